Source: an optimization exercise on an open RTL-to-GDS flow (aim: small area, a short achievable clock period and few clock cycles). Production flows keep margins and buffers that such runs may drop. RTL that was checked went through simulation tests only; none was proved equivalent to the original. Runs are listed by start time; runs that overlapped did not see each other's results, and the first one shown may already differ from the original design. The series may have gaps, and a smaller design here may also do less where the tests do not look. No functional check of the RTL was part of runs 5 to 15, 31, 34 and 36.

==> design.v <==
package aesKeyPkg;
    localparam int wordWidth = 32;
    localparam int keyWidth = 128;
    localparam int addrWidth = 12;
    localparam int numRounds = 10;
    localparam int numWords = 44;
    typedef logic [3:0] roundIdxT;
    typedef logic [5:0] wordIdxT;
    localparam logic [8*numRounds-1:0] rconTable = {
        8'h01,
        8'h02,
        8'h04,
        8'h08,
        8'h10,
        8'h20,
        8'h40,
        8'h80,
        8'h1b,
        8'h36
    };
    typedef logic [keyWidth-1:0] roundKeyT;
    localparam logic [addrWidth-1:0] keyAddr0 = 12'h000;
    localparam logic [addrWidth-1:0] keyAddr1 = 12'h004;
    localparam logic [addrWidth-1:0] keyAddr2 = 12'h008;
    localparam logic [addrWidth-1:0] keyAddr3 = 12'h00c;
    localparam logic [addrWidth-1:0] ctrlAddr = 12'h010;
    localparam logic [addrWidth-1:0] statusAddr = 12'h014;
    localparam logic [addrWidth-1:0] roundKeyBase = 12'h100;
endpackage
`timescale 1ns/1ns
module aesSbox (
    input  logic [7:0] in,
    output logic [7:0] out
);
    logic [0:255][7:0] sboxTable;
    assign sboxTable = {
        128'h637c777bf26b6fc53001672bfed7ab76,
        128'hca82c97dfa5947f0add4a2af9ca472c0,
        128'hb7fd9326363ff7cc34a5e5f171d83115,
        128'h04c723c31896059a071280e2eb27b275,
        128'h09832c1a1b6e5aa0523bd6b329e32f84,
        128'h53d100ed20fcb15b6acbbe394a4c58cf,
        128'hd0efaafb434d338545f9027f503c9fa8,
        128'h51a3408f929d38f5bcb6da2110fff3d2,
        128'hcd0c13ec5f974417c4a77e3d645d1973,
        128'h60814fdc222a908846eeb814de5e0bdb,
        128'he0323a0a4906245cc2d3ac629195e479,
        128'he7c8376d8dd54ea96c56f4ea657aae08,
        128'hba78252e1ca6b4c6e8dd741f4bbd8b8a,
        128'h703eb5664803f60e613557b986c11d9e,
        128'he1f8981169d98e949b1e87e9ce5528df,
        128'h8ca1890dbfe6426841992d0fb054bb16
    };
    assign out = sboxTable[in];
endmodule
`timescale 1ns/1ns
module roundKeyGen (
    input  aesKeyPkg::roundKeyT curKey,
    input  aesKeyPkg::roundIdxT round,
    output aesKeyPkg::roundKeyT nextKey
);
    logic [0:3][7:0]           subWord;
    logic [7:0]                rcon;
    aesKeyPkg::roundIdxT                  rconIdx;
    logic [aesKeyPkg::wordWidth-1:0]      tempWord;
    logic [aesKeyPkg::wordWidth-1:0]      chain;
    for (genvar i = 0; i < 4; i++) begin : sboxLane
        aesSbox sbox (
            .in  (curKey[aesKeyPkg::keyWidth-1-8*(12 + (i + 1) % 4) -: 8]),
            .out (subWord[i])
        );
    end
    assign rconIdx = round - 4'd1;
    assign rcon = (round != '0 && round <= aesKeyPkg::roundIdxT'(aesKeyPkg::numRounds)) ? aesKeyPkg::rconTable[8*(aesKeyPkg::numRounds-1-int'(rconIdx)) +: 8] : 8'h00;
    assign tempWord = subWord ^ {rcon, 24'h000000};
    always_comb begin
        chain = tempWord;
        for (int k = 0; k < aesKeyPkg::keyWidth / aesKeyPkg::wordWidth; k++) begin
            chain = chain ^ curKey[aesKeyPkg::keyWidth-1-aesKeyPkg::wordWidth*(k) -: aesKeyPkg::wordWidth];
            nextKey[aesKeyPkg::keyWidth-1-aesKeyPkg::wordWidth*(k) -: aesKeyPkg::wordWidth] = chain;
        end
    end
endmodule
`timescale 1ns/1ns
module keyExpansionCtrl (
    input  logic     clk,
    input  logic     reset,
    input  logic     startPulse,
    input  aesKeyPkg::roundKeyT cipherKey,
    output logic     busy,
    output logic     done,
    output logic     storeWrite,
    output aesKeyPkg::roundIdxT storeRound,
    output aesKeyPkg::roundKeyT storeKey
);
    aesKeyPkg::roundKeyT keyReg;
    aesKeyPkg::roundKeyT nextKey;
    aesKeyPkg::roundIdxT roundCnt;
    roundKeyGen keyGen (
        .curKey  (keyReg),
        .round   (roundCnt),
        .nextKey (nextKey)
    );
    always_ff @(posedge clk) begin
        if (reset) begin
            busy <= 1'b0;
            done <= 1'b0;
            roundCnt <= '0;
        end else if (startPulse) begin
            busy <= 1'b1;
            done <= 1'b0;
            roundCnt <= aesKeyPkg::roundIdxT'(1);
        end else if (busy) begin
            if (roundCnt == aesKeyPkg::roundIdxT'(aesKeyPkg::numRounds)) begin
                busy <= 1'b0;
                done <= 1'b1;
            end else begin
                roundCnt <= roundCnt + 4'd1;
            end
        end
    end
    always_ff @(posedge clk) begin
        if (startPulse) begin
            keyReg <= cipherKey;
        end else if (busy) begin
            keyReg <= nextKey;
        end
    end
    assign storeWrite = startPulse | busy;
    assign storeRound = startPulse ? aesKeyPkg::roundIdxT'(0) : roundCnt;
    assign storeKey = startPulse ? cipherKey : nextKey;
endmodule
`timescale 1ns/1ns
module roundKeyStore (
    input  logic                 clk,
    input  logic                 writeEn,
    input  aesKeyPkg::roundIdxT             writeRound,
    input  aesKeyPkg::roundKeyT             writeKey,
    input  logic                 readEn,
    input  aesKeyPkg::wordIdxT              readIdx,
    output logic [aesKeyPkg::wordWidth-1:0] readWord
);
    logic [aesKeyPkg::wordWidth-1:0] mem [0:aesKeyPkg::numWords-1];
    aesKeyPkg::wordIdxT              baseIdx;
    assign baseIdx = {writeRound, 2'b00};
    always_ff @(posedge clk) begin
        if (writeEn && writeRound <= aesKeyPkg::roundIdxT'(aesKeyPkg::numRounds)) begin
            for (int k = 0; k < aesKeyPkg::keyWidth / aesKeyPkg::wordWidth; k++) begin
                mem[baseIdx + k] <= writeKey[aesKeyPkg::keyWidth-1-aesKeyPkg::wordWidth*(k) -: aesKeyPkg::wordWidth];
            end
        end
    end
    always_ff @(posedge clk) begin
        if (readEn) begin
            readWord <= mem[readIdx];
        end
    end
endmodule
`timescale 1ns/1ns
module apbKeyRegs (
    input  logic                 clk,
    input  logic                 reset,
    input  logic                 psel,
    input  logic                 penable,
    input  logic                 pwrite,
    input  logic [aesKeyPkg::addrWidth-1:0] paddr,
    input  logic [aesKeyPkg::wordWidth-1:0] pwdata,
    output logic [aesKeyPkg::wordWidth-1:0] prdata,
    output logic                 pready,
    output logic                 pslverr,
    input  logic                 busy,
    input  logic                 done,
    output logic                 startPulse,
    output aesKeyPkg::roundKeyT             cipherKey,
    output logic                 readEn,
    output aesKeyPkg::wordIdxT              readIdx,
    input  logic [aesKeyPkg::wordWidth-1:0] readWord
);
    logic                   access;
    logic                   isKey;
    logic                   isCtrl;
    logic                   isStatus;
    logic                   isRk;
    logic [aesKeyPkg::addrWidth-1:0]   rkOffset;
    logic [aesKeyPkg::addrWidth-3:0]   rkIndex;
    logic                   rkRead;
    logic                   errNow;
    logic                   errRk;
    logic                   pending;
    logic                   pendErr;
    assign access = psel & penable;
    assign isKey = (paddr == aesKeyPkg::keyAddr0) | (paddr == aesKeyPkg::keyAddr1) |
                   (paddr == aesKeyPkg::keyAddr2) | (paddr == aesKeyPkg::keyAddr3);
    assign isCtrl = (paddr == aesKeyPkg::ctrlAddr);
    assign isStatus = (paddr == aesKeyPkg::statusAddr);
    assign isRk = (paddr >= aesKeyPkg::roundKeyBase);
    assign rkOffset = paddr - aesKeyPkg::roundKeyBase;
    assign rkIndex = rkOffset[aesKeyPkg::addrWidth-1:2];
    assign readIdx = rkIndex[5:0];
    assign rkRead = ~pwrite & isRk;
    assign errRk = busy | (rkIndex >= aesKeyPkg::numWords);
    assign errNow = ~(isKey | isCtrl | isStatus | isRk) |
                    (pwrite & isKey & busy) |
                    (pwrite & isCtrl & pwdata[0] & busy);
    assign startPulse = access & pwrite & isCtrl & pwdata[0] & ~errNow;
    assign readEn = access & rkRead & ~pending & ~errRk;
    always_ff @(posedge clk) begin
        if (reset) begin
            pending <= 1'b0;
            pendErr <= 1'b0;
        end else if (access & rkRead & ~pending) begin
            pending <= 1'b1;
            pendErr <= errRk;
        end else begin
            pending <= 1'b0;
            pendErr <= 1'b0;
        end
    end
    always_ff @(posedge clk) begin
        if (access & pwrite & isKey & ~busy) begin
            cipherKey[aesKeyPkg::keyWidth-1-aesKeyPkg::wordWidth*int'(paddr[3:2]) -: aesKeyPkg::wordWidth] <= pwdata;
        end
    end
    assign pready = access & (~rkRead | pending);
    assign pslverr = pready & (rkRead ? pendErr : errNow);
    always_comb begin
        prdata = '0;
        if (pready & ~pslverr & ~pwrite) begin
            if (isKey) begin
                prdata = cipherKey[aesKeyPkg::keyWidth-1-aesKeyPkg::wordWidth*int'(paddr[3:2]) -: aesKeyPkg::wordWidth];
            end else if (isStatus) begin
                prdata = {{(aesKeyPkg::wordWidth-2){1'b0}}, done, busy};
            end else if (isRk) begin
                prdata = readWord;
            end
        end
    end
endmodule
`timescale 1ns/1ns
module aesKeyExpansionApb (
    input  logic                 clk,
    input  logic                 reset,
    input  logic                 psel,
    input  logic                 penable,
    input  logic                 pwrite,
    input  logic [aesKeyPkg::addrWidth-1:0] paddr,
    input  logic [aesKeyPkg::wordWidth-1:0] pwdata,
    output logic [aesKeyPkg::wordWidth-1:0] prdata,
    output logic                 pready,
    output logic                 pslverr
);
    logic                 busy;
    logic                 done;
    logic                 startPulse;
    aesKeyPkg::roundKeyT             cipherKey;
    logic                 storeWrite;
    aesKeyPkg::roundIdxT             storeRound;
    aesKeyPkg::roundKeyT             storeKey;
    logic                 readEn;
    aesKeyPkg::wordIdxT              readIdx;
    logic [aesKeyPkg::wordWidth-1:0] readWord;
    apbKeyRegs apbRegs (
        .clk        (clk),
        .reset      (reset),
        .psel       (psel),
        .penable    (penable),
        .pwrite     (pwrite),
        .paddr      (paddr),
        .pwdata     (pwdata),
        .prdata     (prdata),
        .pready     (pready),
        .pslverr    (pslverr),
        .busy       (busy),
        .done       (done),
        .startPulse (startPulse),
        .cipherKey  (cipherKey),
        .readEn     (readEn),
        .readIdx    (readIdx),
        .readWord   (readWord)
    );
    keyExpansionCtrl expCtrl (
        .clk        (clk),
        .reset      (reset),
        .startPulse (startPulse),
        .cipherKey  (cipherKey),
        .busy       (busy),
        .done       (done),
        .storeWrite (storeWrite),
        .storeRound (storeRound),
        .storeKey   (storeKey)
    );
    roundKeyStore keyStore (
        .clk        (clk),
        .writeEn    (storeWrite),
        .writeRound (storeRound),
        .writeKey   (storeKey),
        .readEn     (readEn),
        .readIdx    (readIdx),
        .readWord   (readWord)
    );
endmodule
==> run.sh <==
#!/bin/bash
# synth_recipe.tcl (not shown) runs the flow's synth.tcl, then flattens the netlist and writes it again
# the make line also repeats each setting of config.mk as NAME=value (left out here)
make -C /OpenROAD-flow-scripts/flow DESIGN_CONFIG=/design/flow/config.mk WORK_HOME=/design/flow/orfs CLKGATE_MAP_FILE= SYNTH_SCRIPT=/design/flow/synth_recipe.tcl finish
==> config.mk <==
export PLATFORM = sky130hd
export DESIGN_NAME = aesKeyExpansionApb
export DESIGN_NICKNAME = aesKeyExpansionApb
export VERILOG_FILES = /design/flow/design.v
export SDC_FILE = /design/flow/constraint.sdc
export NUM_CORES = 4
export LEC_CHECK = 0
export CAP_MARGIN = 20
export CORE_MARGIN = 2
export CORE_UTILIZATION = 40
export SLEW_MARGIN = 20
==> constraint.sdc <==
create_clock -name core_clock -period 8.0 [get_ports {clk}]
set_input_delay 1.6000 -clock core_clock [delete_from_list [all_inputs] [get_ports {clk}]]
set_output_delay 1.6000 -clock core_clock [all_outputs]
set_load 0.01 [all_outputs]
==> results_dict.tcl, run 1 <==
set metrics [dict create \
    outcome "no timing/DRC/antenna violations" \
    dp_hpwl_um 156000 \
    ys_warn_count 4 \
    grt_pass1_vias 52802 \
    clock_skew_ns 0.0347 \
    clk_pin_slew_ns 0.06 \
    wl_um 253000 \
    cts_resized 0 \
    drtAntennaViolNets 0 \
    hold_buffers 0 \
    synth_compound_area_frac 0.0953 \
    worst_r2r_path_depth 12 \
    grt-ovfl-total 0 \
    cts_tree "built" \
    maxSlewViolCount 0 \
    synth.top_cells.by_area "edfxtp_1, mux4_2, o21ai_0" \
    worstReg2RegStart "expCtrl.keyReg[25]" \
    antenna_found_initial 12 \
    final_common_cell "edfxtp_1" \
    rsz0062_at_grt "false" \
    hold_path_end "apbRegs.pendErr" \
    top_usage_layer "met2" \
    coreArea_um2 209000 \
    cts.sinks 1704 \
    muxShareOfSynthArea 0.152 \
    synth_top_area_share 0.606 \
    start_util 0.402 \
    holdCritPathClass "reg -> reg" \
    fp.dieH_um 462 \
    boundaryPins 83 \
    drive_gt1_frac 0.180 \
    use_met1 0.328 \
    nNetsFinal 5907 \
    post_cts.repair.setup_buffers 0 \
    hold_viol_final 0 \
    fmax_ghz 0.147 \
    syn_avg_cell_area_um2 14.4 \
    via_count 54093 \
    clockBufferDepth 3 \
    die_area_um2 214000 \
    syn-num-nets 5960 \
    synthArstFlopShare 0 \
    synth_xor_area_frac 0.0228 \
    synth_cells 5839 \
    ys_seq_area_frac 0.608 \
    regToRegEndpoint "keyStore.mem[42][7]" \
    grtUsageMet3 0.0401 \
    syn-cell-area_um2 84000 \
    crit_path_end_kind "output pin" \
    critPathKind "in -> out" \
    grt_first_pass_wirelength_um 370000 \
    cts_root_buf "clkbuf_16" \
    hold_path_depth 3 \
    maxSlewHeadroom 0.240 \
    worst_slew_pin_slew_ns 1.13 \
    io_buffers 82 \
    synthFlopType "edfxtp_1" \
    finalSetupViolations 0 \
    ys_seq_elements 1704 \
    viasPerCell 6.20 \
    min-delay-start "apbRegs.pending" \
    clk_latency_ns 0.83 \
    final_cell_mix "edfxtp_1, mux4_2, nand2_1" \
    gp_congestion 0.962 \
    min_period_ns 6.79 \
    yosys.area_share.simple 0.0777 \
    rrSetupSlack_ns 2.10 \
    maxCapViolCount 0 \
    cp_data_arrival_time_ns 5.19 \
    critPathMaxFanout 21 \
    drt_iter0_drc 7185 \
    setup-tns-final_ns 0 \
    grt_max_degree 130 \
    synthAdderAreaFrac 0.0107 \
    die_w_um 462 \
    dr.pass1.iters 8 \
    ys_types 112 \
    drc_errors 0 \
    period_share 0.849 \
    use_met2 0.359 \
    synth_comb_area_leader "multiplexers" \
    synth_edf_count 1696 \
    pre_cts_ws_ns 1.21 \
    wire_per_inst_um 29.0 \
    area_growth_pct 11.5 \
    grt_util_all_layers 0.231 \
    required_ns 6.40 \
    rows 168 \
    numCtsBuffers 172 \
    start_kind "input pin" \
    fin_ws_ns 1.21 \
    htreeDepth 4 \
    synth_area_leader_cell "edfxtp_1" \
]
flip-flops by register name, indices dropped and copies added (netlist names):
register           flops
keyStore.readWord     32
expCtrl.done           1
expCtrl.busy           1
apbRegs.cipherKey    128
apbRegs.pendErr        1
expCtrl.roundCnt       4
apbRegs.pending        1
keyStore.mem        1408
expCtrl.keyReg       128
critical path: stages:
cell,delay [ns]
clkdlybuf4s50_1,0.42
or4_2,1.05
and3b_2,0.89
buf_4,0.35
a22oi_1,0.11
nor2_1,0.17
clkdlybuf4s50_1,0.56
metal layers:
layer,wire length (um),vias up,part of all wire
met1,106000,28022,0.42
met5,45,-,0.00018
met4,8920,8,0.035
met3,21400,487,0.084
met2,117000,2668,0.46
li1,-,22908,-
synth_stat cells (all sizes together) (43+ instances only):
cell type,count
a21oi,210
nand2,464
nand2b,94
nand3,98
o21ai,450
edfxtp,1696
o211ai,51
nor3,93
nor2,295
buf,211
a31oi,61
mux2i,101
a211oi,43
xor2,54
clkbuf,281
o311ai,48
xnor2,108
inv,177
nor2b,90
mux4,515
ha,72
layout make-up:
| cell class | instances | area (um^2) |
|---|---|---|
| antenna | 3 | 7.51 |
| inverter | 182 | 683 |
| timing repair buffer | 265 | 2490 |
| clock buffer | 200 | 4450 |
| multi-input combinational | 3461 | 30300 |
| sequential | 1704 | 51100 |
| tap | 2805 | 3510 |
| clock inverter | 111 | 1140 |
| fill | 18413 | 115000 |
worst max path at each step:
stage	slack [ns]	to	start	depth (start not counted)
after floorplan	-2.41	keyStore.mem[12][0]	paddr[3]	15
after global placement	1.30	pslverr	paddr[9]	7
after detailed placement	1.21	prdata[29]	paddr[9]	7
after CTS	1.21	prdata[29]	paddr[9]	7
after global routing	1.15	prdata[28]	paddr[9]	7
final	1.21	prdata[29]	paddr[9]	7
cells by family (layout without fill, tap and decap cells):
family / Yosys count / in the layout
fa+ha+maj: 72 / 72
other cells: 0 / 3
xor+xnor: 181 / 181
simple gates: 1359 / 1359
buf+inv: 674 / 758
flops: 1704 / 1704
compound gates: 1222 / 1222
mux: 627 / 627
per-stage QoR:
step	util	hold slack (ns)	area, um^2	instances
6_report	0.448	0.635	93700	8731
5_1_grt	0.448	0.665	93700	8730
4_1_cts	0.447	0.635	93600	8724
3_5_place_dp	0.421	0.628	88000	8413
3_3_place_gp	0.421	0.619	88000	8412
2_1_floorplan	-	0.490	84100	5839
Testbench counts, summed over its fixed seeds: cycles 27,456.
Power of run 1 is not shown: the default activity estimate is doubtful for this run.
==> inputs of run 2 (changes only) <==
==> design.v (replaced) <==
package aesKeyPkg;
    localparam int wordWidth = 32;
    localparam int keyWidth = 128;
    localparam int addrWidth = 12;
    localparam int numRounds = 10;
    localparam int numWords = 44;
    typedef logic [3:0] roundIdxT;
    typedef logic [5:0] wordIdxT;
    localparam logic [8*numRounds-1:0] rconTable = {
        8'h01,
        8'h02,
        8'h04,
        8'h08,
        8'h10,
        8'h20,
        8'h40,
        8'h80,
        8'h1b,
        8'h36
    };
    typedef logic [keyWidth-1:0] roundKeyT;
    localparam logic [addrWidth-1:0] keyAddr0 = 12'h000;
    localparam logic [addrWidth-1:0] keyAddr1 = 12'h004;
    localparam logic [addrWidth-1:0] keyAddr2 = 12'h008;
    localparam logic [addrWidth-1:0] keyAddr3 = 12'h00c;
    localparam logic [addrWidth-1:0] ctrlAddr = 12'h010;
    localparam logic [addrWidth-1:0] statusAddr = 12'h014;
    localparam logic [addrWidth-1:0] roundKeyBase = 12'h100;
endpackage
`timescale 1ns/1ns
module aesSbox (input logic [7:0] in, output logic [7:0] out);
    logic U0, U1, U2, U3, U4, U5, U6, U7;
    logic T1, T2, T3, T4, T5, T6, T7, T8, T9, T10, T11, T12, T13, T14, T15, T16, T17, T18, T19, T20, T21, T22, T23, T24, T25, T26, T27, M1, M2, M3, M4, M5, M6, M7, M8, M9, M10, M11, M12, M13, M14, M15, M16, M17, M18, M19, M20, M21, M22, M23, M24, M25, M26, M27, M28, M29, M30, M31, M32, M33, M34, M35, M36, M37, M38, M39, M40, M41, M42, M43, M44, M45, M46, M47, M48, M49, M50, M51, M52, M53, M54, M55, M56, M57, M58, M59, M60, M61, M62, M63, L0, L1, L2, L3, L4, L5, L6, L7, L8, L9, L10, L11, L12, L13, L14, L15, L16, L17, L18, L19, L20, L21, L22, L23, L24, L25, L26, L27, L28, L29;
    logic S0, S1, S2, S3, S4, S5, S6, S7;
    assign U0 = in[7];
    assign U1 = in[6];
    assign U2 = in[5];
    assign U3 = in[4];
    assign U4 = in[3];
    assign U5 = in[2];
    assign U6 = in[1];
    assign U7 = in[0];
    assign T1 = U0 ^ U3;
    assign T2 = U0 ^ U5;
    assign T3 = U0 ^ U6;
    assign T4 = U3 ^ U5;
    assign T5 = U4 ^ U6;
    assign T6 = T1 ^ T5;
    assign T7 = U1 ^ U2;
    assign T8 = U7 ^ T6;
    assign T9 = U7 ^ T7;
    assign T10 = T6 ^ T7;
    assign T11 = U1 ^ U5;
    assign T12 = U2 ^ U5;
    assign T13 = T3 ^ T4;
    assign T14 = T6 ^ T11;
    assign T15 = T5 ^ T11;
    assign T16 = T5 ^ T12;
    assign T17 = T9 ^ T16;
    assign T18 = U3 ^ U7;
    assign T19 = T7 ^ T18;
    assign T20 = T1 ^ T19;
    assign T21 = U6 ^ U7;
    assign T22 = T7 ^ T21;
    assign T23 = T2 ^ T22;
    assign T24 = T2 ^ T10;
    assign T25 = T20 ^ T17;
    assign T26 = T3 ^ T16;
    assign T27 = T1 ^ T12;
    assign M1 = T13 & T6;
    assign M2 = T23 & T8;
    assign M3 = T14 ^ M1;
    assign M4 = T19 & U7;
    assign M5 = M4 ^ M1;
    assign M6 = T3 & T16;
    assign M7 = T22 & T9;
    assign M8 = T26 ^ M6;
    assign M9 = T20 & T17;
    assign M10 = M9 ^ M6;
    assign M11 = T1 & T15;
    assign M12 = T4 & T27;
    assign M13 = M12 ^ M11;
    assign M14 = T2 & T10;
    assign M15 = M14 ^ M11;
    assign M16 = M3 ^ M2;
    assign M17 = M5 ^ T24;
    assign M18 = M8 ^ M7;
    assign M19 = M10 ^ M15;
    assign M20 = M16 ^ M13;
    assign M21 = M17 ^ M15;
    assign M22 = M18 ^ M13;
    assign M23 = M19 ^ T25;
    assign M24 = M22 ^ M23;
    assign M25 = M22 & M20;
    assign M26 = M21 ^ M25;
    assign M27 = M20 ^ M21;
    assign M28 = M23 ^ M25;
    assign M29 = M28 & M27;
    assign M30 = M26 & M24;
    assign M31 = M20 & M23;
    assign M32 = M27 & M31;
    assign M33 = M27 ^ M25;
    assign M34 = M21 & M22;
    assign M35 = M24 & M34;
    assign M36 = M24 ^ M25;
    assign M37 = M21 ^ M29;
    assign M38 = M32 ^ M33;
    assign M39 = M23 ^ M30;
    assign M40 = M35 ^ M36;
    assign M41 = M38 ^ M40;
    assign M42 = M37 ^ M39;
    assign M43 = M37 ^ M38;
    assign M44 = M39 ^ M40;
    assign M45 = M42 ^ M41;
    assign M46 = M44 & T6;
    assign M47 = M40 & T8;
    assign M48 = M39 & U7;
    assign M49 = M43 & T16;
    assign M50 = M38 & T9;
    assign M51 = M37 & T17;
    assign M52 = M42 & T15;
    assign M53 = M45 & T27;
    assign M54 = M41 & T10;
    assign M55 = M44 & T13;
    assign M56 = M40 & T23;
    assign M57 = M39 & T19;
    assign M58 = M43 & T3;
    assign M59 = M38 & T22;
    assign M60 = M37 & T20;
    assign M61 = M42 & T1;
    assign M62 = M45 & T4;
    assign M63 = M41 & T2;
    assign L0 = M61 ^ M62;
    assign L1 = M50 ^ M56;
    assign L2 = M46 ^ M48;
    assign L3 = M47 ^ M55;
    assign L4 = M54 ^ M58;
    assign L5 = M49 ^ M61;
    assign L6 = M62 ^ L5;
    assign L7 = M46 ^ L3;
    assign L8 = M51 ^ M59;
    assign L9 = M52 ^ M53;
    assign L10 = M53 ^ L4;
    assign L11 = M60 ^ L2;
    assign L12 = M48 ^ M51;
    assign L13 = M50 ^ L0;
    assign L14 = M52 ^ M61;
    assign L15 = M55 ^ L1;
    assign L16 = M56 ^ L0;
    assign L17 = M57 ^ L1;
    assign L18 = M58 ^ L8;
    assign L19 = M63 ^ L4;
    assign L20 = L0 ^ L1;
    assign L21 = L1 ^ L7;
    assign L22 = L3 ^ L12;
    assign L23 = L18 ^ L2;
    assign L24 = L15 ^ L9;
    assign L25 = L6 ^ L10;
    assign L26 = L7 ^ L9;
    assign L27 = L8 ^ L10;
    assign L28 = L11 ^ L14;
    assign L29 = L11 ^ L17;
    assign S0 = L6 ^ L24;
    assign S1 = ~(L16 ^ L26);
    assign S2 = ~(L19 ^ L28);
    assign S3 = L6 ^ L21;
    assign S4 = L20 ^ L22;
    assign S5 = L25 ^ L29;
    assign S6 = ~(L13 ^ L27);
    assign S7 = ~(L6 ^ L23);
    assign out[7] = S0;
    assign out[6] = S1;
    assign out[5] = S2;
    assign out[4] = S3;
    assign out[3] = S4;
    assign out[2] = S5;
    assign out[1] = S6;
    assign out[0] = S7;
endmodule
`timescale 1ns/1ns
module roundKeyGen (
    input  aesKeyPkg::roundKeyT curKey,
    input  logic [31:0]         tword,
    input  logic                down,
    output aesKeyPkg::roundKeyT nextKey
);
    logic [31:0] s0, s1, s2, s3;
    logic [31:0] n0, n1, n2, n3;
    assign s0 = curKey[127:96];
    assign s1 = curKey[95:64];
    assign s2 = curKey[63:32];
    assign s3 = curKey[31:0];
    assign n0 = s0 ^ tword;
    assign n1 = s1 ^ (down ? s0 : n0);
    assign n2 = s2 ^ (down ? s1 : n1);
    assign n3 = s3 ^ (down ? s2 : n2);
    assign nextKey = {n0, n1, n2, n3};
endmodule
`timescale 1ns/1ns
`timescale 1ns/1ns
`timescale 1ns/1ns
`timescale 1ns/1ns
module aesKeyExpansionApb (
    input  logic                 clk,
    input  logic                 reset,
    input  logic                 psel,
    input  logic                 penable,
    input  logic                 pwrite,
    input  logic [aesKeyPkg::addrWidth-1:0] paddr,
    input  logic [aesKeyPkg::wordWidth-1:0] pwdata,
    output logic [aesKeyPkg::wordWidth-1:0] prdata,
    output logic                 pready,
    output logic                 pslverr
);
    logic       setup;
    logic       isKey;
    logic       isCtrl;
    logic       isStatus;
    logic       isRk;
    logic       rkValid;
    logic       rkRead;
    logic       errIn;
    logic [3:0] tgtIn;
    assign setup = psel & ~penable;
    assign isKey = (paddr[11:4] == 8'h00) & (paddr[1:0] == 2'b00);
    assign isCtrl = (paddr == aesKeyPkg::ctrlAddr);
    assign isStatus = (paddr == aesKeyPkg::statusAddr);
    assign isRk = (paddr[11:8] != 4'h0);
    assign tgtIn = paddr[7:4];
    assign rkValid = (paddr[11:8] == 4'h1) & (tgtIn <= 4'd10);
    assign rkRead = ~pwrite & rkValid;
    assign errIn = ~(isKey | isCtrl | isStatus | isRk) | (~pwrite & isRk & ~rkValid);
    aesKeyPkg::roundKeyT keyReg;      
    aesKeyPkg::roundKeyT rk;          
    aesKeyPkg::roundKeyT nextRk;
    logic [3:0]  cur;                 
    logic [3:0]  nbr;                 
    logic        down;                
    logic [3:0]  tgt;                 
    logic        done;
    logic [2:0]  tcnt;                
    logic [31:0] tword;
    logic        readyReg;
    logic        errReg;
    logic [1:0]  wsel;
    logic        selKey;
    logic        selRk;
    logic        selStat;
    logic       tval;
    logic       waiting;
    logic       wantDown;
    logic       start;
    logic       stepSetup;
    logic       stepWait;
    logic       flip;
    logic       step;
    logic       newDown;
    assign tval = tcnt[2];
    assign waiting = ~readyReg;
    assign wantDown = (tgt < cur);
    assign start = setup & pwrite & isCtrl & pwdata[0];
    assign stepSetup = setup & rkRead & tval & (tgtIn == nbr);
    assign stepWait = waiting & tval & (wantDown == down);
    assign flip = waiting & (wantDown != down);
    assign step = stepSetup | stepWait;
    assign newDown = (nbr == 4'd10) ? 1'b1 : (nbr == 4'd0) ? 1'b0 : down;
    always_ff @(posedge clk) begin
        if (reset) begin
            cur <= 4'd0;
            nbr <= 4'd1;
            down <= 1'b0;
            done <= 1'b0;
            readyReg <= 1'b1;
            tcnt <= 3'd0;
        end else begin
            if (start) begin
                cur <= 4'd0;
                nbr <= 4'd1;
                down <= 1'b0;
                done <= 1'b1;
            end else if (step) begin
                cur <= nbr;
                down <= newDown;
                nbr <= newDown ? nbr - 4'd1 : nbr + 4'd1;
            end else if (flip) begin
                down <= ~down;
                nbr <= down ? cur + 4'd1 : cur - 4'd1;
            end
            if (start | step | flip) begin
                tcnt <= 3'd0;
            end else if (~tval) begin
                tcnt <= tcnt + 3'd1;
            end
            if (setup) begin
                readyReg <= ~rkRead | (tgtIn == cur) | stepSetup;
            end else if (stepWait) begin
                readyReg <= (nbr == tgt);
            end
        end
    end
    always_ff @(posedge clk) begin
        if (setup) begin
            tgt <= tgtIn;
            errReg <= errIn;
            wsel <= paddr[3:2];
            selKey <= ~pwrite & isKey;
            selRk <= rkRead;
            selStat <= ~pwrite & isStatus;
        end
    end
    always_ff @(posedge clk) begin
        if (setup & pwrite & isKey) begin
            case (paddr[3:2])
                2'd0: keyReg[127:96] <= pwdata;
                2'd1: keyReg[95:64] <= pwdata;
                2'd2: keyReg[63:32] <= pwdata;
                default: keyReg[31:0] <= pwdata;
            endcase
        end
    end
    roundKeyGen keyGen (
        .curKey  (rk),
        .tword   (tword),
        .down    (down),
        .nextKey (nextRk)
    );
    always_ff @(posedge clk) begin
        if (start) begin
            rk <= keyReg;
        end else if (step) begin
            rk <= nextRk;
        end
    end
    logic [31:0] xword;
    logic [7:0]  sboxIn;
    logic [7:0]  sboxOut;
    logic [3:0]  rconIdx;
    logic [7:0]  rcon;
    assign xword = down ? (rk[31:0] ^ rk[63:32]) : rk[31:0];
    always_comb begin
        case (tcnt[1:0])
            2'd0: sboxIn = xword[23:16];
            2'd1: sboxIn = xword[15:8];
            2'd2: sboxIn = xword[7:0];
            default: sboxIn = xword[31:24];
        endcase
    end
    aesSbox sbox (
        .in  (sboxIn),
        .out (sboxOut)
    );
    assign rconIdx = down ? cur : nbr;
    always_comb begin
        case (rconIdx)
            4'd1: rcon = 8'h01;
            4'd2: rcon = 8'h02;
            4'd3: rcon = 8'h04;
            4'd4: rcon = 8'h08;
            4'd5: rcon = 8'h10;
            4'd6: rcon = 8'h20;
            4'd7: rcon = 8'h40;
            4'd8: rcon = 8'h80;
            4'd9: rcon = 8'h1b;
            4'd10: rcon = 8'h36;
            default: rcon = 8'h00;
        endcase
    end
    always_ff @(posedge clk) begin
        if (~tval) begin
            case (tcnt[1:0])
                2'd0: tword[31:24] <= sboxOut ^ rcon;
                2'd1: tword[23:16] <= sboxOut;
                2'd2: tword[15:8] <= sboxOut;
                default: tword[7:0] <= sboxOut;
            endcase
        end
    end
    logic [31:0] keyWord;
    logic [31:0] rkWord;
    always_comb begin
        case (wsel)
            2'd0: keyWord = keyReg[127:96];
            2'd1: keyWord = keyReg[95:64];
            2'd2: keyWord = keyReg[63:32];
            default: keyWord = keyReg[31:0];
        endcase
        case (wsel)
            2'd0: rkWord = rk[127:96];
            2'd1: rkWord = rk[95:64];
            2'd2: rkWord = rk[63:32];
            default: rkWord = rk[31:0];
        endcase
    end
    assign prdata = ({32{selKey}} & keyWord) | ({32{selRk}} & rkWord) |
                    {30'h0, selStat & done, 1'b0};
    assign pready = readyReg;
    assign pslverr = errReg;
endmodule
==> results_dict.tcl, run 2 <==
set metrics [dict create \
    outcome "no timing/DRC/antenna violations" \
    n_antenna_cell 0 \
    grt_pass1_vias 12720 \
    critPathMaxFanout 13 \
    hold_ws_ns 0.484 \
    cp_data_arrival_time_ns 6.79 \
    die_area_um2 48500 \
    hold_buffers 0 \
    critPathKind "reg -> reg" \
    clk_pin_slew_ns 0.06 \
    nFillCells 4184 \
    fp.dieH_um 220 \
    worst_r2r_path_depth 18 \
    drtAntennaViolNets 0 \
    syn-num-nets 1645 \
    ys_seq_area_frac 0.493 \
    syn-cell-area_um2 18700 \
    final_common_cell "edfxtp_1" \
    ys_seq_elements 312 \
    ys_types 84 \
    cts_resized 0 \
    maxSlewViolCount 0 \
    cpPeakStageDelay_ns 0.59 \
    maxCapViolCount 0 \
    stdcell_count 2264 \
    dr.pass1.iters 7 \
    worst_slew_pin_slew_ns 1.04 \
    drt_iter0_drc 988 \
    crit_path_cell_trace "ha_1 > inv_1 > nand4_1 > o211a_1 > xnor2_4 > xnor2_1 > buf_4 > xnor2_1 > ha_1 > or3_1 > and2_1 > xnor3_1 > xnor2_2 > o21ai_1 > a221oi_2 > xor2_1 > xnor3_1 > xor2_1" \
    synthArstFlopShare 0 \
    nNetsFinal 1696 \
    required_ns 8.31 \
    syn_avg_cell_area_um2 11.9 \
    worstReg2RegStart "tcnt[0]" \
    grt_first_pass_wirelength_um 76100 \
    boundaryPins 83 \
    numCtsBuffers 37 \
    worst-path-buf-inv 2 \
    multi_input_area_um2 9030 \
    cts.sinks 312 \
    coreArea_um2 46400 \
    viasPerCell 5.55 \
    gp_congestion 0.896 \
    fin_ws_ns 1.52 \
    regToRegEndpoint "tword[26]" \
    crit_path_end_kind "flip-flop" \
    maxSlewHeadroom 0.309 \
    post_cts.repair.setup_buffers 0 \
    final_cell_mix "edfxtp_1, xnor2_1, nor2_1" \
    hold_path_depth 2 \
    pre_cts_ws_ns 1.61 \
    synth_edf_count 298 \
    min_period_ns 6.48 \
    antenna_found_initial 1 \
    hold_path_end "done" \
    clk_latency_ns 0.57 \
    slowest_stage "ha_1" \
    start_kind "flip-flop" \
    final-seq-area_um2 9230 \
    grt-ovfl-total 0 \
    cts_root_buf "clkbuf_16" \
    min-delay-start "done" \
    cts_tree "built" \
    cp_top_family "XOR/XNOR gates" \
    drc_errors 0 \
    rows 79 \
    grt_max_degree 93 \
    dp_hpwl_um 32700 \
    start_util 0.403 \
    period_share 0.810 \
    fmax_ghz 0.154 \
    die_w_um 220 \
    post-synth-top-count-cell "edfxtp_1" \
    synth_area_leader_cell "edfxtp_1" \
    rsz0062_at_grt "false" \
    synth.top_cells.by_area "edfxtp_1, xnor2_1, mux4_2" \
    rrSetupSlack_ns 1.52 \
    wire_per_inst_um 22.0 \
    yosys-top-cells-count "edfxtp_1, xnor2_1, nor2_1" \
    synth_cells 1578 \
    ys_warn_count 1 \
    hold_viol_final 0 \
    finalSetupViolations 0 \
    dp_cells 2197 \
    synthFlopType "edfxtp_1" \
    wl_um 49800 \
    via_count 12561 \
    grt_util_all_layers 0.209 \
    htreeDepth 2 \
    synth_top_area_share 0.478 \
    clockBufferDepth 3 \
    clock_skew_ns 0.0190 \
    drive_gt1_frac 0.112 \
    holdCritPathClass "reg -> reg" \
    setup-tns-final_ns 0 \
    area_growth_pct 14.1 \
    io_buffers 82 \
]
[run 2: cell types whose count changed after synthesis, moves of 138 or more]
cell and delta:
nor2_1 -138, inv_1 -153, edfxtp_1 -1398, o21ai_0 -315
mux4_2 -453, clkbuf_1 -216, nand2_1 -353
[run 2: worst register-to-register path, cell delays in order, from the launching register on]
cell	delay, ns
dfxtp_1	0.41
ha_1	0.59
inv_1	0.30
nand4_1	0.16
o211a_1	0.54
xnor2_4	0.24
xnor2_1	0.17
buf_4	0.18
xnor2_1	0.42
ha_1	0.33
or3_1	0.40
and2_1	0.20
xnor3_1	0.55
xnor2_2	0.25
o21ai_1	0.12
a221oi_2	0.41
xor2_1	0.27
xnor3_1	0.52
xor2_1	0.19
[run 2: metal layers]
layer / track usage / vias up / share of wire
li1: - / 5827 / -
met1: 0.281 / 6316 / 0.44
met2: 0.352 / 347 / 0.49
met3: 0.0256 / 71 / 0.049
met4: 0.0680 / 0 / 0.026
met5: 0 / - / 0
[run 2: cells by family after synthesis]
| kind of cell | after synthesis | synth area share |
|---|---|---|
| simple gates | 388 | 0.0971 |
| xor+xnor | 350 | 0.177 |
| compound gates | 315 | 0.108 |
| flops | 312 | 0.493 |
| buf+inv | 111 | 0.0253 |
| mux | 83 | 0.0860 |
| fa+ha+maj | 19 | 0.0134 |
[run 2: through the flow]
step	area (um^2)	util
floorplan	18700	-
global placement	20100	0.433
detailed placement	20100	0.433
CTS	21300	0.460
global route	21300	0.460
finish	21300	0.460
[run 2: area by class of cell]
cell class | instances | area share
Tap cell | 607 | 0.0356
Multi-Input combinational cell | 1155 | 0.423
Sequential cell | 312 | 0.433
Inverter | 19 | 0.00334
Clock buffer | 43 | 0.0455
Clock inverter | 24 | 0.0126
Timing Repair Buffer | 104 | 0.0468
[run 2: worst max path at each step]
stage / to / slack (ns) / cells after the start / start
floorplan: rk[0] / 1.33 / 7 / paddr[9]
global placement: tword[26] / 1.79 / 17 / down
detailed placement: tword[31] / 1.61 / 19 / tcnt[0]
CTS: tword[26] / 1.55 / 18 / tcnt[0]
global route: tword[31] / 1.05 / 19 / tcnt[0]
finish: tword[26] / 1.52 / 18 / tcnt[0]
Testbench counts for the RTL of run 2, summed over its fixed seeds: cycles 18,048.
Power of run 2 is left out: the tool's default activity adds up to more than one toggle a clock period on the data nets, which glitch-free logic cannot reach.
==> inputs of run 3 (changes only) <==
--- a/config.mk
+++ b/config.mk
@@ -7,2 +7,3 @@
 export LEC_CHECK = 0
+export ABC_CLOCK_PERIOD_IN_PS = 2500
 export CAP_MARGIN = 20
@@ -10,2 +11,3 @@
 export CORE_UTILIZATION = 40
+export SETUP_SLACK_MARGIN = 5.0
 export SLEW_MARGIN = 20
==> results_dict.tcl, run 3 <==
set metrics [dict create \
    outcome "no timing/DRC/antenna violations" \
    cpPeakStageDelay_ns 0.51 \
    synthFlopType "edfxtp_1" \
    grt_first_pass_wirelength_um 103000 \
    fp.dieH_um 220 \
    coreArea_um2 46400 \
    synthArstFlopShare 0 \
    required_ns 8.30 \
    critPathKind "reg -> reg" \
    clk_latency_ns 0.57 \
    maxCapViolCount 0 \
    maxSlewViolCount 0 \
    n_antenna_cell 0 \
    worst_r2r_path_depth 19 \
    grt-ovfl-total 0 \
    critPathMaxFanout 22 \
    syn-num-nets 1645 \
    drc_errors 0 \
    synth_edf_count 298 \
    boundaryPins 83 \
    min-delay-start "done" \
    hold_path_depth 2 \
    holdCritPathClass "reg -> reg" \
    dp_hpwl_um 34700 \
    rrSetupSlack_ns 2.90 \
    grt_pass1_vias 15075 \
    start_kind "flip-flop" \
    start_util 0.403 \
    ys_warn_count 1 \
    maxSlewHeadroom 0.446 \
    antenna_found_initial 0 \
    dr.pass1.iters 7 \
    drive_gt1_frac 0.432 \
    ys_seq_elements 312 \
    cts_root_buf "clkbuf_16" \
    clk_pin_slew_ns 0.06 \
    setup-tns-final_ns 0 \
    hold_path_end "done" \
    slowest_stage "dfxtp_4" \
    via_count 15375 \
    fmax_ghz 0.196 \
    rsz0062_at_grt "true" \
    worstReg2RegStart "down" \
    hold_viol_final 0 \
    final_common_cell "edfxtp_1" \
    critPathMostFrequentCell "xnor2_4" \
    synth.top_cells.by_area "edfxtp_1, xnor2_1, mux4_2" \
    wl_um 72800 \
    grt_util_all_layers 0.294 \
    finalSetupViolations 0 \
    cts_tree "built" \
    die_w_um 220 \
    wire_per_inst_um 28.4 \
    synth_area_leader_cell "edfxtp_1" \
    grt_max_degree 43 \
    rows 79 \
    cts.sinks 312 \
    post-synth-top-count-cell "edfxtp_1" \
    crit_path_cell_trace "buf_6 > nand2_1 > a211oi_2 > a32oi_4 > xnor2_4 > xnor2_4 > xnor2_4 > ha_4 > or3_4 > and2_4 > buf_4 > xor3_2 > nor2_2 > o21ai_0 > a32o_2 > a2bb2o_4 > xnor2_2 > xnor3_2 > xor2_1" \
    ys_types 84 \
    io_buffers 82 \
    cp_data_arrival_time_ns 5.41 \
    clockBufferDepth 3 \
    ys_seq_area_frac 0.493 \
    gp_congestion 0.897 \
    crit_path_end_kind "flip-flop" \
    synth_top_area_share 0.478 \
    nNetsFinal 1998 \
    final_cell_mix "edfxtp_1, xnor2_1, xor2_1" \
    regToRegEndpoint "tword[26]" \
    drtAntennaViolNets 0 \
    htreeDepth 2 \
    numCtsBuffers 38 \
    drt_iter0_drc 1858 \
    syn-cell-area_um2 18700 \
    die_area_um2 48500 \
    synth_cells 1578 \
    hold_buffers 0 \
    yosys-top-cells-count "edfxtp_1, xnor2_1, nor2_1" \
    area_growth_pct 50.7 \
    min_period_ns 5.10 \
    viasPerCell 5.99 \
    period_share 0.638 \
    syn_avg_cell_area_um2 11.9 \
    worst_slew_pin_slew_ns 0.828 \
    clock_skew_ns 0.0234 \
]
## run 3: timing repair
action	in CTS	in global routing
cloned	67	5
setup endpoints to repair	466	463
gates resized for setup	611	222
setup buffers	166	57
pin swaps	95	87
## run 3: layout make-up
class                   count  area [um^2]
clock buffers              45          998
clock inverters            23          312
fillers                  3347        18200
inverters                  19         77.6
multi-input cells        1172        11500
flip-flops and latches    312         9240
well taps                 607          759
repair buffers            388         5300
## run 3: worst max-delay path: cells and delay by family, from the launching register on
kind                       cells  cell delay (ns)
adders and majority gates      1             0.23
buffers and inverters          2             0.40
xor gates and xnor gates       7             1.69
DFF                            1             0.51
AOI/OAI and AO/OA              5             1.15
and+or+nand+nor                4             0.84
## run 3: logic make-up (layout without fill, tap and decap cells)
logic type	after synthesis	in the layout	share of synthesized area
xor gates and xnor gates	350	351	0.177
adders and majority gates	19	19	0.0134
DFF	312	312	0.493
and+or+nand+nor	388	404	0.0971
muxes	83	83	0.0860
buffers and inverters	111	475	0.0253
AOI/OAI and AO/OA	315	315	0.108
## run 3: worst max-delay path by stage
stage                     startpoint  slack (ns)   endpoint  depth (start not counted)
after CTS                    tcnt[0]        3.07  tword[30]                         19
after global routing            down        2.78  tword[26]                         19
after global placement          down        1.74  tword[26]                         18
final                           down        2.90  tword[26]                         19
after floorplan              tcnt[0]        3.08  tword[26]                         20
after detailed placement        down        1.64  tword[30]                         18
## run 3: per-layer routing
layer	share of wire	routed length [um]	global-route usage	vias up
met2	0.48	34600	0.483	842
met3	0.086	6260	0.0487	182
met5	0	0	0	-
li1	-	-	-	6500
met4	0.046	3380	0.102	0
met1	0.39	28600	0.396	7851
## run 3: metrics by stage
stage	cell area [um^2]	instances	utilization	setup WS, ns	hold slack [ns]
after floorplan	19400	1578	-	3.08	0.439
after global placement	20500	2203	0.441	1.74	0.452
after detailed placement	20500	2203	0.441	1.64	0.459
after CTS	26700	2504	0.577	3.07	0.470
after global routing	28200	2566	0.608	2.78	0.522
final	28200	2566	0.608	2.90	0.465
Power of run 3 is left out for the same reason.
==> inputs of run 4 (changes only) <==
--- a/config.mk
+++ b/config.mk
@@ -7,3 +7,2 @@
 export LEC_CHECK = 0
-export ABC_CLOCK_PERIOD_IN_PS = 2500
 export CAP_MARGIN = 20
==> results_dict.tcl, run 4 <==
set metrics [dict create \
    cp_top_family "XOR/XNOR gates" \
    die_area_um2 48500 \
    nNetsFinal 1998 \
    outcome "no timing/DRC/antenna violations" \
    hold_viol_final 0 \
    multi_input_area_um2 11500 \
    worst_r2r_path_depth 19 \
    start_util 0.403 \
    clk_latency_ns 0.57 \
    critPathMaxFanout 22 \
    period_share 0.638 \
    fin_area_um2 28200 \
    coreArea_um2 46400 \
    critPathMostFrequentCell "xnor2_4" \
    min_period_ns 5.10 \
    synth.top_cells.by_area "edfxtp_1, xnor2_1, mux4_2" \
    wire_per_inst_um 28.4 \
    fmax_ghz 0.196 \
    maxCapViolCount 0 \
    critPathKind "reg -> reg" \
    synth_top_area_share 0.478 \
    io_buffers 82 \
    final-seq-area_um2 9240 \
    worst-path-buf-inv 2 \
    place_area_um2 20500 \
    dp_hpwl_um 34700 \
    viasPerCell 5.99 \
    ys_seq_elements 312 \
    syn_avg_cell_area_um2 11.9 \
    htreeDepth 2 \
    ys_warn_count 1 \
    clk_pin_slew_ns 0.06 \
    area_growth_pct 50.7 \
    grt_util_all_layers 0.294 \
    maxSlewViolCount 0 \
    slowest_stage "dfxtp_4" \
    die_w_um 220 \
    start_kind "flip-flop" \
    numCtsBuffers 38 \
    fp.dieH_um 220 \
    stdcell_count 2566 \
    rows 79 \
    dr.pass1.iters 7 \
    syn-num-nets 1645 \
    rsz0062_at_grt "true" \
    grt_pass1_vias 15075 \
    ys_seq_area_frac 0.493 \
    setup-tns-final_ns 0 \
    drc_errors 0 \
    cpPeakStageDelay_ns 0.51 \
    clock_skew_ns 0.0234 \
    cp_data_arrival_time_ns 5.41 \
    dp_cells 2203 \
    final_common_cell "edfxtp_1" \
    n_antenna_cell 0 \
    synthFlopType "edfxtp_1" \
    grt-ovfl-total 0 \
    maxSlewHeadroom 0.446 \
    cts.sinks 312 \
    synth_area_leader_cell "edfxtp_1" \
    finalSetupViolations 0 \
    drtAntennaViolNets 0 \
    synth_cells 1578 \
    antenna_found_initial 0 \
    final_cell_mix "edfxtp_1, xnor2_1, xor2_1" \
    drt_iter0_drc 1858 \
    cts_tree "built" \
    post-synth-top-count-cell "edfxtp_1" \
    crit_path_end_kind "flip-flop" \
    synth_edf_count 298 \
    worst_slew_pin_slew_ns 0.828 \
    path_depth 19 \
    crit_path_cell_trace "buf_6 > nand2_1 > a211oi_2 > a32oi_4 > xnor2_4 > xnor2_4 > xnor2_4 > ha_4 > or3_4 > and2_4 > buf_4 > xor3_2 > nor2_2 > o21ai_0 > a32o_2 > a2bb2o_4 > xnor2_2 > xnor3_2 > xor2_1" \
    boundaryPins 83 \
    gp_congestion 0.897 \
    required_ns 8.30 \
    yosys-top-cells-count "edfxtp_1, xnor2_1, nor2_1" \
    syn-cell-area_um2 18700 \
    synthArstFlopShare 0 \
    nFillCells 3347 \
    ys_types 84 \
    grt_first_pass_wirelength_um 103000 \
    hold_path_depth 2 \
    wl_um 72800 \
    clockBufferDepth 3 \
    via_count 15375 \
    holdCritPathClass "reg -> reg" \
    drive_gt1_frac 0.432 \
    cts_root_buf "clkbuf_16" \
    grt_max_degree 43 \
]
-- run 4: what timing repair did --
item / CTS / global route
gates resized for setup: 611 / 222
pin swaps: 95 / 87
setup endpoints to repair: 466 / 463
gates cloned: 67 / 5
setup buffers: 166 / 57
hold buffers: 0 / 0
-- run 4: tightest hold or removal path: cells and delay by family, from the launching register on --
kind	cells	cell delay, ns
AND/OR/NAND/NOR	2	0.11
flip-flops	1	0.32
-- run 4: kinds of logic (layout without fill, tap and decap cells) --
logic type	count (synthesis)	after routing	synth area share
AND/OR/NAND/NOR	388	404	0.0971
AO/OA/AOI/OAI	315	315	0.108
multiplexers	83	83	0.0860
adder cells (fa/ha/maj)	19	19	0.0134
XOR/XNOR	350	351	0.177
flip-flops	312	312	0.493
buffers and inverters	111	475	0.0253
-- run 4: cell type report --
class,instances,area share
clock inverters,23,0.0111
clock buffers,45,0.0354
flip-flops and latches,312,0.328
inverters,19,0.00275
repair buffers,388,0.188
multi-input cells,1172,0.408
well taps,607,0.0269
-- run 4: metrics by stage --
step	hold WS [ns]	util	setup slack, ns
after floorplan	0.439	-	3.08
final	0.465	0.608	2.90
after global placement	0.452	0.441	1.74
after global routing	0.522	0.608	2.78
after CTS	0.470	0.577	3.07
after detailed placement	0.459	0.441	1.64
-- run 4: path summary, 6_finish.rpt --
kind	start	to	slack [ns]
hold / removal	done	done	0.47
setup / recovery	down	tword[26]	2.90
hold reg to reg	done	done	0.47
setup reg to reg	down	tword[26]	2.90
-- run 4: metal layers --
metal	track usage	part of all wire
met1	0.396	0.39
met2	0.483	0.48
met4	0.102	0.046
met5	0	0
met3	0.0487	0.086
Power of run 4 is left out for the same reason.
==> inputs of run 5 (changes only) <==
--- a/design.v
+++ b/design.v
@@ -30,6 +30,5 @@
 `timescale 1ns/1ns
-module aesSbox (input logic [7:0] in, output logic [7:0] out);
+module aesSboxTop (input logic [7:0] in, output logic [21:0] mid);
     logic U0, U1, U2, U3, U4, U5, U6, U7;
-    logic T1, T2, T3, T4, T5, T6, T7, T8, T9, T10, T11, T12, T13, T14, T15, T16, T17, T18, T19, T20, T21, T22, T23, T24, T25, T26, T27, M1, M2, M3, M4, M5, M6, M7, M8, M9, M10, M11, M12, M13, M14, M15, M16, M17, M18, M19, M20, M21, M22, M23, M24, M25, M26, M27, M28, M29, M30, M31, M32, M33, M34, M35, M36, M37, M38, M39, M40, M41, M42, M43, M44, M45, M46, M47, M48, M49, M50, M51, M52, M53, M54, M55, M56, M57, M58, M59, M60, M61, M62, M63, L0, L1, L2, L3, L4, L5, L6, L7, L8, L9, L10, L11, L12, L13, L14, L15, L16, L17, L18, L19, L20, L21, L22, L23, L24, L25, L26, L27, L28, L29;
-    logic S0, S1, S2, S3, S4, S5, S6, S7;
+    logic T1, T2, T3, T4, T5, T6, T7, T8, T9, T10, T11, T12, T13, T14, T15, T16, T17, T18, T19, T20, T21, T22, T23, T24, T25, T26, T27, M1, M2, M3, M4, M5, M6, M7, M8, M9, M10, M11, M12, M13, M14, M15, M16, M17, M18, M19, M20, M21, M22, M23;
     assign U0 = in[7];
@@ -92,2 +91,9 @@
     assign M23 = M19 ^ T25;
+    assign mid = {M20, M21, M22, M23, T1, T2, T3, T4, T6, T8, T9, T10, T13, T15, T16, T17, T19, T20, T22, T23, T27, U7};
+endmodule
+module aesSboxBot (input logic [21:0] mid, output logic [7:0] out);
+    logic M20, M21, M22, M23, T1, T2, T3, T4, T6, T8, T9, T10, T13, T15, T16, T17, T19, T20, T22, T23, T27, U7;
+    logic M24, M25, M26, M27, M28, M29, M30, M31, M32, M33, M34, M35, M36, M37, M38, M39, M40, M41, M42, M43, M44, M45, M46, M47, M48, M49, M50, M51, M52, M53, M54, M55, M56, M57, M58, M59, M60, M61, M62, M63, L0, L1, L2, L3, L4, L5, L6, L7, L8, L9, L10, L11, L12, L13, L14, L15, L16, L17, L18, L19, L20, L21, L22, L23, L24, L25, L26, L27, L28, L29;
+    logic S0, S1, S2, S3, S4, S5, S6, S7;
+    assign {M20, M21, M22, M23, T1, T2, T3, T4, T6, T8, T9, T10, T13, T15, T16, T17, T19, T20, T22, T23, T27, U7} = mid;
     assign M24 = M22 ^ M23;
@@ -244,5 +250,4 @@
     logic        errReg;
-    logic [1:0]  wsel;
-    logic        selKey;
-    logic        selRk;
+    logic [3:0]  selKey;
+    logic [3:0]  selRk;
     logic        selStat;
@@ -257,3 +262,3 @@
     logic       newDown;
-    assign tval = tcnt[2];
+    assign tval = (tcnt == 3'd5);
     assign waiting = ~readyReg;
@@ -304,5 +309,6 @@
             errReg <= errIn;
-            wsel <= paddr[3:2];
-            selKey <= ~pwrite & isKey;
-            selRk <= rkRead;
+            for (int k = 0; k < 4; k++) begin
+                selKey[k] <= ~pwrite & isKey & (paddr[3:2] == 2'(k));
+                selRk[k] <= rkRead & (paddr[3:2] == 2'(k));
+            end
             selStat <= ~pwrite & isStatus;
@@ -335,2 +341,4 @@
     logic [7:0]  sboxIn;
+    logic [21:0] sboxMid;
+    logic [21:0] sboxMidReg;
     logic [7:0]  sboxOut;
@@ -347,4 +355,11 @@
     end
-    aesSbox sbox (
+    aesSboxTop sboxTop (
         .in  (sboxIn),
+        .mid (sboxMid)
+    );
+    always_ff @(posedge clk) begin
+        sboxMidReg <= sboxMid;
+    end
+    aesSboxBot sboxBot (
+        .mid (sboxMidReg),
         .out (sboxOut)
@@ -368,10 +383,9 @@
     always_ff @(posedge clk) begin
-        if (~tval) begin
-            case (tcnt[1:0])
-                2'd0: tword[31:24] <= sboxOut ^ rcon;
-                2'd1: tword[23:16] <= sboxOut;
-                2'd2: tword[15:8] <= sboxOut;
-                default: tword[7:0] <= sboxOut;
-            endcase
-        end
+        case (tcnt)
+            3'd1: tword[31:24] <= sboxOut ^ rcon;
+            3'd2: tword[23:16] <= sboxOut;
+            3'd3: tword[15:8] <= sboxOut;
+            3'd4: tword[7:0] <= sboxOut;
+            default: ;
+        endcase
     end
@@ -380,17 +394,10 @@
     always_comb begin
-        case (wsel)
-            2'd0: keyWord = keyReg[127:96];
-            2'd1: keyWord = keyReg[95:64];
-            2'd2: keyWord = keyReg[63:32];
-            default: keyWord = keyReg[31:0];
-        endcase
-        case (wsel)
-            2'd0: rkWord = rk[127:96];
-            2'd1: rkWord = rk[95:64];
-            2'd2: rkWord = rk[63:32];
-            default: rkWord = rk[31:0];
-        endcase
+        keyWord = '0;
+        rkWord = '0;
+        for (int k = 0; k < 4; k++) begin
+            keyWord = keyWord | ({32{selKey[k]}} & keyReg[127-32*k -: 32]);
+            rkWord = rkWord | ({32{selRk[k]}} & rk[127-32*k -: 32]);
+        end
     end
-    assign prdata = ({32{selKey}} & keyWord) | ({32{selRk}} & rkWord) |
-                    {30'h0, selStat & done, 1'b0};
+    assign prdata = keyWord | rkWord | {30'h0, selStat & done, 1'b0};
     assign pready = readyReg;
--- a/config.mk
+++ b/config.mk
@@ -9,4 +9,4 @@
 export CORE_MARGIN = 2
-export CORE_UTILIZATION = 40
-export SETUP_SLACK_MARGIN = 5.0
+export CORE_UTILIZATION = 65
+export PLACE_DENSITY = 0.75
 export SLEW_MARGIN = 20
==> results_dict.tcl, run 5 <==
set metrics [dict create \
    outcome "no timing/DRC/antenna violations" \
    via_count 13777 \
    clk_latency_ns 0.53 \
    grt_max_degree 83 \
    yosys.area_share.simple 0.107 \
    hold_viol_final 0 \
    hold_path_end "done" \
    drive_gt1_frac 0.0656 \
    dp_hpwl_um 30100 \
    nNetsFinal 1807 \
    worst_slew_pin_slew_ns 1.12 \
    cts_tree "built" \
    maxSlewHeadroom 0.247 \
    cp_data_arrival_time_ns 4.91 \
    required_ns 8.16 \
    htreeDepth 2 \
    synth_area_leader_cell "edfxtp_1" \
    regToRegEndpoint "sboxMidReg[18]" \
    crit_path_end_kind "flip-flop" \
    numCtsBuffers 38 \
    ys_seq_elements 338 \
    syn-num-nets 1763 \
    syn-cell-area_um2 18800 \
    grt_pass1_vias 13477 \
    synth_comb_area_leader "XOR/XNOR gates" \
    synth.top_cells.by_area "edfxtp_1, xnor2_1, xor2_1" \
    start_util 0.657 \
    clk_pin_slew_ns 0.06 \
    dp_cells 2083 \
    grt_first_pass_wirelength_um 76700 \
    wire_per_inst_um 23.2 \
    setup-tns-final_ns 0 \
    rrSetupSlack_ns 3.40 \
    holdCritPathClass "reg -> reg" \
    boundaryPins 83 \
    critPathKind "in -> reg" \
    hold_buffers 0 \
    syn_avg_cell_area_um2 11.1 \
    rsz0062_at_grt "false" \
    synth_edf_count 302 \
    cpPeakStageDelay_ns 0.70 \
    grt-ovfl-total 0 \
    muxShareOfSynthArea 0.0126 \
    nFillCells 2023 \
    wl_um 49800 \
    n_antenna_cell 0 \
    synthFlopType "edfxtp_1" \
    min_period_ns 4.75 \
    grt_util_all_layers 0.328 \
    cts.sinks 338 \
    path_depth 9 \
    drc_errors 0 \
    synth_xor_area_frac 0.172 \
    drt_iter0_drc 1474 \
    yosys-top-cells-count "edfxtp_1, xnor2_1, nor2_1" \
    post-synth-top-count-cell "edfxtp_1" \
    clockBufferDepth 3 \
    area_growth_pct 12.1 \
    antenna_found_initial 0 \
    synth_top_area_share 0.483 \
    die_area_um2 30200 \
    coreArea_um2 28500 \
    fp.dieH_um 174 \
    hold_path_depth 2 \
    viasPerCell 6.40 \
    drtAntennaViolNets 0 \
    maxSlewViolCount 0 \
    worst-path-buf-inv 3 \
    min-delay-start "done" \
    maxCapViolCount 0 \
    stdcell_count 2151 \
    slowest_stage "nand2_4" \
    ys_seq_area_frac 0.522 \
    synth_cells 1695 \
    cts_resized 0 \
    final_cell_mix "edfxtp_1, xnor2_1, nor2_1" \
    die_w_um 174 \
    crit_path_cell_trace "clkdlybuf4s50_1 > or4_1 > nor2_1 > nand2_1 > nor2_1 > nand4_1 > buf_4 > nand2_4 > buf_4" \
    rows 62 \
    synthArstFlopShare 0 \
    clock_skew_ns 0.0136 \
    worstReg2RegStart "down" \
    io_buffers 82 \
    cts_root_buf "clkbuf_16" \
    finalSetupViolations 0 \
    synth_compound_area_frac 0.147 \
    fmax_ghz 0.210 \
    period_share 0.594 \
    synthAdderAreaFrac 0.0135 \
    dr.pass1.iters 6 \
    worst_r2r_path_depth 11 \
    start_kind "input pin" \
    gp_congestion 0.884 \
    final_common_cell "edfxtp_1" \
    post_cts.repair.setup_buffers 0 \
    ys_types 78 \
    ys_warn_count 1 \
    cp_top_family "simple AND/OR/NAND/NOR gates" \
    critPathMaxFanout 58 \
]
==> run 5: cell count changes after synthesis, moves of 8 or more <==
cell	delta
clkbuf_1	+14
nor2_1	+22
and3b_1	-8
a22o_1	-21
o21ai_1	-8
nand4_1	+25
nand2b_1	+9
o21ai_0	-18
mux4_2	-62
xor2_1	+20
a22oi_1	+125
dfxtp_1	+22
==> run 5: how the worst max path moves through the flow <==
stage	startpoint	endpoint
floorplan	psel	rk[0]
global placement	paddr[6]	rk[92]
detailed placement	paddr[6]	rk[34]
CTS	paddr[6]	rk[2]
global route	psel	rk[0]
finish	paddr[6]	rk[64]
==> run 5: per-layer routing <==
layer	vias to the layer above	share of wire	wire length, um	global-route usage
met4	0	0.046	2320	0.140
met3	138	0.099	4930	0.0497
met5	-	0	0	0
met2	727	0.46	22900	0.522
li1	6239	-	-	-
met1	6673	0.40	19700	0.454
==> run 5: area by class of cell <==
| type | instances | area (um^2) | area share |
|---|---|---|---|
| Clock inverter | 19 | 155 | 0.00737 |
| Sequential cell | 338 | 9790 | 0.465 |
| Timing Repair Buffer | 106 | 1000 | 0.0476 |
| Inverter | 19 | 71.3 | 0.00339 |
| Multi-Input combinational cell | 1236 | 8520 | 0.405 |
| Clock buffer | 49 | 1020 | 0.0486 |
| Tap cell | 384 | 480 | 0.0228 |
==> run 5: metrics by stage <==
step / area (um^2) / util / hold slack (ns) / setup slack, ns
global route: 21000 / 0.737 / 0.531 / 3.03
global placement: 19900 / 0.696 / 0.458 / 2.79
detailed placement: 19900 / 0.696 / 0.503 / 2.74
floorplan: 18800 / - / 0.440 / 1.33
CTS: 21000 / 0.737 / 0.515 / 3.27
finish: 21000 / 0.737 / 0.513 / 3.25
==> run 5: tightest hold or removal path, delay by kind of cell (launching register included) <==
kind | cells | cell delay (ns)
and+or+nand+nor | 2 | 0.15
DFF | 1 | 0.32
==> run 5: cell families after synthesis <==
logic type	count (synthesis)
simple gates	434
compound gates	407
xor+xnor	353
flops	338
buf+inv	121
mux	23
fa+ha+maj	19
Power of run 5 is not shown: the default activity estimate is doubtful for this run.
==> inputs of run 6 (changes only) <==
--- a/config.mk
+++ b/config.mk
@@ -9,4 +9,3 @@
 export CORE_MARGIN = 2
-export CORE_UTILIZATION = 65
-export PLACE_DENSITY = 0.75
+export CORE_UTILIZATION = 40
 export SLEW_MARGIN = 20
==> results_dict.tcl, run 6 <==
set metrics [dict create \
    hold_viol_final 0 \
    cts_resized 0 \
    critPathMaxFanout 74 \
    dr.pass1.iters 5 \
    crit_path_end_kind "flip-flop" \
    synth_cells 1695 \
    boundaryPins 83 \
    hold_buffers 0 \
    worst_slew_pin_slew_ns 1.27 \
    clockBufferDepth 3 \
    grt_pass1_vias 13229 \
    cts.sinks 338 \
    rows 79 \
    outcome "no timing/DRC/antenna violations" \
    maxSlewHeadroom 0.146 \
    numCtsBuffers 39 \
    syn-num-nets 1763 \
    dp_hpwl_um 33000 \
    holdCritPathClass "reg -> reg" \
    htreeDepth 2 \
    setup-tns-final_ns 0 \
    start_kind "input pin" \
    drt_iter0_drc 1367 \
    synthArstFlopShare 0 \
    fmax_ghz 0.220 \
    syn_avg_cell_area_um2 11.1 \
    final_common_cell "edfxtp_1" \
    yosys-top-cells-count "edfxtp_1, xnor2_1, nor2_1" \
    min_period_ns 4.55 \
    ys_types 78 \
    nFillCells 4302 \
    via_count 13529 \
    drtAntennaViolNets 0 \
    synth.top_cells.by_area "edfxtp_1, xnor2_1, xor2_1" \
    fp.dieH_um 221 \
    syn-cell-area_um2 18800 \
    start_util 0.404 \
    post-synth-top-count-cell "edfxtp_1" \
    rsz0062_at_grt "false" \
    grt-ovfl-total 0 \
    maxCapViolCount 0 \
    clock_skew_ns 0.0245 \
    clk_latency_ns 0.56 \
    wl_um 53700 \
    die_w_um 221 \
    post_cts.repair.setup_buffers 0 \
    ys_warn_count 1 \
    required_ns 8.28 \
    coreArea_um2 46500 \
    grt_util_all_layers 0.222 \
    final_cell_mix "edfxtp_1, xnor2_1, nor2_1" \
    grt_max_degree 129 \
    die_area_um2 48700 \
    area_growth_pct 13.8 \
    synth_edf_count 302 \
    cts_tree "built" \
    period_share 0.569 \
    synth_top_area_share 0.483 \
    drc_errors 0 \
    grt_first_pass_wirelength_um 80900 \
    gp_congestion 0.816 \
    drive_gt1_frac 0.0662 \
    ys_seq_area_frac 0.522 \
    synthFlopType "edfxtp_1" \
    ys_seq_elements 338 \
    clk_pin_slew_ns 0.06 \
    io_buffers 82 \
    finalSetupViolations 0 \
    synth_area_leader_cell "edfxtp_1" \
    nNetsFinal 1809 \
    wire_per_inst_um 22.6 \
    viasPerCell 5.70 \
    critPathKind "in -> reg" \
    maxSlewViolCount 0 \
    antenna_found_initial 2 \
    n_antenna_cell 0 \
    cp_data_arrival_time_ns 4.83 \
    cts_root_buf "clkbuf_16" \
]
[run 6: cell counts after synthesis]
Identical to the previous run, type by type.
[run 6: worst max-delay path: stages]
cell             delay [ns]
clkdlybuf4s50_1        0.51
or4_1                  0.56
nor2_1                 0.15
nand2_1                0.10
nor2_1                 0.23
and4_4                 0.81
buf_4                  0.60
o21ai_0                0.18
[run 6: layer usage]
metal	GRT usage	wire [um]	up-vias
met5	0	27	-
met4	0.0718	1440	4
met3	0.0400	4000	106
met2	0.366	25800	491
met1	0.297	22500	6690
li1	-	-	6238
[run 6: path summary, 6_finish.rpt]
path,from,end,slack [ns],cells after the start
worst min register to register,done,done,0.49,2
worst max register to register,down,sboxMidReg[18],3.70,11
worst min-delay path,done,done,0.49,2
worst max-delay path,paddr[6],rk[67],3.45,8
[run 6: stage by stage]
step	area, um^2	setup WS, ns	cells	hold slack [ns]	utilization
global placement	20200	2.99	2307	0.461	0.434
floorplan	18800	1.33	1695	0.440	-
CTS	21400	3.53	2374	0.488	0.460
finish	21400	3.45	2374	0.493	0.460
global route	21400	3.28	2374	0.520	0.460
detailed placement	20200	2.93	2307	0.475	0.434
[run 6: area by class of cell]
class                   count  area, um^2  area share
flip-flops and latches    338        9790       0.458
multi-input cells        1236        8510       0.398
clock buffers              50        1040      0.0486
repair buffers            107        1020      0.0478
well taps                 607         759      0.0355
clock inverters            17         168     0.00785
inverters                  19        71.3     0.00334
[run 6: cells by family (layout without fill, tap and decap cells)]
kind of cell / Yosys count / after routing / share of synthesized area
XOR/XNOR: 353 / 353 / 0.172
AO/OA/AOI/OAI: 407 / 407 / 0.147
AND/OR/NAND/NOR: 434 / 434 / 0.107
buffers and inverters: 121 / 193 / 0.0267
adder cells (fa/ha/maj): 19 / 19 / 0.0135
multiplexers: 23 / 23 / 0.0126
flip-flops: 338 / 338 / 0.522
Power of run 6 is not shown: the default activity estimate is doubtful for this run.
==> inputs of run 7 (changes only) <==
--- a/config.mk
+++ b/config.mk
@@ -10,2 +10,3 @@
 export CORE_UTILIZATION = 40
+export SETUP_SLACK_MARGIN = 3.5
 export SLEW_MARGIN = 20
==> results_dict.tcl, run 7 <==
set metrics [dict create \
    hold_path_depth 2 \
    critPathMostFrequentCell "nor2_1" \
    outcome "no timing/DRC/antenna violations" \
    start_util 0.404 \
    via_count 13602 \
    drt_iter0_drc 1388 \
    area_growth_pct 14.5 \
    post-synth-top-count-cell "edfxtp_1" \
    gp_congestion 0.837 \
    synth_edf_count 302 \
    crit_path_end_kind "flip-flop" \
    finalSetupViolations 0 \
    die_w_um 221 \
    setup-tns-final_ns 0 \
    drtAntennaViolNets 0 \
    coreArea_um2 46500 \
    wire_per_inst_um 22.6 \
    drive_gt1_frac 0.0707 \
    path_depth 8 \
    syn-num-nets 1763 \
    clk_pin_slew_ns 0.06 \
    wl_um 53900 \
    maxSlewHeadroom 0.204 \
    critPathKind "in -> reg" \
    ys_types 78 \
    worst-path-buf-inv 2 \
    worst_r2r_path_depth 10 \
    synthArstFlopShare 0 \
    io_buffers 82 \
    clk_latency_ns 0.56 \
    period_share 0.560 \
    hold_buffers 0 \
    clock_skew_ns 0.0231 \
    clockBufferDepth 3 \
    final_common_cell "edfxtp_1" \
    grt_first_pass_wirelength_um 80100 \
    cts.sinks 338 \
    dp_hpwl_um 32800 \
    antenna_found_initial 2 \
    rsz0062_at_grt "true" \
    crit_path_cell_trace "clkdlybuf4s50_1 > or4_1 > nor2_1 > nand2_1 > nor2_1 > and4_4 > buf_4 > o21ai_0" \
    worst_slew_pin_slew_ns 1.19 \
    synth_top_area_share 0.483 \
    synth_cells 1695 \
    grt_max_degree 129 \
    required_ns 8.26 \
    htreeDepth 2 \
    grt_util_all_layers 0.220 \
    final_cell_mix "edfxtp_1, xnor2_1, nor2_1" \
    synth.top_cells.by_area "edfxtp_1, xnor2_1, xor2_1" \
    syn_avg_cell_area_um2 11.1 \
    die_area_um2 48700 \
    fp.dieH_um 221 \
    viasPerCell 5.69 \
    start_kind "input pin" \
    slowest_stage "and4_4" \
    drc_errors 0 \
    n_antenna_cell 0 \
    grt-ovfl-total 0 \
    cpPeakStageDelay_ns 0.78 \
    ys_warn_count 1 \
    rows 79 \
    ys_seq_elements 338 \
    cp_data_arrival_time_ns 4.74 \
    synth_area_leader_cell "edfxtp_1" \
    holdCritPathClass "reg -> reg" \
    dr.pass1.iters 6 \
    fmax_ghz 0.223 \
    hold_viol_final 0 \
    maxSlewViolCount 0 \
    yosys-top-cells-count "edfxtp_1, xnor2_1, nor2_1" \
    syn-cell-area_um2 18800 \
    critPathMaxFanout 71 \
    nNetsFinal 1820 \
    synthFlopType "edfxtp_1" \
    min_period_ns 4.48 \
    grt_pass1_vias 13255 \
    boundaryPins 83 \
    maxCapViolCount 0 \
    cp_top_family "simple AND/OR/NAND/NOR gates" \
    numCtsBuffers 40 \
    ys_seq_area_frac 0.522 \
    cts_root_buf "clkbuf_16" \
    cts_tree "built" \
]
[run 7: cell type report]
| type | count | area [um^2] |
|---|---|---|
| fillers | 4262 | 25000 |
| inverters | 19 | 71.3 |
| well taps | 607 | 759 |
| clock inverters | 23 | 154 |
| repair buffers | 116 | 1100 |
| clock buffers | 49 | 1080 |
| flip-flops and latches | 338 | 9790 |
| multi-input cells | 1237 | 8540 |
[run 7: worst paths after layout]
path	from	to	slack [ns]
setup / recovery	paddr[7]	rk[92]	3.52
hold / removal	done	done	0.50
setup reg to reg	down	sboxMidReg[18]	3.87
hold reg to reg	done	done	0.50
[run 7: logic make-up after synthesis]
kind of cell | share of synthesized area
AO/OA/AOI/OAI | 0.147
flip-flops | 0.522
adder cells (fa/ha/maj) | 0.0135
XOR/XNOR | 0.172
AND/OR/NAND/NOR | 0.107
buffers and inverters | 0.0267
multiplexers | 0.0126
[run 7: timing repair]
action / 4_1_cts / 5_1_grt
setup buffers: 0 / 2
resized for setup: 0 / 0
setup endpoints to repair: 0 / 137
hold endpoints to repair: 0 / 0
[run 7: per-stage QoR]
| stage | hold WS, ns | setup slack (ns) | cell area, um^2 | utilization | instances |
|---|---|---|---|---|---|
| 2_1_floorplan | 0.440 | 3.40 | 18800 | - | 1695 |
| 3_3_place_gp | 0.471 | 3.01 | 20200 | 0.435 | 2313 |
| 3_5_place_dp | 0.479 | 2.94 | 20200 | 0.435 | 2313 |
| 4_1_cts | 0.496 | 3.52 | 21400 | 0.461 | 2385 |
| 5_1_grt | 0.522 | 3.23 | 21500 | 0.463 | 2389 |
| 6_report | 0.498 | 3.52 | 21500 | 0.463 | 2389 |
[run 7: per-layer routing]
metal,global-route usage,wire length (um),part of all wire,up-vias
met5,0,8,0.00015,-
met3,0.0448,4600,0.085,116
met1,0.288,21900,0.41,6650
met2,0.360,25500,0.47,564
met4,0.0853,1880,0.035,2
li1,-,-,-,6270
[run 7: worst reg2reg max path, stage by stage, from the launching register on]
cell,delay (ns)
dfxtp_4,0.83
buf_4,0.67
and4b_1,0.32
a221oi_2,0.05
a211oi_4,0.58
xnor3_2,0.57
xor2_1,0.21
ha_1,0.35
xor2_1,0.18
xnor2_1,0.19
xnor2_1,0.13
Power of run 7 is not shown: the default activity estimate is doubtful for this run.
==> inputs of run 8 (changes only) <==
--- a/config.mk
+++ b/config.mk
@@ -10,3 +10,3 @@
 export CORE_UTILIZATION = 40
-export SETUP_SLACK_MARGIN = 3.5
+export SETUP_SLACK_MARGIN = 4.5
 export SLEW_MARGIN = 20
==> results_dict.tcl, run 8 <==
set metrics [dict create \
    outcome "no timing/DRC/antenna violations" \
    synth_area_leader_cell "edfxtp_1" \
    min-delay-start "done" \
    numCtsBuffers 39 \
    drtAntennaViolNets 0 \
    crit_path_end_kind "output pin" \
    via_count 14536 \
    grt_first_pass_wirelength_um 90400 \
    synth.top_cells.by_area "edfxtp_1, xnor2_1, xor2_1" \
    nNetsFinal 1882 \
    boundaryPins 83 \
    gp_congestion 0.818 \
    nFillCells 4147 \
    synthArstFlopShare 0 \
    worst-path-buf-inv 2 \
    synth_top_area_share 0.483 \
    worst_slew_pin_slew_ns 1.21 \
    hold_viol_final 0 \
    die_w_um 221 \
    wl_um 62700 \
    worstReg2RegStart "tcnt[0]" \
    critPathKind "reg -> out" \
    holdCritPathClass "reg -> reg" \
    min_period_ns 3.64 \
    cpPeakStageDelay_ns 0.45 \
    die_area_um2 48700 \
    worst_r2r_path_depth 9 \
    viasPerCell 5.93 \
    setup-tns-final_ns 0 \
    drive_gt1_frac 0.153 \
    clk_latency_ns 0.58 \
    wire_per_inst_um 25.6 \
    synth_edf_count 302 \
    area_growth_pct 22.1 \
    dr.pass1.iters 6 \
    required_ns 6.40 \
    start_kind "flip-flop" \
    final_common_cell "edfxtp_1" \
    synthFlopType "edfxtp_1" \
    yosys-top-cells-count "edfxtp_1, xnor2_1, nor2_1" \
    final_cell_mix "edfxtp_1, xnor2_1, nor2_1" \
    cp_data_arrival_time_ns 2.04 \
    start_util 0.404 \
    coreArea_um2 46500 \
    dp_hpwl_um 32900 \
    grt-ovfl-total 0 \
    ys_warn_count 1 \
    maxSlewHeadroom 0.190 \
    syn_avg_cell_area_um2 11.1 \
    drt_iter0_drc 1676 \
    cts_tree "built" \
    antenna_found_initial 2 \
    post-synth-top-count-cell "edfxtp_1" \
    n_antenna_cell 0 \
    cp_top_family "buffers and inverters" \
    finalSetupViolations 0 \
    rows 79 \
    critPathMaxFanout 14 \
    fmax_ghz 0.275 \
    drc_errors 0 \
    post-route-util 0.493 \
    maxCapViolCount 0 \
    syn-cell-area_um2 18800 \
    slowest_stage "edfxtp_1" \
    maxSlewViolCount 0 \
    crit_start "selKey[3]" \
    fp.dieH_um 221 \
    htreeDepth 2 \
    clock_skew_ns 0.0320 \
    period_share 0.455 \
    clk_pin_slew_ns 0.06 \
    clockBufferDepth 3 \
    crit_path_cell_trace "buf_12 > a22o_1 > a221oi_2 > nand3_1 > clkdlybuf4s15_2" \
    synth_cells 1695 \
    syn-num-nets 1763 \
    grt_max_degree 46 \
    grt_util_all_layers 0.252 \
    ys_types 78 \
    endpoint "prdata[1]" \
    regToRegEndpoint "sboxMidReg[18]" \
    grt_pass1_vias 14195 \
    ys_seq_elements 338 \
    path_depth 5 \
    ys_seq_area_frac 0.522 \
    io_buffers 82 \
    rsz0062_at_grt "true" \
    cts.sinks 338 \
    rrSetupSlack_ns 4.61 \
    cts_root_buf "clkbuf_16" \
]
## run 8: how the worst min path moves through the flow
stage / slack (ns) / end / cells past startpoint
after floorplan: 0.44 / done / 2
after global placement: 0.47 / done / 2
after detailed placement: 0.48 / done / 2
after CTS: 0.49 / done / 2
after global routing: 0.50 / done / 2
final: 0.49 / done / 2
## run 8: kinds of logic (layout without fill, tap and decap cells)
group | after synthesis | count (layout) | synth area share
adders and majority gates | 19 | 19 | 0.0135
DFF | 338 | 338 | 0.522
AOI/OAI and AO/OA | 407 | 408 | 0.147
and+or+nand+nor | 434 | 445 | 0.107
muxes | 23 | 23 | 0.0126
xor gates and xnor gates | 353 | 353 | 0.172
buffers and inverters | 121 | 258 | 0.0267
## run 8: area by class of cell
class                           instances  area (um^2)  share of cell area
Timing Repair Buffer                  168         1870              0.0817
Clock inverter                         22          275              0.0120
Sequential cell                       338         9790               0.427
Inverter                               19         71.3             0.00311
Multi-Input combinational cell       1248         9060               0.396
Clock buffer                           49         1080              0.0471
Tap cell                              607          759              0.0331
## run 8: tightest hold or removal path, cell delays in order, from the launching register on
cell     delay (ns)
dfxtp_1        0.33
nor2_1         0.05
nor2_1         0.08
## run 8: routing by layer
| metal | GRT usage | vias up | wire [um] |
|---|---|---|---|
| met5 | 0 | - | 66 |
| met2 | 0.420 | 685 | 29600 |
| li1 | - | 6443 | - |
| met4 | 0.101 | 4 | 2350 |
| met1 | 0.322 | 7259 | 24800 |
| met3 | 0.0482 | 145 | 5850 |
## run 8: per-stage QoR
step           area, um^2  cells  worst slack [ns]  hold slack [ns]
2_1_floorplan       18900   1695              4.08            0.440
3_3_place_gp        20200   2308              3.10            0.466
3_5_place_dp        20200   2308              2.98            0.476
4_1_cts             22400   2424              4.29            0.491
5_1_grt             22900   2451              4.30            0.500
6_report            22900   2451              4.36            0.490
## run 8: timing repair
item                       in CTS  in global routing
hold buffers                    0                  0
gates cloned                   17                  7
setup buffers                  28                 20
pin swaps                      28                 23
gates resized for setup       189                 68
setup endpoints to repair     439                291
Power of run 8 is not shown: the default activity estimate is doubtful for this run.
==> inputs of run 9 (changes only) <==
--- a/design.v
+++ b/design.v
@@ -187,18 +187,15 @@
 module roundKeyGen (
-    input  aesKeyPkg::roundKeyT curKey,
-    input  logic [31:0]         tword,
-    input  logic                down,
-    output aesKeyPkg::roundKeyT nextKey
+    input  logic [31:0] newW0,
+    input  logic [31:0] w1,
+    input  logic [31:0] w2,
+    input  logic [31:0] w3,
+    input  logic [31:0] tword,
+    input  logic        down,
+    output logic [31:0] n1,
+    output logic [31:0] n2,
+    output logic [31:0] n3
 );
-    logic [31:0] s0, s1, s2, s3;
-    logic [31:0] n0, n1, n2, n3;
-    assign s0 = curKey[127:96];
-    assign s1 = curKey[95:64];
-    assign s2 = curKey[63:32];
-    assign s3 = curKey[31:0];
-    assign n0 = s0 ^ tword;
-    assign n1 = s1 ^ (down ? s0 : n0);
-    assign n2 = s2 ^ (down ? s1 : n1);
-    assign n3 = s3 ^ (down ? s2 : n2);
-    assign nextKey = {n0, n1, n2, n3};
+    assign n1 = w1 ^ newW0 ^ (down ? tword : 32'h0);
+    assign n2 = w2 ^ (down ? w1 : n1);
+    assign n3 = w3 ^ (down ? w2 : n2);
 endmodule
@@ -225,2 +222,3 @@
     logic       isRk;
+    logic       rkPage;
     logic       rkValid;
@@ -234,15 +232,17 @@
     assign isRk = (paddr[11:8] != 4'h0);
+    assign rkPage = (paddr[11:8] == 4'h1);
     assign tgtIn = paddr[7:4];
-    assign rkValid = (paddr[11:8] == 4'h1) & (tgtIn <= 4'd10);
+    assign rkValid = rkPage & (tgtIn <= 4'd10);
     assign rkRead = ~pwrite & rkValid;
     assign errIn = ~(isKey | isCtrl | isStatus | isRk) | (~pwrite & isRk & ~rkValid);
-    aesKeyPkg::roundKeyT keyReg;      
-    aesKeyPkg::roundKeyT rk;          
-    aesKeyPkg::roundKeyT nextRk;
-    logic [3:0]  cur;                 
-    logic [3:0]  nbr;                 
-    logic        down;                
-    logic [3:0]  tgt;                 
+    logic [31:0] key0, key1, key2, key3;   
+    logic [31:0] w0, w1, w2, w3;           
+    logic [31:0] n1, n2, n3;
+    logic [3:0]  cur;                      
+    logic [3:0]  nbr;                      
+    logic        down;                     
+    logic        half;                     
+    logic [3:0]  tgt;                      
     logic        done;
-    logic [2:0]  tcnt;                
+    logic [2:0]  tcnt;                     
     logic [31:0] tword;
@@ -250,2 +250,4 @@
     logic        errReg;
+    logic [3:0]  keyWr;                    
+    logic        startPend;                
     logic [3:0]  selKey;
@@ -256,3 +258,2 @@
     logic       wantDown;
-    logic       start;
     logic       stepSetup;
@@ -260,3 +261,3 @@
     logic       flip;
-    logic       step;
+    logic       stepA;
     logic       newDown;
@@ -265,8 +266,7 @@
     assign wantDown = (tgt < cur);
-    assign start = setup & pwrite & isCtrl & pwdata[0];
-    assign stepSetup = setup & rkRead & tval & (tgtIn == nbr);
-    assign stepWait = waiting & tval & (wantDown == down);
-    assign flip = waiting & (wantDown != down);
-    assign step = stepSetup | stepWait;
-    assign newDown = (nbr == 4'd10) ? 1'b1 : (nbr == 4'd0) ? 1'b0 : down;
+    assign stepSetup = setup & rkRead & (paddr[3:2] == 2'd0) & tval & (tgtIn == nbr);
+    assign stepWait = waiting & ~half & tval & (wantDown == down);
+    assign flip = waiting & ~half & (wantDown != down);
+    assign stepA = stepSetup | stepWait;
+    assign newDown = (cur == 4'd10) ? 1'b1 : (cur == 4'd0) ? 1'b0 : down;
     always_ff @(posedge clk) begin
@@ -276,2 +276,3 @@
             down <= 1'b0;
+            half <= 1'b0;
             done <= 1'b0;
@@ -279,4 +280,6 @@
             tcnt <= 3'd0;
+            keyWr <= 4'd0;
+            startPend <= 1'b0;
         end else begin
-            if (start) begin
+            if (startPend) begin
                 cur <= 4'd0;
@@ -284,7 +287,11 @@
                 down <= 1'b0;
+                half <= 1'b0;
                 done <= 1'b1;
-            end else if (step) begin
-                cur <= nbr;
+            end else if (half) begin
+                half <= 1'b0;
                 down <= newDown;
-                nbr <= newDown ? nbr - 4'd1 : nbr + 4'd1;
+                nbr <= newDown ? cur - 4'd1 : cur + 4'd1;
+            end else if (stepA) begin
+                half <= 1'b1;
+                cur <= nbr;
             end else if (flip) begin
@@ -293,3 +300,3 @@
             end
-            if (start | step | flip) begin
+            if (startPend | half | flip) begin
                 tcnt <= 3'd0;
@@ -300,4 +307,12 @@
                 readyReg <= ~rkRead | (tgtIn == cur) | stepSetup;
-            end else if (stepWait) begin
-                readyReg <= (nbr == tgt);
+            end else if (half & waiting) begin
+                readyReg <= (cur == tgt);
+            end
+            keyWr <= '0;
+            startPend <= 1'b0;
+            if (setup & pwrite & isKey) begin
+                keyWr[paddr[3:2]] <= 1'b1;
+            end
+            if (setup & pwrite & isCtrl & pwdata[0]) begin
+                startPend <= 1'b1;
             end
@@ -317,22 +332,32 @@
     always_ff @(posedge clk) begin
-        if (setup & pwrite & isKey) begin
-            case (paddr[3:2])
-                2'd0: keyReg[127:96] <= pwdata;
-                2'd1: keyReg[95:64] <= pwdata;
-                2'd2: keyReg[63:32] <= pwdata;
-                default: keyReg[31:0] <= pwdata;
-            endcase
-        end
+        if (keyWr[0]) key0 <= pwdata;
+        if (keyWr[1]) key1 <= pwdata;
+        if (keyWr[2]) key2 <= pwdata;
+        if (keyWr[3]) key3 <= pwdata;
     end
     roundKeyGen keyGen (
-        .curKey  (rk),
-        .tword   (tword),
-        .down    (down),
-        .nextKey (nextRk)
+        .newW0 (w0),
+        .w1    (w1),
+        .w2    (w2),
+        .w3    (w3),
+        .tword (tword),
+        .down  (down),
+        .n1    (n1),
+        .n2    (n2),
+        .n3    (n3)
     );
     always_ff @(posedge clk) begin
-        if (start) begin
-            rk <= keyReg;
-        end else if (step) begin
-            rk <= nextRk;
+        if (startPend) begin
+            w0 <= key0;
+        end else if (stepA) begin
+            w0 <= w0 ^ tword;
+        end
+        if (startPend) begin
+            w1 <= key1;
+            w2 <= key2;
+            w3 <= key3;
+        end else if (half) begin
+            w1 <= n1;
+            w2 <= n2;
+            w3 <= n3;
         end
@@ -346,3 +371,3 @@
     logic [7:0]  rcon;
-    assign xword = down ? (rk[31:0] ^ rk[63:32]) : rk[31:0];
+    assign xword = down ? (w3 ^ w2) : w3;
     always_comb begin
@@ -391,13 +416,7 @@
     end
-    logic [31:0] keyWord;
-    logic [31:0] rkWord;
-    always_comb begin
-        keyWord = '0;
-        rkWord = '0;
-        for (int k = 0; k < 4; k++) begin
-            keyWord = keyWord | ({32{selKey[k]}} & keyReg[127-32*k -: 32]);
-            rkWord = rkWord | ({32{selRk[k]}} & rk[127-32*k -: 32]);
-        end
-    end
-    assign prdata = keyWord | rkWord | {30'h0, selStat & done, 1'b0};
+    assign prdata = ({32{selKey[0]}} & key0) | ({32{selKey[1]}} & key1) |
+                    ({32{selKey[2]}} & key2) | ({32{selKey[3]}} & key3) |
+                    ({32{selRk[0]}} & w0) | ({32{selRk[1]}} & w1) |
+                    ({32{selRk[2]}} & w2) | ({32{selRk[3]}} & w3) |
+                    {30'h0, selStat & done, 1'b0};
     assign pready = readyReg;
--- a/config.mk
+++ b/config.mk
@@ -10,3 +10,3 @@
 export CORE_UTILIZATION = 40
-export SETUP_SLACK_MARGIN = 4.5
+export SETUP_SLACK_MARGIN = 5.0
 export SLEW_MARGIN = 20
==> results_dict.tcl, run 9 <==
set metrics [dict create \
    outcome "no timing/DRC/antenna violations" \
    ys_seq_elements 344 \
    worstReg2RegStart "tcnt[0]" \
    cp_data_arrival_time_ns 1.98 \
    rows 78 \
    die_area_um2 47900 \
    finalSetupViolations 0 \
    clock_skew_ns 0.0215 \
    area_growth_pct 26.2 \
    synth_top_area_share 0.491 \
    ys_types 70 \
    syn-cell-area_um2 18500 \
    nNetsFinal 1897 \
    syn_avg_cell_area_um2 11.1 \
    maxSlewViolCount 0 \
    fmax_ghz 0.279 \
    min_period_ns 3.58 \
    required_ns 6.40 \
    drtAntennaViolNets 0 \
    final_common_cell "edfxtp_1" \
    hold_viol_final 0 \
    gp_congestion 0.864 \
    critPathKind "reg -> out" \
    dp_hpwl_um 33900 \
    die_w_um 219 \
    final-seq-area_um2 9930 \
    syn-num-nets 1737 \
    cpPeakStageDelay_ns 0.41 \
    post-synth-top-count-cell "edfxtp_1" \
    crit_path_end_kind "output pin" \
    via_count 14069 \
    numCtsBuffers 39 \
    boundaryPins 83 \
    slowest_stage "edfxtp_1" \
    drc_errors 0 \
    cts.sinks 344 \
    maxSlewHeadroom 0.267 \
    grt_first_pass_wirelength_um 85100 \
    cp_top_family "buffers and inverters" \
    period_share 0.448 \
    use_met1 0.335 \
    drive_gt1_frac 0.212 \
    worst_slew_pin_slew_ns 1.10 \
    io_buffers 82 \
    grt_pass1_vias 13199 \
    grtUsageMet3 0.0538 \
    dr.pass1.iters 5 \
    clk_latency_ns 0.57 \
    synth_cells 1670 \
    critPathMaxFanout 5 \
    viasPerCell 5.72 \
    setup-tns-final_ns 0 \
    drt_iter0_drc 1599 \
    grt_util_all_layers 0.240 \
    htreeDepth 2 \
    yosys-top-cells-count "edfxtp_1, xnor2_1, nand2_1" \
    top_usage_layer "met2" \
    rsz0062_at_grt "true" \
    start_util 0.406 \
    coreArea_um2 45500 \
    clockBufferDepth 3 \
    wire_per_inst_um 24.0 \
    min-delay-start "done" \
    maxCapViolCount 0 \
    synth_area_leader_cell "edfxtp_1" \
    use_met2 0.375 \
    hold_buffers 0 \
    nFillCells 3957 \
    cts_root_buf "clkbuf_16" \
    synthFlopType "edfxtp_1" \
    cts_tree "built" \
    fp.dieH_um 219 \
    holdCritPathClass "reg -> reg" \
    final_cell_mix "edfxtp_1, nand2_1, xnor2_1" \
    critPathMostFrequentCell "buf_6" \
    crit_path_cell_trace "buf_6 > buf_12 > a222oi_1 > nand3_2 > buf_6" \
    grt_max_degree 109 \
    crit_start "selKey[2]" \
    ys_seq_area_frac 0.536 \
    antenna_found_initial 2 \
    synth.top_cells.by_area "edfxtp_1, xnor2_1, a22oi_1" \
    wl_um 59000 \
    clk_pin_slew_ns 0.06 \
    n_antenna_cell 0 \
    multi_input_area_um2 8950 \
    start_kind "flip-flop" \
    grt-ovfl-total 0 \
    synth_edf_count 302 \
    ys_warn_count 1 \
    worst-path-buf-inv 3 \
    synthArstFlopShare 0 \
]
## run 9: changes by cell type after synthesis, sizes merged, moves of 6 or more
| cell | delta |
|---|---|
| o21ai | +68 |
| dfxtp | +6 |
| a2111oi | -7 |
| xnor2 | +48 |
| nand2 | +102 |
| xor2 | -72 |
| nand2b | -6 |
| a21oi | -59 |
| nor2 | -90 |
## run 9: cell type report
class / count / share of cell area
tap: 600 / 0.0322
multi-input combinational: 1206 / 0.384
sequential: 344 / 0.426
inverter: 22 / 0.00365
timing repair buffer: 217 / 0.0979
clock inverter: 18 / 0.00848
clock buffer: 52 / 0.0480
## run 9: timing repair
action	in CTS	in global routing
gates cloned	11	4
setup buffers	56	43
endpoints found under the setup margin	125	144
resized for setup	309	91
pin swaps	50	60
## run 9: stage by stage
| stage | hold WS [ns] | setup WS [ns] | instance area (um^2) | util | instances |
|---|---|---|---|---|---|
| floorplan | 0.441 | 3.93 | 18500 | - | 1670 |
| global placement | 0.468 | 3.75 | 19800 | 0.436 | 2275 |
| detailed placement | 0.478 | 3.71 | 19800 | 0.436 | 2275 |
| CTS | 0.494 | 4.39 | 22400 | 0.493 | 2412 |
| global route | 0.540 | 4.37 | 23300 | 0.513 | 2459 |
| finish | 0.494 | 4.42 | 23300 | 0.513 | 2459 |
## run 9: kinds of logic (layout without fill, tap and decap cells)
logic type      count (synthesis)  after routing  synth area share
flops                         344            344             0.536
fa+ha+maj                      18             18            0.0122
buf+inv                       121            309            0.0279
compound gates                395            396             0.140
mux                            23             23            0.0129
xor+xnor                      323            323             0.159
simple gates                  446            446             0.112
## run 9: worst reg2reg max path, stage by stage (launching register included)
cell and delay (ns):
dfxtp_4 0.39, inv_2 0.07, ha_4 0.20, buf_2 0.19, buf_4 0.16, a221oi_4 0.30
a211oi_4 0.10, buf_6 0.16, xnor2_4 0.14, xnor2_2 0.24, xor2_2 0.19, ha_1 0.26
xor2_1 0.17, xnor2_1 0.18, xnor2_1 0.13
## run 9: per-layer routing
layer  share of wire  wire length (um)
met5         0.00022                13
met4           0.026              1550
met3           0.087              5130
met2            0.46             27300
met1            0.42             25100
## run 9: worst paths after layout
check	end	slack (ns)	depth (start not counted)
max reg2reg	sboxMidReg[20]	5.03	14
min	done	0.49	2
max	prdata[1]	4.42	5
min reg2reg	done	0.49	2
Power of run 9 is not shown: the default activity estimate is doubtful for this run.
==> inputs of run 10 (changes only) <==
--- a/config.mk
+++ b/config.mk
@@ -10,3 +10,3 @@
 export CORE_UTILIZATION = 40
-export SETUP_SLACK_MARGIN = 5.0
+export SETUP_SLACK_MARGIN = 4.5
 export SLEW_MARGIN = 20
==> results_dict.tcl, run 10 <==
set metrics [dict create \
    die_w_um 219 \
    regToRegEndpoint "sboxMidReg[18]" \
    rrSetupSlack_ns 4.64 \
    synth_area_leader_cell "edfxtp_1" \
    n_antenna_cell 0 \
    hold_buffers 0 \
    coreArea_um2 45500 \
    via_count 13541 \
    outcome "no timing/DRC/antenna violations" \
    min_period_ns 3.59 \
    synth_edf_count 302 \
    drtAntennaViolNets 0 \
    boundaryPins 83 \
    synth.top_cells.by_area "edfxtp_1, xnor2_1, a22oi_1" \
    grt_max_degree 113 \
    wire_per_inst_um 23.1 \
    dr.pass1.iters 5 \
    synthFlopType "edfxtp_1" \
    ys_types 70 \
    rows 78 \
    drc_errors 0 \
    period_share 0.449 \
    holdCritPathClass "reg -> reg" \
    slowest_stage "edfxtp_1" \
    numCtsBuffers 40 \
    dp_cells 2277 \
    hold_path_depth 2 \
    gp_congestion 0.860 \
    critPathMaxFanout 20 \
    clk_latency_ns 0.55 \
    grt-ovfl-total 0 \
    synth_top_area_share 0.491 \
    crit_path_end_kind "output pin" \
    fp.dieH_um 219 \
    final_common_cell "edfxtp_1" \
    hold_viol_final 0 \
    ys_seq_area_frac 0.536 \
    cts_root_buf "clkbuf_16" \
    ys_seq_elements 344 \
    cpPeakStageDelay_ns 0.38 \
    syn_avg_cell_area_um2 11.1 \
    maxSlewViolCount 0 \
    io_buffers 82 \
    syn-num-nets 1737 \
    stdcell_count 2390 \
    wl_um 55300 \
    fmax_ghz 0.278 \
    cts_tree "built" \
    die_area_um2 47900 \
    required_ns 6.40 \
    syn-cell-area_um2 18500 \
    rsz0062_at_grt "true" \
    clock_skew_ns 0.0142 \
    worst_r2r_path_depth 11 \
    worstReg2RegStart "tcnt[0]" \
    htreeDepth 2 \
    start_kind "flip-flop" \
    nNetsFinal 1828 \
    final_cell_mix "edfxtp_1, xnor2_1, nand2_1" \
    yosys-top-cells-count "edfxtp_1, xnor2_1, nand2_1" \
    ys_warn_count 1 \
    maxCapViolCount 0 \
    antenna_found_initial 0 \
    worst_slew_pin_slew_ns 1.03 \
    grt_util_all_layers 0.228 \
    finalSetupViolations 0 \
    cts.sinks 344 \
    post-synth-top-count-cell "edfxtp_1" \
    synthArstFlopShare 0 \
    drive_gt1_frac 0.132 \
    nFillCells 4143 \
    critPathMostFrequentCell "buf_6" \
    hold_ws_ns 0.478 \
    setup-tns-final_ns 0 \
    crit_path_cell_trace "buf_6 > buf_12 > a222oi_1 > nand3_2 > buf_6" \
    dp_hpwl_um 33700 \
    critPathKind "reg -> out" \
    grt_first_pass_wirelength_um 81000 \
    start_util 0.406 \
    viasPerCell 5.67 \
    clk_pin_slew_ns 0.06 \
    synth_cells 1670 \
    area_growth_pct 18.6 \
    drt_iter0_drc 1545 \
    grt_pass1_vias 12957 \
    cp_data_arrival_time_ns 1.99 \
    hold_path_end "done" \
    clockBufferDepth 3 \
    min-delay-start "done" \
    maxSlewHeadroom 0.313 \
]
==> run 10: cell counts after synthesis <==
Identical to the previous run, type by type.
==> run 10: cell families (layout without fill, tap and decap cells) <==
family / Yosys count / count (layout) / share of synthesized area
simple gates: 446 / 446 / 0.112
buf+inv: 121 / 241 / 0.0279
flops: 344 / 344 / 0.536
compound gates: 395 / 395 / 0.140
fa+ha+maj: 18 / 18 / 0.0122
xor+xnor: 323 / 323 / 0.159
mux: 23 / 23 / 0.0129
==> run 10: repair_timing <==
action | in CTS | in global routing
endpoints found under the setup margin | 72 | 71
pin swaps | 16 | 32
cloned | 4 | 3
endpoints found under the hold margin | 0 | 0
setup buffers | 16 | 19
resized for setup | 169 | 45
==> run 10: routing by layer <==
metal / track usage / part of all wire / vias up
met5: 0 / 0 / -
met1: 0.311 / 0.43 / 6682
met3: 0.0424 / 0.080 / 94
met2: 0.362 / 0.46 / 558
li1: - / - / 6207
met4: 0.0815 / 0.028 / 0
==> run 10: critical path: cells and delay by family, from the launching register on <==
| family | cells | cell delay, ns |
|---|---|---|
| DFF | 1 | 0.38 |
| AOI/OAI and AO/OA | 1 | 0.38 |
| and+or+nand+nor | 1 | 0.19 |
| buffers and inverters | 3 | 0.50 |
==> run 10: cell type report <==
cell class	instances	area, um^2	share of cell area
sequential	344	9920	0.453
clock inverter	14	140	0.00639
tap	600	751	0.0343
inverter	22	82.6	0.00377
timing repair buffer	148	1580	0.0721
clock buffer	57	1130	0.0514
multi-input combinational	1205	8320	0.379
==> run 10: stage by stage <==
stage / worst slack [ns] / util / instance area (um^2)
5_1_grt: 4.34 / 0.482 / 21900
3_5_place_dp: 3.70 / 0.436 / 19800
6_report: 4.41 / 0.482 / 21900
4_1_cts: 4.40 / 0.472 / 21500
2_1_floorplan: 3.93 / - / 18500
3_3_place_gp: 3.72 / 0.436 / 19800
==> run 10: how the worst max path moves through the flow <==
stage	startpoint	endpoint	slack, ns	cells past startpoint
floorplan	paddr[4]	w0[0]	3.93	7
global placement	paddr[4]	w0[15]	3.72	7
detailed placement	paddr[4]	w0[15]	3.70	7
CTS	selRk[2]	prdata[1]	4.40	6
global route	selKey[3]	prdata[1]	4.34	6
finish	selKey[2]	prdata[1]	4.41	5
Power of run 10 is not shown: the default activity estimate is doubtful for this run.
==> inputs of run 11 (changes only) <==
--- a/design.v
+++ b/design.v
@@ -252,5 +252,3 @@
     logic        startPend;                
-    logic [3:0]  selKey;
-    logic [3:0]  selRk;
-    logic        selStat;
+    logic [31:0] rdata;                    
     logic       tval;
@@ -307,4 +305,4 @@
                 readyReg <= ~rkRead | (tgtIn == cur) | stepSetup;
-            end else if (half & waiting) begin
-                readyReg <= (cur == tgt);
+            end else if (waiting) begin
+                readyReg <= ~half & (cur == tgt);
             end
@@ -324,7 +322,2 @@
             errReg <= errIn;
-            for (int k = 0; k < 4; k++) begin
-                selKey[k] <= ~pwrite & isKey & (paddr[3:2] == 2'(k));
-                selRk[k] <= rkRead & (paddr[3:2] == 2'(k));
-            end
-            selStat <= ~pwrite & isStatus;
         end
@@ -416,7 +409,30 @@
     end
-    assign prdata = ({32{selKey[0]}} & key0) | ({32{selKey[1]}} & key1) |
-                    ({32{selKey[2]}} & key2) | ({32{selKey[3]}} & key3) |
-                    ({32{selRk[0]}} & w0) | ({32{selRk[1]}} & w1) |
-                    ({32{selRk[2]}} & w2) | ({32{selRk[3]}} & w3) |
-                    {30'h0, selStat & done, 1'b0};
+    logic [31:0] rkW0;
+    logic [31:0] rkWord;
+    logic [31:0] keyWord;
+    assign rkW0 = (tgtIn == cur) ? w0 : (w0 ^ tword);
+    always_comb begin
+        case (paddr[3:2])
+            2'd0: rkWord = rkW0;
+            2'd1: rkWord = w1;
+            2'd2: rkWord = w2;
+            default: rkWord = w3;
+        endcase
+        case (paddr[3:2])
+            2'd0: keyWord = key0;
+            2'd1: keyWord = key1;
+            2'd2: keyWord = key2;
+            default: keyWord = key3;
+        endcase
+    end
+    always_ff @(posedge clk) begin
+        if (paddr[8]) begin
+            rdata <= rkWord;
+        end else if (~paddr[4]) begin
+            rdata <= keyWord;
+        end else begin
+            rdata <= {30'h0, paddr[2] & done, 1'b0};
+        end
+    end
+    assign prdata = rdata;
     assign pready = readyReg;
==> results_dict.tcl, run 11 <==
set metrics [dict create \
    gp_congestion 0.838 \
    grt_util_all_layers 0.213 \
    dp_hpwl_um 33500 \
    ys_warn_count 1 \
    worst_slew_pin_slew_ns 1.17 \
    grtUsageMet3 0.0427 \
    rsz0062_at_grt "true" \
    coreArea_um2 48700 \
    min-delay-start "done" \
    top_usage_layer "met2" \
    maxSlewHeadroom 0.212 \
    final_common_cell "nand2_1" \
    use_met1 0.275 \
    worst_r2r_path_depth 7 \
    maxSlewViolCount 0 \
    syn-num-nets 1842 \
    grt_pass1_vias 13201 \
    maxCapViolCount 0 \
    nFillCells 4411 \
    final_cell_mix "nand2_1, edfxtp_1, xnor2_1" \
    fp.dieH_um 226 \
    ys_seq_area_frac 0.523 \
    critPathKind "reg -> reg" \
    synthFlopType "edfxtp_1" \
    dr.pass1.iters 7 \
    synth_cells 1775 \
    htreeDepth 2 \
    wire_per_inst_um 21.5 \
    start_util 0.403 \
    finalSetupViolations 0 \
    hold_viol_final 0 \
    drive_gt1_frac 0.104 \
    ys_seq_elements 367 \
    hold_path_depth 2 \
    cp_data_arrival_time_ns 3.74 \
    synth.top_cells.by_area "edfxtp_1, xnor2_1, dfxtp_1" \
    area_growth_pct 15.5 \
    syn-cell-area_um2 19700 \
    wl_um 54400 \
    use_met2 0.355 \
    critPathMaxFanout 24 \
    clockBufferDepth 3 \
    outcome "no timing/DRC/antenna violations" \
    boundaryPins 83 \
    grt-ovfl-total 0 \
    cts_tree "built" \
    numCtsBuffers 43 \
    clk_pin_slew_ns 0.06 \
    drc_errors 0 \
    hold_buffers 0 \
    dp_cells 2436 \
    required_ns 8.24 \
    clk_latency_ns 0.57 \
    stdcell_count 2525 \
    holdCritPathClass "reg -> reg" \
    crit_path_end_kind "flip-flop" \
    yosys-top-cells-count "nand2_1, edfxtp_1, xnor2_1" \
    post-synth-top-count-cell "nand2_1" \
    worstReg2RegStart "sboxMidReg[20]" \
    fmax_ghz 0.286 \
    synth_edf_count 293 \
    crit_start "sboxMidReg[20]" \
    clock_skew_ns 0.0190 \
    grt_max_degree 107 \
    min_period_ns 3.49 \
    die_w_um 226 \
    synth_xor_area_frac 0.164 \
    cts.sinks 367 \
    nNetsFinal 1894 \
    io_buffers 82 \
    synthArstFlopShare 0 \
    synth_compound_area_frac 0.105 \
    synthAdderAreaFrac 0.0120 \
    die_area_um2 50900 \
    start_kind "flip-flop" \
    yosys.area_share.simple 0.117 \
    cts_root_buf "clkbuf_16" \
    ys_types 67 \
    muxShareOfSynthArea 0.0525 \
    period_share 0.437 \
    drtAntennaViolNets 0 \
    synth_top_area_share 0.448 \
    grt_first_pass_wirelength_um 80800 \
    setup-tns-final_ns 0 \
    antenna_found_initial 2 \
    syn_avg_cell_area_um2 11.1 \
    via_count 13460 \
    synth_area_leader_cell "edfxtp_1" \
    drt_iter0_drc 1048 \
    viasPerCell 5.33 \
    synth_comb_area_leader "XOR/XNOR gates" \
    rows 81 \
]
==> run 11: worst paths after layout <==
check	slack, ns	end
worst min register to register	0.49	done
worst max register to register	4.51	tword[2]
worst min-delay path	0.49	done
worst max-delay path	4.51	tword[2]
==> run 11: worst max-delay path, cell delays in order (launching register included) <==
cell and delay [ns]:
dfxtp_2 0.62, nand2b_1 0.41, o22a_1 0.18, o22ai_1 0.10, nor4_4 0.27, xnor3_1 0.56
xor2_2 0.26, xnor2_1 0.75
==> run 11: logic make-up (layout without fill, tap and decap cells) <==
kind of cell	Yosys count	after routing
AO/OA/AOI/OAI	341	341
XOR/XNOR	347	347
adder cells (fa/ha/maj)	19	19
buffers and inverters	122	206
flip-flops	367	367
multiplexers	63	63
other	0	1
AND/OR/NAND/NOR	516	517
==> run 11: repair_timing <==
item | in CTS | in global routing
setup buffers | 3 | 5
pin swaps | 1 | 4
setup endpoints to repair | 57 | 51
resized for setup | 18 | 18
cloned | 1 | 1
==> run 11: metal layers <==
layer | vias to the layer above | wire length, um
li1 | 6351 | -
met1 | 6626 | 23300
met2 | 383 | 26000
met3 | 100 | 3120
met4 | 0 | 1920
met5 | - | 0
==> run 11: cell type report <==
class                   instances  area, um^2  area share
clock inverters                29         290      0.0128
well taps                     664         831      0.0366
flip-flops and latches        367       10300       0.454
inverters                      15        56.3     0.00248
clock buffers                  49        1100      0.0484
repair buffers                113        1130      0.0496
multi-input cells            1287        8990       0.396
diodes                          1        2.50    0.000110
==> run 11: metrics by stage <==
step / instance area (um^2) / setup WS, ns / utilization / hold slack, ns
4_1_cts: 22500 / 4.43 / 0.462 / 0.489
6_report: 22700 / 4.51 / 0.465 / 0.491
3_5_place_dp: 21000 / 3.54 / 0.431 / 0.479
5_1_grt: 22700 / 4.36 / 0.465 / 0.500
2_1_floorplan: 19700 / 4.36 / - / 0.435
3_3_place_gp: 21000 / 3.61 / 0.431 / 0.461
Power of run 11 is not shown: the default activity estimate is doubtful for this run.
==> inputs of run 12 (changes only) <==
--- a/config.mk
+++ b/config.mk
@@ -10,3 +10,3 @@
 export CORE_UTILIZATION = 40
-export SETUP_SLACK_MARGIN = 4.5
+export SETUP_SLACK_MARGIN = 5.0
 export SLEW_MARGIN = 20
==> results_dict.tcl, run 12 <==
set metrics [dict create \
    outcome "no timing/DRC/antenna violations" \
    coreArea_um2 48700 \
    synth_area_leader_cell "edfxtp_1" \
    synth_cells 1775 \
    post-route-util 0.488 \
    endpoint "sboxMidReg[18]" \
    syn_avg_cell_area_um2 11.1 \
    grt-ovfl-total 0 \
    clk_pin_slew_ns 0.06 \
    crit_path_end_kind "flip-flop" \
    synthFlopType "edfxtp_1" \
    die_w_um 226 \
    antenna_found_initial 0 \
    rsz0062_at_grt "true" \
    synth_compound_area_frac 0.105 \
    io_buffers 82 \
    final_cell_mix "nand2_1, edfxtp_1, xnor2_1" \
    synthAdderAreaFrac 0.0120 \
    htreeDepth 2 \
    holdCritPathClass "reg -> reg" \
    grt_util_all_layers 0.226 \
    clockBufferDepth 3 \
    dr.pass1.iters 6 \
    rrSetupSlack_ns 5.02 \
    synth.top_cells.by_area "edfxtp_1, xnor2_1, dfxtp_1" \
    dp_hpwl_um 34000 \
    die_area_um2 50900 \
    synth_xor_area_frac 0.164 \
    maxSlewViolCount 0 \
    drive_gt1_frac 0.156 \
    regToRegEndpoint "sboxMidReg[18]" \
    synth_comb_area_leader "XOR/XNOR gates" \
    nNetsFinal 1960 \
    drc_errors 0 \
    ys_types 67 \
    cpPeakStageDelay_ns 0.40 \
    ys_seq_elements 367 \
    min_period_ns 2.98 \
    hold_viol_final 0 \
    cts.sinks 367 \
    numCtsBuffers 43 \
    maxSlewHeadroom 0.301 \
    grt_max_degree 119 \
    gp_congestion 0.848 \
    muxShareOfSynthArea 0.0525 \
    maxCapViolCount 0 \
    boundaryPins 83 \
    worst_slew_pin_slew_ns 1.05 \
    clock_skew_ns 0.0193 \
    crit_path_cell_trace "clkbuf_16 > and3b_1 > o21ai_1 > a32o_2 > xor2_4 > xor2_4 > xor2_2 > ha_1 > xor2_1 > xnor2_1 > xnor2_1" \
    place_area_um2 21000 \
    drt_iter0_drc 1409 \
    final_common_cell "nand2_1" \
    syn-num-nets 1842 \
    slowest_stage "dfxtp_4" \
    crit_start "down" \
    ys_warn_count 1 \
    setup-tns-final_ns 0 \
    final-seq-area_um2 10300 \
    via_count 14078 \
    worstReg2RegStart "down" \
    critPathMaxFanout 21 \
    fmax_ghz 0.336 \
    clk_latency_ns 0.57 \
    wire_per_inst_um 22.1 \
    post-synth-top-count-cell "nand2_1" \
    wl_um 57300 \
    synthArstFlopShare 0 \
    required_ns 8.50 \
    start_util 0.403 \
    ys_seq_area_frac 0.523 \
    cts_root_buf "clkbuf_16" \
    viasPerCell 5.43 \
    period_share 0.372 \
    multi_input_area_um2 9280 \
    finalSetupViolations 0 \
    syn-cell-area_um2 19700 \
    worst_r2r_path_depth 11 \
    drtAntennaViolNets 0 \
    rows 81 \
    synth_edf_count 293 \
    fin_area_um2 23800 \
    fp.dieH_um 226 \
    grt_first_pass_wirelength_um 85700 \
    yosys.area_share.simple 0.117 \
    synth_top_area_share 0.448 \
    critPathKind "reg -> reg" \
    start_kind "flip-flop" \
    yosys-top-cells-count "nand2_1, edfxtp_1, xnor2_1" \
    cts_tree "built" \
    nFillCells 4372 \
    cp_data_arrival_time_ns 3.48 \
    grt_pass1_vias 14060 \
    area_growth_pct 21.2 \
]
## run 12: cell types whose count changed in the layout (fill, tap and decap cells not counted), sizes merged
cell	change
dlygate4sd2	+37
clkinv	-10
or2	-1
dlymetal6s2s	+3
bufbuf	+3
bufinv	-1
buf	+63
clkinvlp	-1
clkbuf	+16
clkdlybuf4s50	-43
## run 12: kinds of logic (layout without fill, tap and decap cells)
group	count (synthesis)	after routing
AND/OR/NAND/NOR	516	516
flip-flops	367	367
XOR/XNOR	347	347
AO/OA/AOI/OAI	341	341
buffers and inverters	122	273
multiplexers	63	63
adder cells (fa/ha/maj)	19	19
other	0	1
## run 12: through the flow
| stage | worst slack, ns | cells | hold WS (ns) |
|---|---|---|---|
| after floorplan | 4.36 | 1775 | 0.435 |
| after global placement | 3.19 | 2434 | 0.446 |
| after detailed placement | 3.21 | 2434 | 0.456 |
| after CTS | 4.88 | 2565 | 0.470 |
| after global routing | 4.92 | 2590 | 0.548 |
| final | 5.02 | 2591 | 0.471 |
## run 12: worst min-delay path by stage
| stage | slack, ns | start | cells after the start | end |
|---|---|---|---|---|
| finish | 0.47 | done | 2 | done |
| global route | 0.55 | tcnt[1] | 2 | tcnt[1] |
| CTS | 0.47 | done | 2 | done |
| detailed placement | 0.46 | done | 2 | done |
| global placement | 0.45 | done | 2 | done |
| floorplan | 0.43 | done | 2 | done |
## run 12: layer usage
metal,up-vias,wire length [um],GRT usage
met2,493,27100,0.368
met5,-,0,0
li1,6481,-,-
met4,0,2740,0.112
met1,6957,23900,0.289
met3,147,3560,0.0405
## run 12: layout make-up
| cell class | count | area share |
|---|---|---|
| timing repair buffer | 180 | 0.0780 |
| clock inverter | 17 | 0.00883 |
| tap | 664 | 0.0349 |
| clock buffer | 61 | 0.0528 |
| inverter | 15 | 0.00236 |
| sequential | 367 | 0.433 |
| antenna | 1 | 0.000105 |
| multi-input combinational | 1286 | 0.390 |
## run 12: what timing repair did
action | CTS | global route
setup endpoints to repair | 163 | 92
gates cloned | 6 | 1
gates resized for setup | 114 | 53
pin swaps | 24 | 33
setup buffers | 47 | 24
hold buffers | 0 | 0
## run 12: critical path, delay by kind of cell, from the launching register on
family | cells | cell delay (ns)
AO/OA/AOI/OAI | 2 | 0.60
XOR/XNOR | 6 | 1.22
adder cells (fa/ha/maj) | 1 | 0.27
buffers and inverters | 1 | 0.22
flip-flops | 1 | 0.40
AND/OR/NAND/NOR | 1 | 0.19
Power of run 12 is not shown: the default activity estimate is doubtful for this run.
==> inputs of run 13 (changes only) <==
--- a/config.mk
+++ b/config.mk
@@ -10,2 +10,5 @@
 export CORE_UTILIZATION = 40
+export CTS_BUF_LIST = sky130_fd_sc_hd__clkbuf_8
+export CTS_CLUSTER_DIAMETER = 60
+export CTS_CLUSTER_SIZE = 16
 export SETUP_SLACK_MARGIN = 5.0
==> results_dict.tcl, run 13 <==
set metrics [dict create \
    fmax_ghz 0.333 \
    rsz0062_at_grt "true" \
    coreArea_um2 48700 \
    drt_iter0_drc 1293 \
    dp_hpwl_um 34000 \
    area_growth_pct 18.3 \
    wl_met3_um 3560 \
    gp_congestion 0.848 \
    critPathMostFrequentCell "xor2_4" \
    wl_met1_um 24100 \
    highest_layer "met4" \
    drive_gt1_frac 0.155 \
    synth_cells 1775 \
    io_buffers 82 \
    syn-cell-area_um2 19700 \
    critPathMaxFanout 5 \
    outcome "no timing/DRC/antenna violations" \
    clockBufferDepth 3 \
    syn_avg_cell_area_um2 11.1 \
    viasPerCell 5.43 \
    boundaryPins 83 \
    pre_cts_ws_ns 3.21 \
    crit_path_cell_trace "buf_12 > clkbuf_16 > and3b_1 > o21ai_1 > a32o_2 > xor2_4 > xor2_4 > xor2_2 > ha_2 > xor2_4 > xnor3_1" \
    post-synth-top-count-cell "nand2_1" \
    final_cell_mix "nand2_1, edfxtp_1, xnor2_1" \
    clock_skew_ns 0.0321 \
    period_share 0.376 \
    maxSlewHeadroom 0.267 \
    via_count 13993 \
    die_w_um 226 \
    slowest_stage "dfxtp_4" \
    n_antenna_cell 0 \
    required_ns 8.51 \
    wire_per_inst_um 22.3 \
    cts.sinks 367 \
    clk_pin_slew_ns 0.10 \
    synth_top_area_share 0.448 \
    holdCritPathClass "reg -> reg" \
    nNetsFinal 1954 \
    cts_root_buf "clkbuf_8" \
    start_kind "flip-flop" \
    yosys-top-cells-count "nand2_1, edfxtp_1, xnor2_1" \
    min_period_ns 3.00 \
    ys_types 67 \
    wl_met2_um 27700 \
    worst_slew_pin_slew_ns 1.10 \
    grt_pass1_vias 13933 \
    die_area_um2 50900 \
    setup-tns-final_ns 0 \
    hold_path_depth 2 \
    maxSlewViolCount 0 \
    hold_ws_ns 0.474 \
    worst_r2r_path_depth 11 \
    grt-ovfl-total 0 \
    grt_max_degree 119 \
    rows 81 \
    synth_area_leader_cell "edfxtp_1" \
    dr.pass1.iters 6 \
    start_util 0.403 \
    fin_ws_ns 5.00 \
    critPathKind "reg -> reg" \
    ys_seq_elements 367 \
    post-route-util 0.477 \
    final_common_cell "nand2_1" \
    crit_path_end_kind "flip-flop" \
    synth.top_cells.by_area "edfxtp_1, xnor2_1, dfxtp_1" \
    drtAntennaViolNets 0 \
    grt_first_pass_wirelength_um 85300 \
    clk_latency_ns 0.64 \
    fp.dieH_um 226 \
    numCtsBuffers 37 \
    cpPeakStageDelay_ns 0.41 \
    antenna_found_initial 1 \
    drc_errors 0 \
    cp_data_arrival_time_ns 3.52 \
    wl_um 57600 \
    finalSetupViolations 0 \
    synth_edf_count 293 \
    maxCapViolCount 0 \
    grt_util_all_layers 0.224 \
    synthArstFlopShare 0 \
    ys_seq_area_frac 0.523 \
    hold_viol_final 0 \
    synthFlopType "edfxtp_1" \
    cts_tree "built" \
    ys_warn_count 1 \
    htreeDepth 2 \
    syn-num-nets 1842 \
]
[run 13: cell counts after synthesis]
Identical to the previous run, type by type.
[run 13: kinds of logic (layout without fill, tap and decap cells)]
logic type | after synthesis | after routing | synth area share
and+or+nand+nor | 516 | 516 | 0.117
AOI/OAI and AO/OA | 341 | 341 | 0.105
adders and majority gates | 19 | 19 | 0.0120
xor gates and xnor gates | 347 | 347 | 0.164
DFF | 367 | 367 | 0.523
buffers and inverters | 122 | 261 | 0.0266
muxes | 63 | 63 | 0.0525
[run 13: stage by stage]
stage          cell area [um^2]  std cells
6_report                  23200       2578
5_1_grt                   23200       2578
4_1_cts                   22600       2548
3_5_place_dp              21000       2434
3_3_place_gp              21000       2434
2_1_floorplan             19700       1775
[run 13: worst max-delay path, delay by kind of cell (launching register included)]
family                     cells  cell delay (ns)
AOI/OAI and AO/OA              2             0.64
adders and majority gates      1             0.25
and+or+nand+nor                1             0.18
xor gates and xnor gates       5             1.10
buffers and inverters          2             0.30
DFF                            1             0.41
[run 13: what timing repair did]
item	4_1_cts	5_1_grt
pin swaps	26	27
gates resized for setup	106	60
hold buffers	0	0
setup buffers	42	25
setup endpoints to repair	163	69
cloned	6	5
hold endpoints to repair	0	0
[run 13: worst paths after layout]
check,slack (ns),startpoint,to
setup / recovery,5.00,down,sboxMidReg[20]
hold / removal,0.47,done,done
hold reg to reg,0.47,done,done
setup reg to reg,5.00,down,sboxMidReg[20]
[run 13: layer usage]
metal  up-vias  track usage
li1       6448            -
met1      6947        0.292
met2       476        0.368
met3       122       0.0364
met4         0       0.0974
met5         -            0
[run 13: layout make-up]
class	count	area, um^2
repair buffers	180	1890
multi-input cells	1286	9340
well taps	664	831
clock buffers	41	564
flip-flops and latches	367	10300
inverters	15	56.3
fillers	4420	25500
clock inverters	25	253
Power of run 13 is not shown: the default activity estimate is doubtful for this run.
==> inputs of run 14 (changes only) <==
--- a/design.v
+++ b/design.v
@@ -409,29 +409,24 @@
     end
-    logic [31:0] rkW0;
-    logic [31:0] rkWord;
-    logic [31:0] keyWord;
-    assign rkW0 = (tgtIn == cur) ? w0 : (w0 ^ tword);
+    logic        same;
+    logic [3:0]  wordIs;
+    logic [31:0] w0Step;
+    logic [31:0] rdataNext;
+    assign same = (tgtIn == cur);
+    assign wordIs = 4'b0001 << paddr[3:2];
+    assign w0Step = w0 ^ tword;
     always_comb begin
-        case (paddr[3:2])
-            2'd0: rkWord = rkW0;
-            2'd1: rkWord = w1;
-            2'd2: rkWord = w2;
-            default: rkWord = w3;
-        endcase
-        case (paddr[3:2])
-            2'd0: keyWord = key0;
-            2'd1: keyWord = key1;
-            2'd2: keyWord = key2;
-            default: keyWord = key3;
-        endcase
-    end
-    always_ff @(posedge clk) begin
+        rdataNext = {30'h0, ~paddr[8] & paddr[4] & paddr[2] & done, 1'b0};
         if (paddr[8]) begin
-            rdata <= rkWord;
+            rdataNext = rdataNext | ({32{wordIs[0] & same}} & w0) |
+                        ({32{wordIs[0] & ~same}} & w0Step) |
+                        ({32{wordIs[1]}} & w1) | ({32{wordIs[2]}} & w2) |
+                        ({32{wordIs[3]}} & w3);
         end else if (~paddr[4]) begin
-            rdata <= keyWord;
-        end else begin
-            rdata <= {30'h0, paddr[2] & done, 1'b0};
+            rdataNext = rdataNext | ({32{wordIs[0]}} & key0) | ({32{wordIs[1]}} & key1) |
+                        ({32{wordIs[2]}} & key2) | ({32{wordIs[3]}} & key3);
         end
     end
+    always_ff @(posedge clk) begin
+        rdata <= rdataNext;
+    end
     assign prdata = rdata;
==> flow/run.sh (new file) <==
#!/bin/bash
set -euo pipefail
MARGIN=$(cat flow/margin.txt)
bash standard.sh SETUP_SLACK_MARGIN=$MARGIN finish > flow_make.log 2>&1
==> flow/margin.txt (new file) <==
5.6
==> standard.sh (new file) <==
#!/bin/bash
# synth_recipe.tcl (not shown) runs the flow's synth.tcl, then flattens the netlist and writes it again
# the make line also repeats each setting of config.mk as NAME=value (left out here)
make -C /OpenROAD-flow-scripts/flow DESIGN_CONFIG=/design/flow/config.mk WORK_HOME=/design/flow/orfs CLKGATE_MAP_FILE= SYNTH_SCRIPT=/design/flow/synth_recipe.tcl "${@:-finish}"
--- a/config.mk
+++ b/config.mk
@@ -13,3 +13,2 @@
 export CTS_CLUSTER_SIZE = 16
-export SETUP_SLACK_MARGIN = 5.0
 export SLEW_MARGIN = 20
removed: run.sh
==> results_dict.tcl, run 14 <==
set metrics [dict create \
    worst_r2r_path_depth 15 \
    hold_path_end "done" \
    ys_seq_elements 367 \
    maxCapViolCount 0 \
    start_kind "flip-flop" \
    yosys-top-cells-count "edfxtp_1, nand2_1, xnor2_1" \
    syn-cell-area_um2 19800 \
    antenna_found_initial 0 \
    area_growth_pct 25.1 \
    dp_cells 2357 \
    hold_buffers 0 \
    wl_um 59100 \
    critPathMaxFanout 8 \
    holdCritPathClass "reg -> reg" \
    drive_gt1_frac 0.281 \
    synthArstFlopShare 0 \
    maxSlewViolCount 0 \
    path_depth 15 \
    grt_util_all_layers 0.229 \
    synth_area_leader_cell "edfxtp_1" \
    crit_path_cell_trace "inv_4 > ha_4 > buf_4 > a22o_1 > or4_4 > o211ai_1 > buf_4 > and2_4 > nor2b_4 > xnor2_4 > xnor2_2 > ha_2 > xnor2_2 > xnor2_1 > xnor2_1" \
    rows 81 \
    synth_edf_count 293 \
    cts_root_buf "clkbuf_8" \
    clock_skew_ns 0.0374 \
    fp.dieH_um 226 \
    period_share 0.378 \
    via_count 14123 \
    multi_input_area_um2 10000 \
    io_buffers 82 \
    boundaryPins 83 \
    cts_tree "built" \
    cpPeakStageDelay_ns 0.45 \
    fmax_ghz 0.331 \
    coreArea_um2 48800 \
    ys_warn_count 1 \
    synthFlopType "edfxtp_1" \
    syn-num-nets 1755 \
    dr.pass1.iters 6 \
    crit_path_end_kind "flip-flop" \
    post-route-util 0.506 \
    stdcell_count 2549 \
    rrSetupSlack_ns 4.98 \
    min-delay-start "done" \
    viasPerCell 5.54 \
    drtAntennaViolNets 0 \
    htreeDepth 2 \
    min_period_ns 3.02 \
    start_util 0.405 \
    nNetsFinal 1925 \
    outcome "no timing/DRC/antenna violations" \
    grt_pass1_vias 13904 \
    gp_congestion 0.858 \
    cp_top_family "XOR/XNOR gates" \
    dp_hpwl_um 32600 \
    rsz0062_at_grt "true" \
    cts.sinks 367 \
    regToRegEndpoint "sboxMidReg[20]" \
    drc_errors 0 \
    final-seq-area_um2 10400 \
    final_cell_mix "edfxtp_1, xnor2_1, nand2_1" \
    hold_viol_final 0 \
    numCtsBuffers 36 \
    ys_types 75 \
    critPathKind "reg -> reg" \
    drt_iter0_drc 1299 \
    die_area_um2 51200 \
    synth_cells 1688 \
    setup-tns-final_ns 0 \
    syn_avg_cell_area_um2 11.7 \
    clk_pin_slew_ns 0.10 \
    worst-path-buf-inv 3 \
    clk_latency_ns 0.63 \
    nFillCells 4259 \
    worstReg2RegStart "tcnt[1]" \
    wire_per_inst_um 23.2 \
    synth.top_cells.by_area "edfxtp_1, xnor2_1, dfxtp_1" \
    worst_slew_pin_slew_ns 0.977 \
    hold_path_depth 2 \
    ys_seq_area_frac 0.520 \
    required_ns 8.52 \
    n_antenna_cell 0 \
    synth_top_area_share 0.445 \
    grt_max_degree 106 \
    maxSlewHeadroom 0.347 \
    finalSetupViolations 0 \
    final_common_cell "edfxtp_1" \
    cp_data_arrival_time_ns 3.54 \
    die_w_um 226 \
    clockBufferDepth 3 \
    grt-ovfl-total 0 \
    grt_first_pass_wirelength_um 86700 \
    slowest_stage "or4_4" \
    post-synth-top-count-cell "edfxtp_1" \
]
-- run 14: metal layers --
metal	track usage	wire length, um	up-vias
li1	-	-	6354
met1	0.304	24600	7170
met2	0.383	28900	502
met3	0.0382	3870	97
met4	0.0698	1680	0
met5	0	0	-
-- run 14: repair_timing --
action | CTS | global route
cloned | 11 | 2
setup buffers | 82 | 32
pin swaps | 112 | 51
endpoints found under the setup margin | 296 | 253
gates resized for setup | 444 | 76
-- run 14: tightest hold or removal path, cell delays in order, from the launching register on --
cell	delay [ns]
dfxtp_1	0.33
nor2_1	0.08
nor2_1	0.04
-- run 14: logic make-up after synthesis --
| kind of cell | share of synthesized area |
|---|---|
| AOI/OAI and AO/OA | 0.0995 |
| xor gates and xnor gates | 0.157 |
| adders and majority gates | 0.0114 |
| buffers and inverters | 0.0279 |
| DFF | 0.520 |
| muxes | 0.0842 |
| and+or+nand+nor | 0.100 |
-- run 14: how the worst max path moves through the flow --
stage	from	to	slack (ns)
after floorplan	paddr[9]	nbr[0]	4.63
after global placement	paddr[4]	w0[20]	3.71
after detailed placement	paddr[4]	rdata[27]	3.69
after CTS	tcnt[1]	sboxMidReg[18]	4.99
after global routing	tcnt[1]	sboxMidReg[18]	4.86
final	tcnt[1]	sboxMidReg[20]	4.98
-- run 14: through the flow --
stage	instance area (um^2)	setup slack, ns	hold WS, ns
3_3_place_gp	21300	3.71	0.471
5_1_grt	24700	4.86	0.518
4_1_cts	24100	4.99	0.483
2_1_floorplan	20100	4.63	0.435
6_report	24700	4.98	0.485
3_5_place_dp	21300	3.69	0.463
-- run 14: layout make-up --
type / count / share of cell area
flip-flops and latches: 367 / 0.419
multi-input cells: 1197 / 0.406
repair buffers: 231 / 0.106
well taps: 664 / 0.0336
clock buffers: 38 / 0.0212
clock inverters: 27 / 0.00947
inverters: 25 / 0.00420
Power of run 14 is not shown: the default activity estimate is doubtful for this run.
==> inputs of run 15 (changes only) <==
==> run.sh (new file) <==
#!/bin/bash
# synth_recipe.tcl (not shown) runs the flow's synth.tcl, then flattens the netlist and writes it again
# the make line also repeats each setting of config.mk as NAME=value (left out here)
make -C /OpenROAD-flow-scripts/flow DESIGN_CONFIG=/design/flow/config.mk WORK_HOME=/design/flow/orfs CLKGATE_MAP_FILE= SYNTH_SCRIPT=/design/flow/synth_recipe.tcl finish
--- a/config.mk
+++ b/config.mk
@@ -9,3 +9,3 @@
 export CORE_MARGIN = 2
-export CORE_UTILIZATION = 40
+export CORE_UTILIZATION = 55
 export CTS_BUF_LIST = sky130_fd_sc_hd__clkbuf_8
@@ -13,2 +13,4 @@
 export CTS_CLUSTER_SIZE = 16
+export PLACE_DENSITY = 0.68
+export SETUP_SLACK_MARGIN = 5.0
 export SLEW_MARGIN = 20
removed: flow/run.sh
removed: flow/margin.txt
removed: standard.sh
==> results_dict.tcl, run 15 <==
set metrics [dict create \
    htreeDepth 1 \
    cp_data_arrival_time_ns 3.69 \
    holdCritPathClass "reg -> reg" \
    synth_area_leader_cell "edfxtp_1" \
    maxSlewHeadroom 0.308 \
    maxCapViolCount 0 \
    ys_seq_elements 367 \
    clk_pin_slew_ns 0.10 \
    start_kind "flip-flop" \
    crit_path_end_kind "flip-flop" \
    hold_viol_final 0 \
    crit_start "tcnt[1]" \
    area_growth_pct 14.8 \
    grt_util_all_layers 0.272 \
    min_period_ns 3.13 \
    ys_types 75 \
    grt_first_pass_wirelength_um 78000 \
    wl_um 52400 \
    synth.top_cells.by_area "edfxtp_1, xnor2_1, dfxtp_1" \
    period_share 0.391 \
    cts.sinks 367 \
    ys_seq_area_frac 0.520 \
    boundaryPins 83 \
    n_antenna_cell 0 \
    yosys-top-cells-count "edfxtp_1, nand2_1, xnor2_1" \
    clock_skew_ns 0.0358 \
    die_area_um2 37500 \
    clockBufferDepth 3 \
    rows 69 \
    drc_errors 0 \
    syn_avg_cell_area_um2 11.7 \
    critPathMaxFanout 19 \
    grt-ovfl-total 0 \
    via_count 13529 \
    synth_edf_count 293 \
    worstReg2RegStart "tcnt[1]" \
    clk_latency_ns 0.65 \
    wire_per_inst_um 23.1 \
    viasPerCell 5.96 \
    fin_area_um2 22700 \
    synth_cells 1688 \
    syn-num-nets 1755 \
    start_util 0.557 \
    cts_tree "built" \
    required_ns 8.56 \
    endpoint "sboxMidReg[18]" \
    fmax_ghz 0.320 \
    gp_congestion 0.881 \
    worst_slew_pin_slew_ns 1.04 \
    io_buffers 82 \
    synthFlopType "edfxtp_1" \
    synthArstFlopShare 0 \
    antenna_found_initial 2 \
    post-synth-top-count-cell "edfxtp_1" \
    rsz0062_at_grt "true" \
    regToRegEndpoint "sboxMidReg[18]" \
    final_common_cell "edfxtp_1" \
    drtAntennaViolNets 0 \
    setup-tns-final_ns 0 \
    drive_gt1_frac 0.161 \
    final_cell_mix "edfxtp_1, nand2_1, xnor2_1" \
    numCtsBuffers 31 \
    synth_top_area_share 0.445 \
    dr.pass1.iters 5 \
    finalSetupViolations 0 \
    cts_root_buf "clkbuf_8" \
    fp.dieH_um 194 \
    place_area_um2 20900 \
    die_w_um 194 \
    nNetsFinal 1853 \
    drt_iter0_drc 1179 \
    outcome "no timing/DRC/antenna violations" \
    critPathKind "reg -> reg" \
    ys_warn_count 1 \
    rrSetupSlack_ns 4.87 \
    grt_max_degree 94 \
    syn-cell-area_um2 19800 \
    dp_hpwl_um 32000 \
    maxSlewViolCount 0 \
    worst_r2r_path_depth 13 \
    coreArea_um2 35500 \
    grt_pass1_vias 13335 \
]
-- run 15: logic make-up after synthesis --
logic type,after synthesis,share of synthesized area
adder cells (fa/ha/maj),18,0.0114
multiplexers,85,0.0842
AND/OR/NAND/NOR,433,0.100
buffers and inverters,125,0.0279
AO/OA/AOI/OAI,314,0.0995
flip-flops,367,0.520
XOR/XNOR,346,0.157
-- run 15: worst min path at each step --
| stage | start | to | cells past startpoint |
|---|---|---|---|
| 6_report | done | done | 2 |
| 3_3_place_gp | done | done | 2 |
| 4_1_cts | done | done | 2 |
| 3_5_place_dp | done | done | 2 |
| 2_1_floorplan | done | done | 2 |
| 5_1_grt | nbr[2] | cur[2] | 2 |
-- run 15: layer usage --
metal | share of wire | track usage | vias to the layer above
met5 | 0.00025 | 0 | -
li1 | - | - | 6210
met4 | 0.040 | 0.104 | 2
met1 | 0.41 | 0.378 | 6690
met3 | 0.081 | 0.0467 | 119
met2 | 0.47 | 0.432 | 508
-- run 15: stage by stage --
| stage | setup slack (ns) | hold slack, ns | std cells | util |
|---|---|---|---|---|
| final | 4.87 | 0.474 | 2271 | 0.639 |
| after global routing | 4.78 | 0.511 | 2271 | 0.639 |
| after CTS | 4.84 | 0.477 | 2246 | 0.626 |
| after detailed placement | 3.78 | 0.461 | 2152 | 0.590 |
| after global placement | 3.81 | 0.449 | 2152 | 0.590 |
| after floorplan | 4.63 | 0.435 | 1688 | - |
-- run 15: what timing repair did --
item	4_1_cts	5_1_grt
gates cloned	2	2
hold buffers	0	0
pin swaps	20	28
setup endpoints to repair	157	66
gates resized for setup	98	54
setup buffers	35	22
-- run 15: final cells by class --
class,count,area (um^2)
fillers,2744,12800
inverters,25,96.3
clock inverters,25,200
clock buffers,32,440
repair buffers,164,1660
multi-input cells,1197,9410
well taps,461,577
flip-flops and latches,367,10300
-- run 15: worst max-delay path: stages, from the launching register on --
cell	delay, ns
dfxtp_4	0.40
ha_2	0.28
buf_12	0.20
nand2b_2	0.22
a221oi_2	0.05
o22ai_2	0.27
nand2_4	0.15
xor2_4	0.23
xnor2_4	0.31
xor2_2	0.20
ha_1	0.26
xnor2_1	0.18
xnor2_1	0.16
xnor2_1	0.14
Power of run 15 is not shown: the default activity estimate is doubtful for this run.
==> inputs of run 16 (changes only) <==
--- a/design.v
+++ b/design.v
@@ -244,3 +244,2 @@
     logic        half;                     
-    logic [3:0]  tgt;                      
     logic        done;
@@ -261,6 +260,6 @@
     logic       newDown;
-    assign tval = (tcnt == 3'd5);
+    assign tval = (tcnt == 3'd6);
     assign waiting = ~readyReg;
-    assign wantDown = (tgt < cur);
-    assign stepSetup = setup & rkRead & (paddr[3:2] == 2'd0) & tval & (tgtIn == nbr);
+    assign wantDown = (tgtIn < cur);
+    assign stepSetup = setup & ~pwrite & rkPage & (paddr[3:2] == 2'd0) & (tgtIn == nbr) & tval;
     assign stepWait = waiting & ~half & tval & (wantDown == down);
@@ -268,3 +267,3 @@
     assign stepA = stepSetup | stepWait;
-    assign newDown = (cur == 4'd10) ? 1'b1 : (cur == 4'd0) ? 1'b0 : down;
+    assign newDown = (nbr == 4'd10) ? 1'b1 : (nbr == 4'd0) ? 1'b0 : down;
     always_ff @(posedge clk) begin
@@ -289,7 +288,7 @@
                 half <= 1'b0;
+                cur <= nbr;
                 down <= newDown;
-                nbr <= newDown ? cur - 4'd1 : cur + 4'd1;
+                nbr <= newDown ? nbr - 4'd1 : nbr + 4'd1;
             end else if (stepA) begin
                 half <= 1'b1;
-                cur <= nbr;
             end else if (flip) begin
@@ -306,3 +305,3 @@
             end else if (waiting) begin
-                readyReg <= ~half & (cur == tgt);
+                readyReg <= ~half & (cur == tgtIn);
             end
@@ -320,3 +319,2 @@
         if (setup) begin
-            tgt <= tgtIn;
             errReg <= errIn;
@@ -359,2 +357,3 @@
     logic [7:0]  sboxIn;
+    logic [7:0]  sboxInReg;
     logic [21:0] sboxMid;
@@ -373,4 +372,7 @@
     end
+    always_ff @(posedge clk) begin
+        sboxInReg <= sboxIn;
+    end
     aesSboxTop sboxTop (
-        .in  (sboxIn),
+        .in  (sboxInReg),
         .mid (sboxMid)
@@ -402,6 +404,6 @@
         case (tcnt)
-            3'd1: tword[31:24] <= sboxOut ^ rcon;
-            3'd2: tword[23:16] <= sboxOut;
-            3'd3: tword[15:8] <= sboxOut;
-            3'd4: tword[7:0] <= sboxOut;
+            3'd2: tword[31:24] <= sboxOut ^ rcon;
+            3'd3: tword[23:16] <= sboxOut;
+            3'd4: tword[15:8] <= sboxOut;
+            3'd5: tword[7:0] <= sboxOut;
             default: ;
==> flow/run.sh (new file) <==
#!/bin/bash
set -euo pipefail
MARGIN=$(cat flow/margin.txt)
bash standard.sh SETUP_SLACK_MARGIN=$MARGIN finish > flow_make.log 2>&1
==> flow/margin.txt (new file) <==
5.4
==> standard.sh (new file) <==
#!/bin/bash
# synth_recipe.tcl (not shown) runs the flow's synth.tcl, then flattens the netlist and writes it again
# the make line also repeats each setting of config.mk as NAME=value (left out here)
make -C /OpenROAD-flow-scripts/flow DESIGN_CONFIG=/design/flow/config.mk WORK_HOME=/design/flow/orfs CLKGATE_MAP_FILE= SYNTH_SCRIPT=/design/flow/synth_recipe.tcl "${@:-finish}"
--- a/config.mk
+++ b/config.mk
@@ -9,3 +9,3 @@
 export CORE_MARGIN = 2
-export CORE_UTILIZATION = 55
+export CORE_UTILIZATION = 40
 export CTS_BUF_LIST = sky130_fd_sc_hd__clkbuf_8
@@ -13,4 +13,2 @@
 export CTS_CLUSTER_SIZE = 16
-export PLACE_DENSITY = 0.68
-export SETUP_SLACK_MARGIN = 5.0
 export SLEW_MARGIN = 20
removed: run.sh
==> results_dict.tcl, run 16 <==
set metrics [dict create \
    cts_tree "built" \
    post-route-util 0.482 \
    die_w_um 227 \
    clock_skew_ns 0.0249 \
    io_buffers 82 \
    wire_per_inst_um 22.4 \
    synth_top_area_share 0.435 \
    gp_congestion 0.838 \
    start_kind "input pin" \
    post-synth-top-count-cell "edfxtp_1" \
    outcome "no timing/DRC/antenna violations" \
    critPathMaxFanout 5 \
    clk_pin_slew_ns 0.10 \
    numCtsBuffers 31 \
    cts.sinks 371 \
    finalSetupViolations 0 \
    syn-cell-area_um2 19900 \
    place_area_um2 21400 \
    yosys-top-cells-count "edfxtp_1, nand2_1, xnor2_1" \
    period_share 0.353 \
    final_cell_mix "edfxtp_1, xnor2_1, nand2_1" \
    final_common_cell "edfxtp_1" \
    nNetsFinal 1876 \
    start_util 0.406 \
    grt_max_degree 113 \
    dr.pass1.iters 7 \
    drive_gt1_frac 0.202 \
    rows 81 \
    synth.top_cells.by_area "edfxtp_1, xnor2_1, dfxtp_1" \
    syn_avg_cell_area_um2 11.5 \
    grt_first_pass_wirelength_um 84400 \
    hold_buffers 0 \
    worstReg2RegStart "sboxMidReg[21]" \
    drtAntennaViolNets 0 \
    area_growth_pct 18.7 \
    min_period_ns 2.83 \
    worst_slew_pin_slew_ns 0.794 \
    dp_hpwl_um 33600 \
    fp.dieH_um 227 \
    synth_area_leader_cell "edfxtp_1" \
    synth_edf_count 289 \
    drc_errors 0 \
    drt_iter0_drc 1322 \
    grt-ovfl-total 0 \
    viasPerCell 5.53 \
    clockBufferDepth 3 \
    maxSlewViolCount 0 \
    coreArea_um2 49100 \
    die_area_um2 51600 \
    setup-tns-final_ns 0 \
    crit_path_cell_trace "buf_8 > ha_4 > a21o_1 > a211oi_2 > xnor2_2 > nor3_4 > buf_6 > mux2_4 > a21oi_2 > nor2_1" \
    cp_data_arrival_time_ns 3.38 \
    slowest_stage "a211oi_2" \
    multi_input_area_um2 9690 \
    synthArstFlopShare 0 \
    via_count 13800 \
    wl_um 56000 \
    syn-num-nets 1800 \
    hold_viol_final 0 \
    synthFlopType "edfxtp_1" \
    crit_start "paddr[6]" \
    fin_area_um2 23700 \
    clk_latency_ns 0.67 \
    rsz0062_at_grt "true" \
    boundaryPins 83 \
    required_ns 8.55 \
    synth_cells 1731 \
    antenna_found_initial 2 \
    ys_types 74 \
    grt_pass1_vias 13672 \
    cpPeakStageDelay_ns 0.30 \
    critPathKind "in -> reg" \
    hold_ws_ns 0.499 \
    maxSlewHeadroom 0.470 \
    holdCritPathClass "reg -> reg" \
    ys_seq_area_frac 0.518 \
    final-seq-area_um2 10400 \
    ys_warn_count 1 \
    min-delay-start "done" \
    cts_root_buf "clkbuf_8" \
    maxCapViolCount 0 \
    ys_seq_elements 371 \
    grt_util_all_layers 0.217 \
    nFillCells 4336 \
    crit_path_end_kind "flip-flop" \
    fmax_ghz 0.354 \
    htreeDepth 1 \
]
==> run 16: cell count changes after synthesis, moves of 7 or more <==
| cell | delta |
|---|---|
| clkbuf_1 | +20 |
| xor2_1 | -13 |
| a31oi_1 | +8 |
| a32oi_1 | +8 |
| dfxtp_1 | +8 |
| a22oi_1 | +7 |
| nor2b_1 | +7 |
==> run 16: timing repair <==
action	in CTS	in global routing
setup endpoints to repair	204	251
cloned	10	2
pin swaps	31	23
setup buffers	30	7
gates resized for setup	351	52
==> run 16: cell families after synthesis <==
group / share of synthesized area
XOR/XNOR: 0.150
flip-flops: 0.518
AO/OA/AOI/OAI: 0.104
multiplexers: 0.0854
buffers and inverters: 0.0302
adder cells (fa/ha/maj): 0.0138
AND/OR/NAND/NOR: 0.0984
==> run 16: area by class of cell <==
class                           count  share of cell area
Inverter                           34             0.00619
Clock buffer                       32              0.0186
Clock inverter                     24              0.0109
Sequential cell                   371               0.439
Antenna cell                        1            0.000106
Multi-Input combinational cell   1217               0.410
Timing Repair Buffer              152              0.0802
Tap cell                          664              0.0351
==> run 16: metal layers <==
layer,vias to the layer above,GRT usage,share of wire
met5,-,0,0
met1,6922,0.304,0.44
met3,83,0.0284,0.059
li1,6344,-,-
met2,451,0.356,0.48
met4,0,0.0601,0.026
==> run 16: path summary, 6_finish.rpt <==
check / to / slack [ns] / depth (start not counted)
worst max-delay path: nbr[2] / 5.17 / 10
worst min register to register: done / 0.50 / 2
worst min-delay path: done / 0.50 / 2
worst max register to register: tword[2] / 5.38 / 8
==> run 16: stage by stage <==
| step | setup slack, ns | std cells |
|---|---|---|
| floorplan | 4.63 | 1731 |
| global placement | 3.57 | 2389 |
| detailed placement | 3.51 | 2389 |
| CTS | 5.16 | 2485 |
| global route | 5.13 | 2495 |
| finish | 5.17 | 2495 |
==> run 16: worst max-delay path: cells and delay by family <==
kind / cells / cell delay (ns)
XOR/XNOR: 1 / 0.17
multiplexers: 1 / 0.30
buffers and inverters: 2 / 0.25
AO/OA/AOI/OAI: 3 / 0.59
AND/OR/NAND/NOR: 2 / 0.25
adder cells (fa/ha/maj): 1 / 0.21
Testbench counts for the RTL of run 16, summed over its fixed seeds: cycles 18,048.
Power of run 16 is not shown: the default activity estimate is doubtful for this run.
==> inputs of run 17 (changes only) <==
==> run.sh (new file) <==
#!/bin/bash
# synth_recipe.tcl (not shown) runs the flow's synth.tcl, then flattens the netlist and writes it again
# the make line also repeats each setting of config.mk as NAME=value (left out here)
make -C /OpenROAD-flow-scripts/flow DESIGN_CONFIG=/design/flow/config.mk WORK_HOME=/design/flow/orfs CLKGATE_MAP_FILE= SYNTH_SCRIPT=/design/flow/synth_recipe.tcl finish
--- a/config.mk
+++ b/config.mk
@@ -13,2 +13,3 @@
 export CTS_CLUSTER_SIZE = 16
+export SETUP_SLACK_MARGIN = 5.0
 export SLEW_MARGIN = 20
removed: flow/run.sh
removed: flow/margin.txt
removed: standard.sh
==> results_dict.tcl, run 17 <==
set metrics [dict create \
    dp_hpwl_um 33200 \
    boundaryPins 83 \
    drive_gt1_frac 0.131 \
    start_util 0.406 \
    worst_slew_pin_slew_ns 1.04 \
    clockBufferDepth 3 \
    maxSlewHeadroom 0.305 \
    rrSetupSlack_ns 5.06 \
    hold_path_end "done" \
    period_share 0.368 \
    worst_r2r_path_depth 8 \
    cp_data_arrival_time_ns 3.35 \
    rows 81 \
    numCtsBuffers 31 \
    synthFlopType "edfxtp_1" \
    ys_seq_area_frac 0.518 \
    io_buffers 82 \
    synth.top_cells.by_area "edfxtp_1, xnor2_1, dfxtp_1" \
    die_area_um2 51600 \
    clk_latency_ns 0.66 \
    grt_first_pass_wirelength_um 81700 \
    viasPerCell 5.52 \
    setup-tns-final_ns 0 \
    grt_max_degree 113 \
    nNetsFinal 1845 \
    fmax_ghz 0.340 \
    grt_pass1_vias 13326 \
    required_ns 8.41 \
    synth_edf_count 289 \
    cts_root_buf "clkbuf_8" \
    rsz0062_at_grt "false" \
    outcome "no timing/DRC/antenna violations" \
    post-synth-top-count-cell "edfxtp_1" \
    maxCapViolCount 0 \
    min_period_ns 2.94 \
    ys_warn_count 1 \
    min-delay-start "done" \
    critPathKind "reg -> reg" \
    synth_area_leader_cell "edfxtp_1" \
    die_w_um 227 \
    clk_pin_slew_ns 0.11 \
    fp.dieH_um 227 \
    critPathMaxFanout 42 \
    hold_ws_ns 0.498 \
    maxSlewViolCount 0 \
    crit_start "sboxMidReg[21]" \
    htreeDepth 1 \
    worst-path-buf-inv 1 \
    regToRegEndpoint "tword[31]" \
    grt_util_all_layers 0.211 \
    hold_viol_final 0 \
    syn-num-nets 1800 \
    crit_path_end_kind "flip-flop" \
    drc_errors 0 \
    finalSetupViolations 0 \
    synth_cells 1731 \
    gp_congestion 0.826 \
    dr.pass1.iters 5 \
    syn_avg_cell_area_um2 11.5 \
    via_count 13599 \
    crit_path_cell_trace "buf_12 > and2b_1 > a221oi_1 > a211oi_1 > a221oi_2 > xnor3_2 > xnor2_4 > xnor2_1" \
    drt_iter0_drc 1211 \
    wire_per_inst_um 21.8 \
    ys_types 74 \
    start_kind "flip-flop" \
    syn-cell-area_um2 19900 \
    synthArstFlopShare 0 \
    worstReg2RegStart "sboxMidReg[21]" \
    cts.sinks 371 \
    holdCritPathClass "reg -> reg" \
    final_cell_mix "edfxtp_1, xnor2_1, nand2_1" \
    cts_tree "built" \
    cpPeakStageDelay_ns 0.62 \
    clock_skew_ns 0.0203 \
    hold_path_depth 2 \
    yosys-top-cells-count "edfxtp_1, nand2_1, xnor2_1" \
    ys_seq_elements 371 \
    drtAntennaViolNets 0 \
    final_common_cell "edfxtp_1" \
    coreArea_um2 49100 \
    synth_top_area_share 0.435 \
    slowest_stage "xnor3_2" \
    cp_top_family "XOR/XNOR gates" \
    hold_buffers 0 \
    antenna_found_initial 4 \
    wl_um 53800 \
    grt-ovfl-total 0 \
    area_growth_pct 12.8 \
]
-- run 17: area by class of cell --
cell class	instances	area (um^2)
fill	4545	26600
sequential	371	10300
multi-input combinational	1217	9280
timing repair buffer	121	1210
tap	664	831
clock buffer	33	454
clock inverter	22	226
inverter	34	143
antenna	1	2.50
-- run 17: layer usage --
metal | vias up | wire, um | track usage
met3 | 98 | 3620 | 0.0391
met5 | - | 12 | 0
li1 | 6273 | - | -
met1 | 6754 | 23100 | 0.286
met2 | 472 | 25200 | 0.340
met4 | 2 | 1830 | 0.0719
-- run 17: cells by family after synthesis --
kind of cell / synth area share
XOR/XNOR: 0.150
multiplexers: 0.0854
flip-flops: 0.518
buffers and inverters: 0.0302
adder cells (fa/ha/maj): 0.0138
AND/OR/NAND/NOR: 0.0984
AO/OA/AOI/OAI: 0.104
-- run 17: worst min-delay path: cells and delay by family, from the launching register on --
family / cells / cell delay [ns]
flip-flops: 1 / 0.33
AND/OR/NAND/NOR: 2 / 0.14
-- run 17: repair_timing --
item                                    4_1_cts  5_1_grt
endpoints found under the setup margin      125      138
resized for setup                            73       31
setup buffers                                 8        6
cloned                                        3        0
pin swaps                                     6        9
-- run 17: metrics by stage --
step	setup slack [ns]	area, um^2	instances	utilization
after floorplan	4.62	20100	1731	-
after global placement	3.57	21400	2390	0.437
after detailed placement	3.54	21400	2390	0.437
after CTS	5.00	22400	2456	0.456
after global routing	5.00	22500	2463	0.458
final	5.06	22500	2463	0.458
-- run 17: worst max-delay path by stage --
stage                            end  slack (ns)  depth (start not counted)
final                      tword[31]        5.06                          8
after global routing          nbr[2]        5.00                          9
after CTS                 prdata[28]        5.00                          1
after detailed placement    rdata[3]        3.54                          9
after global placement      rdata[0]        3.57                          9
after floorplan               nbr[2]        4.62                         10
Power of run 17 is not shown: the default activity estimate is doubtful for this run.
==> inputs of run 18 (changes only) <==
--- a/config.mk
+++ b/config.mk
@@ -7,2 +7,3 @@
 export LEC_CHECK = 0
+export ABC_AREA = 1
 export CAP_MARGIN = 20
==> results_dict.tcl, run 18 <==
set metrics [dict create \
    outcome "no timing/DRC/antenna violations" \
    synth_area_leader_cell "edfxtp_1" \
    maxCapViolCount 0 \
    start_util 0.406 \
    synth_cells 2139 \
    required_ns 8.53 \
    syn-num-nets 2208 \
    regToRegEndpoint "tword[27]" \
    io_buffers 82 \
    period_share 0.368 \
    ys_seq_elements 371 \
    clock_skew_ns 0.0324 \
    cpPeakStageDelay_ns 0.45 \
    multi_input_area_um2 8150 \
    synthAdderAreaFrac 0.0137 \
    numCtsBuffers 34 \
    setup-tns-final_ns 0 \
    htreeDepth 2 \
    clockBufferDepth 3 \
    start_kind "input pin" \
    coreArea_um2 47800 \
    cp_top_family "buffers and inverters" \
    yosys-top-cells-count "nand2_1, edfxtp_1, o21ai_0" \
    drtAntennaViolNets 0 \
    fin_area_um2 22000 \
    finalSetupViolations 0 \
    ys_types 41 \
    synth_comb_area_leader "simple AND/OR/NAND/NOR gates" \
    worstReg2RegStart "down" \
    synth_xor_area_frac 0.0832 \
    cp_data_arrival_time_ns 3.48 \
    syn_avg_cell_area_um2 9.07 \
    ys_seq_area_frac 0.532 \
    muxShareOfSynthArea 0 \
    maxSlewHeadroom 0.409 \
    nNetsFinal 2267 \
    critPathKind "in -> reg" \
    worst-path-buf-inv 3 \
    dr.pass1.iters 6 \
    synth_top_area_share 0.447 \
    final-seq-area_um2 10300 \
    syn-cell-area_um2 19400 \
    grt_util_all_layers 0.251 \
    clk_latency_ns 0.63 \
    clk_pin_slew_ns 0.09 \
    hold_buffers 0 \
    rsz0062_at_grt "true" \
    fp.dieH_um 224 \
    ys_warn_count 1 \
    gp_congestion 0.883 \
    viasPerCell 5.70 \
    nFillCells 4521 \
    synthArstFlopShare 0 \
    final_common_cell "nand2_1" \
    via_count 16201 \
    min-delay-start "sboxInReg[0]" \
    synthFlopType "edfxtp_1" \
    synth.top_cells.by_area "edfxtp_1, nand2_1, dfxtp_1" \
    grt_max_degree 80 \
    worst_r2r_path_depth 13 \
    crit_path_end_kind "flip-flop" \
    worst_slew_pin_slew_ns 0.886 \
    hold_viol_final 0 \
    grt-ovfl-total 0 \
    post-synth-top-count-cell "nand2_1" \
    drive_gt1_frac 0.0774 \
    wire_per_inst_um 22.7 \
    drc_errors 0 \
    slowest_stage "clkdlybuf4s50_1" \
    drt_iter0_drc 1861 \
    die_w_um 224 \
    final_cell_mix "nand2_1, edfxtp_1, o21ai_0" \
    grt_pass1_vias 15250 \
    cts_root_buf "clkbuf_8" \
    antenna_found_initial 4 \
    yosys.area_share.simple 0.193 \
    crit_path_cell_trace "clkdlybuf4s50_1 > inv_1 > nor2_4 > o21ai_0 > nor4_1 > nand4_1 > buf_4 > a21oi_2 > o21ai_0 > a21oi_1" \
    area_growth_pct 13.6 \
    rows 80 \
    post-route-util 0.461 \
    fmax_ghz 0.339 \
    rrSetupSlack_ns 5.12 \
    place_area_um2 20800 \
    hold_path_end "sboxMidReg[0]" \
    dp_hpwl_um 38700 \
    synth_edf_count 289 \
    critPathMaxFanout 4 \
    cts.sinks 371 \
    holdCritPathClass "reg -> reg" \
    die_area_um2 50300 \
    hold_path_depth 0 \
    boundaryPins 83 \
    synth_compound_area_frac 0.121 \
    maxSlewViolCount 0 \
    cts_tree "built" \
    min_period_ns 2.95 \
    grt_first_pass_wirelength_um 94800 \
    critPathMostFrequentCell "o21ai_0" \
    wl_um 64400 \
]
run 18: cell types whose count changed in the layout (fill, tap and decap cells not counted), moves of 24 or more:
| cell | change |
|---|---|
| nand2_1 | +216 |
| nand3_1 | +184 |
| inv_1 | +159 |
| xnor2_1 | -156 |
| nor2_1 | +108 |
| a221oi_1 | +71 |
| mux4_2 | -64 |
| o21ai_0 | +56 |
| nor2b_1 | -48 |
| a22o_1 | -36 |
| o21bai_1 | +25 |
| or2_2 | +24 |
run 18: worst register-to-register path, cell delays in order, from the launching register on:
cell      delay [ns]
dfxtp_4         0.76
inv_2           0.05
buf_4           0.37
or2_2           0.41
o21ai_0         0.17
inv_1           0.13
ha_1            0.20
inv_1           0.07
nor2_1          0.07
inv_1           0.11
nand2_1         0.06
nand2_1         0.09
nand3b_1        0.12
nand2_1         0.06
run 18: cells by family (layout without fill, tap and decap cells):
family                   after synthesis  count (layout)
other                                  0               3
AO/OA/AOI/OAI                        388             388
adder cells (fa/ha/maj)               20              20
flip-flops                           371             371
AND/OR/NAND/NOR                      886             890
buffers and inverters                296             375
XOR/XNOR                             178             178
run 18: worst max path at each step:
stage | cells after the start | end | startpoint | slack, ns
floorplan | 10 | w0[0] | paddr[7] | 5.02
global placement | 9 | rdata[8] | paddr[3] | 2.83
detailed placement | 9 | rdata[11] | paddr[3] | 2.71
CTS | 5 | rdata[24] | paddr[3] | 4.95
global route | 10 | down | psel | 4.92
finish | 10 | down | psel | 5.05
run 18: layout make-up:
class	instances	area share
multi-input cells	1476	0.370
repair buffers	115	0.0546
repair inverters	1	0.000511
flip-flops and latches	371	0.469
well taps	615	0.0349
inverters	199	0.0371
diodes	3	0.000340
clock inverters	23	0.0108
clock buffers	37	0.0231
run 18: layer usage:
| metal | wire length [um] | part of all wire | track usage | vias up |
|---|---|---|---|---|
| met2 | 29100 | 0.45 | 0.397 | 857 |
| met4 | 2470 | 0.038 | 0.107 | 2 |
| met3 | 5810 | 0.090 | 0.0374 | 161 |
| met1 | 27000 | 0.42 | 0.347 | 7752 |
| met5 | 14 | 0.00022 | 0 | - |
| li1 | - | - | - | 7429 |
run 18: what timing repair did:
item,CTS,global route
resized for setup,79,22
setup buffers,4,6
endpoints found under the setup margin,127,136
cloned,9,1
pin swaps,6,5
run 18: per-stage QoR:
stage	std cells	setup slack (ns)	hold WS (ns)
after floorplan	2139	5.02	0.385
after global placement	2757	2.83	0.430
after detailed placement	2757	2.71	0.445
after CTS	2830	4.95	0.453
after global routing	2838	4.92	0.465
final	2840	5.05	0.462
Power of run 18 is not shown: the default activity estimate is doubtful for this run.
==> inputs of run 19 (changes only) <==
--- a/design.v
+++ b/design.v
@@ -339,19 +339,18 @@
     );
+    logic        ld;
+    logic        st0;
+    logic        hold0;
+    logic        st;
+    logic        hold;
+    assign ld = startPend;
+    assign st0 = ~startPend & stepA;
+    assign hold0 = ~startPend & ~stepA;
+    assign st = ~startPend & half;
+    assign hold = ~startPend & ~half;
     always_ff @(posedge clk) begin
-        if (startPend) begin
-            w0 <= key0;
-        end else if (stepA) begin
-            w0 <= w0 ^ tword;
-        end
-        if (startPend) begin
-            w1 <= key1;
-            w2 <= key2;
-            w3 <= key3;
-        end else if (half) begin
-            w1 <= n1;
-            w2 <= n2;
-            w3 <= n3;
-        end
+        w0 <= ({32{hold0}} & w0) | ({32{ld}} & key0) | ({32{st0}} & w0Step);
+        w1 <= ({32{hold}} & w1) | ({32{ld}} & key1) | ({32{st}} & n1);
+        w2 <= ({32{hold}} & w2) | ({32{ld}} & key2) | ({32{st}} & n2);
+        w3 <= ({32{hold}} & w3) | ({32{ld}} & key3) | ({32{st}} & n3);
     end
-    logic [31:0] xword;
     logic [7:0]  sboxIn;
@@ -363,11 +362,13 @@
     logic [7:0]  rcon;
-    assign xword = down ? (w3 ^ w2) : w3;
+    logic [7:0]  byte3;
+    logic [7:0]  byte2;
     always_comb begin
         case (tcnt[1:0])
-            2'd0: sboxIn = xword[23:16];
-            2'd1: sboxIn = xword[15:8];
-            2'd2: sboxIn = xword[7:0];
-            default: sboxIn = xword[31:24];
+            2'd0: begin byte3 = w3[23:16]; byte2 = w2[23:16]; end
+            2'd1: begin byte3 = w3[15:8]; byte2 = w2[15:8]; end
+            2'd2: begin byte3 = w3[7:0]; byte2 = w2[7:0]; end
+            default: begin byte3 = w3[31:24]; byte2 = w2[31:24]; end
         endcase
     end
+    assign sboxIn = byte3 ^ (byte2 & {8{down}});
     always_ff @(posedge clk) begin
--- a/config.mk
+++ b/config.mk
@@ -7,3 +7,2 @@
 export LEC_CHECK = 0
-export ABC_AREA = 1
 export CAP_MARGIN = 20
==> results_dict.tcl, run 19 <==
set metrics [dict create \
    outcome "no timing/DRC/antenna violations" \
    ys_seq_area_frac 0.463 \
    grt-ovfl-total 0 \
    grt_max_degree 82 \
    synth.top_cells.by_area "edfxtp_1, dfxtp_1, xnor2_1" \
    drt_iter0_drc 1037 \
    rows 80 \
    hold_viol_final 0 \
    grt_first_pass_wirelength_um 80400 \
    clk_pin_slew_ns 0.10 \
    worst-path-buf-inv 3 \
    wire_per_inst_um 21.9 \
    critPathKind "in -> reg" \
    fin_area_um2 22100 \
    maxSlewViolCount 0 \
    nFillCells 4361 \
    cts_tree "built" \
    start_kind "input pin" \
    cts_root_buf "clkbuf_8" \
    start_util 0.407 \
    final_cell_mix "nand2_1, xnor2_1, dfxtp_1" \
    viasPerCell 5.48 \
    clk_latency_ns 0.62 \
    clockBufferDepth 3 \
    coreArea_um2 47900 \
    drive_gt1_frac 0.198 \
    worst_r2r_path_depth 8 \
    syn-cell-area_um2 19500 \
    slowest_stage "a21o_4" \
    hold_buffers 0 \
    post-synth-top-count-cell "nand2_1" \
    via_count 13471 \
    ys_types 66 \
    die_area_um2 50500 \
    dr.pass1.iters 7 \
    period_share 0.368 \
    worst_slew_pin_slew_ns 1.03 \
    maxCapViolCount 0 \
    boundaryPins 83 \
    drtAntennaViolNets 0 \
    synth_area_leader_cell "edfxtp_1" \
    syn_avg_cell_area_um2 10.8 \
    antenna_found_initial 0 \
    gp_congestion 0.850 \
    drc_errors 0 \
    crit_path_end_kind "flip-flop" \
    final_common_cell "nand2_1" \
    wl_um 53800 \
    rsz0062_at_grt "true" \
    synth_edf_count 161 \
    synth_top_area_share 0.248 \
    dp_cells 2379 \
    fp.dieH_um 225 \
    syn-num-nets 1873 \
    finalSetupViolations 0 \
    cpPeakStageDelay_ns 0.26 \
    yosys-top-cells-count "nand2_1, xnor2_1, dfxtp_1" \
    required_ns 8.54 \
    synthFlopType "dfxtp_1" \
    io_buffers 82 \
    maxSlewHeadroom 0.312 \
    ys_seq_elements 371 \
    crit_path_cell_trace "buf_6 > ha_4 > a21o_1 > a211oi_4 > xnor2_2 > a21o_4 > buf_12 > buf_16 > nand2_2 > xor2_1 > o21ai_1" \
    grt_pass1_vias 13319 \
    path_depth 11 \
    min-delay-start "done" \
    setup-tns-final_ns 0 \
    stdcell_count 2456 \
    numCtsBuffers 34 \
    htreeDepth 2 \
    die_w_um 225 \
    grt_util_all_layers 0.210 \
    critPathMaxFanout 8 \
    dp_hpwl_um 32800 \
    synthArstFlopShare 0 \
    cts.sinks 371 \
    ys_warn_count 1 \
    holdCritPathClass "reg -> reg" \
    clock_skew_ns 0.0419 \
    nNetsFinal 1885 \
    min_period_ns 2.95 \
    cp_data_arrival_time_ns 3.49 \
    fmax_ghz 0.339 \
    cp_top_family "compound AO/OA/AOI/OAI gates" \
    place_area_um2 20900 \
    hold_path_depth 2 \
    area_growth_pct 13.3 \
    synth_cells 1804 \
    worstReg2RegStart "sboxMidReg[21]" \
    crit_start "paddr[6]" \
]
## run 19: stage by stage
| step | worst slack (ns) | hold slack [ns] | util |
|---|---|---|---|
| CTS | 4.88 | 0.482 | 0.457 |
| global placement | 3.60 | 0.462 | 0.436 |
| global route | 4.99 | 0.507 | 0.461 |
| detailed placement | 3.57 | 0.467 | 0.436 |
| floorplan | 4.65 | 0.431 | - |
| finish | 5.05 | 0.484 | 0.461 |
## run 19: logic make-up after synthesis
group / count (synthesis) / share of synthesized area
xor+xnor: 363 / 0.167
buf+inv: 171 / 0.0345
compound gates: 223 / 0.0794
mux: 180 / 0.140
simple gates: 476 / 0.102
flops: 371 / 0.463
fa+ha+maj: 20 / 0.0136
## run 19: worst paths after layout
| kind | slack, ns | to |
|---|---|---|
| setup / recovery | 5.05 | w0[2] |
| hold / removal | 0.48 | done |
| setup reg to reg | 5.06 | tword[30] |
| hold reg to reg | 0.48 | done |
## run 19: layout make-up
| class | instances | area (um^2) | share of cell area |
|---|---|---|---|
| multi-input combinational | 1262 | 10100 | 0.459 |
| clock inverter | 22 | 186 | 0.00843 |
| clock buffer | 38 | 523 | 0.0237 |
| tap | 615 | 769 | 0.0348 |
| antenna | 1 | 2.50 | 0.000113 |
| timing repair buffer | 121 | 1330 | 0.0601 |
| sequential | 371 | 9060 | 0.410 |
| inverter | 26 | 103 | 0.00464 |
## run 19: routing by layer
layer	share of wire	global-route usage
met1	0.45	0.295
met2	0.45	0.328
met3	0.068	0.0362
met4	0.032	0.0731
met5	0	0
## run 19: what timing repair did
item	4_1_cts	5_1_grt
gates resized for setup	95	29
setup endpoints to repair	122	58
setup buffers	6	4
cloned	5	1
pin swaps	9	13
## run 19: worst register-to-register path, cell delays in order (launching register included)
cell,delay (ns)
dfxtp_1,0.35
buf_8,0.26
xor2_1,0.26
a21oi_1,0.12
a31o_1,0.23
a211oi_4,0.37
xnor3_1,0.47
xor2_4,0.48
xnor2_1,0.14
Testbench counts for the RTL of run 19, summed over its fixed seeds: cycles 18,048.
Power of run 19 is not shown: the default activity estimate is doubtful for this run.
==> inputs of run 20 (changes only) <==
--- a/config.mk
+++ b/config.mk
@@ -7,2 +7,3 @@
 export LEC_CHECK = 0
+export ABC_AREA = 1
 export CAP_MARGIN = 20
==> results_dict.tcl, run 20 <==
set metrics [dict create \
    cts.sinks 371 \
    grt_util_all_layers 0.250 \
    cpPeakStageDelay_ns 0.40 \
    htreeDepth 1 \
    synthFlopType "dfxtp_1" \
    fp.dieH_um 219 \
    boundaryPins 83 \
    viasPerCell 5.66 \
    die_area_um2 48100 \
    wl_um 60500 \
    clock_skew_ns 0.0255 \
    antenna_found_initial 3 \
    final_cell_mix "nand2_1, inv_1, dfxtp_1" \
    clk_pin_slew_ns 0.10 \
    drc_errors 0 \
    numCtsBuffers 31 \
    ys_warn_count 1 \
    crit_path_end_kind "output pin" \
    coreArea_um2 45600 \
    post-synth-top-count-cell "nand2_1" \
    gp_congestion 0.892 \
    clockBufferDepth 3 \
    grt-ovfl-total 0 \
    worst-path-buf-inv 1 \
    holdCritPathClass "reg -> reg" \
    maxCapViolCount 0 \
    syn-num-nets 2184 \
    critPathMaxFanout 1 \
    synth_cells 2115 \
    nNetsFinal 2234 \
    start_kind "flip-flop" \
    start_util 0.407 \
    worst_slew_pin_slew_ns 0.951 \
    fmax_ghz 0.337 \
    finalSetupViolations 0 \
    yosys-top-cells-count "nand2_1, inv_1, dfxtp_1" \
    syn-cell-area_um2 18500 \
    drtAntennaViolNets 0 \
    period_share 0.371 \
    dp_hpwl_um 38400 \
    maxSlewViolCount 0 \
    cts_tree "built" \
    setup-tns-final_ns 0 \
    ys_types 43 \
    ys_seq_area_frac 0.488 \
    area_growth_pct 12.8 \
    rsz0062_at_grt "true" \
    grt_first_pass_wirelength_um 91100 \
    dr.pass1.iters 6 \
    cp_data_arrival_time_ns 1.37 \
    hold_ws_ns 0.505 \
    hold_viol_final 0 \
    synth_top_area_share 0.261 \
    synthArstFlopShare 0 \
    drive_gt1_frac 0.0676 \
    via_count 15813 \
    slowest_stage "dfxtp_1" \
    cts_root_buf "clkbuf_8" \
    grt_max_degree 96 \
    crit_path_cell_trace "dlygate4sd2_1" \
    outcome "no timing/DRC/antenna violations" \
    rows 78 \
    synth_edf_count 161 \
    cp_top_family "flip-flops" \
    required_ns 6.40 \
    clk_latency_ns 0.67 \
    io_buffers 82 \
    synth_area_leader_cell "edfxtp_1" \
    ys_seq_elements 371 \
    syn_avg_cell_area_um2 8.76 \
    final_common_cell "nand2_1" \
    die_w_um 219 \
    synth.top_cells.by_area "edfxtp_1, dfxtp_1, xnor2_1" \
    grt_pass1_vias 15434 \
    maxSlewHeadroom 0.366 \
    critPathKind "reg -> out" \
    min_period_ns 2.97 \
    wire_per_inst_um 21.7 \
    drt_iter0_drc 1512 \
]
==> run 20: cell count changes in the layout (fill, tap and decap cells not counted), moves of 31 or more <==
cell / previous run / this run
inv_1: 28 / 293
o21ai_0: 22 / 190
xnor2_1: 266 / 148
nor2_1: 37 / 143
mux2_2: 105 / 0
a22oi_1: 7 / 88
o22ai_1: 11 / 80
mux4_2: 64 / 0
nand3_1: 15 / 66
o221ai_1: 2 / 48
nand2_2: 56 / 13
a22o_1: 32 / 1
==> run 20: worst reg2reg max path: stages, from the launching register on <==
cell	delay [ns]
dfxtp_4	0.72
buf_8	0.48
clkinv_1	0.50
buf_4	0.48
nand2_4	0.21
inv_12	0.11
nand2_1	0.09
o221ai_1	0.11
==> run 20: layout make-up <==
class                           count  area (um^2)
Clock inverter                     21          150
Antenna cell                        3         7.51
Fill cell                        4365        24700
Timing Repair Buffer              109         1080
Tap cell                          600          751
Sequential cell                   371         9060
Clock buffer                       36          495
Multi-Input combinational cell   1359         8220
Inverter                          292         1130
Timing Repair inverter              1         5.00
==> run 20: repair_timing <==
action                                  CTS  global route
endpoints found under the setup margin  199           104
resized for setup                        95            14
setup buffers                             4             4
hold buffers                              0             0
gates cloned                              3             1
pin swaps                                 3             2
==> run 20: logic make-up after synthesis <==
| family | count (synthesis) | synth area share |
|---|---|---|
| AO/OA/AOI/OAI | 528 | 0.180 |
| buffers and inverters | 387 | 0.0789 |
| XOR/XNOR | 217 | 0.104 |
| flip-flops | 371 | 0.488 |
| adder cells (fa/ha/maj) | 20 | 0.0143 |
| AND/OR/NAND/NOR | 592 | 0.134 |
==> run 20: per-layer routing <==
layer | vias up | part of all wire | GRT usage
li1 | 7329 | - | -
met1 | 7585 | 0.42 | 0.332
met2 | 737 | 0.44 | 0.396
met3 | 162 | 0.090 | 0.0441
met4 | 0 | 0.049 | 0.118
met5 | - | 0 | 0
==> run 20: final timing paths <==
path | startpoint | to | slack, ns | cells past startpoint
max | rdata[19] | prdata[19] | 5.03 | 1
min reg2reg | key0[19] | w0[19] | 0.51 | 2
max reg2reg | startPend | w0[10] | 5.15 | 7
min | key0[19] | w0[19] | 0.51 | 2
==> run 20: metrics by stage <==
stage                util  cells  setup WS (ns)  instance area (um^2)
floorplan               -   2115           5.01                 18600
global placement    0.438   2720           3.09                 19900
detailed placement  0.438   2720           2.80                 19900
CTS                 0.457   2784           5.00                 20800
global route        0.458   2789           4.98                 20900
finish              0.459   2792           5.03                 20900
Power of run 20 is not shown: the default activity estimate is doubtful for this run.
==> inputs of run 21 (changes only) <==
==> flow/run.sh (new file) <==
#!/bin/bash
# Layout flow: the standard ORFS flow (standard.sh, with the standard
# synthesis unchanged and the settings of config.mk), except that the port
# buffers every input and output gets are the plain buffer named in
# flow/port_buffer.txt. The full make output goes to flow_make.log here.
set -euo pipefail
BUF=$(cat flow/port_buffer.txt)
bash standard.sh "BUFFER_PORTS_ARGS=-buffer_cell $BUF" finish > flow_make.log 2>&1
==> flow/port_buffer.txt (new file) <==
sky130_fd_sc_hd__buf_1
==> standard.sh (new file) <==
#!/bin/bash
# synth_recipe.tcl (not shown) runs the flow's synth.tcl, then flattens the netlist and writes it again
# the make line also repeats each setting of config.mk as NAME=value (left out here)
make -C /OpenROAD-flow-scripts/flow DESIGN_CONFIG=/design/flow/config.mk WORK_HOME=/design/flow/orfs CLKGATE_MAP_FILE= SYNTH_SCRIPT=/design/flow/synth_recipe.tcl "${@:-finish}"
--- a/config.mk
+++ b/config.mk
@@ -7,3 +7,2 @@
 export LEC_CHECK = 0
-export ABC_AREA = 1
 export CAP_MARGIN = 20
removed: run.sh
==> results_dict.tcl, run 21 <==
set metrics [dict create \
    fp.dieH_um 225 \
    grt_util_all_layers 0.207 \
    holdCritPathClass "reg -> reg" \
    use_met1 0.293 \
    path_depth 10 \
    yosys-top-cells-count "nand2_1, xnor2_1, dfxtp_1" \
    grtUsageMet3 0.0266 \
    drt_iter0_drc 1097 \
    grt_pass1_vias 13005 \
    worst-path-buf-inv 4 \
    cp_top_family "buffers and inverters" \
    grt_max_degree 82 \
    numCtsBuffers 34 \
    start_kind "input pin" \
    required_ns 8.50 \
    antenna_found_initial 1 \
    ys_warn_count 1 \
    cts_root_buf "clkbuf_8" \
    synthFlopType "dfxtp_1" \
    top_usage_layer "met2" \
    cts_tree "built" \
    grt-ovfl-total 0 \
    ys_seq_elements 371 \
    ys_types 66 \
    critPathKind "in -> reg" \
    maxSlewHeadroom 0.331 \
    fin_area_um2 21500 \
    hold_ws_ns 0.490 \
    cp_data_arrival_time_ns 3.47 \
    htreeDepth 2 \
    area_growth_pct 10.1 \
    clockBufferDepth 3 \
    wl_um 53100 \
    worst_slew_pin_slew_ns 1.00 \
    syn_avg_cell_area_um2 10.8 \
    final_common_cell "nand2_1" \
    n_antenna_cell 0 \
    slowest_stage "mux4_2" \
    die_area_um2 50500 \
    hold_path_depth 2 \
    gp_congestion 0.863 \
    final_cell_mix "nand2_1, xnor2_1, dfxtp_1" \
    syn-num-nets 1873 \
    finalSetupViolations 0 \
    crit_path_cell_trace "clkbuf_4 > inv_6 > ha_4 > nand4_1 > buf_4 > buf_8 > nand2_2 > xnor2_1 > mux4_2 > a22o_1" \
    start_util 0.407 \
    fmax_ghz 0.337 \
    viasPerCell 5.52 \
    clk_pin_slew_ns 0.11 \
    outcome "no timing/DRC/antenna violations" \
    use_met2 0.333 \
    cpPeakStageDelay_ns 0.45 \
    synth_cells 1804 \
    clk_latency_ns 0.63 \
    boundaryPins 83 \
    synthArstFlopShare 0 \
    cts.sinks 371 \
    place_area_um2 20400 \
    crit_path_end_kind "flip-flop" \
    grt_first_pass_wirelength_um 79400 \
    coreArea_um2 47900 \
    maxCapViolCount 0 \
    ys_seq_area_frac 0.463 \
    post-synth-top-count-cell "nand2_1" \
    nFillCells 4428 \
    dp_hpwl_um 33500 \
    synth_top_area_share 0.248 \
    rsz0062_at_grt "false" \
    dr.pass1.iters 9 \
    synth_edf_count 161 \
    period_share 0.371 \
    drtAntennaViolNets 0 \
    synth_area_leader_cell "edfxtp_1" \
    rows 80 \
    setup-tns-final_ns 0 \
    nNetsFinal 1879 \
    min_period_ns 2.97 \
    hold_buffers 0 \
    critPathMaxFanout 16 \
    io_buffers 82 \
    via_count 13517 \
    hold_viol_final 0 \
    clock_skew_ns 0.0442 \
    synth.top_cells.by_area "edfxtp_1, dfxtp_1, xnor2_1" \
    drc_errors 0 \
    die_w_um 225 \
    drive_gt1_frac 0.196 \
    maxSlewViolCount 0 \
    syn-cell-area_um2 19500 \
    worst_r2r_path_depth 8 \
    wire_per_inst_um 21.7 \
]
[run 21: changes by cell type after synthesis, sizes merged, moves of 29 or more]
cell,previous run,this run
a22o,1,32
o221ai,49,2
nor2,151,38
xnor2,151,267
mux2,0,105
inv,289,26
a22oi,88,7
a21oi,64,35
o22ai,80,11
nand3,69,15
o21ai,194,54
mux4,0,64
[run 21: worst register-to-register path: stages, from the launching register on]
cell,delay (ns)
dfxtp_1,0.33
buf_6,0.28
or2b_1,0.36
o22a_1,0.18
o22ai_1,0.29
a211oi_4,0.12
xor3_2,0.49
xnor3_2,0.38
xor2_1,0.21
[run 21: kinds of logic after synthesis]
group,after synthesis,synth area share
AND/OR/NAND/NOR,476,0.102
flip-flops,371,0.463
XOR/XNOR,363,0.167
AO/OA/AOI/OAI,223,0.0794
multiplexers,180,0.140
buffers and inverters,171,0.0345
adder cells (fa/ha/maj),20,0.0136
[run 21: worst paths after layout]
kind / start / to / slack (ns)
max reg2reg: sboxMidReg[21] / tword[26] / 5.14
max: paddr[4] / rdata[22] / 5.03
min reg2reg: key0[25] / w0[25] / 0.49
min: key0[25] / w0[25] / 0.49
[run 21: area by class of cell]
type / count / area [um^2] / share of cell area
tap: 615 / 769 / 0.0358
multi-input combinational: 1262 / 10100 / 0.472
clock buffer: 38 / 523 / 0.0244
sequential: 371 / 9050 / 0.421
clock inverter: 23 / 170 / 0.00792
timing repair buffer: 115 / 729 / 0.0340
inverter: 26 / 103 / 0.00478
[run 21: per-stage QoR]
| step | util | setup slack, ns | instances |
|---|---|---|---|
| final | 0.448 | 5.03 | 2450 |
| after global routing | 0.448 | 5.00 | 2450 |
| after CTS | 0.443 | 4.99 | 2443 |
| after detailed placement | 0.426 | 3.90 | 2381 |
| after global placement | 0.426 | 3.96 | 2380 |
| after floorplan | - | 4.65 | 1804 |
[run 21: metal layers]
| layer | wire length (um) | share of wire |
|---|---|---|
| met5 | 16 | 0.00030 |
| met4 | 1260 | 0.024 |
| met3 | 3110 | 0.058 |
| met2 | 24500 | 0.46 |
| met1 | 24300 | 0.46 |
[run 21: timing repair]
item / in CTS / in global routing
endpoints found under the setup margin: 80 / 53
gates cloned: 1 / 4
gates resized for setup: 26 / 28
pin swaps: 2 / 11
setup buffers: 0 / 3
Power of run 21 is not shown: the default activity estimate is doubtful for this run.
==> inputs of run 22 (changes only) <==
==> flow/run.sh (replaced) <==
#!/bin/bash
# Layout flow: the standard ORFS flow (standard.sh, with the standard
# synthesis unchanged and the settings of config.mk), except that the port
# buffers every input and output gets are the plain buffer named in
# flow/port_buffer.txt, and timing repair aims for the setup margin in
# flow/margin.txt. The full make output goes to flow_make.log here.
set -euo pipefail
BUF=$(cat flow/port_buffer.txt)
MARGIN=$(cat flow/margin.txt)
bash standard.sh "BUFFER_PORTS_ARGS=-buffer_cell $BUF" "SETUP_SLACK_MARGIN=$MARGIN" finish > flow_make.log 2>&1
==> flow/margin.txt (new file) <==
5.3
--- a/config.mk
+++ b/config.mk
@@ -13,3 +13,2 @@
 export CTS_CLUSTER_SIZE = 16
-export SETUP_SLACK_MARGIN = 5.0
 export SLEW_MARGIN = 20
==> results_dict.tcl, run 22 <==
set metrics [dict create \
    outcome "no timing/DRC/antenna violations" \
    cts_tree "built" \
    worst-path-buf-inv 3 \
    wl_um 54900 \
    maxSlewViolCount 0 \
    drtAntennaViolNets 0 \
    htreeDepth 2 \
    syn_avg_cell_area_um2 10.8 \
    crit_start "paddr[6]" \
    maxSlewHeadroom 0.307 \
    synth_top_area_share 0.248 \
    min-delay-start "done" \
    nNetsFinal 1914 \
    clockBufferDepth 3 \
    grt-ovfl-total 0 \
    min_period_ns 2.90 \
    dr.pass1.iters 8 \
    hold_ws_ns 0.480 \
    worst_slew_pin_slew_ns 1.04 \
    ys_warn_count 1 \
    setup-tns-final_ns 0 \
    drc_errors 0 \
    critPathKind "in -> reg" \
    period_share 0.362 \
    n_antenna_cell 0 \
    synth_cells 1804 \
    grt_util_all_layers 0.214 \
    numCtsBuffers 34 \
    cts.sinks 371 \
    ys_types 66 \
    wire_per_inst_um 22.1 \
    cp_data_arrival_time_ns 3.37 \
    rows 80 \
    synthFlopType "dfxtp_1" \
    clk_latency_ns 0.63 \
    yosys-top-cells-count "nand2_1, xnor2_1, dfxtp_1" \
    boundaryPins 83 \
    die_w_um 225 \
    drive_gt1_frac 0.258 \
    ys_seq_elements 371 \
    slowest_stage "a21o_4" \
    worstReg2RegStart "sboxMidReg[21]" \
    clk_pin_slew_ns 0.09 \
    io_buffers 82 \
    hold_path_depth 2 \
    crit_path_end_kind "flip-flop" \
    clock_skew_ns 0.0343 \
    holdCritPathClass "reg -> reg" \
    fmax_ghz 0.345 \
    viasPerCell 5.52 \
    die_area_um2 50500 \
    area_growth_pct 16.7 \
    syn-cell-area_um2 19500 \
    dp_cells 2380 \
    cp_top_family "compound AO/OA/AOI/OAI gates" \
    ys_seq_area_frac 0.463 \
    path_depth 11 \
    dp_hpwl_um 33000 \
    syn-num-nets 1873 \
    start_kind "input pin" \
    synth_area_leader_cell "edfxtp_1" \
    maxCapViolCount 0 \
    drt_iter0_drc 1189 \
    critPathMaxFanout 5 \
    final_common_cell "nand2_1" \
    start_util 0.407 \
    finalSetupViolations 0 \
    cpPeakStageDelay_ns 0.29 \
    gp_congestion 0.822 \
    crit_path_cell_trace "buf_8 > ha_4 > and4b_1 > a211oi_2 > xnor2_2 > a21o_4 > buf_4 > buf_12 > nand2_4 > xor2_1 > o21ai_1" \
    coreArea_um2 47900 \
    worst_r2r_path_depth 8 \
    synth.top_cells.by_area "edfxtp_1, dfxtp_1, xnor2_1" \
    grt_first_pass_wirelength_um 81400 \
    grt_max_degree 82 \
    required_ns 8.47 \
    stdcell_count 2485 \
    antenna_found_initial 1 \
    cts_root_buf "clkbuf_8" \
    rsz0062_at_grt "true" \
    via_count 13707 \
    post-route-util 0.475 \
    synthArstFlopShare 0 \
    fp.dieH_um 225 \
    post-synth-top-count-cell "nand2_1" \
    grt_pass1_vias 13564 \
    synth_edf_count 161 \
    hold_viol_final 0 \
    final_cell_mix "nand2_1, xnor2_1, dfxtp_1" \
]
==> run 22: cell types whose count changed in the layout (fill, tap and decap cells not counted), moves of 5 or more <==
cell	change
dfxtp_2	+24
buf_12	+12
buf_2	+6
buf_1	-34
buf_4	+9
xor2_1	-5
nand2_4	+40
buf_6	+33
buf_16	+5
dfxtp_4	+7
dfxtp_1	-31
nand2_2	-34
nand2_1	-6
==> run 22: routing by layer <==
metal / vias to the layer above / GRT usage / wire, um
met5: - / 0 / 13
met4: 2 / 0.0799 / 1650
met3: 87 / 0.0357 / 3360
li1: 6356 / - / -
met2: 423 / 0.336 / 25200
met1: 6839 / 0.296 / 24700
==> run 22: logic make-up after synthesis <==
family                   synth area share
XOR/XNOR                            0.167
AO/OA/AOI/OAI                      0.0794
buffers and inverters              0.0345
flip-flops                          0.463
AND/OR/NAND/NOR                     0.102
multiplexers                        0.140
adder cells (fa/ha/maj)            0.0136
==> run 22: final timing paths <==
check	endpoint	slack [ns]
max	w0[24]	5.10
min reg2reg	done	0.48
min	done	0.48
max reg2reg	tword[26]	5.25
==> run 22: timing repair <==
item                       in CTS  in global routing
pin swaps                      46                 29
setup endpoints to repair     177                121
hold buffers                    0                  0
gates cloned                    7                  7
setup buffers                  21                  9
resized for setup             205                 55
==> run 22: tightest hold or removal path, cell delays in order, from the launching register on <==
cell and delay [ns]:
dfxtp_1 0.34, nor2_1 0.05, nor2_1 0.07
==> run 22: cell type report <==
type | count | area [um^2]
Clock buffer | 38 | 523
Clock inverter | 23 | 201
Fill cell | 4280 | 25200
Inverter | 26 | 110
Multi-Input combinational cell | 1262 | 10500
Sequential cell | 371 | 9110
Tap cell | 615 | 769
Timing Repair Buffer | 150 | 1580
==> run 22: metrics by stage <==
stage	instance area (um^2)	worst slack, ns
floorplan	19800	4.65
global placement	20400	3.94
detailed placement	20400	3.90
CTS	22300	5.12
global route	22800	5.02
finish	22800	5.10
Power of run 22 is not shown: the default activity estimate is doubtful for this run.
==> inputs of run 23 (changes only) <==
==> flow/run.sh (replaced) <==
#!/bin/bash
# Layout flow: the standard ORFS flow (standard.sh, with the standard
# synthesis unchanged and the settings of config.mk), except that the port
# buffers every input and output gets are the plain buffer named in
# flow/port_buffer.txt. The full make output goes to flow_make.log here.
set -euo pipefail
BUF=$(cat flow/port_buffer.txt)
bash standard.sh "BUFFER_PORTS_ARGS=-buffer_cell $BUF" finish > flow_make.log 2>&1
--- a/config.mk
+++ b/config.mk
@@ -7,2 +7,3 @@
 export LEC_CHECK = 0
+export ABC_AREA = 1
 export CAP_MARGIN = 20
@@ -13,2 +14,3 @@
 export CTS_CLUSTER_SIZE = 16
+export SETUP_SLACK_MARGIN = 5.0
 export SLEW_MARGIN = 20
removed: flow/margin.txt
==> results_dict.tcl, run 23 <==
set metrics [dict create \
    outcome "no timing/DRC/antenna violations" \
    start_util 0.407 \
    regToRegEndpoint "half" \
    die_w_um 219 \
    setup-tns-final_ns 0 \
    start_kind "input pin" \
    finalSetupViolations 0 \
    hold_path_end "w1[2]" \
    die_area_um2 48100 \
    synth.top_cells.by_area "edfxtp_1, dfxtp_1, xnor2_1" \
    hold_viol_final 0 \
    coreArea_um2 45600 \
    synthFlopType "dfxtp_1" \
    min_period_ns 2.95 \
    hold_buffers 0 \
    synth_cells 2115 \
    ys_warn_count 1 \
    post-synth-top-count-cell "nand2_1" \
    clockBufferDepth 3 \
    nNetsFinal 2235 \
    syn-num-nets 2184 \
    rows 78 \
    drc_errors 0 \
    grt_max_degree 90 \
    worst_r2r_path_depth 4 \
    cts_tree "built" \
    drive_gt1_frac 0.0630 \
    min-delay-start "key1[2]" \
    grt-ovfl-total 0 \
    rsz0062_at_grt "false" \
    maxSlewHeadroom 0.222 \
    boundaryPins 83 \
    grt_util_all_layers 0.250 \
    cp_data_arrival_time_ns 3.44 \
    cts_root_buf "clkbuf_8" \
    wl_um 60600 \
    synth_edf_count 161 \
    critPathMaxFanout 32 \
    maxSlewViolCount 0 \
    worstReg2RegStart "startPend" \
    grt_first_pass_wirelength_um 90900 \
    dr.pass1.iters 8 \
    final-seq-area_um2 9050 \
    clock_skew_ns 0.0383 \
    synthArstFlopShare 0 \
    drtAntennaViolNets 0 \
    maxCapViolCount 0 \
    gp_congestion 0.895 \
    period_share 0.369 \
    area_growth_pct 9.89 \
    rrSetupSlack_ns 5.26 \
    wire_per_inst_um 21.7 \
    htreeDepth 2 \
    crit_path_end_kind "flip-flop" \
    final_common_cell "nand2_1" \
    required_ns 8.49 \
    drt_iter0_drc 1578 \
    fp.dieH_um 219 \
    worst_slew_pin_slew_ns 1.17 \
    grt_pass1_vias 15346 \
    clk_latency_ns 0.64 \
    syn_avg_cell_area_um2 8.76 \
    antenna_found_initial 0 \
    synth_top_area_share 0.261 \
    yosys-top-cells-count "nand2_1, inv_1, dfxtp_1" \
    holdCritPathClass "reg -> reg" \
    via_count 15833 \
    ys_types 43 \
    io_buffers 82 \
    hold_ws_ns 0.518 \
    hold_path_depth 2 \
    clk_pin_slew_ns 0.10 \
    viasPerCell 5.67 \
    syn-cell-area_um2 18500 \
    ys_seq_area_frac 0.488 \
    critPathKind "in -> reg" \
    cts.sinks 371 \
    multi_input_area_um2 8160 \
    numCtsBuffers 34 \
    synth_area_leader_cell "edfxtp_1" \
    fmax_ghz 0.339 \
    dp_hpwl_um 38700 \
    ys_seq_elements 371 \
    nFillCells 4423 \
    final_cell_mix "nand2_1, inv_1, dfxtp_1" \
]
==> run 23: cell count changes after synthesis, sizes merged, moves of 47 or more <==
| cell | change |
|---|---|
| a22oi | +81 |
| inv | +263 |
| mux2 | -105 |
| mux4 | -64 |
| nand3 | +54 |
| nor2 | +113 |
| o21ai | +140 |
| o221ai | +47 |
| o22ai | +69 |
| xnor2 | -116 |
==> run 23: kinds of logic after synthesis <==
family,after synthesis,synth area share
buf+inv,387,0.0789
simple gates,592,0.134
fa+ha+maj,20,0.0143
flops,371,0.488
xor+xnor,217,0.104
compound gates,528,0.180
==> run 23: area by class of cell <==
type / instances / share of cell area
clock buffer: 39 / 0.0264
clock inverter: 23 / 0.00842
antenna: 1 / 0.000123
multi-input combinational: 1357 / 0.401
inverter: 292 / 0.0553
sequential: 371 / 0.444
timing repair inverter: 2 / 0.000860
timing repair buffer: 108 / 0.0269
tap: 600 / 0.0369
==> run 23: worst max path at each step <==
stage               startpoint   endpoint
floorplan             paddr[5]       down
global placement      paddr[2]  rdata[30]
detailed placement    paddr[3]  rdata[30]
CTS                   paddr[2]   rdata[0]
global route          paddr[7]       down
finish                paddr[3]      w0[7]
==> run 23: per-layer routing <==
layer / track usage / routed length (um) / vias up
met2: 0.402 / 27500 / 743
met4: 0.0968 / 2240 / 0
met1: 0.331 / 25200 / 7611
met3: 0.0506 / 5580 / 145
li1: - / - / 7334
met5: 0 / 0 / -
==> run 23: critical path: stages <==
cell and delay, ns:
clkbuf_2 0.18, nor2_4 0.15, inv_1 0.08, buf_8 0.22
nor4_4 0.26, nand3_1 0.16, nand2_2 0.12, inv_1 0.11
nand2_4 0.19, inv_6 0.15, nand2_1 0.09, o221ai_1 0.11
==> run 23: per-stage QoR <==
step | util | worst slack [ns] | std cells | area, um^2
5_1_grt | 0.447 | 4.99 | 2792 | 20400
3_5_place_dp | 0.427 | 3.78 | 2723 | 19400
2_1_floorplan | - | 5.01 | 2115 | 18600
6_report | 0.447 | 5.05 | 2793 | 20400
4_1_cts | 0.444 | 4.92 | 2786 | 20200
3_3_place_gp | 0.427 | 3.82 | 2723 | 19400
==> run 23: what timing repair did <==
item | CTS | global route
setup buffers | 1 | 4
cloned | 0 | 2
pin swaps | 1 | 2
endpoints found under the hold margin | 0 | 0
setup endpoints to repair | 71 | 72
gates resized for setup | 16 | 26
Power of run 23 is not shown: the default activity estimate is doubtful for this run.
==> inputs of run 24 (changes only) <==
--- a/config.mk
+++ b/config.mk
@@ -14,3 +14,3 @@
 export CTS_CLUSTER_SIZE = 16
-export SETUP_SLACK_MARGIN = 5.0
+export SETUP_SLACK_MARGIN = 4.7
 export SLEW_MARGIN = 20
==> results_dict.tcl, run 24 <==
set metrics [dict create \
    outcome "no timing/DRC/antenna violations" \
    syn-cell-area_um2 18500 \
    clock_skew_ns 0.0389 \
    maxSlewHeadroom 0.315 \
    hold_viol_final 0 \
    regToRegEndpoint "w0[27]" \
    synth_top_area_share 0.261 \
    hold_buffers 0 \
    hold_path_end "done" \
    clk_latency_ns 0.62 \
    via_count 15749 \
    cts.sinks 371 \
    yosys-top-cells-count "nand2_1, inv_1, dfxtp_1" \
    ys_seq_area_frac 0.488 \
    grt_max_degree 77 \
    io_buffers 82 \
    rsz0062_at_grt "true" \
    min_period_ns 3.52 \
    stdcell_count 2790 \
    wire_per_inst_um 21.2 \
    hold_path_depth 2 \
    crit_path_end_kind "flip-flop" \
    dr.pass1.iters 5 \
    rrSetupSlack_ns 4.82 \
    boundaryPins 83 \
    ys_seq_elements 371 \
    grt_util_all_layers 0.245 \
    area_growth_pct 9.25 \
    finalSetupViolations 0 \
    synthArstFlopShare 0 \
    drc_errors 0 \
    numCtsBuffers 34 \
    htreeDepth 2 \
    drt_iter0_drc 1552 \
    setup-tns-final_ns 0 \
    grt_first_pass_wirelength_um 88900 \
    syn-num-nets 2184 \
    post-synth-top-count-cell "nand2_1" \
    worst_r2r_path_depth 8 \
    final_common_cell "nand2_1" \
    ys_types 43 \
    wl_um 59100 \
    maxSlewViolCount 0 \
    start_util 0.407 \
    fp.dieH_um 219 \
    worst_slew_pin_slew_ns 1.03 \
    worstReg2RegStart "startPend" \
    cts_tree "built" \
    grt_pass1_vias 15112 \
    maxCapViolCount 0 \
    holdCritPathClass "reg -> reg" \
    multi_input_area_um2 8060 \
    nNetsFinal 2231 \
    syn_avg_cell_area_um2 8.76 \
    fmax_ghz 0.284 \
    viasPerCell 5.64 \
    cp_data_arrival_time_ns 3.97 \
    synthFlopType "dfxtp_1" \
    critPathKind "in -> reg" \
    antenna_found_initial 2 \
    min-delay-start "done" \
    critPathMaxFanout 43 \
    clk_pin_slew_ns 0.11 \
    gp_congestion 0.880 \
    synth.top_cells.by_area "edfxtp_1, dfxtp_1, xnor2_1" \
    cts_root_buf "clkbuf_8" \
    synth_area_leader_cell "edfxtp_1" \
    die_w_um 219 \
    grt-ovfl-total 0 \
    die_area_um2 48100 \
    dp_cells 2724 \
    dp_hpwl_um 38300 \
    nFillCells 4450 \
    final_cell_mix "nand2_1, inv_1, dfxtp_1" \
    drive_gt1_frac 0.0571 \
    coreArea_um2 45600 \
    period_share 0.440 \
    drtAntennaViolNets 0 \
    start_kind "input pin" \
    ys_warn_count 1 \
    synth_edf_count 161 \
    rows 78 \
    required_ns 8.45 \
    synth_cells 2115 \
    clockBufferDepth 3 \
    final-seq-area_um2 9050 \
]
run 24: cell count changes in the layout (fill, tap and decap cells not counted), sizes merged:
cell / change
bufinv: +2
clkinv: +5
diode: +1
inv: -10
clkbuf: -1
run 24: final cells by class:
class | count | share of cell area
clock inverters | 22 | 0.0107
inverters | 292 | 0.0545
multi-input cells | 1357 | 0.398
well taps | 600 | 0.0371
clock buffers | 40 | 0.0272
diodes | 2 | 0.000247
repair buffers | 106 | 0.0254
flip-flops and latches | 371 | 0.447
run 24: metal layers:
| metal | share of wire | wire [um] | vias up | global-route usage |
|---|---|---|---|---|
| li1 | - | - | 7319 | - |
| met1 | 0.42 | 24800 | 7528 | 0.329 |
| met2 | 0.45 | 26500 | 757 | 0.384 |
| met4 | 0.042 | 2510 | 0 | 0.108 |
| met3 | 0.090 | 5320 | 145 | 0.0481 |
| met5 | 0 | 0 | - | 0 |
run 24: cells by family (layout without fill, tap and decap cells):
family                   after synthesis  count (layout)  synth area share
AO/OA/AOI/OAI                        528             528             0.180
XOR/XNOR                             217             217             0.104
other                                  0               2                 0
buffers and inverters                387             460            0.0789
adder cells (fa/ha/maj)               20              20            0.0143
AND/OR/NAND/NOR                      592             592             0.134
flip-flops                           371             371             0.488
run 24: worst max path at each step:
stage	startpoint	to	slack, ns	cells after the start
2_1_floorplan	paddr[5]	down	4.83	11
3_3_place_gp	paddr[2]	rdata[26]	3.71	8
3_5_place_dp	paddr[2]	rdata[25]	3.49	8
4_1_cts	paddr[3]	w0[4]	4.57	12
5_1_grt	paddr[3]	w0[4]	4.50	12
6_report	paddr[2]	rdata[14]	4.48	8
run 24: critical path: stages:
cell and delay, ns:
buf_1 0.18, inv_1 0.10, nor2_2 0.58, inv_2 0.37, buf_4 0.44, nor2_1 0.19, nor4_1 0.07, o22ai_1 0.42
run 24: stage by stage:
step / setup slack [ns] / util / hold slack [ns] / cell area, um^2
finish: 4.48 / 0.444 / 0.484 / 20200
global route: 4.50 / 0.444 / 0.531 / 20200
CTS: 4.57 / 0.443 / 0.486 / 20200
detailed placement: 3.49 / 0.426 / 0.461 / 19400
global placement: 3.71 / 0.426 / 0.456 / 19400
floorplan: 4.83 / - / 0.398 / 18500
run 24: what timing repair did:
action / in CTS / in global routing
gates resized for setup: 6 / 7
setup buffers: 0 / 2
endpoints found under the setup margin: 133 / 109
Power of run 24 is not shown: the default activity estimate is doubtful for this run.
==> inputs of run 25 (changes only) <==
--- a/config.mk
+++ b/config.mk
@@ -10,3 +10,3 @@
 export CORE_MARGIN = 2
-export CORE_UTILIZATION = 40
+export CORE_UTILIZATION = 55
 export CTS_BUF_LIST = sky130_fd_sc_hd__clkbuf_8
@@ -14,3 +14,4 @@
 export CTS_CLUSTER_SIZE = 16
-export SETUP_SLACK_MARGIN = 4.7
+export PLACE_DENSITY = 0.66
+export SETUP_SLACK_MARGIN = 5.0
 export SLEW_MARGIN = 20
==> results_dict.tcl, run 25 <==
set metrics [dict create \
    outcome "no timing/DRC/antenna violations" \
    ys_warn_count 1 \
    drtAntennaViolNets 0 \
    drc_errors 0 \
    crit_path_cell_trace "buf_1 > nor2_1 > buf_4 > inv_4 > buf_8 > o22ai_1 > o41ai_1 > nand3_1" \
    final_common_cell "nand2_1" \
    rows 67 \
    synthFlopType "dfxtp_1" \
    ys_seq_elements 371 \
    syn-cell-area_um2 18500 \
    grtUsageMet3 0.0547 \
    critPathKind "in -> reg" \
    dp_hpwl_um 36000 \
    cts_root_buf "clkbuf_8" \
    use_met2 0.493 \
    grt_pass1_vias 14831 \
    clockBufferDepth 3 \
    setup-tns-final_ns 0 \
    cpPeakStageDelay_ns 0.38 \
    final_cell_mix "nand2_1, inv_1, dfxtp_1" \
    via_count 15747 \
    fp.dieH_um 188 \
    ys_seq_area_frac 0.488 \
    worst_slew_pin_slew_ns 1.18 \
    slowest_stage "buf_8" \
    synth_top_area_share 0.261 \
    grt_util_all_layers 0.317 \
    holdCritPathClass "reg -> reg" \
    gp_congestion 0.920 \
    fin_area_um2 20100 \
    nNetsFinal 2227 \
    hold_viol_final 0 \
    top_usage_layer "met2" \
    numCtsBuffers 31 \
    viasPerCell 5.98 \
    fmax_ghz 0.344 \
    synth_edf_count 161 \
    start_kind "input pin" \
    grt_max_degree 89 \
    critPathMaxFanout 39 \
    antenna_found_initial 2 \
    drive_gt1_frac 0.0563 \
    maxSlewHeadroom 0.211 \
    synth.top_cells.by_area "edfxtp_1, dfxtp_1, xnor2_1" \
    grt_first_pass_wirelength_um 86100 \
    syn_avg_cell_area_um2 8.76 \
    ys_types 43 \
    boundaryPins 83 \
    die_area_um2 35200 \
    clock_skew_ns 0.0604 \
    rsz0062_at_grt "false" \
    coreArea_um2 33400 \
    maxSlewViolCount 0 \
    synth_area_leader_cell "edfxtp_1" \
    min_period_ns 2.91 \
    period_share 0.364 \
    hold_ws_ns 0.500 \
    area_growth_pct 8.25 \
    clk_latency_ns 0.67 \
    syn-num-nets 2184 \
    die_w_um 188 \
    hold_buffers 0 \
    cp_data_arrival_time_ns 3.44 \
    maxCapViolCount 0 \
    htreeDepth 1 \
    post-synth-top-count-cell "nand2_1" \
    start_util 0.555 \
    dr.pass1.iters 5 \
    cts.sinks 371 \
    place_area_um2 19300 \
    use_met1 0.434 \
    cts_tree "built" \
    wl_um 56900 \
    grt-ovfl-total 0 \
    post-route-util 0.601 \
    synthArstFlopShare 0 \
    drt_iter0_drc 1715 \
    io_buffers 82 \
    yosys-top-cells-count "nand2_1, inv_1, dfxtp_1" \
    clk_pin_slew_ns 0.10 \
    crit_path_end_kind "flip-flop" \
    synth_cells 2115 \
    required_ns 8.53 \
    wire_per_inst_um 21.6 \
    finalSetupViolations 0 \
]
run 25: cell count changes in the layout (fill, tap and decap cells not counted), moves of 3 or more:
| cell | before | now |
|---|---|---|
| inv_1 | 291 | 294 |
| clkinv_2 | 6 | 3 |
| inv_8 | 1 | 4 |
| ha_1 | 18 | 15 |
| clkbuf_8 | 40 | 33 |
| ha_4 | 0 | 3 |
| buf_4 | 20 | 16 |
run 25: final cells by class:
class / count / area, um^2
Antenna cell: 1 / 2.50
Clock buffer: 33 / 454
Clock inverter: 25 / 213
Fill cell: 2994 / 13300
Inverter: 292 / 1130
Multi-Input combinational cell: 1357 / 8110
Sequential cell: 371 / 9050
Tap cell: 448 / 561
Timing Repair Buffer: 104 / 533
Timing Repair inverter: 1 / 5.00
run 25: worst paths after layout:
kind         slack, ns            end         start  cells after the start
min               0.50  sboxMidReg[0]  sboxInReg[0]                      0
max               5.09       rdata[1]      paddr[3]                      8
max reg2reg       5.18         w3[19]          half                      7
min reg2reg       0.50  sboxMidReg[0]  sboxInReg[0]                      0
run 25: per-layer routing:
| metal | part of all wire | vias to the layer above |
|---|---|---|
| met5 | 0 | - |
| met3 | 0.099 | 147 |
| li1 | - | 7314 |
| met1 | 0.41 | 7440 |
| met4 | 0.048 | 0 |
| met2 | 0.44 | 846 |
run 25: metrics by stage:
stage | setup WS [ns] | instances
6_report | 5.09 | 2632
3_3_place_gp | 3.46 | 2569
3_5_place_dp | 3.33 | 2570
5_1_grt | 5.01 | 2631
4_1_cts | 5.01 | 2631
2_1_floorplan | 5.01 | 2115
run 25: worst max-delay path: cells and delay by family:
family          cells  cell delay, ns
compound gates      2            0.49
buf+inv             4            1.12
simple gates        2            0.22
run 25: kinds of logic after synthesis:
logic type,count (synthesis),synth area share
AO/OA/AOI/OAI,528,0.180
XOR/XNOR,217,0.104
adder cells (fa/ha/maj),20,0.0143
buffers and inverters,387,0.0789
flip-flops,371,0.488
AND/OR/NAND/NOR,592,0.134
run 25: what timing repair did:
item | 4_1_cts | 5_1_grt
cloned | 1 | 0
resized for setup | 16 | 16
setup endpoints to repair | 136 | 70
setup buffers | 2 | 0
Power of run 25 is not shown: the default activity estimate is doubtful for this run.
==> inputs of run 26 (changes only) <==
--- a/config.mk
+++ b/config.mk
@@ -17 +17,2 @@
 export SLEW_MARGIN = 20
+export TNS_END_PERCENT = 10
==> results_dict.tcl, run 26 <==
set metrics [dict create \
    outcome "no timing/DRC/antenna violations" \
    worst_r2r_path_depth 7 \
    period_share 0.377 \
    clockBufferDepth 3 \
    synth_area_leader_cell "edfxtp_1" \
    multi_input_area_um2 8100 \
    worstReg2RegStart "half" \
    numCtsBuffers 31 \
    grt_pass1_vias 15119 \
    regToRegEndpoint "w3[19]" \
    min_period_ns 3.02 \
    die_w_um 188 \
    io_buffers 82 \
    ys_warn_count 1 \
    via_count 15664 \
    antenna_found_initial 0 \
    final-seq-area_um2 9050 \
    ys_seq_area_frac 0.488 \
    grt_util_all_layers 0.318 \
    grt_first_pass_wirelength_um 86600 \
    coreArea_um2 33400 \
    syn-cell-area_um2 18500 \
    synth_xor_area_frac 0.104 \
    hold_viol_final 0 \
    drive_gt1_frac 0.0550 \
    rrSetupSlack_ns 5.15 \
    start_util 0.555 \
    nNetsFinal 2228 \
    area_growth_pct 8.20 \
    synth_comb_area_leader "compound AO/OA/AOI/OAI gates" \
    worst_slew_pin_slew_ns 1.18 \
    min-delay-start "sboxInReg[0]" \
    rows 67 \
    fin_ws_ns 4.98 \
    cts.sinks 371 \
    n_antenna_cell 0 \
    cp_data_arrival_time_ns 3.53 \
    ys_seq_elements 371 \
    setup-tns-final_ns 0 \
    synth.top_cells.by_area "edfxtp_1, dfxtp_1, xnor2_1" \
    start_kind "input pin" \
    synthFlopType "dfxtp_1" \
    die_area_um2 35200 \
    maxSlewViolCount 0 \
    fp.dieH_um 188 \
    finalSetupViolations 0 \
    wire_per_inst_um 21.6 \
    final_cell_mix "nand2_1, inv_1, dfxtp_1" \
    yosys-top-cells-count "nand2_1, inv_1, dfxtp_1" \
    synthAdderAreaFrac 0.0143 \
    dp_hpwl_um 36100 \
    pre_cts_ws_ns 3.99 \
    clk_pin_slew_ns 0.09 \
    fmax_ghz 0.332 \
    drc_errors 0 \
    grt_max_degree 92 \
    syn_avg_cell_area_um2 8.76 \
    syn-num-nets 2184 \
    final_common_cell "nand2_1" \
    maxCapViolCount 0 \
    synth_edf_count 161 \
    htreeDepth 1 \
    drtAntennaViolNets 0 \
    clock_skew_ns 0.0219 \
    crit_path_end_kind "flip-flop" \
    muxShareOfSynthArea 0 \
    hold_path_end "sboxMidReg[0]" \
    wl_um 56800 \
    critPathMaxFanout 39 \
    rsz0062_at_grt "true" \
    nFillCells 3010 \
    viasPerCell 5.96 \
    maxSlewHeadroom 0.211 \
    synth_cells 2115 \
    holdCritPathClass "reg -> reg" \
    hold_path_depth 0 \
    cts_tree "built" \
    clk_latency_ns 0.66 \
    yosys.area_share.simple 0.134 \
    required_ns 8.51 \
    dr.pass1.iters 6 \
    ys_types 43 \
    cts_root_buf "clkbuf_8" \
    gp_congestion 0.913 \
    boundaryPins 83 \
    drt_iter0_drc 1661 \
    synthArstFlopShare 0 \
    synth_top_area_share 0.261 \
    synth_compound_area_frac 0.180 \
    post-synth-top-count-cell "nand2_1" \
    grt-ovfl-total 0 \
    critPathKind "in -> reg" \
]
[run 26: cell count changes in the layout (fill, tap and decap cells not counted), moves of 2 or more]
cell	change
bufinv_16	+3
clkinv_2	+3
buf_4	+2
buf_12	-2
clkbuf_8	-2
inv_8	-2
buf_6	+2
[run 26: through the flow]
step / instances / hold WS, ns / util / cell area (um^2)
2_1_floorplan: 2115 / 0.398 / - / 18600
3_3_place_gp: 2572 / 0.414 / 0.577 / 19300
3_5_place_dp: 2572 / 0.416 / 0.577 / 19300
4_1_cts: 2630 / 0.429 / 0.600 / 20000
5_1_grt: 2630 / 0.451 / 0.601 / 20000
6_report: 2630 / 0.425 / 0.601 / 20000
[run 26: worst max path at each step]
stage | from | to | cells past startpoint | slack [ns]
global route | paddr[2] | rdata[14] | 10 | 4.93
global placement | paddr[2] | rdata[21] | 8 | 4.04
floorplan | paddr[3] | w0[22] | 11 | 4.99
CTS | paddr[7] | w0[2] | 14 | 4.76
finish | paddr[2] | rdata[27] | 9 | 4.98
detailed placement | paddr[2] | rdata[14] | 10 | 3.99
[run 26: kinds of logic after synthesis]
logic type	Yosys count
and+or+nand+nor	592
AOI/OAI and AO/OA	528
buffers and inverters	387
DFF	371
xor gates and xnor gates	217
adders and majority gates	20
[run 26: what timing repair did]
| item | 4_1_cts | 5_1_grt |
|---|---|---|
| gates resized for setup | 7 | 13 |
| setup endpoints to repair | 136 | 92 |
| endpoints found under the hold margin | 0 | 0 |
| pin swaps | 1 | 0 |
| hold buffers | 0 | 0 |
| cloned | 1 | 0 |
| setup buffers | 1 | 0 |
[run 26: layout make-up]
cell class	count	area share
multi-input cells	1358	0.404
clock buffers	31	0.0213
inverters	292	0.0555
repair buffers	105	0.0256
clock inverters	25	0.0141
well taps	448	0.0280
flip-flops and latches	371	0.452
[run 26: metal layers]
layer | vias up | wire [um] | GRT usage
met4 | 0 | 2860 | 0.141
met2 | 762 | 25000 | 0.499
met3 | 165 | 4940 | 0.0485
li1 | 7305 | - | -
met5 | - | 0 | 0
met1 | 7432 | 23900 | 0.438
[run 26: worst max-delay path: stages]
cell and delay [ns]:
buf_1 0.21, nand2_1 0.13, buf_4 0.32, clkinv_2 0.25, buf_4 0.37, nand2_1 0.13
o221ai_1 0.11, o31ai_1 0.22, o21ai_0 0.14
Power of run 26 is not shown: the default activity estimate is doubtful for this run.
==> inputs of run 27 (changes only) <==
--- a/design.v
+++ b/design.v
@@ -244,2 +244,3 @@
     logic        half;                     
+    logic [3:0]  tgt;                      
     logic        done;
@@ -262,3 +263,3 @@
     assign waiting = ~readyReg;
-    assign wantDown = (tgtIn < cur);
+    assign wantDown = (tgt < cur);
     assign stepSetup = setup & ~pwrite & rkPage & (paddr[3:2] == 2'd0) & (tgtIn == nbr) & tval;
@@ -305,3 +306,3 @@
             end else if (waiting) begin
-                readyReg <= ~half & (cur == tgtIn);
+                readyReg <= ~half & (cur == tgt);
             end
@@ -319,2 +320,3 @@
         if (setup) begin
+            tgt <= tgtIn;
             errReg <= errIn;
--- a/config.mk
+++ b/config.mk
@@ -17,2 +17 @@
 export SLEW_MARGIN = 20
-export TNS_END_PERCENT = 10
==> results_dict.tcl, run 27 <==
set metrics [dict create \
    io_buffers 82 \
    worst_slew_pin_slew_ns 1.15 \
    htreeDepth 2 \
    period_share 0.361 \
    yosys-top-cells-count "nand2_1, inv_1, dfxtp_1" \
    final_common_cell "nand2_1" \
    clk_pin_slew_ns 0.10 \
    syn_avg_cell_area_um2 8.65 \
    drtAntennaViolNets 0 \
    dp_cells 2620 \
    synthArstFlopShare 0 \
    ys_warn_count 1 \
    via_count 15907 \
    synthFlopType "dfxtp_1" \
    grt_util_all_layers 0.315 \
    outcome "no timing/DRC/antenna violations" \
    crit_path_end_kind "flip-flop" \
    dr.pass1.iters 6 \
    dp_hpwl_um 35300 \
    ys_types 44 \
    fp.dieH_um 189 \
    grt_first_pass_wirelength_um 86500 \
    cp_data_arrival_time_ns 3.39 \
    post-synth-top-count-cell "nand2_1" \
    drt_iter0_drc 1674 \
    maxCapViolCount 0 \
    holdCritPathClass "reg -> reg" \
    numCtsBuffers 35 \
    syn-cell-area_um2 18700 \
    wire_per_inst_um 21.2 \
    gp_congestion 0.903 \
    ys_seq_elements 375 \
    rows 67 \
    boundaryPins 83 \
    rsz0062_at_grt "false" \
    start_util 0.559 \
    maxSlewHeadroom 0.235 \
    synth_edf_count 165 \
    die_area_um2 35600 \
    synth.top_cells.by_area "edfxtp_1, dfxtp_1, nand2_1" \
    nNetsFinal 2279 \
    finalSetupViolations 0 \
    nFillCells 2951 \
    drive_gt1_frac 0.0564 \
    area_growth_pct 8.47 \
    min_period_ns 2.89 \
    coreArea_um2 33500 \
    synth_cells 2167 \
    cts.sinks 375 \
    syn-num-nets 2236 \
    maxSlewViolCount 0 \
    die_w_um 189 \
    clk_latency_ns 0.59 \
    setup-tns-final_ns 0 \
    drc_errors 0 \
    cts_tree "built" \
    ys_seq_area_frac 0.489 \
    hold_viol_final 0 \
    synth_area_leader_cell "edfxtp_1" \
    stdcell_count 2684 \
    viasPerCell 5.93 \
    synth_top_area_share 0.264 \
    grt_pass1_vias 15077 \
    critPathKind "in -> reg" \
    fmax_ghz 0.346 \
    clock_skew_ns 0.0418 \
    cts_root_buf "clkbuf_8" \
    start_kind "input pin" \
    final_cell_mix "nand2_1, inv_1, o21ai_0" \
    wl_um 56800 \
    antenna_found_initial 3 \
    grt-ovfl-total 0 \
    critPathMaxFanout 35 \
    clockBufferDepth 3 \
    required_ns 8.51 \
    grt_max_degree 83 \
]
run 27: changes by cell type after synthesis, moves of 9 or more:
cell,previous run,this run
nand2_1,313,364
xor2_1,65,53
nand3_1,66,46
inv_1,287,277
a22oi_1,88,66
o31ai_1,13,1
o221ai_1,49,25
o21ai_0,191,208
nor2_1,147,177
nor4_1,21,30
o211ai_1,1,32
run 27: worst paths after layout:
path / start / end / slack [ns] / cells after the start
max: paddr[3] / rdata[30] / 5.11 / 8
min: done / done / 0.48 / 2
max reg2reg: startPend / w3[19] / 5.33 / 8
min reg2reg: done / done / 0.48 / 2
run 27: logic make-up (layout without fill, tap and decap cells):
kind of cell / Yosys count / in the layout / synth area share
AO/OA/AOI/OAI: 523 / 523 / 0.172
other: 0 / 1 / 0
flip-flops: 375 / 375 / 0.489
buffers and inverters: 378 / 446 / 0.0758
XOR/XNOR: 212 / 212 / 0.103
adder cells (fa/ha/maj): 20 / 20 / 0.0142
AND/OR/NAND/NOR: 659 / 659 / 0.146
run 27: area by class of cell:
cell class,instances,area [um^2],area share
clock inverters,23,256,0.0126
repair buffers,98,469,0.0231
clock buffers,39,537,0.0264
diodes,1,2.50,0.000123
flip-flops and latches,375,9180,0.451
multi-input cells,1414,8240,0.405
well taps,448,561,0.0276
inverters,286,1080,0.0533
run 27: what timing repair did:
action                                  CTS  global route
endpoints found under the setup margin  146           146
gates resized for setup                  11             8
setup buffers                             0             1
hold buffers                              0             0
run 27: metrics by stage:
stage | hold slack (ns) | utilization | worst slack [ns] | area [um^2]
floorplan | 0.386 | - | 5.03 | 18700
global placement | 0.455 | 0.579 | 4.11 | 19400
detailed placement | 0.457 | 0.579 | 4.08 | 19400
CTS | 0.484 | 0.604 | 5.00 | 20300
global route | 0.494 | 0.606 | 5.02 | 20300
finish | 0.484 | 0.606 | 5.11 | 20300
run 27: worst max-delay path, stage by stage:
cell and delay, ns:
buf_2 0.18, nor2_4 0.14, buf_4 0.57, nand3_1 0.25
buf_12 0.25, o21ai_0 0.15, o21ai_0 0.09, o21ai_0 0.12
run 27: per-layer routing:
metal,vias to the layer above,global-route usage,share of wire
met2,797,0.518,0.47
met5,-,0,0.00023
met3,148,0.0577,0.093
met1,7536,0.412,0.40
met4,2,0.128,0.040
li1,7424,-,-
Testbench counts for the RTL of run 27, summed over its fixed seeds: cycles 18,048.
Power of run 27 is not shown: the default activity estimate is doubtful for this run.
==> inputs of run 28 (changes only) <==
--- a/design.v
+++ b/design.v
@@ -244,3 +244,2 @@
     logic        half;                     
-    logic [3:0]  tgt;                      
     logic        done;
@@ -263,3 +262,3 @@
     assign waiting = ~readyReg;
-    assign wantDown = (tgt < cur);
+    assign wantDown = (tgtIn < cur);
     assign stepSetup = setup & ~pwrite & rkPage & (paddr[3:2] == 2'd0) & (tgtIn == nbr) & tval;
@@ -306,3 +305,3 @@
             end else if (waiting) begin
-                readyReg <= ~half & (cur == tgt);
+                readyReg <= ~half & (cur == tgtIn);
             end
@@ -320,3 +319,2 @@
         if (setup) begin
-            tgt <= tgtIn;
             errReg <= errIn;
==> flow/run.sh (replaced) <==
#!/bin/bash
# Layout flow: the standard ORFS flow (standard.sh, with the standard
# synthesis unchanged and the settings of config.mk), except that the port
# buffers every input and output gets are the plain buffer named in
# flow/port_buffer.txt, and timing repair aims for the setup margin in
# flow/margin.txt. The full make output goes to flow_make.log here.
set -euo pipefail
BUF=$(cat flow/port_buffer.txt)
MARGIN=$(cat flow/margin.txt)
bash standard.sh "BUFFER_PORTS_ARGS=-buffer_cell $BUF" "SETUP_SLACK_MARGIN=$MARGIN" finish > flow_make.log 2>&1
==> flow/margin.txt (new file) <==
5.15
--- a/config.mk
+++ b/config.mk
@@ -10,3 +10,3 @@
 export CORE_MARGIN = 2
-export CORE_UTILIZATION = 55
+export CORE_UTILIZATION = 40
 export CTS_BUF_LIST = sky130_fd_sc_hd__clkbuf_8
@@ -14,4 +14,2 @@
 export CTS_CLUSTER_SIZE = 16
-export PLACE_DENSITY = 0.66
-export SETUP_SLACK_MARGIN = 5.0
 export SLEW_MARGIN = 20
==> results_dict.tcl, run 28 <==
set metrics [dict create \
    ys_warn_count 1 \
    cp_top_family "flip-flops" \
    clk_latency_ns 0.68 \
    outcome "no timing/DRC/antenna violations" \
    syn_avg_cell_area_um2 8.76 \
    coreArea_um2 45600 \
    cts_tree "built" \
    clockBufferDepth 3 \
    htreeDepth 1 \
    grt-ovfl-total 0 \
    period_share 0.355 \
    syn-cell-area_um2 18500 \
    place_area_um2 19400 \
    post-synth-top-count-cell "nand2_1" \
    dp_cells 2722 \
    boundaryPins 83 \
    rsz0062_at_grt "true" \
    slowest_stage "edfxtp_1" \
    hold_viol_final 0 \
    nNetsFinal 2229 \
    ys_types 43 \
    crit_path_end_kind "output pin" \
    fin_area_um2 20300 \
    numCtsBuffers 31 \
    drt_iter0_drc 1379 \
    drive_gt1_frac 0.0669 \
    synth.top_cells.by_area "edfxtp_1, dfxtp_1, xnor2_1" \
    grt_first_pass_wirelength_um 88800 \
    antenna_found_initial 3 \
    maxSlewHeadroom 0.305 \
    synth_cells 2115 \
    yosys-top-cells-count "nand2_1, inv_1, dfxtp_1" \
    viasPerCell 5.61 \
    synth_top_area_share 0.261 \
    cts.sinks 371 \
    finalSetupViolations 0 \
    syn-num-nets 2184 \
    cts_root_buf "clkbuf_8" \
    via_count 15608 \
    drc_errors 0 \
    final_cell_mix "nand2_1, inv_1, dfxtp_1" \
    area_growth_pct 9.37 \
    hold_buffers 0 \
    grt_max_degree 86 \
    start_kind "flip-flop" \
    drtAntennaViolNets 0 \
    rows 78 \
    synthArstFlopShare 0 \
    required_ns 6.40 \
    die_w_um 219 \
    wl_um 59200 \
    grt_util_all_layers 0.243 \
    maxCapViolCount 0 \
    setup-tns-final_ns 0 \
    die_area_um2 48100 \
    stdcell_count 2784 \
    gp_congestion 0.872 \
    synthFlopType "dfxtp_1" \
    clk_pin_slew_ns 0.11 \
    crit_path_cell_trace "clkbuf_2" \
    maxSlewViolCount 0 \
    worst_slew_pin_slew_ns 1.04 \
    critPathMaxFanout 1 \
    start_util 0.407 \
    cp_data_arrival_time_ns 1.24 \
    dp_hpwl_um 37900 \
    synth_area_leader_cell "edfxtp_1" \
    ys_seq_area_frac 0.488 \
    fp.dieH_um 219 \
    cpPeakStageDelay_ns 0.42 \
    nFillCells 4436 \
    clock_skew_ns 0.0367 \
    min_period_ns 2.84 \
    ys_seq_elements 371 \
    io_buffers 82 \
    worst-path-buf-inv 1 \
    fmax_ghz 0.352 \
    critPathKind "reg -> out" \
    grt_pass1_vias 15068 \
    dr.pass1.iters 5 \
    synth_edf_count 161 \
    final_common_cell "nand2_1" \
    wire_per_inst_um 21.3 \
    holdCritPathClass "reg -> reg" \
]
[run 28: layout make-up]
cell class | instances | area [um^2] | share of cell area
Antenna cell | 1 | 2.50 | 0.000123
Clock buffer | 33 | 454 | 0.0224
Clock inverter | 23 | 184 | 0.00908
Inverter | 292 | 1120 | 0.0554
Multi-Input combinational cell | 1358 | 8170 | 0.403
Sequential cell | 371 | 9060 | 0.447
Tap cell | 600 | 751 | 0.0370
Timing Repair Buffer | 106 | 522 | 0.0257
[run 28: kinds of logic after synthesis]
group                      synth area share
and+or+nand+nor                       0.134
AOI/OAI and AO/OA                     0.180
buffers and inverters                0.0789
DFF                                   0.488
xor gates and xnor gates              0.104
adders and majority gates            0.0143
[run 28: path summary, 6_finish.rpt]
check,startpoint,endpoint,slack (ns),depth (start not counted)
setup / recovery,errReg,pslverr,5.16,1
hold / removal,key3[4],w3[4],0.52,2
setup reg to reg,down,nbr[3],5.34,10
hold reg to reg,key3[4],w3[4],0.52,2
[run 28: through the flow]
step           hold slack [ns]  setup WS, ns  utilization
4_1_cts                  0.517          5.14        0.443
3_3_place_gp             0.457          3.76        0.427
6_report                 0.515          5.16        0.445
2_1_floorplan            0.398          5.03            -
3_5_place_dp             0.495          3.62        0.427
5_1_grt                  0.532          5.11        0.445
[run 28: tightest hold or removal path: cells and delay by family (launching register included)]
family | cells | cell delay [ns]
flops | 1 | 0.37
compound gates | 1 | 0.09
simple gates | 1 | 0.06
[run 28: repair_timing]
action	4_1_cts	5_1_grt
pin swaps	1	2
gates cloned	0	1
setup buffers	1	3
setup endpoints to repair	130	73
gates resized for setup	33	17
[run 28: metal layers]
layer	vias to the layer above	share of wire	track usage
met5	-	0	0
met4	0	0.036	0.0854
met3	129	0.088	0.0377
met2	726	0.45	0.388
met1	7443	0.43	0.333
li1	7310	-	-
Testbench counts for the RTL of run 28, summed over its fixed seeds: cycles 18,048.
Power of run 28 is not shown: the default activity estimate is doubtful for this run.
==> inputs of run 29 (changes only) <==
--- a/design.v
+++ b/design.v
@@ -244,2 +244,3 @@
     logic        half;                     
+    logic [3:0]  tgt;                      
     logic        done;
@@ -262,3 +263,3 @@
     assign waiting = ~readyReg;
-    assign wantDown = (tgtIn < cur);
+    assign wantDown = (tgt < cur);
     assign stepSetup = setup & ~pwrite & rkPage & (paddr[3:2] == 2'd0) & (tgtIn == nbr) & tval;
@@ -305,3 +306,3 @@
             end else if (waiting) begin
-                readyReg <= ~half & (cur == tgtIn);
+                readyReg <= ~half & (cur == tgt);
             end
@@ -319,2 +320,3 @@
         if (setup) begin
+            tgt <= tgtIn;
             errReg <= errIn;
--- a/config.mk
+++ b/config.mk
@@ -10,6 +10,7 @@
 export CORE_MARGIN = 2
-export CORE_UTILIZATION = 40
-export CTS_BUF_LIST = sky130_fd_sc_hd__clkbuf_8
-export CTS_CLUSTER_DIAMETER = 60
-export CTS_CLUSTER_SIZE = 16
+export CORE_UTILIZATION = 55
+export CTS_BUF_LIST = sky130_fd_sc_hd__clkbuf_4
+export CTS_CLUSTER_DIAMETER = 40
+export CTS_CLUSTER_SIZE = 10
+export PLACE_DENSITY = 0.66
 export SLEW_MARGIN = 20
==> results_dict.tcl, run 29 <==
set metrics [dict create \
    outcome "no timing/DRC/antenna violations" \
    synth.top_cells.by_area "edfxtp_1, dfxtp_1, nand2_1" \
    hold_viol_final 0 \
    grt-ovfl-total 0 \
    multi_input_area_um2 8220 \
    maxSlewHeadroom 0.227 \
    synth_edf_count 165 \
    crit_path_cell_trace "clkbuf_2" \
    post-synth-top-count-cell "nand2_1" \
    syn-num-nets 2236 \
    via_count 15983 \
    fp.dieH_um 189 \
    start_kind "flip-flop" \
    gp_congestion 0.903 \
    rsz0062_at_grt "true" \
    clockBufferDepth 3 \
    htreeDepth 2 \
    clk_pin_slew_ns 0.11 \
    finalSetupViolations 0 \
    dr.pass1.iters 6 \
    setup-tns-final_ns 0 \
    coreArea_um2 33500 \
    hold_ws_ns 0.477 \
    grt_first_pass_wirelength_um 87700 \
    worst_r2r_path_depth 7 \
    holdCritPathClass "reg -> reg" \
    ys_warn_count 1 \
    wire_per_inst_um 20.9 \
    viasPerCell 5.85 \
    grt_max_degree 86 \
    critPathKind "reg -> out" \
    synthArstFlopShare 0 \
    final_cell_mix "nand2_1, inv_1, o21ai_0" \
    nFillCells 3007 \
    start_util 0.559 \
    grt_pass1_vias 15659 \
    cts.sinks 375 \
    slowest_stage "edfxtp_1" \
    syn-cell-area_um2 18700 \
    path_depth 1 \
    worst_slew_pin_slew_ns 1.16 \
    drt_iter0_drc 1670 \
    clk_latency_ns 0.84 \
    maxSlewViolCount 0 \
    final_common_cell "nand2_1" \
    drc_errors 0 \
    cts_root_buf "clkbuf_4" \
    crit_path_end_kind "output pin" \
    hold_buffers 0 \
    fmax_ghz 0.344 \
    cp_top_family "flip-flops" \
    grt_util_all_layers 0.321 \
    wl_um 57100 \
    area_growth_pct 10.1 \
    min_period_ns 2.91 \
    synth_area_leader_cell "edfxtp_1" \
    yosys-top-cells-count "nand2_1, inv_1, dfxtp_1" \
    cpPeakStageDelay_ns 0.38 \
    ys_seq_elements 375 \
    io_buffers 82 \
    drive_gt1_frac 0.105 \
    required_ns 6.40 \
    critPathMaxFanout 1 \
    ys_seq_area_frac 0.489 \
    cts_tree "built" \
    ys_types 44 \
    final-seq-area_um2 9220 \
    clock_skew_ns 0.0572 \
    dp_hpwl_um 36100 \
    synthFlopType "dfxtp_1" \
    numCtsBuffers 56 \
    maxCapViolCount 0 \
    drtAntennaViolNets 0 \
    synth_top_area_share 0.264 \
    synth_cells 2167 \
    hold_path_depth 0 \
    place_area_um2 19400 \
    boundaryPins 83 \
    period_share 0.363 \
    antenna_found_initial 4 \
    rows 67 \
    fin_area_um2 20600 \
    die_w_um 189 \
    worst-path-buf-inv 1 \
    cp_data_arrival_time_ns 1.31 \
    syn_avg_cell_area_um2 8.65 \
    die_area_um2 35600 \
    nNetsFinal 2304 \
]
[run 29: path summary, 6_finish.rpt]
kind	to	start	slack, ns
max	pslverr	errReg	5.09
min reg2reg	sboxMidReg[0]	sboxInReg[0]	0.48
max reg2reg	w3[9]	startPend	5.38
min	sboxMidReg[0]	sboxInReg[0]	0.48
[run 29: through the flow]
stage                     worst slack [ns]  utilization  instances
final                                 5.09        0.615       2733
after global routing                  5.02        0.615       2731
after CTS                             5.02        0.612       2726
after detailed placement              4.30        0.580       2621
after global placement                4.35        0.580       2621
after floorplan                       5.16            -       2167
[run 29: what timing repair did]
item	4_1_cts	5_1_grt
setup buffers	0	4
setup endpoints to repair	34	106
gates resized for setup	90	14
gates cloned	0	0
pin swaps	0	1
[run 29: worst register-to-register path, cell delays in order (launching register included)]
cell and delay (ns):
dfxtp_4 0.80, nor2_1 0.12, buf_4 0.23, inv_2 0.43, buf_6 0.50, a21oi_1 0.15
o21ai_0 0.11, o221ai_1 0.16
[run 29: layout make-up]
class,count,area share
clock buffer,70,0.0255
sequential,375,0.447
antenna,3,0.000364
multi-input combinational,1414,0.399
inverter,286,0.0522
timing repair buffer,102,0.0337
tap,448,0.0272
clock inverter,35,0.0157
[run 29: logic make-up after synthesis]
| kind of cell | share of synthesized area |
|---|---|
| simple gates | 0.146 |
| compound gates | 0.172 |
| xor+xnor | 0.103 |
| fa+ha+maj | 0.0142 |
| buf+inv | 0.0758 |
| flops | 0.489 |
[run 29: metal layers]
| layer | global-route usage | routed length [um] |
|---|---|---|
| met5 | 0 | 0 |
| met4 | 0.139 | 2310 |
| met3 | 0.0611 | 5230 |
| met2 | 0.524 | 26700 |
| met1 | 0.418 | 23000 |
Testbench counts for the RTL of run 29, summed over its fixed seeds: cycles 18,048.
Power of run 29 is not shown: the default activity estimate is doubtful for this run.
==> inputs of run 30 (changes only) <==
--- a/config.mk
+++ b/config.mk
@@ -11,5 +11,5 @@
 export CORE_UTILIZATION = 55
-export CTS_BUF_LIST = sky130_fd_sc_hd__clkbuf_4
-export CTS_CLUSTER_DIAMETER = 40
-export CTS_CLUSTER_SIZE = 10
+export CTS_BUF_LIST = sky130_fd_sc_hd__clkbuf_8
+export CTS_CLUSTER_DIAMETER = 60
+export CTS_CLUSTER_SIZE = 16
 export PLACE_DENSITY = 0.66
==> results_dict.tcl, run 30 <==
set metrics [dict create \
    gp_congestion 0.903 \
    ys_seq_elements 375 \
    io_buffers 82 \
    fmax_ghz 0.361 \
    synth_area_leader_cell "edfxtp_1" \
    worst_slew_pin_slew_ns 1.16 \
    grt_first_pass_wirelength_um 86500 \
    post-synth-top-count-cell "nand2_1" \
    finalSetupViolations 0 \
    area_growth_pct 7.95 \
    syn-num-nets 2236 \
    antenna_found_initial 2 \
    grt_util_all_layers 0.316 \
    clk_pin_slew_ns 0.10 \
    rows 67 \
    period_share 0.347 \
    setup-tns-final_ns 0 \
    outcome "no timing/DRC/antenna violations" \
    ys_types 44 \
    drc_errors 0 \
    via_count 15845 \
    final_cell_mix "nand2_1, inv_1, o21ai_0" \
    grt_max_degree 86 \
    final_common_cell "nand2_1" \
    cp_data_arrival_time_ns 3.20 \
    wl_um 57000 \
    cts.sinks 375 \
    synth_cells 2167 \
    start_util 0.559 \
    synth_edf_count 165 \
    maxSlewViolCount 0 \
    syn_avg_cell_area_um2 8.65 \
    critPathKind "in -> reg" \
    grt-ovfl-total 0 \
    fin_area_um2 20200 \
    htreeDepth 2 \
    grtUsageMet3 0.0441 \
    synth.top_cells.by_area "edfxtp_1, dfxtp_1, nand2_1" \
    ys_warn_count 1 \
    nNetsFinal 2285 \
    crit_path_end_kind "flip-flop" \
    min_period_ns 2.77 \
    use_met2 0.528 \
    hold_buffers 0 \
    coreArea_um2 33500 \
    wire_per_inst_um 21.2 \
    place_area_um2 19400 \
    top_usage_layer "met2" \
    hold_viol_final 0 \
    worst_r2r_path_depth 9 \
    yosys-top-cells-count "nand2_1, inv_1, dfxtp_1" \
    drive_gt1_frac 0.0598 \
    maxSlewHeadroom 0.224 \
    hold_path_depth 0 \
    start_kind "input pin" \
    grt_pass1_vias 15255 \
    clockBufferDepth 3 \
    drtAntennaViolNets 0 \
    use_met1 0.423 \
    required_ns 8.43 \
    syn-cell-area_um2 18700 \
    boundaryPins 83 \
    synth_top_area_share 0.264 \
    dr.pass1.iters 5 \
    cts_tree "built" \
    maxCapViolCount 0 \
    fp.dieH_um 189 \
    clk_latency_ns 0.57 \
    die_area_um2 35600 \
    drt_iter0_drc 1650 \
    clock_skew_ns 0.0357 \
    synthArstFlopShare 0 \
    viasPerCell 5.89 \
    dp_hpwl_um 36100 \
    critPathMaxFanout 16 \
    synthFlopType "dfxtp_1" \
    numCtsBuffers 34 \
    holdCritPathClass "reg -> reg" \
    nFillCells 3039 \
    die_w_um 189 \
    ys_seq_area_frac 0.489 \
    cts_root_buf "clkbuf_8" \
    rsz0062_at_grt "true" \
]
==> run 30: cell type report <==
type	instances	area, um^2	area share
diodes	2	5.00	0.000247
inverters	286	1080	0.0534
repair buffers	104	512	0.0253
clock inverters	22	130	0.00643
clock buffers	37	509	0.0252
flip-flops and latches	375	9180	0.454
multi-input cells	1415	8260	0.408
well taps	448	561	0.0277
==> run 30: layer usage <==
metal  wire (um)  vias to the layer above
met2       26700                      715
met5           0                        -
li1            -                     7455
met4        2040                        0
met3        4490                      143
met1       23800                     7532
==> run 30: worst paths after layout <==
check	startpoint	end	slack [ns]
worst min-delay path	sboxInReg[0]	sboxMidReg[0]	0.46
worst max register to register	sboxInReg[6]	sboxMidReg[18]	5.32
worst max-delay path	paddr[7]	rdata[29]	5.23
worst min register to register	sboxInReg[0]	sboxMidReg[0]	0.46
==> run 30: stage by stage <==
step	hold slack (ns)	util	worst slack (ns)	std cells
2_1_floorplan	0.386	-	5.16	2167
3_3_place_gp	0.453	0.580	4.35	2621
3_5_place_dp	0.442	0.580	4.30	2621
4_1_cts	0.461	0.600	5.14	2680
5_1_grt	0.473	0.603	5.13	2687
6_report	0.465	0.603	5.23	2689
==> run 30: kinds of logic (layout without fill, tap and decap cells) <==
kind of cell | after synthesis | in the layout | synth area share
other cells | 0 | 2 | 0
buf+inv | 378 | 449 | 0.0758
flops | 375 | 375 | 0.489
fa+ha+maj | 20 | 20 | 0.0142
compound gates | 523 | 523 | 0.172
simple gates | 659 | 660 | 0.146
xor+xnor | 212 | 212 | 0.103
==> run 30: repair_timing <==
item                       in CTS  in global routing
resized for setup               6                 14
setup endpoints to repair      64                 91
pin swaps                       0                  3
setup buffers                   0                  6
gates cloned                    0                  1
==> run 30: critical path, cell delays in order <==
cell,delay [ns]
buf_1,0.23
nor2_1,0.12
nor3_2,0.26
nand2_2,0.23
nand2_4,0.35
nor2_1,0.08
nor4_1,0.20
o22ai_1,0.11
Power of run 30 is not shown: the default activity estimate is doubtful for this run.
==> inputs of run 31 (changes only) <==
--- a/design.v
+++ b/design.v
@@ -261,2 +261,4 @@
     logic       newDown;
+    assign keyWr = {4{setup & pwrite & isKey}} & (4'b0001 << paddr[3:2]);
+    assign startPend = setup & pwrite & isCtrl & pwdata[0];
     assign tval = (tcnt == 3'd6);
@@ -278,4 +280,2 @@
             tcnt <= 3'd0;
-            keyWr <= 4'd0;
-            startPend <= 1'b0;
         end else begin
@@ -308,10 +308,2 @@
             end
-            keyWr <= '0;
-            startPend <= 1'b0;
-            if (setup & pwrite & isKey) begin
-                keyWr[paddr[3:2]] <= 1'b1;
-            end
-            if (setup & pwrite & isCtrl & pwdata[0]) begin
-                startPend <= 1'b1;
-            end
         end
==> results_dict.tcl, run 31 <==
set metrics [dict create \
    outcome "no timing/DRC/antenna violations" \
    fp.dieH_um 189 \
    grt-ovfl-total 0 \
    drive_gt1_frac 0.0746 \
    drtAntennaViolNets 0 \
    path_depth 8 \
    gp_congestion 0.875 \
    ys_seq_elements 370 \
    regToRegEndpoint "w0[7]" \
    period_share 0.359 \
    synthFlopType "dfxtp_1" \
    cp_top_family "simple AND/OR/NAND/NOR gates" \
    via_count 16514 \
    dp_hpwl_um 36100 \
    hold_buffers 0 \
    synth_cells 2221 \
    maxCapViolCount 0 \
    nFillCells 2885 \
    post-synth-top-count-cell "nand2_1" \
    boundaryPins 83 \
    cts_root_buf "clkbuf_8" \
    critPathMaxFanout 16 \
    cts.sinks 370 \
    area_growth_pct 11.6 \
    worst-path-buf-inv 1 \
    worst_slew_pin_slew_ns 0.911 \
    rrSetupSlack_ns 5.31 \
    rows 67 \
    worstReg2RegStart "cur[1]" \
    required_ns 8.45 \
    pre_cts_ws_ns 3.03 \
    dr.pass1.iters 6 \
    synth_edf_count 165 \
    critPathKind "in -> reg" \
    final_common_cell "nand2_1" \
    clockBufferDepth 3 \
    yosys-top-cells-count "nand2_1, inv_1, dfxtp_1" \
    numCtsBuffers 34 \
    synth_area_leader_cell "edfxtp_1" \
    post-route-util 0.625 \
    rsz0062_at_grt "true" \
    die_area_um2 35700 \
    setup-tns-final_ns 0 \
    wire_per_inst_um 22.2 \
    hold_path_depth 0 \
    synth.top_cells.by_area "edfxtp_1, dfxtp_1, nand2_1" \
    grt_first_pass_wirelength_um 90400 \
    synthArstFlopShare 0 \
    ys_warn_count 1 \
    finalSetupViolations 0 \
    fmax_ghz 0.348 \
    coreArea_um2 33600 \
    ys_seq_area_frac 0.481 \
    die_w_um 189 \
    ys_types 40 \
    slowest_stage "o41ai_1" \
    io_buffers 82 \
    crit_path_end_kind "flip-flop" \
    maxSlewHeadroom 0.393 \
    grt_pass1_vias 15526 \
    viasPerCell 5.97 \
    min-delay-start "sboxInReg[0]" \
    drc_errors 0 \
    hold_viol_final 0 \
    worst_r2r_path_depth 16 \
    fin_ws_ns 5.13 \
    drt_iter0_drc 1702 \
    final_cell_mix "nand2_1, inv_1, dfxtp_1" \
    min_period_ns 2.87 \
    syn_avg_cell_area_um2 8.48 \
    cp_data_arrival_time_ns 3.32 \
    crit_path_cell_trace "buf_2 > nand2_1 > a21oi_2 > nand2_4 > nand2_8 > nor2_1 > o41ai_1 > nand3_1" \
    maxSlewViolCount 0 \
    start_kind "input pin" \
    cpPeakStageDelay_ns 0.31 \
    nNetsFinal 2363 \
    htreeDepth 2 \
    grt_max_degree 84 \
    final-seq-area_um2 9060 \
    clock_skew_ns 0.0295 \
    syn-num-nets 2290 \
    wl_um 61500 \
    hold_path_end "sboxMidReg[0]" \
    clk_pin_slew_ns 0.10 \
    cts_tree "built" \
    synth_top_area_share 0.263 \
    holdCritPathClass "reg -> reg" \
    antenna_found_initial 2 \
    clk_latency_ns 0.63 \
    multi_input_area_um2 8400 \
    start_util 0.560 \
    syn-cell-area_um2 18800 \
    grt_util_all_layers 0.336 \
]
run 31: repair_timing:
action | CTS | global route
setup buffers | 13 | 12
pin swaps | 10 | 6
gates cloned | 13 | 3
gates resized for setup | 59 | 18
setup endpoints to repair | 304 | 157
run 31: worst reg2reg max path, stage by stage (launching register included):
cell        delay (ns)
dfxtp_1           0.44
inv_1             0.15
ha_1              0.33
inv_1             0.06
nor2_1            0.04
o21ai_0           0.18
nand2_1           0.14
xor2_1            0.26
nand2_1           0.10
nand2_2           0.10
clkinvlp_4        0.09
buf_12            0.15
nor2_4            0.10
buf_12            0.15
buf_6             0.20
nand2_1           0.07
o221ai_1          0.07
run 31: layout make-up:
type                       count  area share
sequential                   370       0.431
multi-input combinational   1436       0.399
inverter                     315      0.0590
timing repair buffer         134      0.0495
tap                          448      0.0267
clock buffer                  35      0.0229
clock inverter                25     0.00988
timing repair inverter         3     0.00113
antenna                        2    0.000238
run 31: metrics by stage:
step	std cells	hold WS (ns)	cell area, um^2
after CTS	2751	0.470	20800
after global routing	2766	0.480	21000
final	2768	0.466	21000
after floorplan	2221	0.386	19000
after global placement	2665	0.469	19500
after detailed placement	2665	0.451	19500
run 31: kinds of logic after synthesis:
group,Yosys count,share of synthesized area
AOI/OAI and AO/OA,418,0.147
xor gates and xnor gates,220,0.104
adders and majority gates,20,0.0141
buffers and inverters,419,0.0856
DFF,370,0.481
and+or+nand+nor,774,0.168
run 31: worst max-delay path by stage:
stage / from / endpoint / slack [ns]
6_report: paddr[4] / rdata[1] / 5.13
4_1_cts: paddr[8] / key2[16] / 5.16
3_5_place_dp: paddr[2] / w0[20] / 3.03
3_3_place_gp: paddr[2] / w0[19] / 3.14
2_1_floorplan: paddr[11] / key0[0] / 4.95
5_1_grt: paddr[3] / rdata[1] / 5.09
run 31: metal layers:
metal / vias up / routed length [um] / GRT usage
met4: 0 / 3690 / 0.181
met2: 959 / 26300 / 0.512
met5: - / 0 / 0
li1: 7622 / - / -
met1: 7721 / 24400 / 0.435
met3: 212 / 7120 / 0.0930
Power of run 31 is not shown: the default activity estimate is doubtful for this run.
==> inputs of run 32 (changes only) <==
--- a/design.v
+++ b/design.v
@@ -261,4 +261,2 @@
     logic       newDown;
-    assign keyWr = {4{setup & pwrite & isKey}} & (4'b0001 << paddr[3:2]);
-    assign startPend = setup & pwrite & isCtrl & pwdata[0];
     assign tval = (tcnt == 3'd6);
@@ -280,2 +278,4 @@
             tcnt <= 3'd0;
+            keyWr <= 4'd0;
+            startPend <= 1'b0;
         end else begin
@@ -308,2 +308,10 @@
             end
+            keyWr <= '0;
+            startPend <= 1'b0;
+            if (setup & pwrite & isKey) begin
+                keyWr[paddr[3:2]] <= 1'b1;
+            end
+            if (setup & pwrite & isCtrl & pwdata[0]) begin
+                startPend <= 1'b1;
+            end
         end
==> flow/margin.txt (replaced) <==
5.25
==> results_dict.tcl, run 32 <==
set metrics [dict create \
    critPathKind "reg -> out" \
    clock_skew_ns 0.0288 \
    rsz0062_at_grt "true" \
    drc_errors 0 \
    final_common_cell "nand2_1" \
    via_count 16053 \
    maxCapViolCount 0 \
    nNetsFinal 2286 \
    grt_util_all_layers 0.321 \
    synthArstFlopShare 0 \
    syn-num-nets 2236 \
    hold_viol_final 0 \
    synth_area_leader_cell "edfxtp_1" \
    grt_max_degree 87 \
    clockBufferDepth 3 \
    yosys-top-cells-count "nand2_1, inv_1, dfxtp_1" \
    dp_hpwl_um 35300 \
    start_util 0.559 \
    rows 67 \
    n_antenna_cell 0 \
    maxSlewHeadroom 0.241 \
    dr.pass1.iters 5 \
    min_period_ns 2.76 \
    cp_data_arrival_time_ns 1.16 \
    syn-cell-area_um2 18700 \
    numCtsBuffers 31 \
    synth_comb_area_leader "compound AO/OA/AOI/OAI gates" \
    cts_root_buf "clkbuf_8" \
    synth_top_area_share 0.264 \
    finalSetupViolations 0 \
    start_kind "flip-flop" \
    drtAntennaViolNets 0 \
    clk_pin_slew_ns 0.10 \
    period_share 0.345 \
    boundaryPins 83 \
    wl_um 58500 \
    drt_iter0_drc 1774 \
    cp_top_family "flip-flops" \
    io_buffers 82 \
    muxShareOfSynthArea 0 \
    ys_types 44 \
    die_w_um 189 \
    final_cell_mix "nand2_1, inv_1, o21ai_0" \
    grt_pass1_vias 15328 \
    crit_path_end_kind "output pin" \
    synth_xor_area_frac 0.103 \
    outcome "no timing/DRC/antenna violations" \
    cts_tree "built" \
    required_ns 6.40 \
    synth.top_cells.by_area "edfxtp_1, dfxtp_1, nand2_1" \
    area_growth_pct 9.44 \
    syn_avg_cell_area_um2 8.65 \
    yosys.area_share.simple 0.146 \
    antenna_found_initial 3 \
    post-synth-top-count-cell "nand2_1" \
    coreArea_um2 33500 \
    htreeDepth 1 \
    grt-ovfl-total 0 \
    synthAdderAreaFrac 0.0142 \
    worst-path-buf-inv 1 \
    drive_gt1_frac 0.0803 \
    critPathMaxFanout 1 \
    gp_congestion 0.915 \
    synthFlopType "dfxtp_1" \
    synth_edf_count 165 \
    cts.sinks 375 \
    slowest_stage "edfxtp_1" \
    fmax_ghz 0.363 \
    synth_cells 2167 \
    clk_latency_ns 0.65 \
    setup-tns-final_ns 0 \
    maxSlewViolCount 0 \
    grt_first_pass_wirelength_um 87400 \
    post-route-util 0.612 \
    ys_seq_area_frac 0.489 \
    crit_path_cell_trace "clkbuf_2" \
    viasPerCell 5.97 \
    ys_warn_count 1 \
    worst_slew_pin_slew_ns 1.14 \
    holdCritPathClass "reg -> reg" \
    die_area_um2 35600 \
    fp.dieH_um 189 \
    ys_seq_elements 375 \
    synth_compound_area_frac 0.172 \
    hold_buffers 0 \
    cpPeakStageDelay_ns 0.38 \
    wire_per_inst_um 21.7 \
]
-- run 32: cell count changes in the layout (fill, tap and decap cells not counted), sizes merged, moves of 23 or more --
cell and delta:
o211ai -31, o22ai -35, nor2 +23, nand2 -120, a22oi +66, buf -32
a21oi +32, o21ai +105, xor2 -71, o221ai -41, xnor2 +63, inv -27
-- run 32: final timing paths --
kind	startpoint	to	slack, ns	cells past startpoint
min	done	done	0.49	2
max	errReg	pslverr	5.24	1
max reg2reg	sboxInReg[5]	sboxMidReg[18]	5.44	9
min reg2reg	done	done	0.49	2
-- run 32: per-layer routing --
| layer | vias up | wire length, um | track usage |
|---|---|---|---|
| met5 | - | 13 | 0 |
| li1 | 7440 | - | - |
| met4 | 2 | 2280 | 0.116 |
| met3 | 157 | 5390 | 0.0406 |
| met1 | 7629 | 23700 | 0.435 |
| met2 | 825 | 27100 | 0.530 |
-- run 32: cell families (layout without fill, tap and decap cells) --
logic type | count (synthesis) | count (layout)
fa+ha+maj | 20 | 20
simple gates | 659 | 660
compound gates | 523 | 523
xor+xnor | 212 | 212
buf+inv | 378 | 451
flops | 375 | 375
-- run 32: final cells by class --
class                   count  area (um^2)
fillers                  2937        13000
flip-flops and latches    375         9190
multi-input cells        1415         8310
inverters                 286         1100
repair buffers            108          698
well taps                 448          561
clock buffers              33          454
clock inverters            24          190
-- run 32: timing repair --
| item | in CTS | in global routing |
|---|---|---|
| gates cloned | 1 | 2 |
| resized for setup | 53 | 37 |
| pin swaps | 0 | 4 |
| setup buffers | 1 | 9 |
| endpoints found under the setup margin | 106 | 103 |
-- run 32: metrics by stage --
step	instances	hold WS, ns	worst slack, ns	area (um^2)
after detailed placement	2619	0.481	3.91	19400
after CTS	2678	0.502	5.22	20300
final	2689	0.491	5.24	20500
after floorplan	2167	0.386	5.24	18800
after global placement	2619	0.486	4.03	19400
after global routing	2689	0.526	5.20	20500
Testbench counts for the RTL of run 32, summed over its fixed seeds: cycles 18,048.
Power of run 32 is not shown: the default activity estimate is doubtful for this run.
==> inputs of run 33 (changes only) <==
==> flow/margin.txt (replaced) <==
5.15
--- a/config.mk
+++ b/config.mk
@@ -8,3 +8,3 @@
 export ABC_AREA = 1
-export CAP_MARGIN = 20
+export CAP_MARGIN = 5
 export CORE_MARGIN = 2
@@ -15,2 +15,2 @@
 export PLACE_DENSITY = 0.66
-export SLEW_MARGIN = 20
+export SLEW_MARGIN = 5
==> results_dict.tcl, run 33 <==
set metrics [dict create \
    outcome "no timing/DRC/antenna violations" \
    gp_congestion 0.903 \
    crit_start "rdata[29]" \
    boundaryPins 83 \
    post-synth-top-count-cell "nand2_1" \
    dp_hpwl_um 36000 \
    synthFlopType "dfxtp_1" \
    die_w_um 189 \
    die_area_um2 35600 \
    ys_types 44 \
    regToRegEndpoint "w3[1]" \
    grt_pass1_vias 15218 \
    clk_pin_slew_ns 0.10 \
    wire_per_inst_um 21.1 \
    cpPeakStageDelay_ns 0.33 \
    syn_avg_cell_area_um2 8.65 \
    grt_util_all_layers 0.315 \
    cts_tree "built" \
    rrSetupSlack_ns 5.33 \
    worst_r2r_path_depth 7 \
    critPathMaxFanout 1 \
    final_common_cell "nand2_1" \
    via_count 15802 \
    synthArstFlopShare 0 \
    required_ns 6.40 \
    ys_seq_area_frac 0.489 \
    grt_first_pass_wirelength_um 86300 \
    setup-tns-final_ns 0 \
    start_kind "flip-flop" \
    endpoint "prdata[29]" \
    worstReg2RegStart "startPend" \
    synth_top_area_share 0.264 \
    maxSlewHeadroom 0.162 \
    syn-cell-area_um2 18700 \
    area_growth_pct 8.02 \
    finalSetupViolations 0 \
    io_buffers 82 \
    cp_data_arrival_time_ns 1.22 \
    clk_latency_ns 0.58 \
    min_period_ns 2.82 \
    synth.top_cells.by_area "edfxtp_1, dfxtp_1, nand2_1" \
    final_cell_mix "nand2_1, inv_1, o21ai_0" \
    htreeDepth 2 \
    clockBufferDepth 3 \
    syn-num-nets 2236 \
    wl_um 56600 \
    numCtsBuffers 34 \
    synth_cells 2167 \
    slowest_stage "dfxtp_1" \
    rows 67 \
    start_util 0.559 \
    yosys-top-cells-count "nand2_1, inv_1, dfxtp_1" \
    cts_root_buf "clkbuf_8" \
    cp_top_family "flip-flops" \
    period_share 0.353 \
    ys_warn_count 1 \
    drc_errors 0 \
    rsz0062_at_grt "false" \
    ys_seq_elements 375 \
    dr.pass1.iters 5 \
    crit_path_end_kind "output pin" \
    synth_area_leader_cell "edfxtp_1" \
    crit_path_cell_trace "buf_1" \
    clock_skew_ns 0.0311 \
    critPathKind "reg -> out" \
    path_depth 1 \
    worst-path-buf-inv 1 \
    nNetsFinal 2281 \
    cts.sinks 375 \
    grt-ovfl-total 0 \
    fp.dieH_um 189 \
    hold_buffers 0 \
    maxCapViolCount 0 \
    grt_max_degree 86 \
    maxSlewViolCount 0 \
    synth_edf_count 165 \
    antenna_found_initial 3 \
    worst_slew_pin_slew_ns 1.26 \
    fmax_ghz 0.354 \
    drtAntennaViolNets 0 \
    viasPerCell 5.88 \
    hold_viol_final 0 \
    holdCritPathClass "reg -> reg" \
    coreArea_um2 33500 \
    drt_iter0_drc 1450 \
    drive_gt1_frac 0.0586 \
]
[run 33: cell count changes in the layout (fill, tap and decap cells not counted), sizes merged, moves of 2 or more]
cell | previous run | this run
diode | 0 | 2
clkbuf | 46 | 44
clkinv | 10 | 7
buf | 94 | 98
clkinvlp | 2 | 4
inv | 296 | 293
[run 33: metal layers]
metal,track usage,vias to the layer above,wire length [um]
li1,-,7436,-
met1,0.417,7523,23300
met2,0.515,688,26500
met5,0,-,13
met4,0.120,2,2100
met3,0.0581,153,4680
[run 33: layout make-up]
| cell class | count | area (um^2) |
|---|---|---|
| fillers | 3023 | 13300 |
| flip-flops and latches | 375 | 9170 |
| multi-input cells | 1414 | 8240 |
| inverters | 286 | 1080 |
| clock buffers | 41 | 564 |
| well taps | 448 | 561 |
| repair buffers | 101 | 474 |
| clock inverters | 19 | 144 |
| diodes | 2 | 5.00 |
[run 33: per-stage QoR]
| step | area, um^2 | util | worst slack (ns) | hold WS (ns) | instances |
|---|---|---|---|---|---|
| after global routing | 20200 | 0.603 | 5.15 | 0.467 | 2684 |
| final | 20200 | 0.604 | 5.18 | 0.461 | 2686 |
| after detailed placement | 19400 | 0.580 | 4.30 | 0.439 | 2621 |
| after global placement | 19400 | 0.580 | 4.35 | 0.453 | 2621 |
| after CTS | 20200 | 0.602 | 5.12 | 0.458 | 2681 |
| after floorplan | 18800 | - | 5.16 | 0.386 | 2167 |
[run 33: worst min-delay path by stage]
stage | start | end | slack [ns] | cells after the start
2_1_floorplan | sboxInReg[0] | sboxMidReg[0] | 0.39 | 0
3_3_place_gp | sboxInReg[0] | sboxMidReg[0] | 0.45 | 0
3_5_place_dp | sboxInReg[0] | sboxMidReg[0] | 0.44 | 0
4_1_cts | sboxInReg[0] | sboxMidReg[0] | 0.46 | 0
5_1_grt | sboxInReg[0] | sboxMidReg[0] | 0.47 | 0
6_report | sboxInReg[0] | sboxMidReg[0] | 0.46 | 0
[run 33: kinds of logic (layout without fill, tap and decap cells)]
group,after synthesis,count (layout),synth area share
DFF,375,375,0.489
xor gates and xnor gates,212,212,0.103
buffers and inverters,378,447,0.0758
and+or+nand+nor,659,659,0.146
other,0,2,0
adders and majority gates,20,20,0.0142
AOI/OAI and AO/OA,523,523,0.172
[run 33: timing repair]
item / CTS / global route
resized for setup: 6 / 10
setup buffers: 0 / 3
setup endpoints to repair: 64 / 94
pin swaps: 0 / 1
Power of run 33 is not shown: the default activity estimate is doubtful for this run.
==> inputs of run 34 (changes only) <==
--- a/design.v
+++ b/design.v
@@ -292,4 +292,2 @@
                 nbr <= newDown ? nbr - 4'd1 : nbr + 4'd1;
-            end else if (stepA) begin
-                half <= 1'b1;
             end else if (flip) begin
@@ -297,2 +295,4 @@
                 nbr <= down ? cur + 4'd1 : cur - 4'd1;
+            end else if (stepA) begin
+                half <= 1'b1;
             end
--- a/config.mk
+++ b/config.mk
@@ -8,3 +8,3 @@
 export ABC_AREA = 1
-export CAP_MARGIN = 5
+export CAP_MARGIN = 20
 export CORE_MARGIN = 2
@@ -15,2 +15,2 @@
 export PLACE_DENSITY = 0.66
-export SLEW_MARGIN = 5
+export SLEW_MARGIN = 20
==> results_dict.tcl, run 34 <==
set metrics [dict create \
    dr.pass1.iters 6 \
    wl_met1_um 23800 \
    nNetsFinal 2232 \
    final_cell_mix "nand2_1, inv_1, dfxtp_1" \
    grt_pass1_vias 14746 \
    rows 67 \
    wire_per_inst_um 21.0 \
    critPathKind "in -> reg" \
    clock_skew_ns 0.0221 \
    critPathMaxFanout 39 \
    period_share 0.347 \
    required_ns 8.42 \
    die_area_um2 35400 \
    start_util 0.558 \
    holdCritPathClass "reg -> reg" \
    grt-ovfl-total 0 \
    wl_met3_um 5240 \
    antenna_found_initial 1 \
    hold_viol_final 0 \
    grt_first_pass_wirelength_um 85100 \
    min_period_ns 2.78 \
    drtAntennaViolNets 0 \
    n_antenna_cell 0 \
    synth_top_area_share 0.266 \
    syn-cell-area_um2 18600 \
    synth_area_leader_cell "edfxtp_1" \
    yosys-top-cells-count "nand2_1, inv_1, dfxtp_1" \
    die_w_um 188 \
    syn_avg_cell_area_um2 8.81 \
    viasPerCell 5.96 \
    crit_path_end_kind "flip-flop" \
    grt_max_degree 79 \
    ys_seq_area_frac 0.491 \
    htreeDepth 2 \
    maxSlewHeadroom 0.326 \
    dp_hpwl_um 36100 \
    outcome "no timing/DRC/antenna violations" \
    io_buffers 82 \
    drt_iter0_drc 1755 \
    wl_met2_um 24600 \
    grt_util_all_layers 0.310 \
    finalSetupViolations 0 \
    final_common_cell "nand2_1" \
    numCtsBuffers 34 \
    drive_gt1_frac 0.0557 \
    synthFlopType "dfxtp_1" \
    synth_cells 2118 \
    worst_slew_pin_slew_ns 1.01 \
    cts_tree "built" \
    ys_warn_count 1 \
    wl_um 55500 \
    coreArea_um2 33400 \
    synth.top_cells.by_area "edfxtp_1, dfxtp_1, xnor2_1" \
    synth_edf_count 165 \
    ys_types 43 \
    ys_seq_elements 375 \
    clk_latency_ns 0.56 \
    setup-tns-final_ns 0 \
    gp_congestion 0.911 \
    boundaryPins 83 \
    cts_root_buf "clkbuf_8" \
    post-synth-top-count-cell "nand2_1" \
    fp.dieH_um 188 \
    drc_errors 0 \
    start_kind "input pin" \
    highest_layer "met5" \
    cp_data_arrival_time_ns 3.20 \
    maxCapViolCount 0 \
    clockBufferDepth 3 \
    syn-num-nets 2187 \
    area_growth_pct 8.10 \
    rsz0062_at_grt "false" \
    synthArstFlopShare 0 \
    via_count 15712 \
    cts.sinks 375 \
    clk_pin_slew_ns 0.10 \
    maxSlewViolCount 0 \
    fmax_ghz 0.360 \
]
[run 34: kinds of logic (layout without fill, tap and decap cells)]
logic type               after synthesis  count (layout)  synth area share
adder cells (fa/ha/maj)               20              20            0.0142
AND/OR/NAND/NOR                      581             581             0.130
XOR/XNOR                             220             220             0.105
AO/OA/AOI/OAI                        537             537             0.182
buffers and inverters                385             456            0.0778
flip-flops                           375             375             0.491
[run 34: metrics by stage]
stage	utilization	setup slack [ns]	hold slack [ns]	instance area, um^2	instances
final	0.603	5.22	0.501	20200	2637
after global routing	0.603	5.15	0.517	20200	2637
after CTS	0.600	5.11	0.477	20100	2635
after detailed placement	0.578	4.09	0.439	19300	2573
after global placement	0.578	4.15	0.444	19300	2573
after floorplan	-	5.15	0.362	18700	2118
[run 34: critical path: stages]
cell	delay (ns)
clkbuf_2	0.14
inv_1	0.15
nor2_2	0.13
inv_6	0.23
buf_8	0.34
nor2_1	0.08
nor4_1	0.40
o22ai_1	0.12
[run 34: final timing paths]
path                 from       endpoint  slack [ns]  cells past startpoint
max              paddr[2]      rdata[15]        5.22                      8
min          sboxInReg[0]  sboxMidReg[0]        0.50                      0
max reg2reg        cur[1]         w0[11]        5.31                     12
min reg2reg  sboxInReg[0]  sboxMidReg[0]        0.50                      0
[run 34: layout make-up]
class	instances	area (um^2)
Clock buffer	38	523
Tap cell	448	561
Sequential cell	375	9170
Multi-Input combinational cell	1358	8090
Inverter	291	1100
Fill cell	2890	13300
Timing Repair Buffer	103	515
Clock inverter	24	198
[run 34: routing by layer]
metal  up-vias  track usage
li1       7346            -
met1      7410        0.447
met2       824        0.483
met3       130       0.0408
met4         2        0.106
met5         -            0
[run 34: what timing repair did]
action / in CTS / in global routing
resized for setup: 14 / 16
hold buffers: 0 / 0
hold endpoints to repair: 0 / 0
setup buffers: 0 / 2
endpoints found under the setup margin: 70 / 96
Power of run 34 is not shown: the default activity estimate is doubtful for this run.
==> inputs of run 35 (changes only) <==
--- a/design.v
+++ b/design.v
@@ -292,2 +292,4 @@
                 nbr <= newDown ? nbr - 4'd1 : nbr + 4'd1;
+            end else if (stepA) begin
+                half <= 1'b1;
             end else if (flip) begin
@@ -295,4 +297,2 @@
                 nbr <= down ? cur + 4'd1 : cur - 4'd1;
-            end else if (stepA) begin
-                half <= 1'b1;
             end
--- a/config.mk
+++ b/config.mk
@@ -14,2 +14,3 @@
 export CTS_CLUSTER_SIZE = 16
+export GPL_ROUTABILITY_DRIVEN = 0
 export PLACE_DENSITY = 0.66
==> results_dict.tcl, run 35 <==
set metrics [dict create \
    hold_viol_final 0 \
    fmax_ghz 0.361 \
    cts.sinks 375 \
    numCtsBuffers 34 \
    synthArstFlopShare 0 \
    synth_edf_count 165 \
    maxSlewHeadroom 0.224 \
    clk_pin_slew_ns 0.10 \
    clockBufferDepth 3 \
    post-route-util 0.603 \
    antenna_found_initial 2 \
    synth_cells 2167 \
    yosys-top-cells-count "nand2_1, inv_1, dfxtp_1" \
    regToRegEndpoint "sboxMidReg[18]" \
    critPathMaxFanout 16 \
    synth_area_leader_cell "edfxtp_1" \
    drive_gt1_frac 0.0598 \
    required_ns 8.43 \
    worst_slew_pin_slew_ns 1.16 \
    dr.pass1.iters 5 \
    area_growth_pct 7.95 \
    die_w_um 189 \
    hold_path_depth 0 \
    clock_skew_ns 0.0357 \
    drc_errors 0 \
    grt_max_degree 86 \
    grt_pass1_vias 15255 \
    cts_tree "built" \
    min-delay-start "sboxInReg[0]" \
    start_util 0.559 \
    htreeDepth 2 \
    drt_iter0_drc 1650 \
    min_period_ns 2.77 \
    io_buffers 82 \
    synth_top_area_share 0.264 \
    via_count 15845 \
    setup-tns-final_ns 0 \
    holdCritPathClass "reg -> reg" \
    post-synth-top-count-cell "nand2_1" \
    worstReg2RegStart "sboxInReg[6]" \
    ys_warn_count 1 \
    grt_util_all_layers 0.316 \
    cp_data_arrival_time_ns 3.20 \
    syn-cell-area_um2 18700 \
    rrSetupSlack_ns 5.32 \
    synth.top_cells.by_area "edfxtp_1, dfxtp_1, nand2_1" \
    boundaryPins 83 \
    rsz0062_at_grt "true" \
    synthFlopType "dfxtp_1" \
    crit_path_end_kind "flip-flop" \
    outcome "no timing/DRC/antenna violations" \
    drtAntennaViolNets 0 \
    ys_types 44 \
    crit_start "paddr[7]" \
    period_share 0.347 \
    clk_latency_ns 0.57 \
    final_common_cell "nand2_1" \
    ys_seq_area_frac 0.489 \
    ys_seq_elements 375 \
    critPathKind "in -> reg" \
    final_cell_mix "nand2_1, inv_1, o21ai_0" \
    coreArea_um2 33500 \
    start_kind "input pin" \
    syn-num-nets 2236 \
    finalSetupViolations 0 \
    maxCapViolCount 0 \
    worst_r2r_path_depth 9 \
    grt-ovfl-total 0 \
    nNetsFinal 2285 \
    rows 67 \
    maxSlewViolCount 0 \
    viasPerCell 5.89 \
    syn_avg_cell_area_um2 8.65 \
    fp.dieH_um 189 \
    hold_path_end "sboxMidReg[0]" \
    die_area_um2 35600 \
    wire_per_inst_um 21.2 \
    grt_first_pass_wirelength_um 86500 \
    dp_hpwl_um 36100 \
    cts_root_buf "clkbuf_8" \
    wl_um 57000 \
]
run 35: area by class of cell:
type | instances | area (um^2)
fill | 3039 | 13300
inverter | 286 | 1080
antenna | 2 | 5.00
clock buffer | 37 | 509
sequential | 375 | 9180
timing repair buffer | 104 | 512
multi-input combinational | 1415 | 8260
clock inverter | 22 | 130
tap | 448 | 561
run 35: metal layers:
metal  global-route usage  part of all wire  routed length, um  vias up
met5                    0                 0                  0        -
li1                     -                 -                  -     7455
met2                0.528              0.47              26700      715
met4                0.105             0.036               2040        0
met1                0.423              0.42              23800     7532
met3               0.0441             0.079               4490      143
run 35: critical path, stage by stage:
cell and delay, ns:
buf_1 0.23, nor2_1 0.12, nor3_2 0.26, nand2_2 0.23, nand2_4 0.35, nor2_1 0.08, nor4_1 0.20, o22ai_1 0.11
run 35: cell families after synthesis:
family / after synthesis / share of synthesized area
AND/OR/NAND/NOR: 659 / 0.146
AO/OA/AOI/OAI: 523 / 0.172
buffers and inverters: 378 / 0.0758
flip-flops: 375 / 0.489
XOR/XNOR: 212 / 0.103
adder cells (fa/ha/maj): 20 / 0.0142
run 35: how the worst max path moves through the flow:
stage	end	slack, ns	cells after the start
floorplan	w0[10]	5.16	12
global placement	w0[15]	4.35	8
global route	w0[15]	5.13	8
CTS	rdata[31]	5.14	7
detailed placement	w0[15]	4.30	8
finish	rdata[29]	5.23	8
run 35: what timing repair did:
item | in CTS | in global routing
pin swaps | 0 | 3
setup buffers | 0 | 6
endpoints found under the setup margin | 64 | 91
resized for setup | 6 | 14
hold buffers | 0 | 0
gates cloned | 0 | 1
run 35: through the flow:
stage	std cells	instance area, um^2	hold slack, ns	setup WS, ns
finish	2689	20200	0.465	5.23
global route	2687	20200	0.473	5.13
CTS	2680	20100	0.461	5.14
detailed placement	2621	19400	0.442	4.30
global placement	2621	19400	0.453	4.35
floorplan	2167	18800	0.386	5.16
Testbench counts for the RTL of run 35, summed over its fixed seeds: cycles 18,048.
Power of run 35 is not shown: the default activity estimate is doubtful for this run.
==> inputs of run 36 (changes only) <==
--- a/design.v
+++ b/design.v
@@ -292,4 +292,2 @@
                 nbr <= newDown ? nbr - 4'd1 : nbr + 4'd1;
-            end else if (stepA) begin
-                half <= 1'b1;
             end else if (flip) begin
@@ -297,2 +295,4 @@
                 nbr <= down ? cur + 4'd1 : cur - 4'd1;
+            end else if (stepA) begin
+                half <= 1'b1;
             end
--- a/config.mk
+++ b/config.mk
@@ -10,3 +10,3 @@
 export CORE_MARGIN = 2
-export CORE_UTILIZATION = 55
+export CORE_UTILIZATION = 65
 export CTS_BUF_LIST = sky130_fd_sc_hd__clkbuf_8
@@ -14,4 +14,3 @@
 export CTS_CLUSTER_SIZE = 16
-export GPL_ROUTABILITY_DRIVEN = 0
-export PLACE_DENSITY = 0.66
+export PLACE_DENSITY = 0.76
 export SLEW_MARGIN = 20
==> results_dict.tcl, run 36 <==
set metrics [dict create \
    outcome "no timing/DRC/antenna violations" \
    ys_seq_area_frac 0.491 \
    wl_um 54600 \
    coreArea_um2 28500 \
    clk_latency_ns 0.63 \
    synth_cells 2118 \
    io_buffers 82 \
    cp_top_family "flip-flops" \
    final_cell_mix "nand2_1, inv_1, dfxtp_1" \
    slowest_stage "dfxtp_1" \
    dp_cells 2505 \
    critPathKind "reg -> out" \
    cts_tree "built" \
    drc_errors 0 \
    worst_slew_pin_slew_ns 0.918 \
    wire_per_inst_um 21.2 \
    syn-cell-area_um2 18600 \
    gp_congestion 0.990 \
    final-seq-area_um2 9180 \
    finalSetupViolations 0 \
    period_share 0.352 \
    maxCapViolCount 0 \
    synth_edf_count 165 \
    fp.dieH_um 173 \
    multi_input_area_um2 8140 \
    via_count 15904 \
    start_kind "flip-flop" \
    htreeDepth 1 \
    maxSlewHeadroom 0.388 \
    pre_cts_ws_ns 3.99 \
    synth_area_leader_cell "edfxtp_1" \
    holdCritPathClass "reg -> reg" \
    ys_types 43 \
    drt_iter0_drc 2080 \
    crit_path_end_kind "output pin" \
    synth.top_cells.by_area "edfxtp_1, dfxtp_1, xnor2_1" \
    grt_first_pass_wirelength_um 84200 \
    grt_pass1_vias 15085 \
    nFillCells 2285 \
    clk_pin_slew_ns 0.09 \
    post-route-util 0.706 \
    critPathMaxFanout 1 \
    numCtsBuffers 30 \
    setup-tns-final_ns 0 \
    clock_skew_ns 0.0182 \
    clockBufferDepth 3 \
    min-delay-start "sboxInReg[0]" \
    start_util 0.655 \
    grt_util_all_layers 0.358 \
    grt-ovfl-total 0 \
    die_w_um 173 \
    crit_path_cell_trace "buf_1" \
    synthFlopType "dfxtp_1" \
    fmax_ghz 0.355 \
    post-synth-top-count-cell "nand2_1" \
    synth_top_area_share 0.266 \
    cp_data_arrival_time_ns 1.22 \
    antenna_found_initial 1 \
    worst_r2r_path_depth 9 \
    ys_warn_count 1 \
    stdcell_count 2571 \
    cpPeakStageDelay_ns 0.40 \
    dr.pass1.iters 7 \
    regToRegEndpoint "sboxMidReg[18]" \
    area_growth_pct 7.82 \
    rows 62 \
    drtAntennaViolNets 0 \
    hold_path_depth 0 \
    hold_path_end "sboxMidReg[0]" \
    syn_avg_cell_area_um2 8.81 \
    boundaryPins 83 \
    worst-path-buf-inv 1 \
    hold_viol_final 0 \
    final_common_cell "nand2_1" \
    min_period_ns 2.82 \
    drive_gt1_frac 0.0567 \
    yosys-top-cells-count "nand2_1, inv_1, dfxtp_1" \
    cts_root_buf "clkbuf_8" \
    dp_hpwl_um 35200 \
    required_ns 6.40 \
    worstReg2RegStart "sboxInReg[5]" \
    fin_ws_ns 5.18 \
    die_area_um2 30100 \
    rrSetupSlack_ns 5.33 \
    viasPerCell 6.19 \
    cts.sinks 375 \
    syn-num-nets 2187 \
    synthArstFlopShare 0 \
    nNetsFinal 2231 \
    maxSlewViolCount 0 \
    rsz0062_at_grt "false" \
    ys_seq_elements 375 \
    grt_max_degree 97 \
]
==> run 36: logic make-up after synthesis <==
| group | after synthesis | synth area share |
|---|---|---|
| adder cells (fa/ha/maj) | 20 | 0.0142 |
| flip-flops | 375 | 0.491 |
| XOR/XNOR | 220 | 0.105 |
| AND/OR/NAND/NOR | 581 | 0.130 |
| buffers and inverters | 385 | 0.0778 |
| AO/OA/AOI/OAI | 537 | 0.182 |
==> run 36: cell type report <==
type,count,share of cell area
Tap cell,384,0.0239
Antenna cell,1,0.000124
Timing Repair Buffer,106,0.0264
Sequential cell,375,0.457
Inverter,291,0.0551
Multi-Input combinational cell,1358,0.405
Clock buffer,33,0.0226
Clock inverter,23,0.0106
==> run 36: worst max-delay path by stage <==
stage | startpoint | endpoint | depth (start not counted)
2_1_floorplan | paddr[8] | w0[21] | 9
3_3_place_gp | paddr[4] | rdata[16] | 9
3_5_place_dp | paddr[4] | rdata[17] | 9
4_1_cts | paddr[2] | rdata[1] | 8
5_1_grt | rdata[24] | prdata[24] | 1
6_report | rdata[24] | prdata[24] | 1
==> run 36: timing repair <==
action	CTS	global route
hold buffers	0	0
gates cloned	0	0
endpoints found under the setup margin	155	104
hold endpoints to repair	0	0
pin swaps	1	2
setup buffers	1	8
gates resized for setup	16	22
==> run 36: per-stage QoR <==
stage	hold WS, ns	cell area [um^2]
floorplan	0.362	18700
global placement	0.439	19200
detailed placement	0.432	19200
CTS	0.450	20000
global route	0.453	20100
finish	0.448	20100
==> run 36: routing by layer <==
| metal | vias to the layer above | global-route usage | part of all wire |
|---|---|---|---|
| li1 | 7338 | - | - |
| met1 | 7445 | 0.478 | 0.39 |
| met2 | 943 | 0.568 | 0.45 |
| met3 | 178 | 0.0772 | 0.12 |
| met4 | 0 | 0.152 | 0.045 |
| met5 | - | 0 | 0 |
Power of run 36 is not shown: the default activity estimate is doubtful for this run.

-- static timing again, ports no longer ideal --
The results above use ideal ports. As a check the final layouts listed here were re-extracted and re-timed, cells and wires unchanged. Step 1: set_driving_cell puts a clkbuf_16 on clk and a buf_2 on each other input, an assumption about the parent block. Step 2 adds t to the input delays and takes it off the output delays; t is the mean of the earliest and latest rising clock arrival at the registers after step 1. Input paths then give back, and output paths get back, about the clock's delay inside the block. Slacks: ideal ports / drivers / drivers and shift; pairs: ideal ports / drivers.
| run | t, ns | setup WS [ns] | worst hold slack (ns) | latest minus earliest clock arrival (ns) | pins driven straight from the clock port |
|---|---|---|---|---|---|
| run 1 | 0.896 | 1.208 / 1.187 / 1.187 | 0.635 / 0.635 / 0.635 | 0.037 / 0.038 | 1 |
| run 2 | 0.612 | 1.518 / 1.518 / 1.518 | 0.484 / 0.484 / 0.484 | 0.020 / 0.020 | 1 |
| run 3 | 0.608 | 2.896 / 2.896 / 2.896 | 0.465 / 0.465 / 0.465 | 0.024 / 0.024 | 1 |
| run 4 | 0.608 | 2.896 / 2.896 / 2.896 | 0.465 / 0.465 / 0.465 | 0.024 / 0.024 | 1 |
| run 5 | 0.575 | 3.248 / 3.280 / 2.705 | 0.513 / 0.513 / 0.513 | 0.014 / 0.013 | 1 |
| run 6 | 0.605 | 3.452 / 3.485 / 2.880 | 0.493 / 0.493 / 0.493 | 0.026 / 0.026 | 1 |
| run 7 | 0.599 | 3.524 / 3.558 / 2.960 | 0.498 / 0.498 / 0.498 | 0.024 / 0.023 | 1 |
| run 8 | 0.620 | 4.363 / 4.306 / 4.064 | 0.490 / 0.490 / 0.490 | 0.032 / 0.032 | 1 |
| run 9 | 0.609 | 4.416 / 4.362 / 4.432 | 0.494 / 0.494 / 0.494 | 0.024 / 0.023 | 1 |
| run 10 | 0.601 | 4.407 / 4.349 / 4.031 | 0.478 / 0.478 / 0.478 | 0.015 / 0.015 | 1 |
| run 11 | 0.616 | 4.506 / 4.506 / 3.987 | 0.491 / 0.491 / 0.491 | 0.020 / 0.020 | 1 |
| run 12 | 0.621 | 5.023 / 5.023 / 4.473 | 0.471 / 0.471 / 0.471 | 0.020 / 0.020 | 1 |
| run 13 | 0.674 | 4.996 / 4.996 / 4.439 | 0.474 / 0.474 / 0.474 | 0.032 / 0.032 | 1 |
| run 14 | 0.665 | 4.979 / 4.979 / 4.384 | 0.485 / 0.485 / 0.485 | 0.037 / 0.037 | 1 |
| run 15 | 0.686 | 4.873 / 4.873 / 4.387 | 0.474 / 0.474 / 0.474 | 0.036 / 0.036 | 1 |
| run 16 | 0.710 | 5.172 / 5.172 / 4.477 | 0.499 / 0.499 / 0.499 | 0.030 / 0.031 | 1 |
| run 17 | 0.695 | 5.059 / 5.017 / 4.392 | 0.498 / 0.498 / 0.498 | 0.021 / 0.020 | 1 |
| run 18 | 0.660 | 5.053 / 5.006 / 4.409 | 0.462 / 0.462 / 0.462 | 0.034 / 0.034 | 1 |
| run 19 | 0.652 | 5.053 / 5.038 / 4.421 | 0.484 / 0.484 / 0.484 | 0.042 / 0.042 | 1 |
| run 20 | 0.716 | 5.032 / 4.979 / 4.351 | 0.505 / 0.505 / 0.505 | 0.029 / 0.029 | 1 |
| run 21 | 0.657 | 5.031 / 5.042 / 4.401 | 0.490 / 0.490 / 0.490 | 0.045 / 0.044 | 1 |
| run 22 | 0.659 | 5.102 / 5.109 / 4.451 | 0.480 / 0.480 / 0.480 | 0.035 / 0.035 | 1 |
| run 23 | 0.670 | 5.049 / 5.038 / 4.367 | 0.518 / 0.518 / 0.518 | 0.039 / 0.039 | 1 |
| run 24 | 0.651 | 4.479 / 4.475 / 3.825 | 0.484 / 0.484 / 0.484 | 0.040 / 0.039 | 1 |
| run 25 | 0.693 | 5.089 / 5.089 / 4.426 | 0.500 / 0.500 / 0.500 | 0.061 / 0.061 | 1 |
| run 26 | 0.695 | 4.984 / 5.006 / 4.311 | 0.425 / 0.425 / 0.425 | 0.024 / 0.024 | 1 |
| run 27 | 0.621 | 5.114 / 5.069 / 4.448 | 0.484 / 0.484 / 0.484 | 0.042 / 0.042 | 1 |
| run 28 | 0.712 | 5.162 / 5.109 / 4.454 | 0.515 / 0.515 / 0.515 | 0.037 / 0.037 | 1 |
| run 29 | 0.849 | 5.094 / 5.048 / 4.361 | 0.477 / 0.477 / 0.477 | 0.067 / 0.067 | 1 |
| run 30 | 0.604 | 5.227 / 5.193 / 4.649 | 0.465 / 0.465 / 0.465 | 0.036 / 0.036 | 1 |
| run 31 | 0.664 | 5.128 / 5.158 / 4.494 | 0.466 / 0.466 / 0.466 | 0.032 / 0.032 | 1 |
| run 32 | 0.684 | 5.243 / 5.192 / 4.608 | 0.491 / 0.491 / 0.491 | 0.030 / 0.030 | 1 |
| run 33 | 0.617 | 5.179 / 5.130 / 4.639 | 0.461 / 0.461 / 0.461 | 0.032 / 0.032 | 1 |
| run 34 | 0.596 | 5.224 / 5.203 / 4.627 | 0.501 / 0.501 / 0.501 | 0.023 / 0.022 | 1 |
| run 35 | 0.604 | 5.227 / 5.193 / 4.649 | 0.465 / 0.465 / 0.465 | 0.036 / 0.036 | 1 |
| run 36 | 0.673 | 5.183 / 5.134 / 4.549 | 0.448 / 0.448 / 0.448 | 0.020 / 0.020 | 1 |
After both steps setup and hold are still met in every run listed. The setup slack of run 29, which loses most, moves by -0.046 ns with the drivers and by -0.733 ns with both steps.
